What follows belongs to an exercise in optimizing a design on an open flow for small area, a short achievable clock period and few clock cycles; a production flow would make more cautious choices. RTL that was checked went through simulation tests only; none was proved equivalent to the original. Order is by start time. A run may have started before the one above it ended, and the first run may already hold edits. Not every run is shown, and edits may drop behaviour that the tests do not exercise. Only the layout flow was run in runs 4, 5, 9, 10, 14 and 15; the RTL was not checked for function there. No activity file was given, so power comes from the tool's default toggle rates.

## flow/design.v

```verilog
module shc_motor (
   input  logic        clock,
   input  logic        reset,
   input  logic        go,
   input  logic [2:0]  command,
   input  logic        selected,
   input  logic [31:0] count,
   input  logic [1:0]  sw,
   input  logic [15:0] target,
   input  logic [15:0] start,
   input  logic [15:0] pulloff,
   input  logic        cfg_load,
   input  logic [15:0] cfg_value,
   output logic [155:0] next_state,
   output logic [1:0]  status
);
   localparam NUM_MOTORS = 2;
   localparam RAMP_SHIFT = 6;
   localparam logic [15:0] RESET_TARGET  = 16'd1000;
   localparam logic [15:0] RESET_START   = 16'd2000;
   localparam logic [15:0] RESET_PULLOFF = 16'd100;
   typedef enum logic [2:0] {
      CMD_TICK  = 3'd0,
      CMD_MOVE  = 3'd1,
      CMD_PULL  = 3'd2,
      CMD_CCW   = 3'd3,
      CMD_CW    = 3'd4,
      CMD_STOP  = 3'd5,
      CMD_ZSTOP = 3'd6,
      CMD_QUERY = 3'd7
   } cmd_type;
   localparam logic [2:0] M_RELAX = 3'd0;
   localparam logic [2:0] M_RUN   = 3'd1;
   localparam logic [2:0] M_STOP  = 3'd2;
   localparam logic [2:0] M_ZSTOP = 3'd3;
   localparam logic [2:0] M_MOVE  = 3'd4;
   localparam logic [2:0] M_PULL  = 3'd5;
   localparam logic [1:0] D_CW      = 2'd0;
   localparam logic [1:0] D_CCW     = 2'd1;
   localparam logic [1:0] D_STOPPED = 2'd2;
   localparam logic [1:0] ST_OK    = 2'd0;
   localparam logic [1:0] ST_REJ   = 2'd1;
   localparam logic [1:0] ST_LOWER = 2'd2;
   localparam logic [1:0] ST_UPPER = 2'd3;
   localparam logic [1:0] REG_TARGET_0 = 2'd0;
   localparam logic [1:0] REG_TARGET_1 = 2'd1;
   localparam logic [1:0] REG_START    = 2'd2;
   localparam logic [1:0] REG_PULLOFF  = 2'd3;
   typedef struct packed {
      logic [2:0]  command;
      logic        motor_index;
      logic signed [31:0] step_count;
      logic [1:0]  switches_0;
      logic [1:0]  switches_1;
   } req_type;
   typedef struct packed {
      logic [3:0]  coils_0;
      logic [3:0]  coils_1;
      logic [1:0]  status;
      logic signed [31:0] position;
      logic signed [31:0] steps_remaining;
      logic [2:0]  motor_mode;
      logic [1:0]  direction;
      logic [15:0] current_period;
   } rsp_type;
   typedef struct packed {
      logic [2:0]  mode;
      logic [1:0]  dir;
      logic [31:0] steps_to_go;
      logic [31:0] pos;
      logic [31:0] steps_at_switch;
      logic [15:0] ramp_step;
      logic [2:0]  phase;
      logic [15:0] period;
      logic [15:0] countdown;
      logic [3:0]  coil_latch;
   } motor_type;
   function automatic logic [3:0] coil_of(input logic [2:0] ph);
      logic [3:0] c;
      unique case (ph)
         3'd0: c = 4'b1000;
         3'd1: c = 4'b1010;
         3'd2: c = 4'b0010;
         3'd3: c = 4'b0110;
         3'd4: c = 4'b0100;
         3'd5: c = 4'b0101;
         3'd6: c = 4'b0001;
         default: c = 4'b1001;
      endcase
      coil_of = c;
   endfunction
   function automatic logic [15:0] nz(input logic [15:0] v);
      nz = (v == 16'd0) ? 16'd1 : v;
   endfunction
   motor_type m_ff, m_in;
   logic [15:0] tgt, sp, dec;
   logic [31:0] mag, n;
   logic        ok;
   logic signed [32:0] diff;
   always_comb begin
      m_in   = m_ff;
      status = ST_OK;
      tgt    = nz(target);
      sp     = nz(start);
      dec    = m_ff.period - m_ff.ramp_step;
      mag    = 32'd0 - count;
      if (mag == 32'h8000_0000) mag = 32'h7FFF_FFFF;
      n      = count;
      ok     = 1'b0;
      diff   = 33'sd0;
      if (go && command == CMD_TICK && m_ff.dir != D_STOPPED) begin
         if (m_ff.countdown > 16'd1) begin
            m_in.countdown = m_ff.countdown - 16'd1;
         end else begin
            if (m_ff.ramp_step != 16'd0) begin
               if (m_ff.period < m_ff.ramp_step || dec < tgt) begin
                  m_in.period = tgt;
                  m_in.ramp_step = 16'd0;
               end else begin
                  m_in.period = dec;
               end
            end
            m_in.coil_latch = coil_of(m_ff.phase);
            m_in.countdown = m_in.period;
            if (!m_ff.phase[0]) begin
               m_in.steps_to_go = m_ff.steps_to_go - 32'd1;
               m_in.pos = (m_ff.dir == D_CCW) ? m_ff.pos - 32'd1 : m_ff.pos + 32'd1;
            end
            if (!m_ff.phase[0] && (m_ff.mode == M_STOP || m_ff.mode == M_ZSTOP)) begin
               m_in.coil_latch = 4'd0;
               m_in.steps_to_go = 32'd0;
               m_in.dir = D_STOPPED;
            end else if (m_ff.dir == D_CCW) begin
               m_in.phase = m_ff.phase - 3'd1;
            end else begin
               m_in.phase = m_ff.phase + 3'd1;
            end
         end
      end else if (go && selected) begin
         unique case (command)
            CMD_MOVE, CMD_PULL: begin
               if (m_ff.dir != D_STOPPED) begin
                  status = ST_REJ;
               end else if (command == CMD_PULL && sw != 2'd0) begin
                  if (count[31] && sw[0]) status = ST_REJ;
                  else begin
                     ok = 1'b1;
                     m_in.dir = count[31] ? D_CCW : D_CW;
                     n = count[31] ? mag : count;
                     m_in.steps_at_switch = n;
                     m_in.mode = M_PULL;
                  end
               end else if (count[31]) begin
                  if (sw != 2'd0) status = ST_REJ;
                  else begin
                     ok = 1'b1;
                     m_in.dir = D_CCW;
                     n = mag;
                     m_in.mode = M_MOVE;
                  end
               end else begin
                  if (sw[1]) status = ST_REJ;
                  else begin
                     ok = 1'b1;
                     m_in.dir = D_CW;
                     m_in.mode = sw[0] ? M_PULL : M_MOVE;
                  end
               end
               if (ok) m_in.steps_to_go = n;
            end
            CMD_CCW: begin
               if (sw[0]) status = ST_LOWER;
               else begin
                  ok = 1'b1; m_in.mode = M_RUN; m_in.dir = D_CCW;
               end
            end
            CMD_CW: begin
               if (sw[1]) status = ST_UPPER;
               else begin
                  ok = 1'b1; m_in.mode = M_RUN; m_in.dir = D_CW;
               end
            end
            CMD_STOP:  m_in.mode = M_STOP;
            CMD_ZSTOP: m_in.mode = M_ZSTOP;
            default: ;
         endcase
         if (ok) begin
            m_in.coil_latch = coil_of(m_ff.phase);
            if (sp >= tgt) begin
               m_in.period = sp;
               m_in.ramp_step = 16'd1 + ((sp - tgt) >> RAMP_SHIFT);
            end else begin
               m_in.period = tgt;
               m_in.ramp_step = 16'd0;
            end
            m_in.countdown = m_in.period;
         end
      end
      if (go) begin
         diff = $signed({m_in.steps_at_switch[31], m_in.steps_at_switch})
              - $signed({m_in.steps_to_go[31], m_in.steps_to_go});
         unique case (m_in.mode)
            M_PULL: begin
               if ($signed(m_in.steps_to_go) < 32'sd2) m_in.mode = M_STOP;
               else if (diff >= $signed({17'd0, pulloff})) m_in.mode = M_MOVE;
            end
            M_MOVE, M_RUN: begin
               if (m_in.mode == M_MOVE && $signed(m_in.steps_to_go) < 32'sd2)
                  m_in.mode = M_STOP;
               if (sw != 2'd0) begin
                  if (m_in.dir == D_CCW) begin
                     if (m_in.mode == M_RUN) begin
                        if (sw[0]) m_in.mode = M_ZSTOP;
                     end else begin
                        m_in.mode = M_STOP;
                     end
                  end else if (sw[1]) begin
                     m_in.mode = M_STOP;
                  end
               end
            end
            M_STOP:  if (m_in.dir == D_STOPPED) m_in.mode = M_RELAX;
            M_ZSTOP: if (m_in.dir == D_STOPPED) begin
               m_in.pos = 32'd0; m_in.mode = M_RELAX;
            end
            default: ;
         endcase
      end
      if (cfg_load) begin
         m_in.period = nz(cfg_value);
         m_in.ramp_step = 16'd0;
      end
   end
   always_ff @(posedge clock) begin
      if (reset) begin
         m_ff.mode <= M_RELAX;
         m_ff.dir <= D_STOPPED;
         m_ff.steps_to_go <= 32'd0;
         m_ff.pos <= 32'd0;
         m_ff.steps_at_switch <= 32'd0;
         m_ff.ramp_step <= 16'd0;
         m_ff.phase <= 3'd0;
         m_ff.period <= RESET_TARGET;
         m_ff.countdown <= 16'd0;
         m_ff.coil_latch <= 4'd0;
      end else begin
         m_ff <= m_in;
      end
   end
   assign next_state = m_in;
endmodule
module stepper_halfstep_controller_unit (
   input  logic        clock,
   input  logic        reset,
   input  logic        req_valid,
   output logic        req_ready,
   input  logic [2:0]  req_command,
   input  logic        req_motor,
   input  logic [31:0] req_step_count,
   input  logic [1:0]  req_switches_0,
   input  logic [1:0]  req_switches_1,
   output logic        rsp_valid,
   input  logic        rsp_ready,
   output logic [3:0]  rsp_coils_0,
   output logic [3:0]  rsp_coils_1,
   output logic [1:0]  rsp_status,
   output logic [31:0] rsp_position,
   output logic [31:0] rsp_steps_remaining,
   output logic [2:0]  rsp_motor_mode,
   output logic [1:0]  rsp_direction,
   output logic [15:0] rsp_current_period,
   input  logic        csr_we,
   input  logic [1:0]  csr_index,
   input  logic [15:0] csr_wdata
);
   localparam NUM_MOTORS = 2;
   localparam RAMP_SHIFT = 6;
   localparam logic [15:0] RESET_TARGET  = 16'd1000;
   localparam logic [15:0] RESET_START   = 16'd2000;
   localparam logic [15:0] RESET_PULLOFF = 16'd100;
   typedef enum logic [2:0] {
      CMD_TICK  = 3'd0,
      CMD_MOVE  = 3'd1,
      CMD_PULL  = 3'd2,
      CMD_CCW   = 3'd3,
      CMD_CW    = 3'd4,
      CMD_STOP  = 3'd5,
      CMD_ZSTOP = 3'd6,
      CMD_QUERY = 3'd7
   } cmd_type;
   localparam logic [2:0] M_RELAX = 3'd0;
   localparam logic [2:0] M_RUN   = 3'd1;
   localparam logic [2:0] M_STOP  = 3'd2;
   localparam logic [2:0] M_ZSTOP = 3'd3;
   localparam logic [2:0] M_MOVE  = 3'd4;
   localparam logic [2:0] M_PULL  = 3'd5;
   localparam logic [1:0] D_CW      = 2'd0;
   localparam logic [1:0] D_CCW     = 2'd1;
   localparam logic [1:0] D_STOPPED = 2'd2;
   localparam logic [1:0] ST_OK    = 2'd0;
   localparam logic [1:0] ST_REJ   = 2'd1;
   localparam logic [1:0] ST_LOWER = 2'd2;
   localparam logic [1:0] ST_UPPER = 2'd3;
   localparam logic [1:0] REG_TARGET_0 = 2'd0;
   localparam logic [1:0] REG_TARGET_1 = 2'd1;
   localparam logic [1:0] REG_START    = 2'd2;
   localparam logic [1:0] REG_PULLOFF  = 2'd3;
   typedef struct packed {
      logic [2:0]  command;
      logic        motor_index;
      logic signed [31:0] step_count;
      logic [1:0]  switches_0;
      logic [1:0]  switches_1;
   } req_type;
   typedef struct packed {
      logic [3:0]  coils_0;
      logic [3:0]  coils_1;
      logic [1:0]  status;
      logic signed [31:0] position;
      logic signed [31:0] steps_remaining;
      logic [2:0]  motor_mode;
      logic [1:0]  direction;
      logic [15:0] current_period;
   } rsp_type;
   typedef struct packed {
      logic [2:0]  mode;
      logic [1:0]  dir;
      logic [31:0] steps_to_go;
      logic [31:0] pos;
      logic [31:0] steps_at_switch;
      logic [15:0] ramp_step;
      logic [2:0]  phase;
      logic [15:0] period;
      logic [15:0] countdown;
      logic [3:0]  coil_latch;
   } motor_type;
   function automatic logic [3:0] coil_of(input logic [2:0] ph);
      logic [3:0] c;
      unique case (ph)
         3'd0: c = 4'b1000;
         3'd1: c = 4'b1010;
         3'd2: c = 4'b0010;
         3'd3: c = 4'b0110;
         3'd4: c = 4'b0100;
         3'd5: c = 4'b0101;
         3'd6: c = 4'b0001;
         default: c = 4'b1001;
      endcase
      coil_of = c;
   endfunction
   function automatic logic [15:0] nz(input logic [15:0] v);
      nz = (v == 16'd0) ? 16'd1 : v;
   endfunction
   req_type     req_data;
   rsp_type     rsp_data;
   assign req_data.command = req_command;
   assign req_data.motor_index = req_motor;
   assign req_data.step_count = req_step_count;
   assign req_data.switches_0 = req_switches_0;
   assign req_data.switches_1 = req_switches_1;
   assign rsp_coils_0 = rsp_data.coils_0;
   assign rsp_coils_1 = rsp_data.coils_1;
   assign rsp_status = rsp_data.status;
   assign rsp_position = rsp_data.position;
   assign rsp_steps_remaining = rsp_data.steps_remaining;
   assign rsp_motor_mode = rsp_data.motor_mode;
   assign rsp_direction = rsp_data.direction;
   assign rsp_current_period = rsp_data.current_period;
   logic [15:0] tgt0_ff, tgt1_ff, start_ff, pull_ff;
   logic        valid_ff;
   rsp_type     out_ff, out_in;
   logic        go;
   motor_type   s0, s1, sel;
   logic [1:0]  st0, st1;
   assign req_ready = !valid_ff || rsp_ready;
   assign go = req_valid && req_ready;
   shc_motor u_m0 (
      .clock, .reset, .go, .command(req_data.command),
      .selected(req_data.motor_index == 1'b0), .count(req_data.step_count),
      .sw(req_data.switches_0), .target(tgt0_ff), .start(start_ff),
      .pulloff(pull_ff), .cfg_load(csr_we && csr_index == REG_TARGET_0),
      .cfg_value(csr_wdata), .next_state(s0), .status(st0));
   shc_motor u_m1 (
      .clock, .reset, .go, .command(req_data.command),
      .selected(req_data.motor_index == 1'b1), .count(req_data.step_count),
      .sw(req_data.switches_1), .target(tgt1_ff), .start(start_ff),
      .pulloff(pull_ff), .cfg_load(csr_we && csr_index == REG_TARGET_1),
      .cfg_value(csr_wdata), .next_state(s1), .status(st1));
   always_comb begin
      sel = req_data.motor_index ? s1 : s0;
      out_in.coils_0 = s0.coil_latch;
      out_in.coils_1 = s1.coil_latch;
      out_in.status = req_data.motor_index ? st1 : st0;
      out_in.position = sel.pos;
      out_in.steps_remaining = sel.steps_to_go;
      out_in.motor_mode = sel.mode;
      out_in.direction = sel.dir;
      out_in.current_period = sel.period;
   end
   always_ff @(posedge clock) begin
      if (reset) begin
         tgt0_ff <= RESET_TARGET; tgt1_ff <= RESET_TARGET;
         start_ff <= RESET_START; pull_ff <= RESET_PULLOFF;
         valid_ff <= 1'b0;
      end else begin
         if (csr_we) begin
            unique case (csr_index)
               REG_TARGET_0: tgt0_ff <= csr_wdata;
               REG_TARGET_1: tgt1_ff <= csr_wdata;
               REG_START:    start_ff <= csr_wdata;
               default:      pull_ff <= csr_wdata;
            endcase
         end
         if (req_ready) valid_ff <= req_valid;
      end
      if (go) out_ff <= out_in;
   end
   assign rsp_valid = valid_ff;
   assign rsp_data = out_ff;
endmodule
```

## flow/run.sh

```bash
#!/bin/bash
# synth_recipe.tcl (not shown) runs the flow's synth.tcl, then flattens the netlist and writes it again
# the make line also repeats each setting of config.mk as NAME=value (left out here)
make -C /OpenROAD-flow-scripts/flow DESIGN_CONFIG=/design/flow/config.mk WORK_HOME=/design/flow/orfs CLKGATE_MAP_FILE= SYNTH_SCRIPT=/design/flow/synth_recipe.tcl finish
```

## flow/config.mk

```make
export PLATFORM = sky130hd
export DESIGN_NAME = stepper_halfstep_controller_unit
export DESIGN_NICKNAME = stepper_halfstep_controller_unit
export VERILOG_FILES = /design/flow/design.v
export SDC_FILE = /design/flow/constraint.sdc
export NUM_CORES = 4
export LEC_CHECK = 0
export CAP_MARGIN = 20
export CORE_MARGIN = 2
export CORE_UTILIZATION = 40
export SLEW_MARGIN = 20
```

## flow/constraint.sdc

```tcl
create_clock -name core_clock -period 11.5 [get_ports {clock}]
set_input_delay 2.3000 -clock core_clock [delete_from_list [all_inputs] [get_ports {clock}]]
set_output_delay 2.3000 -clock core_clock [all_outputs]
set_load 0.01 [all_outputs]
```

==> flow_summary.json, run 1 <==
{
  "hold_class": "reg2reg",
  "synth_edf_count": 95,
  "synth_seq_area_share_pct": 28.10,
  "powerDensity_nw_per_um2": 121.2,
  "cts.sinks": 472,
  "power_frac_clock_pct": 37.5,
  "postRouteAntennaNets": 0,
  "start_util_pct": 40.37,
  "cpPeakStageDelay_ps": 630,
  "slew_headroom_pct": 14.75,
  "critPathTopFamily": "compound AO/OA/AOI/OAI gates",
  "wl_um": 161700,
  "worst_slew_pin_slew_ps": 1265,
  "clockBufferDepth": 3,
  "synth_cells": 4971,
  "dpl_cell_area_um2": 41230,
  "pre_cts_slack_ps": -289.6,
  "cp.required_ps": 11990,
  "startpoint": "req_step_count[15]",
  "gp_congestion": 1.017,
  "drive_above_1_share_pct": 9.918,
  "p_comb_share_pct": 28.6,
  "stdcell_area_um2": 43400,
  "viasPerCell": 6.152,
  "crit_cells": 37,
  "avgSynthCellArea_um2": 7.444,
  "cts_hold_buffers": 0,
  "io_buffers": 159,
  "outcome": "no timing/DRC/antenna violations",
  "synth_nets": 5293,
  "wire_per_inst_um": 25.10,
  "crit_path_end_kind": "flip-flop",
  "grt_setup_unrepaired": "no",
  "grt_overflow_total": 0,
  "core-area_um2": 91660,
  "hold_violations": 0,
  "firstDrtPassIters": 9,
  "internal_power_w": 0.003466,
  "yosysUniqueCellTypes": 106,
  "switching_share_pct": 34.10,
  "r2r-end": "out_ff[18]",
  "dieArea_um2": 94960,
  "synth_area_um2": 37000,
  "maxSlewViolCount": 0,
  "cap_viol_max_count": 0,
  "fp.dieH_um": 308.2,
  "synth-seq-cells": 472,
  "p_leak_nw": 17.63,
  "timing.final.crit_share_pct": 94.83,
  "clk_pin_slew_ps": 60,
  "reg2regPathDepth": 31,
  "timing.final.ws_setup_ps": 594.0,
  "slowest_stage": "or4_1",
  "worstPathMaxFanout": 14,
  "cp-start-kind": "primary input",
  "ys.flop_type": "dfxtp_1",
  "crit_type": "in2reg",
  "critPathBufInv": 6,
  "p_seq_share_pct": 33.9,
  "num_io_pins": 160,
  "antenna_found_initial": 7,
  "cp-endpoint": "out_ff[18]",
  "dp_hpwl_um": 123300,
  "async_flop_share_pct": 0,
  "drc": 0,
  "rows": 111,
  "drt-initial-drc-count": 5128,
  "vdd_drop_max_uv": 145.5,
  "cp.arrival_ps": 11390,
  "vias": 39630,
  "die_w_um": 308.2,
  "area_growth_pct": 17.27,
  "fin_skew_ps": 45.73,
  "grt_max_degree": 101,
  "final_nets": 5527,
  "min_period_ps": 10910,
  "clock_tree.root_cell": "clkbuf_16",
  "grt_pass1_vias": 36030,
  "rrSetupSlack_ps": 2810,
  "h-tree-depth": 2,
  "numCtsBuffers": 57,
  "synth_warnings": 2,
  "clock_latency_ps": 680,
  "grt_usage_pct": 32.92,
  "grt_pass1_wl_um": 236200,
  "crit_top_cell": "buf_4",
  "cts_tree": "done",
  "max_freq_mhz": 91.69,
  "power_switching_w": 0.001794,
  "setup_viol": 0
}
layer usage:
layer  part of all wire, %  wire length (um)  track usage, %
met5                 0.022                36               0
met2                    41             65950           47.68
met1                    45             72220           47.12
met3                    11             17450           8.308
met4                   3.7              5989           10.97
stage by stage:
step	total power (W)	utilization [%]	hold slack, ps	cells	setup TNS (ps)
after CTS	0.005229	47.19	455.9	6435	0
after global routing	0.005453	47.34	477.5	6440	0
after detailed placement	0.003260	44.98	448.0	6328	-574.1
after global placement	0.003259	44.98	442.3	6328	-159.8
final	0.005259	47.34	454.6	6441	0
after floorplan	0.002724	-	436.1	4971	0
Yosys cell counts, types with 54 or more instances:
library cell  number  share of area [%]
a21o_1            59                1.2
a21oi_1          452                6.1
a31oi_1           77                1.3
clkbuf_1         245                2.5
dfxtp_1          377                 20
edfxtp_1          95                7.7
ha_1             253                8.6
inv_1            196                2.0
mux2i_1           96                2.6
nand2_1          562                5.7
nand2b_1          68                1.1
nand3_1          102                1.4
nand4_1           54               0.91
nor2_1           657                6.7
nor2b_1          104                1.8
nor3_1           151                2.0
nor4_1            71                1.2
o21ai_0          339                4.6
xnor2_1          114                2.7
xor2_1            62                1.5
flip-flops by register name, summed over array words and instances, names as in the netlist, named ones only:
signal / count
u_m0.m_ff: 137
u_m1.m_ff: 137
out_ff: 95
pull_ff: 16
start_ff: 16
tgt0_ff: 16
tgt1_ff: 16
valid_ff: 1
cell families (layout without fill, tap and decap cells):
kind of cell | count (synthesis) | count (layout) | synth area share [%]
and+or+nand+nor | 2009 | 2009 | 25.49
adders and majority gates | 263 | 263 | 8.987
DFF | 472 | 472 | 28.10
xor gates and xnor gates | 176 | 176 | 4.166
AOI/OAI and AO/OA | 1465 | 1465 | 25.21
other | 0 | 2 | 0
muxes | 111 | 111 | 3.053
buffers and inverters | 475 | 757 | 4.984
worst reg2reg max path, delay by kind of cell (launching register included):
kind            cells  cell delay (ps)
xor+xnor            1              160
flops               1              350
compound gates     15             3030
mux                 1              160
simple gates       10             3890
fa+ha+maj           2              550
buf+inv             2              360
worst min path at each step:
stage	depth (start not counted)	startpoint	slack, ps	to
final	2	pull_ff[10]	450	pull_ff[10]
after global routing	2	pull_ff[7]	480	pull_ff[7]
after floorplan	2	start_ff[0]	440	start_ff[0]
after CTS	2	pull_ff[10]	460	pull_ff[10]
after detailed placement	2	pull_ff[11]	450	pull_ff[11]
after global placement	2	tgt1_ff[0]	440	tgt1_ff[0]
area by class of cell:
| cell class | count | area, um^2 |
|---|---|---|
| Antenna cell | 2 | 5.005 |
| Clock inverter | 21 | 290.3 |
| Timing Repair Buffer | 453 | 3794 |
| Multi-Input combinational cell | 4024 | 24940 |
| Clock buffer | 86 | 1739 |
| Tap cell | 1186 | 1484 |
| Inverter | 197 | 742.0 |
| Fill cell | 9292 | 48270 |
| Sequential cell | 472 | 10400 |
placed cells by master (no fill, tap or decap), types with 41 or more instances in the layout:
| master | n |
|---|---|
| o31ai_1 | 47 |
| o21a_1 | 53 |
| clkdlybuf4s50_1 | 156 |
| buf_4 | 294 |
| nand4_1 | 54 |
| inv_1 | 195 |
| nand2_1 | 561 |
| xnor2_1 | 114 |
| a211oi_1 | 51 |
| clkbuf_16 | 60 |
| edfxtp_1 | 95 |
| and3_1 | 41 |
| nor2b_1 | 103 |
| nor2_1 | 654 |
| or3_1 | 44 |
| xor2_1 | 62 |
| nand2b_1 | 68 |
| a21o_1 | 59 |
| nand3_1 | 102 |
| nor4_1 | 65 |
| dfxtp_1 | 377 |
| o21ai_0 | 336 |
| a21oi_1 | 450 |
| mux2i_1 | 96 |
| ha_1 | 253 |
| a31oi_1 | 77 |
| nor3_1 | 146 |
power by group through the flow:
| stage | clock, W | combinational (W) | sequential [W] |
|---|---|---|---|
| after floorplan | 0 | 0.000915 | 0.00181 |
| after CTS | 0.00199 | 0.00146 | 0.00178 |
| final | 0.00197 | 0.00151 | 0.00178 |
| after global routing | 0.00205 | 0.00162 | 0.00178 |
| after detailed placement | 0 | 0.00145 | 0.00182 |
| after global placement | 0 | 0.00144 | 0.00181 |
repair_timing:
item,CTS,global route
resized for setup,0,23
setup endpoints to repair,0,2
setup buffers,0,3
hold endpoints to repair,0,0
Testbench counts, summed over its fixed seeds: cycles 24,008.
==> inputs of run 2 (changes only) <==
==> flow/design.v (replaced) <==
module shc_motor (
   input  logic        clock,
   input  logic        reset,
   input  logic        go,           
   input  logic [2:0]  command,
   input  logic        selected,
   input  logic [31:0] count,
   input  logic [30:0] n,            
   input  logic        n_lt2,        
   input  logic [1:0]  sw,
   input  logic [15:0] tgt,          
   input  logic [15:0] sp,           
   input  logic [15:0] pulloff,
   input  logic        xc,           
   input  logic        cfg_load,
   input  logic [15:0] cfg_value,    
   output logic [2:0]  mode,
   output logic [1:0]  dir,
   output logic [31:0] steps_to_go,
   output logic [31:0] pos,
   output logic [31:0] sas,
   output logic [15:0] period,
   output logic [3:0]  coil,
   output logic [1:0]  status
);
   localparam logic [2:0] CMD_TICK  = 3'd0;
   localparam logic [2:0] CMD_MOVE  = 3'd1;
   localparam logic [2:0] CMD_PULL  = 3'd2;
   localparam logic [2:0] CMD_CCW   = 3'd3;
   localparam logic [2:0] CMD_CW    = 3'd4;
   localparam logic [2:0] CMD_STOP  = 3'd5;
   localparam logic [2:0] CMD_ZSTOP = 3'd6;
   localparam logic [2:0] M_RELAX = 3'd0;
   localparam logic [2:0] M_RUN   = 3'd1;
   localparam logic [2:0] M_STOP  = 3'd2;
   localparam logic [2:0] M_ZSTOP = 3'd3;
   localparam logic [2:0] M_MOVE  = 3'd4;
   localparam logic [2:0] M_PULL  = 3'd5;
   localparam logic [1:0] D_CW      = 2'd0;
   localparam logic [1:0] D_CCW     = 2'd1;
   localparam logic [1:0] D_STOPPED = 2'd2;
   localparam logic [1:0] ST_OK    = 2'd0;
   localparam logic [1:0] ST_REJ   = 2'd1;
   localparam logic [1:0] ST_LOWER = 2'd2;
   localparam logic [1:0] ST_UPPER = 2'd3;
   function automatic logic [3:0] coil_of(input logic [2:0] ph);
      logic [3:0] c;
      case (ph)
         3'd0: c = 4'b1000;
         3'd1: c = 4'b1010;
         3'd2: c = 4'b0010;
         3'd3: c = 4'b0110;
         3'd4: c = 4'b0100;
         3'd5: c = 4'b0101;
         3'd6: c = 4'b0001;
         default: c = 4'b1001;
      endcase
      coil_of = c;
   endfunction
   logic [10:0] ramp;         
   logic [2:0]  phase;
   logic [15:0] cd;           
   logic is_tick, moving, ccw, step, even, stopping, estep;
   logic [15:0] dec, per_step;
   logic        ramp_end, ramp_on;
   logic [16:0] rt;
   logic [31:0] stg_dec, pos_step;
   logic [2:0]  phase_step;
   assign is_tick  = command == CMD_TICK;
   assign moving   = dir != D_STOPPED;
   assign ccw      = dir == D_CCW;
   assign step     = is_tick && moving && cd[15:1] == 15'd0;
   assign even     = !phase[0];
   assign estep    = step && even;
   assign stopping = estep && (mode == M_STOP || mode == M_ZSTOP);
   assign ramp_on  = ramp != 11'd0;
   assign dec      = period - {5'd0, ramp};
   assign rt       = {6'd0, ramp} + {1'b0, tgt};
   assign ramp_end = {1'b0, period} < rt;
   assign per_step = !ramp_on ? period : ramp_end ? tgt : dec;
   assign stg_dec  = steps_to_go - 32'd1;
   assign pos_step = (({32{ccw}} ^ pos) + 32'd1) ^ {32{ccw}};
   assign phase_step = ccw ? phase - 3'd1 : phase + 3'd1;
   logic cmd, neg, sw_any, pull_sw, ok_mp, ok_run, ok, set_sas;
   logic [2:0] mode_cmd;
   logic [1:0] dir_cmd;
   logic [15:0] init_period;
   logic [10:0] init_ramp;
   logic [16:0] spt;
   assign cmd     = selected && !is_tick;
   assign neg     = count[31];
   assign sw_any  = sw != 2'd0;
   assign pull_sw = command == CMD_PULL && sw_any;
   assign ok_mp   = (command == CMD_MOVE || command == CMD_PULL) && !moving &&
                    (pull_sw ? !(neg && sw[0]) : neg ? !sw_any : !sw[1]);
   assign ok_run  = (command == CMD_CCW && !sw[0]) || (command == CMD_CW && !sw[1]);
   assign ok      = cmd && (ok_mp || ok_run);
   assign set_sas = cmd && ok_mp && pull_sw;
   always_comb begin
      if (command == CMD_CCW || command == CMD_CW) begin
         mode_cmd = M_RUN;
         dir_cmd  = command == CMD_CCW ? D_CCW : D_CW;
      end else begin
         mode_cmd = (pull_sw || (!neg && sw[0])) ? M_PULL : M_MOVE;
         dir_cmd  = neg ? D_CCW : D_CW;
      end
      status = ST_OK;
      if (cmd) begin
         case (command)
            CMD_MOVE, CMD_PULL: if (!ok_mp) status = ST_REJ;
            CMD_CCW: if (sw[0]) status = ST_LOWER;
            CMD_CW:  if (sw[1]) status = ST_UPPER;
            default: ;
         endcase
      end
   end
   assign spt         = {1'b0, sp} - {1'b0, tgt};
   assign init_period = spt[16] ? tgt : sp;
   assign init_ramp   = spt[16] ? 11'd0 : {1'b0, spt[15:6]} + 11'd1;
   logic [2:0]  mode1, mode2;
   logic [1:0]  dir1;
   logic [31:0] stg1, pos1;
   logic        lt2, ge, x0, x1;
   logic [33:0] y;
   assign y  = {{2{sas[31]}}, sas} - {{2{steps_to_go[31]}}, steps_to_go} - {18'd0, pulloff};
   assign x0 = !y[33];
   assign x1 = !y[33] || y == {34{1'b1}};
   always_comb begin
      mode1 = mode;
      if (ok) mode1 = mode_cmd;
      else if (cmd && command == CMD_STOP) mode1 = M_STOP;
      else if (cmd && command == CMD_ZSTOP) mode1 = M_ZSTOP;
      dir1 = stopping ? D_STOPPED : ok ? dir_cmd : dir;
      if (stopping) begin
         stg1 = 32'd0;
         lt2  = 1'b1;
      end else if (estep) begin
         stg1 = stg_dec;
         lt2  = (steps_to_go[31] && steps_to_go[30:0] != 31'd0) ||
                steps_to_go[31:2] == 30'd0 && steps_to_go[1:0] != 2'd3;
      end else if (ok && ok_mp) begin
         stg1 = {1'b0, n};
         lt2  = n_lt2;
      end else begin
         stg1 = steps_to_go;
         lt2  = steps_to_go[31] || steps_to_go[31:1] == 31'd0;
      end
      if (set_sas) ge = pulloff == 16'd0;
      else if (ok && ok_mp) ge = xc;
      else if (estep) ge = x1;
      else ge = x0;
      pos1 = estep ? pos_step : pos;
      mode2 = mode1;
      case (mode1)
         M_PULL: begin
            if (lt2) mode2 = M_STOP;
            else if (ge) mode2 = M_MOVE;
         end
         M_MOVE: begin
            if (lt2 || (sw_any && dir1 == D_CCW) || (sw[1] && dir1 != D_CCW)) mode2 = M_STOP;
         end
         M_RUN: begin
            if (dir1 == D_CCW) begin
               if (sw[0]) mode2 = M_ZSTOP;
            end else if (sw[1]) mode2 = M_STOP;
         end
         M_STOP: if (dir1 == D_STOPPED) mode2 = M_RELAX;
         M_ZSTOP: if (dir1 == D_STOPPED) begin
            mode2 = M_RELAX;
            pos1 = 32'd0;
         end
         default: ;
      endcase
   end
   always_ff @(posedge clock) begin
      if (reset) begin
         mode <= M_RELAX;
         dir <= D_STOPPED;
         steps_to_go <= 32'd0;
         pos <= 32'd0;
         sas <= 32'd0;
         ramp <= 11'd0;
         phase <= 3'd0;
         period <= 16'd1000;
         cd <= 16'd0;
         coil <= 4'd0;
      end else if (go) begin
         mode <= mode2;
         dir <= dir1;
         steps_to_go <= stg1;
         pos <= pos1;
         if (set_sas) sas <= {1'b0, n};
         if (step) begin
            if (ramp_on && ramp_end) ramp <= 11'd0;
            period <= per_step;
            cd <= per_step;
            coil <= stopping ? 4'd0 : coil_of(phase);
            if (!stopping) phase <= phase_step;
         end else if (ok) begin
            ramp <= init_ramp;
            period <= init_period;
            cd <= init_period;
            coil <= coil_of(phase);
         end else if (is_tick && moving) begin
            cd <= cd - 16'd1;
         end
      end else if (cfg_load) begin
         period <= cfg_value;
         ramp <= 11'd0;
      end
   end
endmodule
module stepper_halfstep_controller_unit (
   input  logic        clock,
   input  logic        reset,
   input  logic        req_valid,
   output logic        req_ready,
   input  logic [2:0]  req_command,
   input  logic        req_motor,
   input  logic [31:0] req_step_count,
   input  logic [1:0]  req_switches_0,
   input  logic [1:0]  req_switches_1,
   output logic        rsp_valid,
   input  logic        rsp_ready,
   output logic [3:0]  rsp_coils_0,
   output logic [3:0]  rsp_coils_1,
   output logic [1:0]  rsp_status,
   output logic [31:0] rsp_position,
   output logic [31:0] rsp_steps_remaining,
   output logic [2:0]  rsp_motor_mode,
   output logic [1:0]  rsp_direction,
   output logic [15:0] rsp_current_period,
   input  logic        csr_we,
   input  logic [1:0]  csr_index,
   input  logic [15:0] csr_wdata
);
   localparam logic [1:0] REG_TARGET_0 = 2'd0;
   localparam logic [1:0] REG_TARGET_1 = 2'd1;
   localparam logic [1:0] REG_START    = 2'd2;
   logic [15:0] tgt0_ff, tgt1_ff, start_ff, pull_ff, wdata_nz;
   assign wdata_nz = (csr_wdata == 16'd0) ? 16'd1 : csr_wdata;
   always_ff @(posedge clock) begin
      if (reset) begin
         tgt0_ff <= 16'd1000; tgt1_ff <= 16'd1000;
         start_ff <= 16'd2000; pull_ff <= 16'd100;
      end else if (csr_we) begin
         case (csr_index)
            REG_TARGET_0: tgt0_ff <= wdata_nz;
            REG_TARGET_1: tgt1_ff <= wdata_nz;
            REG_START:    start_ff <= wdata_nz;
            default:      pull_ff <= csr_wdata;
         endcase
      end
   end
   logic        r_valid, s_valid, v_ff, sel_ff, go, accept;
   logic [2:0]  r_cmd, s_cmd;
   logic        r_motor, s_motor;
   logic [31:0] r_count, s_count;
   logic [1:0]  r_sw0, r_sw1, s_sw0, s_sw1;
   logic [1:0]  status_ff;
   assign req_ready = !s_valid;
   assign accept = req_valid && !s_valid;
   assign go = r_valid && (!v_ff || rsp_ready);
   always_ff @(posedge clock) begin
      if (reset) begin
         r_valid <= 1'b0;
         s_valid <= 1'b0;
         v_ff <= 1'b0;
      end else begin
         if (go || !r_valid) begin
            r_valid <= s_valid || accept;
            s_valid <= 1'b0;
         end else if (accept) begin
            s_valid <= 1'b1;
         end
         if (go) v_ff <= 1'b1;
         else if (rsp_ready) v_ff <= 1'b0;
      end
      if (go || !r_valid) begin
         if (s_valid) begin
            r_cmd <= s_cmd; r_motor <= s_motor; r_count <= s_count;
            r_sw0 <= s_sw0; r_sw1 <= s_sw1;
         end else begin
            r_cmd <= req_command; r_motor <= req_motor; r_count <= req_step_count;
            r_sw0 <= req_switches_0; r_sw1 <= req_switches_1;
         end
      end
      if (!s_valid) begin
         s_cmd <= req_command; s_motor <= req_motor; s_count <= req_step_count;
         s_sw0 <= req_switches_0; s_sw1 <= req_switches_1;
      end
   end
   logic [30:0] n;
   logic        n_lt2, xc;
   logic [31:0] sas_sel;
   logic [33:0] yc;
   assign n = !r_count[31] ? r_count[30:0] :
              (r_count[30:0] == 31'd0) ? 31'h7FFF_FFFF : 31'd0 - r_count[30:0];
   assign n_lt2 = r_count[31:1] == 31'd0 || r_count == 32'hFFFF_FFFF;
   logic [2:0]  mode0, mode1;
   logic [1:0]  dir0, dir1, st0, st1;
   logic [31:0] stg0, stg1, pos0, pos1, sas0, sas1;
   logic [15:0] per0, per1;
   assign sas_sel = r_motor ? sas1 : sas0;
   assign yc = {{2{sas_sel[31]}}, sas_sel} - {{2{r_count[31]}}, r_count} - {18'd0, pull_ff};
   assign xc = !yc[33];
   shc_motor u_m0 (
      .clock, .reset, .go, .command(r_cmd), .selected(r_motor == 1'b0),
      .count(r_count), .n, .n_lt2, .sw(r_sw0), .tgt(tgt0_ff), .sp(start_ff),
      .pulloff(pull_ff), .xc, .cfg_load(csr_we && csr_index == REG_TARGET_0),
      .cfg_value(wdata_nz), .mode(mode0), .dir(dir0), .steps_to_go(stg0),
      .pos(pos0), .sas(sas0), .period(per0), .coil(rsp_coils_0), .status(st0));
   shc_motor u_m1 (
      .clock, .reset, .go, .command(r_cmd), .selected(r_motor == 1'b1),
      .count(r_count), .n, .n_lt2, .sw(r_sw1), .tgt(tgt1_ff), .sp(start_ff),
      .pulloff(pull_ff), .xc, .cfg_load(csr_we && csr_index == REG_TARGET_1),
      .cfg_value(wdata_nz), .mode(mode1), .dir(dir1), .steps_to_go(stg1),
      .pos(pos1), .sas(sas1), .period(per1), .coil(rsp_coils_1), .status(st1));
   always_ff @(posedge clock) begin
      if (go) begin
         sel_ff <= r_motor;
         status_ff <= st0 | st1;
      end
   end
   assign rsp_valid           = v_ff;
   assign rsp_status          = status_ff;
   assign rsp_position        = sel_ff ? pos1 : pos0;
   assign rsp_steps_remaining = sel_ff ? stg1 : stg0;
   assign rsp_motor_mode      = sel_ff ? mode1 : mode0;
   assign rsp_direction       = sel_ff ? dir1 : dir0;
   assign rsp_current_period  = sel_ff ? per1 : per0;
endmodule
==> flow_summary.json, run 2 <==
{
  "layout_commonest_cell": "nor2_1",
  "grt_pass1_vias": 32620,
  "fp.dieH_um": 303.8,
  "clock_latency_ps": 640,
  "synth_comb_area_leader": "simple AND/OR/NAND/NOR gates",
  "synth_cells": 4741,
  "ys.flop_type": "dfxtp_1",
  "clk_pin_slew_ps": 60,
  "synth-compound-area-share_pct": 22.60,
  "grt_overflow_total": 0,
  "clock_tree.root_cell": "clkbuf_16",
  "worstPathMaxFanout": 7,
  "antenna_found_initial": 2,
  "fillers": 8934,
  "drt-initial-drc-count": 3715,
  "max_freq_mhz": 175.0,
  "vdd_drop_max_uv": 112.6,
  "crit_type": "reg2reg",
  "wire_per_inst_um": 21.95,
  "grt_usage_pct": 27.36,
  "hold_violations": 0,
  "synthAdderAreaFrac_pct": 10.69,
  "synth_xor_area_share_pct": 6.090,
  "drc": 0,
  "cts.sinks": 450,
  "synth_warnings": 2,
  "cp-start-kind": "flip-flop",
  "synthSimpleGateAreaFrac_pct": 23.00,
  "gp_congestion": 1.003,
  "outcome": "no timing/DRC/antenna violations",
  "hold_class": "reg2reg",
  "numCtsBuffers": 53,
  "synth_edf_count": 43,
  "fin_setup_tns_ps": 0,
  "final_nets": 5122,
  "worst_slew_pin_slew_ps": 1148,
  "crit_path_end_kind": "flip-flop",
  "yosys.area.top_type_share_pct": 22.66,
  "layout_common_cells": "nor2_1, nand2_1, dfxtp_1, a21oi_1, o21ai_0",
  "num_io_pins": 160,
  "vias": 35930,
  "drt-met1-wl_um": 59250,
  "start_util_pct": 40.50,
  "min_period_ps": 5714,
  "grt_max_degree": 100,
  "timing.final.crit_share_pct": 49.69,
  "wl_met2_um": 55240,
  "cpPeakStageDelay_ps": 630,
  "synthTopCellsByArea": "dfxtp_1, ha_1, nor2_1",
  "synth_nets": 5098,
  "crit_path_cell_trace": "inv_1 > ha_1 > nor2b_4 > o31a_1 > o31ai_2 > nand2_1 > a21o_1 > a21oi_1 > xnor2_1 > ha_1 > o2111a_1 > o31ai_1 > a31oi_1 > or2_2 > nor2_1 > o31a_1 > o21ai_0 > nand4_1 > a2111oi_2 > a41oi_1",
  "dp_hpwl_um": 99260,
  "clockBufferDepth": 3,
  "synth_top_area_cell": "dfxtp_1",
  "fin_skew_ps": 29.36,
  "synth_seq_area_share_pct": 26.25,
  "io_buffers": 159,
  "h-tree-depth": 2,
  "maxSlewViolCount": 0,
  "area_growth_pct": 12.43,
  "powerDensity_nw_per_um2": 121.3,
  "slew_headroom_pct": 23.22,
  "postRouteAntennaNets": 0,
  "rrSetupSlack_ps": 5790,
  "yosys-top-cells-count": "nor2_1, nand2_1, dfxtp_1",
  "core-area_um2": 88780,
  "synth.area.mux_share_pct": 5.972,
  "synth_area_um2": 35950,
  "rows": 109,
  "yosysUniqueCellTypes": 102,
  "viasPerCell": 6.014,
  "p_leak_nw": 15.81,
  "cts_tree": "done",
  "wl_um": 131100,
  "cts_resized": 0,
  "drive_above_1_share_pct": 7.259,
  "slowest_stage": "a31oi_1",
  "cp.arrival_ps": 6220,
  "wl_met3_um": 10890,
  "grt_pass1_wl_um": 198900,
  "avgSynthCellArea_um2": 7.583,
  "async_flop_share_pct": 0,
  "layout.area.seq_um2": 9440,
  "setup_viol": 0,
  "die_w_um": 303.8,
  "synth_most_common_cell": "nor2_1",
  "cp.required_ps": 12000,
  "firstDrtPassIters": 7,
  "synth-seq-cells": 450,
  "cts_hold_buffers": 0,
  "dieArea_um2": 92300,
  "multi_input_area_um2": 24630,
  "top_layer_used": "met4",
  "post_cts_buffers": 0,
  "grt_setup_unrepaired": "no",
  "p_total_w": 0.004904,
  "cap_viol_max_count": 0
}
[run 2: cell types whose count changed in the layout (fill, tap and decap cells not counted), sizes merged, moves of 70 or more]
cell and change:
buf -242, nor2 -120, mux2 +109, a21oi -82
inv +70, nor2b -70
[run 2: cell type report]
type                       instances  area share [%]
timing repair buffer             213           4.952
clock buffer                      70           3.764
tap                             1165           3.606
clock inverter                    28          0.9255
antenna                            1        0.006190
inverter                         265           2.461
multi-input combinational       3782           60.93
sequential                       450           23.35
[run 2: worst paths after layout]
kind | from | endpoint | depth (start not counted)
hold / removal | u_m0.steps_to_go[28] | u_m0.steps_to_go[28] | 2
setup reg to reg | u_m1.steps_to_go[1] | u_m1.mode[0] | 20
setup / recovery | u_m1.steps_to_go[1] | u_m1.mode[0] | 20
hold reg to reg | u_m0.steps_to_go[28] | u_m0.steps_to_go[28] | 2
[run 2: worst max-delay path, delay by kind of cell (launching register included)]
family	cells	cell delay [ps]
adders and majority gates	2	790
and+or+nand+nor	5	820
buffers and inverters	1	260
DFF	1	610
AOI/OAI and AO/OA	11	3010
xor gates and xnor gates	1	90
[run 2: cell families after synthesis]
logic type | after synthesis
flops | 450
xor+xnor | 250
buf+inv | 509
compound gates | 1274
fa+ha+maj | 294
mux | 199
simple gates | 1765
[run 2: stage by stage]
step	area (um^2)	hold slack [ps]	worst slack [ps]	std cells	utilization, %
floorplan	35950	439.4	6456	4741	-
global placement	38510	453.3	5558	5874	43.38
finish	40420	464.4	5786	5974	45.53
global route	40420	483.4	5391	5973	45.53
detailed placement	38520	459.0	5463	5874	43.38
CTS	40410	469.5	5907	5972	45.52
[run 2: where the power goes]
part           internal (W)  total, W  switching [W]
sequential          0.00163   0.00171      0.0000797
clock               0.00109   0.00185       0.000755
combinational      0.000523   0.00135       0.000825
total               0.00324   0.00490        0.00166
[run 2: routing by layer]
layer,track usage (%),vias up
li1,-,17140
met1,38.78,16950
met2,41.24,1567
met3,4.304,273
met4,11.19,0
met5,0,-
Testbench counts for the RTL of run 2, summed over its fixed seeds: cycles 24,016.
==> inputs of run 3 (changes only) <==
--- a/flow/design.v
+++ b/flow/design.v
@@ -9,16 +9,17 @@
    input  logic        n_lt2,        
    input  logic [1:0]  sw,
    input  logic [15:0] tgt,          
-   input  logic [15:0] sp,           
-   input  logic [15:0] pulloff,
-   input  logic        xc,           
+   input  logic [16:0] pull_neg,     
+   input  logic        pull_zero,    
+   input  logic [15:0] init_period,  
+   input  logic        init_on,      
+   input  logic [9:0]  init_rm,
    input  logic        cfg_load,
    input  logic [15:0] cfg_value,    
    output logic [2:0]  mode,
    output logic [1:0]  dir,
    output logic [31:0] steps_to_go,
    output logic [31:0] pos,
-   output logic [31:0] sas,
    output logic [15:0] period,
    output logic [3:0]  coil,
    output logic [1:0]  status
@@ -57,15 +58,36 @@
       endcase
       coil_of = c;
    endfunction
-   logic [10:0] ramp;         
+   function automatic logic [31:0] pand(input logic [31:0] x);
+      logic [31:0] p;
+      p = x;
+      for (int l = 0; l < 5; l++)
+         for (int i = 0; i < 32; i++)
+            if (((i >> l) & 1) == 1) p[i] = p[i] & p[((i >> l) << l) - 1];
+      pand = p;
+   endfunction
+   function automatic logic [1:0] gp64(input logic [63:0] g, input logic [63:0] p);
+      logic [63:0] gg, pp;
+      gg = g; pp = p;
+      for (int l = 0; l < 6; l++)
+         for (int i = 0; i < 64; i++)
+            if (i % (2 << l) == 0) begin
+               gg[i] = gg[i + (1 << l)] | (pp[i + (1 << l)] & gg[i]);
+               pp[i] = pp[i + (1 << l)] & pp[i];
+            end
+      gp64 = {gg[0], pp[0]};
+   endfunction
+   logic [31:0] sas;          
+   logic [9:0]  rm;           
+   logic        ron;          
    logic [2:0]  phase;
    logic [15:0] cd;           
-   logic is_tick, moving, ccw, step, even, stopping, estep;
-   logic [15:0] dec, per_step;
-   logic        ramp_end, ramp_on;
-   logic [16:0] rt;
-   logic [31:0] stg_dec, pos_step;
+   logic is_tick, moving, ccw, step, even, stopping, estep, ramp_end;
+   logic [15:0] dec, per_step, cd_dec;
+   logic [31:0] stg_dec, pos_step, pd, pu;
    logic [2:0]  phase_step;
+   logic [17:0] ra, rb, rc, rs, rcy;
+   logic [1:0]  rgp;
    assign is_tick  = command == CMD_TICK;
    assign moving   = dir != D_STOPPED;
    assign ccw      = dir == D_CCW;
@@ -73,20 +95,26 @@
    assign even     = !phase[0];
    assign estep    = step && even;
    assign stopping = estep && (mode == M_STOP || mode == M_ZSTOP);
-   assign ramp_on  = ramp != 11'd0;
-   assign dec      = period - {5'd0, ramp};
-   assign rt       = {6'd0, ramp} + {1'b0, tgt};
-   assign ramp_end = {1'b0, period} < rt;
-   assign per_step = !ramp_on ? period : ramp_end ? tgt : dec;
-   assign stg_dec  = steps_to_go - 32'd1;
-   assign pos_step = (({32{ccw}} ^ pos) + 32'd1) ^ {32{ccw}};
+   assign dec      = period + {6'h3F, ~rm};
+   assign ra  = {2'b00, period};
+   assign rb  = ~{8'd0, rm};
+   assign rc  = ~{2'b00, tgt};
+   assign rs  = ra ^ rb ^ rc;
+   assign rcy = {(ra[16:0] & rb[16:0]) | (ra[16:0] & rc[16:0]) | (rb[16:0] & rc[16:0]), 1'b1};
+   assign rgp = gp64({47'd0, rs[16:0] & rcy[16:0]}, {47'h7FFF_FFFF_FFFF, rs[16:0] ^ rcy[16:0]});
+   assign ramp_end = rs[17] ^ rcy[17] ^ rgp[1];
+   assign per_step = !ron ? period : ramp_end ? tgt : dec;
+   assign pd       = pand(~steps_to_go);
+   assign stg_dec  = steps_to_go ^ {pd[30:0], 1'b1};
+   assign pu       = pand(pos ^ {32{ccw}});
+   assign pos_step = pos ^ {pu[30:0], 1'b1};
    assign phase_step = ccw ? phase - 3'd1 : phase + 3'd1;
-   logic cmd, neg, sw_any, pull_sw, ok_mp, ok_run, ok, set_sas;
+   logic [31:0] pc;
+   assign pc       = pand({16'd0, ~cd});
+   assign cd_dec   = cd ^ {pc[14:0], 1'b1};
+   logic cmd, neg, sw_any, pull_sw, ok_mp, ok_run, ok, set_sas, use_cnt;
    logic [2:0] mode_cmd;
    logic [1:0] dir_cmd;
-   logic [15:0] init_period;
-   logic [10:0] init_ramp;
-   logic [16:0] spt;
    assign cmd     = selected && !is_tick;
    assign neg     = count[31];
    assign sw_any  = sw != 2'd0;
@@ -95,7 +123,8 @@
                     (pull_sw ? !(neg && sw[0]) : neg ? !sw_any : !sw[1]);
    assign ok_run  = (command == CMD_CCW && !sw[0]) || (command == CMD_CW && !sw[1]);
    assign ok      = cmd && (ok_mp || ok_run);
-   assign set_sas = cmd && ok_mp && pull_sw;
+   assign use_cnt = cmd && ok_mp;
+   assign set_sas = use_cnt && pull_sw;
    always_comb begin
       if (command == CMD_CCW || command == CMD_CW) begin
          mode_cmd = M_RUN;
@@ -114,17 +143,23 @@
          endcase
       end
    end
-   assign spt         = {1'b0, sp} - {1'b0, tgt};
-   assign init_period = spt[16] ? tgt : sp;
-   assign init_ramp   = spt[16] ? 11'd0 : {1'b0, spt[15:6]} + 11'd1;
+   logic [31:0] op;
+   logic [33:0] ya, yb, yc, ys, ycy;
+   logic [1:0]  ygp;
+   logic        x0, x1;
+   assign op  = use_cnt ? count : steps_to_go;
+   assign ya  = {{2{sas[31]}}, sas};
+   assign yb  = ~{{2{op[31]}}, op};
+   assign yc  = {{17{pull_neg[16]}}, pull_neg};
+   assign ys  = ya ^ yb ^ yc;
+   assign ycy = {(ya[32:0] & yb[32:0]) | (ya[32:0] & yc[32:0]) | (yb[32:0] & yc[32:0]), 1'b1};
+   assign ygp = gp64({31'd0, ys[32:0] & ycy[32:0]}, {31'h7FFF_FFFF, ys[32:0] ^ ycy[32:0]});
+   assign x0  = !(ys[33] ^ ycy[33] ^ ygp[1]);
+   assign x1  = !(ys[33] ^ ycy[33] ^ (ygp[1] | ygp[0]));
    logic [2:0]  mode1, mode2;
    logic [1:0]  dir1;
    logic [31:0] stg1, pos1;
-   logic        lt2, ge, x0, x1;
-   logic [33:0] y;
-   assign y  = {{2{sas[31]}}, sas} - {{2{steps_to_go[31]}}, steps_to_go} - {18'd0, pulloff};
-   assign x0 = !y[33];
-   assign x1 = !y[33] || y == {34{1'b1}};
+   logic        lt2, ge;
    always_comb begin
       mode1 = mode;
       if (ok) mode1 = mode_cmd;
@@ -138,15 +173,14 @@
          stg1 = stg_dec;
          lt2  = (steps_to_go[31] && steps_to_go[30:0] != 31'd0) ||
                 steps_to_go[31:2] == 30'd0 && steps_to_go[1:0] != 2'd3;
-      end else if (ok && ok_mp) begin
+      end else if (use_cnt) begin
          stg1 = {1'b0, n};
          lt2  = n_lt2;
       end else begin
          stg1 = steps_to_go;
          lt2  = steps_to_go[31] || steps_to_go[31:1] == 31'd0;
       end
-      if (set_sas) ge = pulloff == 16'd0;
-      else if (ok && ok_mp) ge = xc;
+      if (set_sas) ge = pull_zero;
       else if (estep) ge = x1;
       else ge = x0;
       pos1 = estep ? pos_step : pos;
@@ -179,7 +213,8 @@
          steps_to_go <= 32'd0;
          pos <= 32'd0;
          sas <= 32'd0;
-         ramp <= 11'd0;
+         rm <= 10'd0;
+         ron <= 1'b0;
          phase <= 3'd0;
          period <= 16'd1000;
          cd <= 16'd0;
@@ -191,22 +226,23 @@
          pos <= pos1;
          if (set_sas) sas <= {1'b0, n};
          if (step) begin
-            if (ramp_on && ramp_end) ramp <= 11'd0;
+            if (ramp_end) ron <= 1'b0;
             period <= per_step;
             cd <= per_step;
             coil <= stopping ? 4'd0 : coil_of(phase);
             if (!stopping) phase <= phase_step;
          end else if (ok) begin
-            ramp <= init_ramp;
+            ron <= init_on;
+            rm <= init_rm;
             period <= init_period;
             cd <= init_period;
             coil <= coil_of(phase);
          end else if (is_tick && moving) begin
-            cd <= cd - 16'd1;
+            cd <= cd_dec;
          end
       end else if (cfg_load) begin
          period <= cfg_value;
-         ramp <= 11'd0;
+         ron <= 1'b0;
       end
    end
 endmodule
@@ -237,18 +273,19 @@
    localparam logic [1:0] REG_TARGET_0 = 2'd0;
    localparam logic [1:0] REG_TARGET_1 = 2'd1;
    localparam logic [1:0] REG_START    = 2'd2;
-   logic [15:0] tgt0_ff, tgt1_ff, start_ff, pull_ff, wdata_nz;
+   logic [15:0] tgt0_ff, tgt1_ff, start_ff, wdata_nz;
+   logic [16:0] pulln_ff;
    assign wdata_nz = (csr_wdata == 16'd0) ? 16'd1 : csr_wdata;
    always_ff @(posedge clock) begin
       if (reset) begin
          tgt0_ff <= 16'd1000; tgt1_ff <= 16'd1000;
-         start_ff <= 16'd2000; pull_ff <= 16'd100;
+         start_ff <= 16'd2000; pulln_ff <= -17'sd100;
       end else if (csr_we) begin
          case (csr_index)
             REG_TARGET_0: tgt0_ff <= wdata_nz;
             REG_TARGET_1: tgt1_ff <= wdata_nz;
             REG_START:    start_ff <= wdata_nz;
-            default:      pull_ff <= csr_wdata;
+            default:      pulln_ff <= 17'd0 - {1'b0, csr_wdata};
          endcase
       end
    end
@@ -291,31 +328,41 @@
       end
    end
    logic [30:0] n;
-   logic        n_lt2, xc;
-   logic [31:0] sas_sel;
-   logic [33:0] yc;
-   assign n = !r_count[31] ? r_count[30:0] :
-              (r_count[30:0] == 31'd0) ? 31'h7FFF_FFFF : 31'd0 - r_count[30:0];
+   logic        n_lt2, init_on;
+   logic [31:0] cor;
+   logic [15:0] tgt_sel, init_period;
+   logic [16:0] spt;
+   always_comb begin
+      cor[0] = 1'b0;
+      for (int i = 1; i < 32; i++) cor[i] = cor[i-1] | r_count[i-1];
+   end
+   assign n = (r_count[31] && !cor[31]) ? 31'h7FFF_FFFF :
+              r_count[30:0] ^ ({31{r_count[31]}} & cor[30:0]);
    assign n_lt2 = r_count[31:1] == 31'd0 || r_count == 32'hFFFF_FFFF;
+   assign tgt_sel = r_motor ? tgt1_ff : tgt0_ff;
+   assign spt = {1'b0, start_ff} - {1'b0, tgt_sel};
+   assign init_on = !spt[16];
+   assign init_period = spt[16] ? tgt_sel : start_ff;
    logic [2:0]  mode0, mode1;
    logic [1:0]  dir0, dir1, st0, st1;
-   logic [31:0] stg0, stg1, pos0, pos1, sas0, sas1;
+   logic [31:0] stg0, stg1, pos0, pos1;
    logic [15:0] per0, per1;
-   assign sas_sel = r_motor ? sas1 : sas0;
-   assign yc = {{2{sas_sel[31]}}, sas_sel} - {{2{r_count[31]}}, r_count} - {18'd0, pull_ff};
-   assign xc = !yc[33];
    shc_motor u_m0 (
       .clock, .reset, .go, .command(r_cmd), .selected(r_motor == 1'b0),
-      .count(r_count), .n, .n_lt2, .sw(r_sw0), .tgt(tgt0_ff), .sp(start_ff),
-      .pulloff(pull_ff), .xc, .cfg_load(csr_we && csr_index == REG_TARGET_0),
-      .cfg_value(wdata_nz), .mode(mode0), .dir(dir0), .steps_to_go(stg0),
-      .pos(pos0), .sas(sas0), .period(per0), .coil(rsp_coils_0), .status(st0));
+      .count(r_count), .n, .n_lt2, .sw(r_sw0), .tgt(tgt0_ff),
+      .pull_neg(pulln_ff), .pull_zero(pulln_ff == 17'd0),
+      .init_period, .init_on, .init_rm(spt[15:6]),
+      .cfg_load(csr_we && csr_index == REG_TARGET_0), .cfg_value(wdata_nz),
+      .mode(mode0), .dir(dir0), .steps_to_go(stg0), .pos(pos0), .period(per0),
+      .coil(rsp_coils_0), .status(st0));
    shc_motor u_m1 (
       .clock, .reset, .go, .command(r_cmd), .selected(r_motor == 1'b1),
-      .count(r_count), .n, .n_lt2, .sw(r_sw1), .tgt(tgt1_ff), .sp(start_ff),
-      .pulloff(pull_ff), .xc, .cfg_load(csr_we && csr_index == REG_TARGET_1),
-      .cfg_value(wdata_nz), .mode(mode1), .dir(dir1), .steps_to_go(stg1),
-      .pos(pos1), .sas(sas1), .period(per1), .coil(rsp_coils_1), .status(st1));
+      .count(r_count), .n, .n_lt2, .sw(r_sw1), .tgt(tgt1_ff),
+      .pull_neg(pulln_ff), .pull_zero(pulln_ff == 17'd0),
+      .init_period, .init_on, .init_rm(spt[15:6]),
+      .cfg_load(csr_we && csr_index == REG_TARGET_1), .cfg_value(wdata_nz),
+      .mode(mode1), .dir(dir1), .steps_to_go(stg1), .pos(pos1), .period(per1),
+      .coil(rsp_coils_1), .status(st1));
    always_ff @(posedge clock) begin
       if (go) begin
          sel_ff <= r_motor;
==> flow_summary.json, run 3 <==
{
  "crit_type": "reg2out",
  "avgSynthCellArea_um2": 8.166,
  "yosysUniqueCellTypes": 100,
  "p_seq_share_pct": 37.6,
  "synth_nets": 4168,
  "power_frac_clock_pct": 41.3,
  "grt_max_degree": 91,
  "yosys.area.top_type_share_pct": 26.03,
  "io_buffers": 159,
  "power_switching_w": 0.001461,
  "cts_resized": 0,
  "synth_top_area_cell": "dfxtp_1",
  "worstPathMaxFanout": 59,
  "worst_slew_pin_slew_ps": 1237,
  "stdcell_count": 4952,
  "hold_class": "reg2reg",
  "ys.flop_type": "dfxtp_1",
  "clk_pin_slew_ps": 60,
  "fin_skew_ps": 33.62,
  "synth_most_common_cell": "dfxtp_1",
  "cp.arrival_ps": 3700,
  "h-tree-depth": 2,
  "grt_setup_unrepaired": "no",
  "grt_pass1_vias": 26820,
  "p_comb_share_pct": 21.1,
  "maxSlewViolCount": 0,
  "slew_headroom_pct": 16.66,
  "fin_util_pct": 45.99,
  "viasPerCell": 5.907,
  "synth-seq-cells": 451,
  "synth_xor_area_share_pct": 4.270,
  "min_period_ps": 6000,
  "crit_path_cell_trace": "buf_4 > buf_4 > mux2_2 > clkdlybuf4s50_1",
  "drt-initial-drc-count": 3128,
  "vdd_drop_max_uv": 117.4,
  "firstDrtPassIters": 8,
  "core-area_um2": 77590,
  "synth.area.mux_share_pct": 7.304,
  "postRouteAntennaNets": 0,
  "async_flop_share_pct": 0,
  "switching_share_pct": 32.06,
  "crit_top_cell": "buf_4",
  "synth_area_um2": 31380,
  "startpoint": "sel_ff",
  "gp_congestion": 0.9486,
  "grt_usage_pct": 27.06,
  "hold_violations": 0,
  "outcome": "no timing/DRC/antenna violations",
  "wire_per_inst_um": 22.72,
  "slowest_stage": "edfxtp_1",
  "rows": 102,
  "die_w_um": 284.1,
  "cpPeakStageDelay_ps": 960,
  "critPathTopFamily": "buffers and inverters",
  "num_io_pins": 160,
  "synth_comb_area_leader": "compound AO/OA/AOI/OAI gates",
  "yosys-top-cells-count": "dfxtp_1, nor2_1, nand2_1",
  "grt_pass1_wl_um": 169700,
  "timing.final.ws_setup_ps": 5500,
  "wl_um": 112500,
  "synth-compound-area-share_pct": 20.10,
  "antenna_found_initial": 6,
  "final_nets": 4189,
  "setup_viol": 0,
  "synth_edf_count": 43,
  "dieArea_um2": 80710,
  "fin_setup_tns_ps": 0,
  "cap_viol_max_count": 0,
  "layout_commonest_cell": "dfxtp_1",
  "synth_cells": 3843,
  "layout_common_cells": "dfxtp_1, nor2_1, nand2_1, inv_1, o21ai_0",
  "p_leak_nw": 13.70,
  "timing.final.crit_share_pct": 52.17,
  "start_util_pct": 40.44,
  "drive_above_1_share_pct": 9.491,
  "cts.sinks": 451,
  "area_growth_pct": 13.70,
  "vias": 29250,
  "synth_seq_area_share_pct": 30.14,
  "clockBufferDepth": 3,
  "cp-start-kind": "flip-flop",
  "synthTopCellsByArea": "dfxtp_1, ha_1, mux2_2",
  "crit_path_end_kind": "output pin",
  "clock_latency_ps": 650,
  "post_cts_buffers": 0,
  "cp.required_ps": 9200,
  "r2r_start": "r_cmd[1]",
  "powerDensity_nw_per_um2": 127.7,
  "worstHoldStart": "u_m0.rm[4]",
  "synth_warnings": 2,
  "cts_tree": "done",
  "numCtsBuffers": 55,
  "grt_overflow_total": 0,
  "synthSimpleGateAreaFrac_pct": 19.10,
  "fp.dieH_um": 284.1,
  "drc": 0,
  "dp_hpwl_um": 81670,
  "cts_hold_buffers": 0,
  "synthAdderAreaFrac_pct": 12.46,
  "placed_cells": 4847,
  "clock_tree.root_cell": "clkbuf_16",
  "internal_power_w": 0.003096,
  "max_freq_mhz": 166.7,
  "critPathBufInv": 3,
  "pre_cts_slack_ps": 5855
}
[run 3: final timing paths]
check	cells past startpoint	slack [ps]	endpoint
setup reg to reg	15	6000	u_m1.mode[0]
setup / recovery	4	5500	rsp_position[25]
hold / removal	2	460	u_m0.rm[4]
hold reg to reg	2	460	u_m0.rm[4]
[run 3: layout make-up]
cell class	instances	area [um^2]
flip-flops and latches	451	9460
clock buffers	71	1508
fillers	7801	41910
well taps	1040	1301
repair buffers	213	2001
clock inverters	31	405.4
multi-input cells	2851	19900
diodes	3	7.507
inverters	292	1096
[run 3: power by group through the flow]
stage,clock [W],combinational (W),sequential (W)
final,0.00188,0.000961,0.00171
after global routing,0.00196,0.00105,0.00172
after CTS,0.00190,0.000940,0.00171
after detailed placement,0,0.000933,0.00174
after global placement,0,0.000928,0.00174
after floorplan,0,0.000648,0.00170
[run 3: layer usage]
metal	GRT usage [%]	routed length (um)	vias up
met5	0	43	-
met4	9.526	3704	6
met3	5.401	11130	234
met2	40.12	47420	1388
met1	38.84	50210	13950
li1	-	-	13670
[run 3: tightest hold or removal path, stage by stage, from the launching register on]
cell	delay, ps
dfxtp_1	310
nand2_1	50
a21oi_1	50
[run 3: through the flow]
step	instance area [um^2]	total power (W)	hold slack (ps)
final	35680	0.004557	455.7
after global routing	35680	0.004727	472.5
after CTS	35680	0.004550	456.9
after detailed placement	33760	0.002677	449.2
after global placement	33760	0.002672	444.3
after floorplan	31380	0.002348	436.3
[run 3: cell families after synthesis]
| logic type | count (synthesis) |
|---|---|
| buffers and inverters | 541 |
| XOR/XNOR | 153 |
| adder cells (fa/ha/maj) | 262 |
| AND/OR/NAND/NOR | 1255 |
| AO/OA/AOI/OAI | 972 |
| flip-flops | 451 |
| multiplexers | 209 |
Testbench counts for the RTL of run 3, summed over its fixed seeds: cycles 24,016.
==> inputs of run 4 (changes only) <==
--- a/flow/design.v
+++ b/flow/design.v
@@ -14,8 +14,7 @@
    input  logic [15:0] init_period,  
    input  logic        init_on,      
    input  logic [9:0]  init_rm,
-   input  logic        cfg_load,
-   input  logic [15:0] cfg_value,    
+   input  logic        cfg_load,     
    output logic [2:0]  mode,
    output logic [1:0]  dir,
    output logic [31:0] steps_to_go,
@@ -77,7 +76,7 @@
             end
       gp64 = {gg[0], pp[0]};
    endfunction
-   logic [31:0] sas;          
+   logic [30:0] sas;          
    logic [9:0]  rm;           
    logic        ron;          
    logic [2:0]  phase;
@@ -143,19 +142,19 @@
          endcase
       end
    end
-   logic [31:0] op;
-   logic [33:0] ya, yb, yc, ys, ycy;
+   logic [30:0] op;
+   logic [32:0] ya, yb, yc, ys, ycy;
    logic [1:0]  ygp;
    logic        x0, x1;
-   assign op  = use_cnt ? count : steps_to_go;
-   assign ya  = {{2{sas[31]}}, sas};
-   assign yb  = ~{{2{op[31]}}, op};
-   assign yc  = {{17{pull_neg[16]}}, pull_neg};
+   assign op  = use_cnt ? count[30:0] : steps_to_go[30:0];
+   assign ya  = {2'b00, sas};
+   assign yb  = ~{2'b00, op};
+   assign yc  = {{16{pull_neg[16]}}, pull_neg};
    assign ys  = ya ^ yb ^ yc;
-   assign ycy = {(ya[32:0] & yb[32:0]) | (ya[32:0] & yc[32:0]) | (yb[32:0] & yc[32:0]), 1'b1};
-   assign ygp = gp64({31'd0, ys[32:0] & ycy[32:0]}, {31'h7FFF_FFFF, ys[32:0] ^ ycy[32:0]});
-   assign x0  = !(ys[33] ^ ycy[33] ^ ygp[1]);
-   assign x1  = !(ys[33] ^ ycy[33] ^ (ygp[1] | ygp[0]));
+   assign ycy = {(ya[31:0] & yb[31:0]) | (ya[31:0] & yc[31:0]) | (yb[31:0] & yc[31:0]), 1'b1};
+   assign ygp = gp64({32'd0, ys[31:0] & ycy[31:0]}, {32'hFFFF_FFFF, ys[31:0] ^ ycy[31:0]});
+   assign x0  = !(ys[32] ^ ycy[32] ^ ygp[1]);
+   assign x1  = !(ys[32] ^ ycy[32] ^ (ygp[1] | ygp[0]));
    logic [2:0]  mode1, mode2;
    logic [1:0]  dir1;
    logic [31:0] stg1, pos1;
@@ -212,19 +211,16 @@
          dir <= D_STOPPED;
          steps_to_go <= 32'd0;
          pos <= 32'd0;
-         sas <= 32'd0;
-         rm <= 10'd0;
-         ron <= 1'b0;
+         sas <= 31'd0;
          phase <= 3'd0;
          period <= 16'd1000;
-         cd <= 16'd0;
          coil <= 4'd0;
       end else if (go) begin
          mode <= mode2;
          dir <= dir1;
          steps_to_go <= stg1;
          pos <= pos1;
-         if (set_sas) sas <= {1'b0, n};
+         if (set_sas) sas <= n;
          if (step) begin
             if (ramp_end) ron <= 1'b0;
             period <= per_step;
@@ -241,7 +237,7 @@
             cd <= cd_dec;
          end
       end else if (cfg_load) begin
-         period <= cfg_value;
+         period <= tgt;
          ron <= 1'b0;
       end
    end
@@ -275,41 +271,46 @@
    localparam logic [1:0] REG_START    = 2'd2;
    logic [15:0] tgt0_ff, tgt1_ff, start_ff, wdata_nz;
    logic [16:0] pulln_ff;
+   logic        load0_ff, load1_ff;
    assign wdata_nz = (csr_wdata == 16'd0) ? 16'd1 : csr_wdata;
    always_ff @(posedge clock) begin
       if (reset) begin
          tgt0_ff <= 16'd1000; tgt1_ff <= 16'd1000;
          start_ff <= 16'd2000; pulln_ff <= -17'sd100;
+         load0_ff <= 1'b0; load1_ff <= 1'b0;
       end else if (csr_we) begin
+         load0_ff <= csr_index == REG_TARGET_0;
+         load1_ff <= csr_index == REG_TARGET_1;
          case (csr_index)
             REG_TARGET_0: tgt0_ff <= wdata_nz;
             REG_TARGET_1: tgt1_ff <= wdata_nz;
             REG_START:    start_ff <= wdata_nz;
             default:      pulln_ff <= 17'd0 - {1'b0, csr_wdata};
          endcase
+      end else begin
+         load0_ff <= 1'b0; load1_ff <= 1'b0;
       end
    end
-   logic        r_valid, s_valid, v_ff, sel_ff, go, accept;
+   logic        r_valid, s_valid, s_next, rdy_ff, v_ff, sel_ff, seln_ff, go, accept;
    logic [2:0]  r_cmd, s_cmd;
    logic        r_motor, s_motor;
    logic [31:0] r_count, s_count;
    logic [1:0]  r_sw0, r_sw1, s_sw0, s_sw1;
    logic [1:0]  status_ff;
-   assign req_ready = !s_valid;
+   assign req_ready = rdy_ff;
    assign accept = req_valid && !s_valid;
    assign go = r_valid && (!v_ff || rsp_ready);
+   assign s_next = (go || !r_valid) ? 1'b0 : (s_valid || accept);
    always_ff @(posedge clock) begin
       if (reset) begin
          r_valid <= 1'b0;
          s_valid <= 1'b0;
+         rdy_ff <= 1'b1;
          v_ff <= 1'b0;
       end else begin
-         if (go || !r_valid) begin
-            r_valid <= s_valid || accept;
-            s_valid <= 1'b0;
-         end else if (accept) begin
-            s_valid <= 1'b1;
-         end
+         if (go || !r_valid) r_valid <= s_valid || accept;
+         s_valid <= s_next;
+         rdy_ff <= !s_next;
          if (go) v_ff <= 1'b1;
          else if (rsp_ready) v_ff <= 1'b0;
       end
@@ -352,7 +353,7 @@
       .count(r_count), .n, .n_lt2, .sw(r_sw0), .tgt(tgt0_ff),
       .pull_neg(pulln_ff), .pull_zero(pulln_ff == 17'd0),
       .init_period, .init_on, .init_rm(spt[15:6]),
-      .cfg_load(csr_we && csr_index == REG_TARGET_0), .cfg_value(wdata_nz),
+      .cfg_load(load0_ff),
       .mode(mode0), .dir(dir0), .steps_to_go(stg0), .pos(pos0), .period(per0),
       .coil(rsp_coils_0), .status(st0));
    shc_motor u_m1 (
@@ -360,20 +361,22 @@
       .count(r_count), .n, .n_lt2, .sw(r_sw1), .tgt(tgt1_ff),
       .pull_neg(pulln_ff), .pull_zero(pulln_ff == 17'd0),
       .init_period, .init_on, .init_rm(spt[15:6]),
-      .cfg_load(csr_we && csr_index == REG_TARGET_1), .cfg_value(wdata_nz),
+      .cfg_load(load1_ff),
       .mode(mode1), .dir(dir1), .steps_to_go(stg1), .pos(pos1), .period(per1),
       .coil(rsp_coils_1), .status(st1));
    always_ff @(posedge clock) begin
       if (go) begin
          sel_ff <= r_motor;
+         seln_ff <= !r_motor;
          status_ff <= st0 | st1;
       end
    end
    assign rsp_valid           = v_ff;
    assign rsp_status          = status_ff;
    assign rsp_position        = sel_ff ? pos1 : pos0;
-   assign rsp_steps_remaining = sel_ff ? stg1 : stg0;
-   assign rsp_motor_mode      = sel_ff ? mode1 : mode0;
-   assign rsp_direction       = sel_ff ? dir1 : dir0;
-   assign rsp_current_period  = sel_ff ? per1 : per0;
+   assign rsp_steps_remaining[31:16] = sel_ff ? stg1[31:16] : stg0[31:16];
+   assign rsp_steps_remaining[15:0]  = seln_ff ? stg0[15:0] : stg1[15:0];
+   assign rsp_motor_mode      = seln_ff ? mode0 : mode1;
+   assign rsp_direction       = seln_ff ? dir0 : dir1;
+   assign rsp_current_period  = seln_ff ? per0 : per1;
 endmodule
==> flow/flow/run.sh (new file) <==
#!/bin/bash
# The standard layout, with a tighter setup-repair target than the
# clock period (the SDC is unchanged) and plain buffers on the ports.
export SETUP_SLACK_MARGIN=7.2
export BUFFER_PORTS_ARGS="-buffer_cell sky130_fd_sc_hd__buf_2"
bash standard.sh > standard_run.log 2>&1
==> flow/standard.sh (new file) <==
#!/bin/bash
# synth_recipe.tcl (not shown) runs the flow's synth.tcl, then flattens the netlist and writes it again
# the make line also repeats each setting of config.mk as NAME=value (left out here)
make -C /OpenROAD-flow-scripts/flow DESIGN_CONFIG=/design/flow/config.mk WORK_HOME=/design/flow/orfs CLKGATE_MAP_FILE= SYNTH_SCRIPT=/design/flow/synth_recipe.tcl "${@:-finish}"
removed: flow/run.sh
==> flow_summary.json, run 4 <==
{
  "synthSimpleGateAreaFrac_pct": 18.61,
  "synth_cells": 3536,
  "cp.arrival_ps": 4810,
  "grt_setup_unrepaired": "yes",
  "wl_um": 103100,
  "synthTopCellsByArea": "dfxtp_1, edfxtp_1, ha_1",
  "avgSynthCellArea_um2": 8.535,
  "h-tree-depth": 2,
  "core-area_um2": 74570,
  "stdcell_area_um2": 34320,
  "worstPathMaxFanout": 7,
  "cp.required_ps": 11990,
  "multi_input_area_um2": 18850,
  "yosys.area.top_type_share_pct": 23.68,
  "diodes": 0,
  "rows": 100,
  "maxSlewViolCount": 0,
  "dieArea_um2": 77670,
  "synth_seq_area_share_pct": 33.43,
  "synth_edf_count": 98,
  "grt_max_degree": 84,
  "cts.sinks": 455,
  "synth_warnings": 2,
  "gp_congestion": 0.9358,
  "fillers": 7367,
  "drc": 0,
  "start_util_pct": 40.47,
  "clock_tree.root_cell": "clkbuf_16",
  "layout_commonest_cell": "nand2_1",
  "slowest_stage": "edfxtp_1",
  "fin_skew_ps": 31.17,
  "synth_xor_area_share_pct": 4.382,
  "crit_type": "reg2reg",
  "final_nets": 3931,
  "layout_common_cells": "nand2_1, nor2_1, dfxtp_1, a21oi_1, o21ai_0",
  "powerDensity_nw_per_um2": 124.3,
  "postRouteAntennaNets": 0,
  "grt_pass1_vias": 25370,
  "grt_usage_pct": 25.76,
  "crit_path_end_kind": "flip-flop",
  "viasPerCell": 5.874,
  "grt_overflow_total": 0,
  "synth.area.mux_share_pct": 7.201,
  "antenna_found_initial": 1,
  "firstDrtPassIters": 6,
  "outcome": "no timing/DRC/antenna violations",
  "cp-start-kind": "flip-flop",
  "synthAdderAreaFrac_pct": 12.79,
  "clockBufferDepth": 3,
  "clk_pin_slew_ps": 60,
  "clock_latency_ps": 630,
  "synth_area_um2": 30180,
  "p_leak_nw": 13.32,
  "timing.final.crit_share_pct": 37.55,
  "dp_hpwl_um": 74220,
  "dpl_cell_area_um2": 31790,
  "die_w_um": 278.7,
  "worst_slew_pin_slew_ps": 1156,
  "crit_top_cell": "buf_6",
  "crit_path_cell_trace": "buf_6 > nor2_2 > a21oi_2 > nor4_4 > buf_6 > buf_12 > buf_4 > mux2i_2 > fa_1 > ha_1 > nand4_1 > buf_6 > nor4_4 > o21ai_2 > or3_1 > o211ai_1 > a21oi_1 > o21ai_1 > a31oi_1",
  "drt-initial-drc-count": 2983,
  "stdcell_count": 4625,
  "cap_viol_max_count": 0,
  "synth_most_common_cell": "nand2_1",
  "min_period_ps": 4318,
  "vias": 27170,
  "synth_top_area_cell": "dfxtp_1",
  "cpPeakStageDelay_ps": 460,
  "fp.dieH_um": 278.7,
  "rrSetupSlack_ps": 7180,
  "max_freq_mhz": 231.6,
  "hold_violations": 0,
  "vdd_drop_max_uv": 122.9,
  "io_buffers": 159,
  "async_flop_share_pct": 0,
  "cts_tree": "done",
  "critPathTopFamily": "simple AND/OR/NAND/NOR gates",
  "fin_setup_tns_ps": 0,
  "numCtsBuffers": 54,
  "synth_nets": 3857,
  "synth_comb_area_leader": "simple AND/OR/NAND/NOR gates",
  "fin_util_pct": 46.02,
  "placed_cells": 4483,
  "cts_hold_buffers": 0,
  "ys.flop_type": "dfxtp_1",
  "num_io_pins": 160,
  "layout.area.seq_um2": 10090,
  "wire_per_inst_um": 22.29,
  "drive_above_1_share_pct": 14.82,
  "setup_viol": 0,
  "critPathBufInv": 5,
  "yosysUniqueCellTypes": 90,
  "synth-seq-cells": 455,
  "fin_hold_ws_ps": 453.9,
  "synth-compound-area-share_pct": 18.61,
  "yosys-top-cells-count": "nand2_1, nor2_1, dfxtp_1",
  "hold_class": "reg2reg",
  "grt_pass1_wl_um": 156500,
  "area_growth_pct": 13.71,
  "slew_headroom_pct": 22.53
}
run 4: cell count changes in the layout (fill, tap and decap cells not counted), sizes merged, moves of 16 or more:
cell           previous run  this run
nor3                     70        97
inv                     294       170
o21ai                   243       192
buf                      54       241
mux2i                    49        81
nor4                     57        41
clkdlybuf4s50           158         0
nand3                    87        65
mux2                    160       121
a211oi                  100        67
edfxtp                   43        98
dfxtp                   408       357
run 4: worst paths after layout:
kind             endpoint         start  depth (start not counted)
max          u_m1.mode[0]      r_cmd[1]                         19
min          u_m0.coil[1]  u_m0.coil[1]                          2
max reg2reg  u_m1.mode[0]      r_cmd[1]                         19
min reg2reg  u_m0.coil[1]  u_m0.coil[1]                          2
run 4: power breakdown:
group | switching, W | internal [W] | total [W]
Combinational | 0.000442 | 0.000262 | 0.000704
Clock | 0.000749 | 0.00107 | 0.00182
Sequential | 0.0000621 | 0.00168 | 0.00174
Total | 0.00125 | 0.00301 | 0.00427
run 4: worst min-delay path, delay by kind of cell (launching register included):
family          cells  cell delay [ps]
flops               1              310
simple gates        1               50
compound gates      1               50
run 4: cells by family (layout without fill, tap and decap cells):
family / after synthesis / count (layout)
fa+ha+maj: 258 / 258
mux: 202 / 202
xor+xnor: 151 / 151
flops: 455 / 455
simple gates: 1212 / 1213
buf+inv: 397 / 516
compound gates: 861 / 861
run 4: through the flow:
stage | worst slack, ps | total power [W]
global placement | 6180 | 0.002422
floorplan | 7210 | 0.002196
CTS | 6983 | 0.004263
global route | 6942 | 0.004433
detailed placement | 6044 | 0.002426
finish | 7182 | 0.004266
run 4: layer usage:
metal / vias up / track usage (%) / wire length [um]
met2: 1133 / 41.78 / 47580
met4: 2 / 8.644 / 3461
met1: 12940 / 34.93 / 43990
li1: 12880 / - / -
met5: - / 0 / 12
met3: 220 / 4.083 / 8035
run 4: final cells by class:
class                           count  area share, %
Multi-Input combinational cell   2685          54.93
Timing Repair Buffer              244          4.758
Sequential cell                   455          29.41
Clock buffer                       71          4.576
Inverter                          170          1.878
Tap cell                          969          3.533
Clock inverter                     31         0.9151
run 4: repair_timing:
| action | CTS | global route |
|---|---|---|
| pin swaps | 4 | 11 |
| setup buffers | 7 | 29 |
| gates resized for setup | 37 | 36 |
| cloned | 2 | 2 |
| endpoints found under the setup margin | 158 | 69 |
==> inputs of run 5 (changes only) <==
--- a/flow/config.mk
+++ b/flow/config.mk
@@ -7,5 +7,5 @@
 export LEC_CHECK = 0
 export CAP_MARGIN = 20
 export CORE_MARGIN = 2
-export CORE_UTILIZATION = 40
+export CORE_UTILIZATION = 60
 export SLEW_MARGIN = 20
==> flow_summary.json, run 5 <==
{
  "outcome": "no timing/DRC/antenna violations",
  "grt_usage_pct": 38.46,
  "grt_max_degree": 85,
  "yosys-top-cells-count": "nand2_1, nor2_1, dfxtp_1",
  "async_flop_share_pct": 0,
  "powerDensity_nw_per_um2": 122.4,
  "synth_most_common_cell": "nand2_1",
  "hold_violations": 0,
  "synth_warnings": 2,
  "rrSetupSlack_ps": 6990,
  "crit_top_cell": "o21ai_1",
  "area_growth_pct": 12.38,
  "synth_area_um2": 30180,
  "layout.area.seq_um2": 10090,
  "p_total_w": 0.004153,
  "wl_um": 104800,
  "start_util_pct": 60.53,
  "grt_setup_unrepaired": "yes",
  "synth_nets": 3857,
  "cp.required_ps": 11980,
  "vdd_drop_max_uv": 126.1,
  "yosysUniqueCellTypes": 90,
  "hold_depth": 2,
  "grt_overflow_total": 0,
  "r2r_start": "r_motor",
  "drt-initial-drc-count": 3501,
  "yosys.area.top_type_share_pct": 23.68,
  "postRouteAntennaNets": 0,
  "synth-seq-cells": 455,
  "startpoint": "r_motor",
  "fillers": 4116,
  "drc": 0,
  "wire_per_inst_um": 24.16,
  "cp.arrival_ps": 4990,
  "drive_above_1_share_pct": 14.99,
  "cts_hold_buffers": 0,
  "multi_input_area_um2": 18900,
  "cts.sinks": 455,
  "crit_path_cell_trace": "buf_12 > clkinvlp_4 > nor4_4 > buf_6 > buf_8 > mux2i_4 > fa_1 > ha_4 > nand4_1 > nor4_2 > o21ai_1 > or3_1 > o211ai_1 > a21oi_1 > o21ai_1 > a31oi_1",
  "timing.final.crit_share_pct": 39.25,
  "grt_pass1_wl_um": 157500,
  "final_nets": 3940,
  "fp.dieH_um": 228.3,
  "min_period_ps": 4514,
  "reg2regPathDepth": 16,
  "clk_pin_slew_ps": 60,
  "avgSynthCellArea_um2": 8.535,
  "dieArea_um2": 52110,
  "worst_slew_pin_slew_ps": 1055,
  "setup_viol": 0,
  "p_leak_nw": 13.29,
  "maxSlewViolCount": 0,
  "h-tree-depth": 2,
  "die_w_um": 228.3,
  "hold_class": "reg2reg",
  "clock_tree.root_cell": "clkbuf_16",
  "layout_commonest_cell": "nand2_1",
  "max_freq_mhz": 221.5,
  "cts_tree": "done",
  "crit_type": "reg2reg",
  "synth_top_area_cell": "dfxtp_1",
  "viasPerCell": 6.625,
  "firstDrtPassIters": 6,
  "fin_util_pct": 68.02,
  "rows": 82,
  "worstPathMaxFanout": 13,
  "grt_pass1_vias": 27260,
  "synth_edf_count": 98,
  "num_io_pins": 160,
  "dp_hpwl_um": 75180,
  "slowest_stage": "fa_1",
  "layout_common_cells": "nand2_1, nor2_1, dfxtp_1, a21oi_1, o21ai_0",
  "cap_viol_max_count": 0,
  "ys.flop_type": "dfxtp_1",
  "synthTopCellsByArea": "dfxtp_1, edfxtp_1, ha_1",
  "clock_latency_ps": 620,
  "crit_path_end_kind": "flip-flop",
  "slew_headroom_pct": 29.66,
  "core-area_um2": 49860,
  "fin_setup_tns_ps": 0,
  "antenna_found_initial": 2,
  "cp-start-kind": "flip-flop",
  "worstHoldStart": "u_m1.coil[1]",
  "io_buffers": 159,
  "vias": 28740,
  "clockBufferDepth": 3,
  "synth_seq_area_share_pct": 33.43,
  "cpPeakStageDelay_ps": 480,
  "gp_congestion": 0.9871,
  "fin_skew_ps": 33.57,
  "numCtsBuffers": 52,
  "synth_cells": 3536
}
[run 5: cell counts after synthesis]
No cell type changed its count.
[run 5: worst paths after layout]
kind | to
hold reg to reg | u_m1.coil[1]
hold / removal | u_m1.coil[1]
setup reg to reg | u_m1.mode[0]
setup / recovery | u_m1.mode[0]
[run 5: what timing repair did]
| item | 4_1_cts | 5_1_grt |
|---|---|---|
| cloned | 0 | 5 |
| setup buffers | 16 | 29 |
| setup endpoints to repair | 177 | 133 |
| pin swaps | 2 | 12 |
| gates resized for setup | 27 | 52 |
| hold endpoints to repair | 0 | 0 |
[run 5: layout make-up]
type,count,area share (%)
Multi-Input combinational cell,2685,55.73
Sequential cell,455,29.76
Timing Repair Buffer,255,5.017
Clock buffer,74,4.633
Tap cell,672,2.479
Inverter,170,1.892
Clock inverter,24,0.4648
Antenna cell,3,0.02213
[run 5: logic make-up (layout without fill, tap and decap cells)]
group                      after synthesis  after routing  synth area share (%)
xor gates and xnor gates               151            151                 4.382
DFF                                    455            455                 33.43
AOI/OAI and AO/OA                      861            861                 18.61
muxes                                  202            202                 7.201
and+or+nand+nor                       1212           1213                 18.61
adders and majority gates              258            258                 12.79
other                                    0              3                     0
buffers and inverters                  397            523                 4.987
[run 5: metal layers]
metal / GRT usage [%] / part of all wire, %
met2: 61.65 / 45
met5: 0 / 0
met1: 50.35 / 39
met4: 20.63 / 6.1
met3: 5.663 / 9.4
[run 5: critical path: cells and delay by family, from the launching register on]
family,cells,cell delay (ps)
AO/OA/AOI/OAI,5,980
multiplexers,1,240
buffers and inverters,4,680
AND/OR/NAND/NOR,4,1310
adder cells (fa/ha/maj),2,770
flip-flops,1,400
[run 5: per-stage QoR]
stage	hold WS (ps)	instances	instance area [um^2]	worst slack, ps
2_1_floorplan	424.4	3536	30190	7210
6_report	459.6	4338	33920	6986
4_1_cts	457.3	4301	33410	6662
3_3_place_gp	447.5	4184	31380	5777
5_1_grt	481.1	4335	33910	6913
3_5_place_dp	449.0	4187	31440	6063
[run 5: power by group]
group / switching (W) / leakage, nW / internal [W] / total (W)
Combinational: 0.000456 / 8.58 / 0.000267 / 0.000723
Sequential: 0.0000638 / 3.85 / 0.00168 / 0.00174
Clock: 0.000716 / 0.859 / 0.000974 / 0.00169
==> inputs of run 6 (changes only) <==
--- a/flow/design.v
+++ b/flow/design.v
@@ -143,10 +143,12 @@
       end
    end
    logic [30:0] op;
+   logic        sel_op;
+   assign sel_op = selected && command == CMD_MOVE && !moving;
    logic [32:0] ya, yb, yc, ys, ycy;
    logic [1:0]  ygp;
    logic        x0, x1;
-   assign op  = use_cnt ? count[30:0] : steps_to_go[30:0];
+   assign op  = sel_op ? count[30:0] : steps_to_go[30:0];
    assign ya  = {2'b00, sas};
    assign yb  = ~{2'b00, op};
    assign yc  = {{16{pull_neg[16]}}, pull_neg};
==> flow/flow/run.sh (replaced) <==
#!/bin/bash
# The standard layout, with a tighter setup-repair target than the
# clock period (the SDC is unchanged) and plain buffers on the ports.
export SETUP_SLACK_MARGIN=7.6
export BUFFER_PORTS_ARGS="-buffer_cell sky130_fd_sc_hd__buf_2"
bash standard.sh > standard_run.log 2>&1
--- a/flow/config.mk
+++ b/flow/config.mk
@@ -7,5 +7,5 @@
 export LEC_CHECK = 0
 export CAP_MARGIN = 20
 export CORE_MARGIN = 2
-export CORE_UTILIZATION = 60
+export CORE_UTILIZATION = 40
 export SLEW_MARGIN = 20
==> flow_summary.json, run 6 <==
{
  "cts_hold_buffers": 0,
  "rows": 101,
  "hold_violations": 0,
  "firstDrtPassIters": 6,
  "crit_type": "reg2out",
  "dieArea_um2": 78320,
  "grt_pass1_wl_um": 162400,
  "cp.arrival_ps": 1920,
  "antenna_found_initial": 7,
  "worst_slew_pin_slew_ps": 1040,
  "fin_setup_tns_ps": 0,
  "pre_cts_slack_ps": 6645,
  "clockBufferDepth": 3,
  "hold_class": "reg2reg",
  "h-tree-depth": 2,
  "max_freq_mhz": 237.0,
  "start_util_pct": 40.21,
  "grt_max_degree": 80,
  "fp.dieH_um": 279.9,
  "io_buffers": 159,
  "synth_nets": 3860,
  "yosys.area.top_type_share_pct": 23.48,
  "yosys-top-cells-count": "nand2_1, dfxtp_1, nor2_1",
  "synth_cells": 3539,
  "maxSlewViolCount": 0,
  "crit_path_end_kind": "output pin",
  "clock_tree.root_cell": "clkbuf_16",
  "cp-start-kind": "flip-flop",
  "fin_hold_ws_ps": 458.2,
  "vdd_drop_max_uv": 128.2,
  "dp_hpwl_um": 77960,
  "powerDensity_nw_per_um2": 118.3,
  "cts.sinks": 455,
  "numCtsBuffers": 53,
  "synth-seq-cells": 455,
  "gp_congestion": 0.9347,
  "grt_usage_pct": 26.97,
  "min_period_ps": 4220,
  "synth_top_area_cell": "dfxtp_1",
  "p_leak_nw": 14.01,
  "postRouteAntennaNets": 0,
  "avgSynthCellArea_um2": 8.601,
  "worstPathMaxFanout": 25,
  "wire_per_inst_um": 23.66,
  "grt_setup_unrepaired": "yes",
  "fin_skew_ps": 42.03,
  "clock_latency_ps": 650,
  "crit_path_cell_trace": "buf_4 > clkbuf_16 > mux2_2 > buf_2",
  "grt_pass1_vias": 25710,
  "cts_tree": "done",
  "drc": 0,
  "clk_pin_slew_ps": 60,
  "timing.final.ws_setup_ps": 7280,
  "rrSetupSlack_ps": 7530,
  "die_w_um": 279.9,
  "drive_above_1_share_pct": 17.97,
  "wl_um": 110800,
  "outcome": "no timing/DRC/antenna violations",
  "viasPerCell": 6.009,
  "grt_overflow_total": 0,
  "cp.required_ps": 9200,
  "yosysUniqueCellTypes": 96,
  "cpPeakStageDelay_ps": 410,
  "async_flop_share_pct": 0,
  "setup_viol": 0,
  "area_growth_pct": 18.15,
  "cap_viol_max_count": 0,
  "vias": 28150,
  "synthTopCellsByArea": "dfxtp_1, edfxtp_1, ha_1",
  "layout_commonest_cell": "dfxtp_1",
  "slowest_stage": "mux2_2",
  "synth_edf_count": 98,
  "synth_area_um2": 30440,
  "p_total_w": 0.004256,
  "slew_headroom_pct": 30.70,
  "ys.flop_type": "dfxtp_1",
  "synth_warnings": 2,
  "final_nets": 3985,
  "synth_seq_area_share_pct": 33.15,
  "layout_common_cells": "dfxtp_1, nand2_1, nor2_1, a21oi_1, o21ai_0",
  "drt-initial-drc-count": 3009,
  "synth_most_common_cell": "nand2_1",
  "timing.final.crit_share_pct": 36.69,
  "num_io_pins": 160,
  "core-area_um2": 75700
}
run 6: final timing paths:
| check | start | end | cells after the start |
|---|---|---|---|
| max | sel_ff | rsp_steps_remaining[27] | 4 |
| min | u_m0.coil[3] | u_m0.coil[3] | 2 |
| max reg2reg | r_cmd[1] | u_m1.mode[0] | 16 |
| min reg2reg | u_m0.coil[3] | u_m0.coil[3] | 2 |
run 6: cells by family (layout without fill, tap and decap cells):
family	after synthesis	in the layout	synth area share [%]
AO/OA/AOI/OAI	884	884	18.61
XOR/XNOR	153	153	4.402
adder cells (fa/ha/maj)	258	258	12.68
buffers and inverters	379	546	4.747
flip-flops	455	455	33.15
multiplexers	224	224	7.908
other	0	1	0
AND/OR/NAND/NOR	1186	1186	18.51
run 6: where the power goes:
| part | leakage (nW) | switching [W] | internal [W] | total [W] |
|---|---|---|---|---|
| Sequential | 3.85 | 0.0000668 | 0.00167 | 0.00174 |
| Clock | 0.874 | 0.000749 | 0.00102 | 0.00177 |
| Combinational | 9.28 | 0.000458 | 0.000289 | 0.000747 |
run 6: cell type report:
cell class / count / area, um^2
Antenna cell: 1 / 2.502
Clock buffer: 71 / 1476
Clock inverter: 26 / 307.8
Fill cell: 7152 / 39730
Inverter: 164 / 634.4
Multi-Input combinational cell: 2705 / 19820
Sequential cell: 455 / 10100
Tap cell: 978 / 1224
Timing Repair Buffer: 285 / 2407
run 6: routing by layer:
layer | vias to the layer above | wire (um) | share of wire, % | global-route usage [%]
li1 | 13020 | - | - | -
met1 | 13390 | 48080 | 43 | 38.49
met2 | 1481 | 46550 | 42 | 39.35
met3 | 247 | 12400 | 11 | 6.322
met4 | 12 | 3742 | 3.4 | 9.982
met5 | - | 74 | 0.067 | 0
run 6: what timing repair did:
item	in CTS	in global routing
endpoints found under the hold margin	0	0
resized for setup	109	158
cloned	4	8
pin swaps	13	37
setup buffers	28	36
endpoints found under the setup margin	205	161
run 6: metrics by stage:
stage / cell area [um^2] / std cells / util, %
floorplan: 30560 / 3539 / -
global placement: 32160 / 4509 / 42.49
detailed placement: 32180 / 4510 / 42.51
CTS: 34730 / 4639 / 45.88
global route: 35960 / 4684 / 47.51
finish: 35970 / 4685 / 47.51
run 6: critical path, delay by kind of cell (launching register included):
| kind | cells | cell delay (ps) |
|---|---|---|
| buf+inv | 3 | 500 |
| flops | 1 | 360 |
| mux | 1 | 410 |
Testbench counts for the RTL of run 6, summed over its fixed seeds: cycles 24,016.
==> inputs of run 7 (changes only) <==
==> flow/flow/run.sh (replaced) <==
#!/bin/bash
# The standard layout, with a tighter setup-repair target than the
# clock period (the SDC is unchanged) and plain buffers on the ports.
export SETUP_SLACK_MARGIN=7.4
export BUFFER_PORTS_ARGS="-buffer_cell sky130_fd_sc_hd__buf_2"
bash standard.sh > standard_run.log 2>&1
==> flow_summary.json, run 7 <==
{
  "vdd_drop_max_uv": 105.7,
  "grt_pass1_wl_um": 162200,
  "vias": 27970,
  "synth_area_um2": 30440,
  "pre_cts_slack_ps": 6498,
  "synth_xor_area_share_pct": 4.402,
  "layout_common_cells": "nand2_1, dfxtp_1, nor2_1, a21oi_1, o21ai_0",
  "numCtsBuffers": 54,
  "grt_pass1_vias": 25620,
  "wl_um": 109800,
  "synth_nets": 3860,
  "rows": 101,
  "clockBufferDepth": 3,
  "clock_tree.root_cell": "clkbuf_16",
  "avgSynthCellArea_um2": 8.601,
  "synth-compound-area-share_pct": 18.61,
  "antenna_found_initial": 5,
  "fillers": 7371,
  "synth_comb_area_leader": "compound AO/OA/AOI/OAI gates",
  "grt_overflow_total": 0,
  "worst_slew_pin_slew_ps": 1074,
  "grt_setup_unrepaired": "yes",
  "critPathTopFamily": "buffers and inverters",
  "firstDrtPassIters": 8,
  "clk_pin_slew_ps": 60,
  "wire_per_inst_um": 23.59,
  "cap_viol_max_count": 0,
  "timing.final.ws_setup_ps": 7264,
  "synthTopCellsByArea": "dfxtp_1, edfxtp_1, ha_1",
  "fp.dieH_um": 279.9,
  "cp.required_ps": 9200,
  "grt_usage_pct": 27.04,
  "hold_violations": 0,
  "powerDensity_nw_per_um2": 121.2,
  "critPathBufInv": 4,
  "crit_type": "reg2out",
  "dieArea_um2": 78320,
  "synthAdderAreaFrac_pct": 12.68,
  "synth_edf_count": 98,
  "min_period_ps": 4236,
  "start_util_pct": 40.21,
  "synthSimpleGateAreaFrac_pct": 18.51,
  "clock_latency_ps": 640,
  "cts_tree": "done",
  "maxSlewViolCount": 0,
  "async_flop_share_pct": 0,
  "synth_seq_area_share_pct": 33.15,
  "drc": 0,
  "area_growth_pct": 15.36,
  "synth_most_common_cell": "nand2_1",
  "grt_max_degree": 77,
  "final_nets": 3956,
  "synth_warnings": 2,
  "timing.final.crit_share_pct": 36.84,
  "dp_hpwl_um": 78580,
  "p_leak_nw": 13.80,
  "fin_setup_tns_ps": 0,
  "yosysUniqueCellTypes": 96,
  "cpPeakStageDelay_ps": 380,
  "yosys-top-cells-count": "nand2_1, dfxtp_1, nor2_1",
  "synth_top_area_cell": "dfxtp_1",
  "die_w_um": 279.9,
  "worstPathMaxFanout": 7,
  "drt-initial-drc-count": 2773,
  "ys.flop_type": "dfxtp_1",
  "gp_congestion": 0.9297,
  "h-tree-depth": 2,
  "core-area_um2": 75700,
  "max_freq_mhz": 236.0,
  "slew_headroom_pct": 28.40,
  "crit_path_end_kind": "output pin",
  "cp.arrival_ps": 1940,
  "setup_viol": 0,
  "yosys.area.top_type_share_pct": 23.48,
  "num_io_pins": 160,
  "slowest_stage": "edfxtp_1",
  "outcome": "no timing/DRC/antenna violations",
  "fin_skew_ps": 49.96,
  "layout_commonest_cell": "nand2_1",
  "synth_cells": 3539,
  "postRouteAntennaNets": 0,
  "synth-seq-cells": 455,
  "synth.area.mux_share_pct": 7.908,
  "cp-start-kind": "flip-flop",
  "io_buffers": 159,
  "drive_above_1_share_pct": 15.68,
  "cts.sinks": 455,
  "crit_path_cell_trace": "buf_8 > buf_12 > buf_16 > mux2_2 > buf_2",
  "hold_class": "reg2reg",
  "viasPerCell": 6.012
}
==> run 7: final timing paths <==
| check | depth (start not counted) | to | startpoint | slack (ps) |
|---|---|---|---|---|
| setup reg to reg | 11 | u_m0.mode[0] | u_m0.dir[0] | 7410 |
| hold reg to reg | 1 | s_count[9] | s_count[9] | 470 |
| hold / removal | 1 | s_count[9] | s_count[9] | 470 |
| setup / recovery | 5 | rsp_steps_remaining[18] | sel_ff | 7260 |
==> run 7: power breakdown <==
part | total [W] | internal [W] | switching (W)
clock network | 0.00181 | 0.00106 | 0.000750
registers | 0.00174 | 0.00167 | 0.0000662
logic | 0.000712 | 0.000269 | 0.000443
total | 0.00426 | 0.00300 | 0.00126
==> run 7: what timing repair did <==
action | 4_1_cts | 5_1_grt
endpoints found under the hold margin | 0 | 0
pin swaps | 4 | 3
gates resized for setup | 69 | 81
hold buffers | 0 | 0
setup buffers | 24 | 12
gates cloned | 5 | 5
endpoints found under the setup margin | 149 | 171
==> run 7: cells by family after synthesis <==
| logic type | Yosys count |
|---|---|
| AO/OA/AOI/OAI | 884 |
| XOR/XNOR | 153 |
| adder cells (fa/ha/maj) | 258 |
| buffers and inverters | 379 |
| flip-flops | 455 |
| multiplexers | 224 |
| AND/OR/NAND/NOR | 1186 |
==> run 7: final cells by class <==
type | count | area [um^2] | share of cell area (%)
Sequential cell | 455 | 10100 | 28.75
Timing Repair Buffer | 253 | 2026 | 5.768
Antenna cell | 1 | 2.502 | 0.007126
Multi-Input combinational cell | 2707 | 19330 | 55.05
Clock inverter | 27 | 325.3 | 0.9264
Inverter | 164 | 616.8 | 1.757
Clock buffer | 68 | 1495 | 4.258
Tap cell | 978 | 1224 | 3.485
==> run 7: metrics by stage <==
step                area, um^2  power (W)  std cells  util [%]  hold WS, ps
floorplan                30490   0.002186       3539         -        446.1
global placement         32140   0.002415       4511     42.46        453.5
detailed placement       32140   0.002417       4511     42.46        458.9
CTS                      34520   0.004243       4635     45.60        472.0
global route             35110   0.004397       4652     46.39        482.8
finish                   35120   0.004258       4653     46.39        471.2
==> run 7: layer usage <==
layer / share of wire, % / global-route usage, % / vias up
li1: - / - / 12990
met2: 42 / 39.23 / 1325
met5: 0.031 / 0 / -
met3: 10 / 6.297 / 243
met1: 44 / 38.80 / 13410
met4: 3.9 / 10.02 / 8
==> inputs of run 8 (changes only) <==
--- a/flow/config.mk
+++ b/flow/config.mk
@@ -9,3 +9,4 @@
 export CORE_MARGIN = 2
 export CORE_UTILIZATION = 40
 export SLEW_MARGIN = 20
+export TNS_END_PERCENT = 0
==> flow_summary.json, run 8 <==
{
  "core-area_um2": 75700,
  "dieArea_um2": 78320,
  "switching_share_pct": 30.29,
  "rrSetupSlack_ps": 7290,
  "final_nets": 3926,
  "yosys-top-cells-count": "nand2_1, dfxtp_1, nor2_1",
  "synthTopCellsByArea": "dfxtp_1, edfxtp_1, ha_1",
  "viasPerCell": 6.020,
  "gp_congestion": 0.9533,
  "fin_skew_ps": 47.64,
  "yosysUniqueCellTypes": 96,
  "p_seq_share_pct": 41.6,
  "postRouteAntennaNets": 0,
  "start_util_pct": 40.21,
  "num_io_pins": 160,
  "cap_viol_max_count": 0,
  "clockBufferDepth": 3,
  "grt_setup_unrepaired": "yes",
  "grt_max_degree": 79,
  "numCtsBuffers": 53,
  "slew_headroom_pct": 17.48,
  "max_freq_mhz": 232.4,
  "grt_pass1_vias": 25500,
  "firstDrtPassIters": 6,
  "clock_latency_ps": 660,
  "synth-seq-cells": 455,
  "layout_commonest_cell": "nand2_1",
  "wl_um": 108000,
  "worst_slew_pin_slew_ps": 1228,
  "outcome": "no timing/DRC/antenna violations",
  "vdd_drop_max_uv": 122.9,
  "cp.arrival_ps": 4850,
  "clock_tree.root_cell": "clkbuf_16",
  "antenna_found_initial": 7,
  "min_period_ps": 4304,
  "internal_power_w": 0.002913,
  "maxSlewViolCount": 0,
  "synth_top_area_cell": "dfxtp_1",
  "die_w_um": 279.9,
  "cts_tree": "done",
  "synth_most_common_cell": "nand2_1",
  "cp.required_ps": 12040,
  "io_buffers": 159,
  "synth_seq_area_share_pct": 33.15,
  "p_leak_nw": 13.36,
  "power_switching_w": 0.001266,
  "clk_pin_slew_ps": 60,
  "cts.sinks": 455,
  "layout_common_cells": "nand2_1, dfxtp_1, nor2_1, a21oi_1, o21ai_0",
  "synth_cells": 3539,
  "dp_hpwl_um": 78600,
  "async_flop_share_pct": 0,
  "grt_usage_pct": 26.89,
  "drc": 0,
  "rows": 101,
  "grt_pass1_wl_um": 161300,
  "wire_per_inst_um": 23.33,
  "timing.final.crit_share_pct": 37.42,
  "grt_overflow_total": 0,
  "synth_nets": 3860,
  "area_growth_pct": 12.42,
  "yosys.area.top_type_share_pct": 23.48,
  "worstPathMaxFanout": 78,
  "synth_area_um2": 30440,
  "p_comb_share_pct": 16.6,
  "fp.dieH_um": 279.9,
  "drt-initial-drc-count": 3016,
  "cp-start-kind": "primary input",
  "crit_path_end_kind": "flip-flop",
  "crit_type": "in2reg",
  "p_total_w": 0.004179,
  "fin_setup_tns_ps": 0,
  "hold_class": "reg2reg",
  "drive_above_1_share_pct": 14.16,
  "vias": 27870,
  "h-tree-depth": 2,
  "powerDensity_nw_per_um2": 122.1,
  "power_frac_clock_pct": 41.8,
  "ys.flop_type": "dfxtp_1",
  "synth_warnings": 2,
  "avgSynthCellArea_um2": 8.601,
  "synth_edf_count": 98,
  "setup_viol": 0,
  "hold_violations": 0
}
==> run 8: cell type report <==
type	count	area [um^2]
fill	7416	41480
multi-input combinational	2705	19090
sequential	455	10090
clock buffer	73	1451
timing repair buffer	226	1435
tap	978	1224
inverter	164	619.3
clock inverter	27	306.5
antenna	1	2.502
==> run 8: cell families (layout without fill, tap and decap cells) <==
| group | after synthesis | in the layout | synth area share [%] |
|---|---|---|---|
| other cells | 0 | 1 | 0 |
| xor+xnor | 153 | 153 | 4.402 |
| flops | 455 | 455 | 33.15 |
| fa+ha+maj | 258 | 258 | 12.68 |
| compound gates | 884 | 884 | 18.61 |
| mux | 224 | 224 | 7.908 |
| simple gates | 1186 | 1186 | 18.51 |
| buf+inv | 379 | 490 | 4.747 |
==> run 8: repair_timing <==
action	CTS	global route
pin swaps	4	1
resized for setup	29	11
endpoints found under the setup margin	169	243
cloned	1	0
setup buffers	8	7
hold buffers	0	0
==> run 8: final timing paths <==
kind                          end         start  cells past startpoint
max reg2reg          u_m1.mode[0]       r_motor                     15
max          u_m0.steps_to_go[29]         reset                      5
min reg2reg          u_m0.coil[3]  u_m0.coil[3]                      2
min                  u_m0.coil[3]  u_m0.coil[3]                      2
==> run 8: critical path, cell delays in order <==
cell and delay, ps:
buf_6 490, buf_4 700, buf_6 550, nor2_1 260, a221o_1 390
==> run 8: metrics by stage <==
stage	setup slack (ps)	hold slack [ps]	area, um^2	instances	utilization (%)
after floorplan	7378	446.1	30470	3539	-
after CTS	7213	454.1	34080	4620	45.03
final	7196	455.6	34220	4629	45.21
after global placement	6334	441.8	32110	4510	42.42
after detailed placement	6302	445.8	32140	4511	42.46
after global routing	7125	486.8	34220	4629	45.21
==> run 8: power groups by stage <==
stage	combinational [W]	sequential [W]	clock, W
after floorplan	0.000449	0.00174	0
after global placement	0.000641	0.00177	0
after detailed placement	0.000645	0.00177	0
after CTS	0.000664	0.00174	0.00177
after global routing	0.000750	0.00174	0.00184
final	0.000692	0.00174	0.00175
==> run 8: layer usage <==
layer	track usage, %	vias up	wire (um)
met1	38.91	13430	47850
met2	39.58	1316	45700
met4	8.570	8	3455
met3	5.863	189	10960
met5	0	-	29
li1	-	12920	-
==> inputs of run 9 (changes only) <==
--- a/flow/design.v
+++ b/flow/design.v
@@ -85,8 +85,6 @@
    logic [15:0] dec, per_step, cd_dec;
    logic [31:0] stg_dec, pos_step, pd, pu;
    logic [2:0]  phase_step;
-   logic [17:0] ra, rb, rc, rs, rcy;
-   logic [1:0]  rgp;
    assign is_tick  = command == CMD_TICK;
    assign moving   = dir != D_STOPPED;
    assign ccw      = dir == D_CCW;
@@ -94,14 +92,12 @@
    assign even     = !phase[0];
    assign estep    = step && even;
    assign stopping = estep && (mode == M_STOP || mode == M_ZSTOP);
-   assign dec      = period + {6'h3F, ~rm};
-   assign ra  = {2'b00, period};
-   assign rb  = ~{8'd0, rm};
-   assign rc  = ~{2'b00, tgt};
-   assign rs  = ra ^ rb ^ rc;
-   assign rcy = {(ra[16:0] & rb[16:0]) | (ra[16:0] & rc[16:0]) | (rb[16:0] & rc[16:0]), 1'b1};
-   assign rgp = gp64({47'd0, rs[16:0] & rcy[16:0]}, {47'h7FFF_FFFF_FFFF, rs[16:0] ^ rcy[16:0]});
-   assign ramp_end = rs[17] ^ rcy[17] ^ rgp[1];
+   logic [16:0] dec17;
+   logic        re_ff;
+   assign dec17    = {1'b0, period} + {7'h7F, ~rm};
+   assign dec      = dec17[15:0];
+   always_ff @(posedge clock) re_ff <= dec17[16] || dec < tgt;
+   assign ramp_end = re_ff || period[15:1] == 15'd0;
    assign per_step = !ron ? period : ramp_end ? tgt : dec;
    assign pd       = pand(~steps_to_go);
    assign stg_dec  = steps_to_go ^ {pd[30:0], 1'b1};
@@ -293,7 +289,8 @@
          load0_ff <= 1'b0; load1_ff <= 1'b0;
       end
    end
-   logic        r_valid, s_valid, s_next, rdy_ff, v_ff, sel_ff, seln_ff, go, accept;
+   logic        r_valid, s_valid, s_next, rdy_ff, v_ff, go, accept;
+   logic        sel_ff, seln_ff, selv_ff, selvn_ff;
    logic [2:0]  r_cmd, s_cmd;
    logic        r_motor, s_motor;
    logic [31:0] r_count, s_count;
@@ -372,13 +369,19 @@
          seln_ff <= !r_motor;
          status_ff <= st0 | st1;
       end
+      if (go || !v_ff) begin
+         selv_ff <= r_motor;
+         selvn_ff <= !r_motor;
+      end
    end
    assign rsp_valid           = v_ff;
    assign rsp_status          = status_ff;
-   assign rsp_position        = sel_ff ? pos1 : pos0;
-   assign rsp_steps_remaining[31:16] = sel_ff ? stg1[31:16] : stg0[31:16];
-   assign rsp_steps_remaining[15:0]  = seln_ff ? stg0[15:0] : stg1[15:0];
-   assign rsp_motor_mode      = seln_ff ? mode0 : mode1;
-   assign rsp_direction       = seln_ff ? dir0 : dir1;
-   assign rsp_current_period  = seln_ff ? per0 : per1;
+   assign rsp_position[31:16] = sel_ff ? pos1[31:16] : pos0[31:16];
+   assign rsp_position[15:0]  = selv_ff ? pos1[15:0] : pos0[15:0];
+   assign rsp_steps_remaining[31:16] = seln_ff ? stg0[31:16] : stg1[31:16];
+   assign rsp_steps_remaining[15:0]  = selvn_ff ? stg0[15:0] : stg1[15:0];
+   assign rsp_motor_mode      = sel_ff ? mode1 : mode0;
+   assign rsp_direction       = selv_ff ? dir1 : dir0;
+   assign rsp_current_period[15:8] = seln_ff ? per0[15:8] : per1[15:8];
+   assign rsp_current_period[7:0]  = selvn_ff ? per0[7:0] : per1[7:0];
 endmodule
--- a/flow/config.mk
+++ b/flow/config.mk
@@ -8,5 +8,5 @@
 export CAP_MARGIN = 20
 export CORE_MARGIN = 2
 export CORE_UTILIZATION = 40
+export CTS_BUF_LIST = sky130_fd_sc_hd__clkbuf_8
 export SLEW_MARGIN = 20
-export TNS_END_PERCENT = 0
==> flow_summary.json, run 9 <==
{
  "holdPathEnd": "s_count[3]",
  "hold_depth": 1,
  "synth.area.mux_share_pct": 7.213,
  "fin_skew_ps": 56.38,
  "drt-initial-drc-count": 3627,
  "grt_usage_pct": 27.61,
  "cpPeakStageDelay_ps": 550,
  "wire_per_inst_um": 23.77,
  "reg2regPathDepth": 12,
  "grt_pass1_vias": 26000,
  "clockBufferDepth": 3,
  "synth_top_area_cell": "dfxtp_1",
  "cap_viol_max_count": 0,
  "ys.flop_type": "dfxtp_1",
  "p_leak_nw": 13.91,
  "synth_area_um2": 29990,
  "area_growth_pct": 17.20,
  "synthTopCellsByArea": "dfxtp_1, edfxtp_1, ha_1",
  "power_frac_clock_pct": 39.9,
  "h-tree-depth": 3,
  "dp_hpwl_um": 79410,
  "wl_um": 111800,
  "power_switching_w": 0.001309,
  "cp.arrival_ps": 4960,
  "yosysUniqueCellTypes": 92,
  "cp-start-kind": "flip-flop",
  "stdcell_count": 4704,
  "num_io_pins": 160,
  "avgSynthCellArea_um2": 8.574,
  "maxSlewViolCount": 0,
  "numCtsBuffers": 88,
  "vdd_drop_max_uv": 75.86,
  "io_buffers": 159,
  "synthAdderAreaFrac_pct": 11.03,
  "outcome": "no timing/DRC/antenna violations",
  "cts_tree": "done",
  "die_w_um": 277.8,
  "synth_cells": 3498,
  "vias": 28620,
  "synth_xor_area_share_pct": 4.994,
  "worstPathMaxFanout": 5,
  "rrSetupSlack_ps": 7150,
  "slowest_stage": "or4_4",
  "grt_setup_unrepaired": "yes",
  "rows": 100,
  "synth_most_common_cell": "nor2_1",
  "cts.sinks": 459,
  "max_freq_mhz": 229.6,
  "placed_cells": 4467,
  "synth_nets": 3787,
  "r2r-end": "u_m0.mode[0]",
  "p_comb_share_pct": 17.7,
  "synth_warnings": 2,
  "yosys-top-cells-count": "nor2_1, dfxtp_1, nand2_1",
  "fin_setup_tns_ps": 0,
  "firstDrtPassIters": 6,
  "r2r_start": "u_m0.steps_to_go[19]",
  "drive_above_1_share_pct": 17.69,
  "crit_type": "reg2reg",
  "switching_share_pct": 31.51,
  "synth-seq-cells": 459,
  "start_util_pct": 40.35,
  "timing.final.crit_share_pct": 37.87,
  "internal_power_w": 0.002846,
  "powerDensity_nw_per_um2": 118.2,
  "worstHoldStart": "s_count[3]",
  "async_flop_share_pct": 0,
  "pre_cts_slack_ps": 6004,
  "core-area_um2": 74320,
  "timing.final.ws_setup_ps": 7145,
  "dieArea_um2": 77180,
  "antenna_found_initial": 8,
  "fp.dieH_um": 277.8,
  "synth-compound-area-share_pct": 18.81,
  "postRouteAntennaNets": 0,
  "critPathBufInv": 0,
  "synth_edf_count": 100,
  "min_period_ps": 4355,
  "drc": 0,
  "p_seq_share_pct": 42.4,
  "slew_headroom_pct": 26.90,
  "clk_pin_slew_ps": 60,
  "grt_overflow_total": 0,
  "hold_violations": 0,
  "critPathTopFamily": "simple AND/OR/NAND/NOR gates",
  "crit_top_cell": "or4_4",
  "crit_path_end_kind": "flip-flop",
  "layout_commonest_cell": "nor2_1",
  "setup_viol": 0,
  "grt_pass1_wl_um": 163900,
  "crit_path_cell_trace": "or4_4 > or4_4 > nor4_4 > or4b_4 > nor3_4 > nand2b_1 > ha_1 > a211oi_1 > o22ai_1 > or2_2 > a2111o_1 > a221oi_1",
  "yosys.area.top_type_share_pct": 23.96,
  "synth_comb_area_leader": "simple AND/OR/NAND/NOR gates",
  "synth_seq_area_share_pct": 33.98,
  "grt_max_degree": 81,
  "worst_slew_pin_slew_ps": 1069,
  "hold_class": "reg2reg",
  "viasPerCell": 6.084,
  "cp.required_ps": 12110,
  "layout_common_cells": "nor2_1, dfxtp_1, nand2_1, a21oi_1, o21ai_0",
  "clock_tree.root_cell": "clkbuf_8",
  "final_nets": 3945,
  "clock_latency_ps": 730,
  "synthSimpleGateAreaFrac_pct": 19.60,
  "gp_congestion": 0.9605,
  "cts_hold_buffers": 0,
  "p_total_w": 0.004155,
  "fin_hold_ws_ps": 470.4
}
[run 9: cell types whose count changed after synthesis, sizes merged, moves of 14 or more]
cell / change
inv: -39
o21ai: -25
o221ai: +24
nand3: +23
xnor2: +21
fa: -20
nor2: +19
a21oi: -16
mux2: -14
[run 9: power groups by stage]
| stage | clock (W) | combinational (W) | sequential [W] |
|---|---|---|---|
| after floorplan | 0 | 0.000437 | 0.00175 |
| after global placement | 0 | 0.000638 | 0.00180 |
| after detailed placement | 0 | 0.000642 | 0.00180 |
| after CTS | 0.00169 | 0.000681 | 0.00176 |
| after global routing | 0.00175 | 0.000789 | 0.00176 |
| final | 0.00166 | 0.000734 | 0.00176 |
[run 9: repair_timing]
item                                    CTS  global route
gates resized for setup                  98           126
setup buffers                            19            33
gates cloned                              6             9
endpoints found under the setup margin  162           120
pin swaps                                 2            17
[run 9: worst max path at each step]
stage                                    start               to  slack, ps  cells after the start
after floorplan                      rsp_ready       u_m0.cd[0]       7150                      6
after global placement               rsp_ready  u_m1.period[13]       6050                     12
after detailed placement             rsp_ready  u_m1.period[13]       6000                     12
after CTS                              r_motor     u_m0.mode[0]       7010                     14
after global routing      u_m0.steps_to_go[18]     u_m0.mode[0]       7120                     12
final                     u_m0.steps_to_go[19]     u_m0.mode[0]       7150                     12
[run 9: final cells by class]
type,instances,area [um^2]
fillers,7237,39170
multi-input cells,2692,18960
flip-flops and latches,459,10200
repair buffers,289,2526
clock buffers,105,1445
well taps,969,1212
inverters,126,476.7
clock inverters,60,327.8
diodes,4,10.01
[run 9: routing by layer]
metal	share of wire, %	wire (um)	global-route usage (%)	up-vias
li1	-	-	-	13080
met1	43	48510	38.70	13780
met2	42	46580	40.26	1457
met3	11	11970	7.336	296
met4	4.2	4717	10.64	8
met5	0.045	50	0	-
[run 9: through the flow]
step / area [um^2] / util [%]
detailed placement: 31690 / 42.64
global placement: 31690 / 42.64
CTS: 34180 / 45.99
finish: 35150 / 47.30
floorplan: 30010 / -
global route: 35150 / 47.29
[run 9: logic make-up after synthesis]
family                     after synthesis
AOI/OAI and AO/OA                      868
and+or+nand+nor                       1226
DFF                                    459
adders and majority gates              226
buffers and inverters                  347
muxes                                  201
xor gates and xnor gates               171
==> inputs of run 10 (changes only) <==
--- a/flow/config.mk
+++ b/flow/config.mk
@@ -8,5 +8,4 @@
 export CAP_MARGIN = 20
 export CORE_MARGIN = 2
 export CORE_UTILIZATION = 40
-export CTS_BUF_LIST = sky130_fd_sc_hd__clkbuf_8
 export SLEW_MARGIN = 20
==> flow_summary.json, run 10 <==
{
  "synth_warnings": 2,
  "worst_slew_pin_slew_ps": 1009,
  "synth_edf_count": 100,
  "timing.final.crit_share_pct": 36.81,
  "synth.area.mux_share_pct": 7.213,
  "cp-start-kind": "flip-flop",
  "hold_violations": 0,
  "synthSimpleGateAreaFrac_pct": 19.60,
  "yosys-top-cells-count": "nor2_1, dfxtp_1, nand2_1",
  "cap_viol_max_count": 0,
  "die_w_um": 277.8,
  "slew_headroom_pct": 31.01,
  "antenna_found_initial": 5,
  "fin_hold_ws_ps": 471.3,
  "area_growth_pct": 16.65,
  "async_flop_share_pct": 0,
  "grt_overflow_total": 0,
  "rows": 100,
  "rrSetupSlack_ps": 7270,
  "gp_congestion": 0.9605,
  "synth_top_area_cell": "dfxtp_1",
  "setup_viol": 0,
  "synth_area_um2": 29990,
  "drc": 0,
  "fp.dieH_um": 277.8,
  "num_io_pins": 160,
  "core-area_um2": 74320,
  "p_leak_nw": 13.67,
  "synthAdderAreaFrac_pct": 11.03,
  "cts.sinks": 459,
  "clk_pin_slew_ps": 60,
  "dieArea_um2": 77180,
  "firstDrtPassIters": 6,
  "io_buffers": 159,
  "grt_pass1_wl_um": 163100,
  "grt_usage_pct": 27.34,
  "ys.flop_type": "dfxtp_1",
  "synth-seq-cells": 459,
  "cp.required_ps": 9200,
  "grt_pass1_vias": 25730,
  "viasPerCell": 6.077,
  "vias": 28140,
  "hold_class": "reg2reg",
  "wl_um": 110100,
  "synth_cells": 3498,
  "powerDensity_nw_per_um2": 124.7,
  "wire_per_inst_um": 23.78,
  "yosys.area.top_type_share_pct": 23.96,
  "dp_hpwl_um": 79410,
  "vdd_drop_max_uv": 111.1,
  "synthTopCellsByArea": "dfxtp_1, edfxtp_1, ha_1",
  "synth_nets": 3787,
  "cp.arrival_ps": 1930,
  "yosysUniqueCellTypes": 92,
  "synth_xor_area_share_pct": 4.994,
  "synth_comb_area_leader": "simple AND/OR/NAND/NOR gates",
  "grt_setup_unrepaired": "yes",
  "final_nets": 3903,
  "fillers": 7217,
  "worstPathMaxFanout": 5,
  "start_util_pct": 40.35,
  "synth-compound-area-share_pct": 18.81,
  "fin_skew_ps": 27.25,
  "crit_path_end_kind": "output pin",
  "synth_most_common_cell": "nor2_1",
  "cts_tree": "done",
  "maxSlewViolCount": 0,
  "crit_type": "reg2out",
  "layout_common_cells": "nor2_1, dfxtp_1, nand2_1, a21oi_1, o21ai_0",
  "grt_max_degree": 81,
  "fin_setup_tns_ps": 0,
  "min_period_ps": 4233,
  "clock_tree.root_cell": "clkbuf_16",
  "max_freq_mhz": 236.3,
  "synth_seq_area_share_pct": 33.98,
  "h-tree-depth": 2,
  "avgSynthCellArea_um2": 8.574,
  "drt-initial-drc-count": 3191,
  "numCtsBuffers": 55,
  "postRouteAntennaNets": 0,
  "drive_above_1_share_pct": 16.63,
  "outcome": "no timing/DRC/antenna violations",
  "clockBufferDepth": 3,
  "layout_commonest_cell": "nor2_1",
  "clock_latency_ps": 640
}
## run 10: cell counts after synthesis
No cell type changed its count.
## run 10: report_power, final
group	internal [W]	total (W)	leakage [nW]	switching [W]
Clock	0.00110	0.00188	0.940	0.000780
Sequential	0.00169	0.00176	3.89	0.0000704
Combinational	0.000271	0.000723	8.84	0.000453
## run 10: final cells by class
| type | instances | area [um^2] | share of cell area [%] |
|---|---|---|---|
| antenna | 1 | 2.502 | 0.007153 |
| inverter | 126 | 473.0 | 1.352 |
| timing repair buffer | 279 | 2283 | 6.527 |
| clock buffer | 67 | 1463 | 4.181 |
| sequential | 459 | 10200 | 29.15 |
| tap | 969 | 1212 | 3.466 |
| clock inverter | 37 | 447.9 | 1.280 |
| multi-input combinational | 2693 | 18900 | 54.04 |
## run 10: what timing repair did
| action | CTS | global route |
|---|---|---|
| hold buffers | 0 | 0 |
| cloned | 6 | 6 |
| setup buffers | 17 | 29 |
| endpoints found under the setup margin | 160 | 107 |
| endpoints found under the hold margin | 0 | 0 |
| pin swaps | 2 | 18 |
| resized for setup | 81 | 85 |
## run 10: final timing paths
path / endpoint / from / cells past startpoint
min reg2reg: s_count[7] / s_count[7] / 1
max: rsp_steps_remaining[31] / seln_ff / 5
max reg2reg: u_m0.mode[0] / u_m0.steps_to_go[18] / 12
min: s_count[7] / s_count[7] / 1
## run 10: routing by layer
layer	global-route usage (%)	wire (um)
met1	39.04	48110
met2	39.81	46090
met3	6.300	11580
met4	10.37	4307
met5	0	47
## run 10: worst max-delay path, cell delays in order (launching register included)
cell and delay [ps]:
edfxtp_1 410, buf_12 160, buf_8 130, buf_12 140, mux2_4 340, buf_6 130
## run 10: logic make-up (layout without fill, tap and decap cells)
logic type,after synthesis,count (layout)
simple gates,1226,1227
compound gates,868,868
flops,459,459
buf+inv,347,509
fa+ha+maj,226,226
mux,201,201
xor+xnor,171,171
other cells,0,1
## run 10: metrics by stage
stage,power [W],setup WS [ps],instance area [um^2],instances,util (%)
detailed placement,0.002441,6004,31690,4467,42.64
floorplan,0.002191,7155,30010,3498,-
CTS,0.004334,7030,34240,4594,46.07
global placement,0.002436,6053,31690,4467,42.64
finish,0.004362,7267,34980,4631,47.07
global route,0.004501,7180,34980,4631,47.07
==> inputs of run 11 (changes only) <==
--- a/flow/design.v
+++ b/flow/design.v
@@ -3,10 +3,13 @@
    input  logic        reset,
    input  logic        go,           
    input  logic [2:0]  command,
+   input  logic        is_tick,      
+   input  logic        move_sel,     
    input  logic        selected,
    input  logic [31:0] count,
    input  logic [30:0] n,            
    input  logic        n_lt2,        
+   input  logic        n_le2,        
    input  logic [1:0]  sw,
    input  logic [15:0] tgt,          
    input  logic [16:0] pull_neg,     
@@ -81,11 +84,11 @@
    logic        ron;          
    logic [2:0]  phase;
    logic [15:0] cd;           
-   logic is_tick, moving, ccw, step, even, stopping, estep, ramp_end;
+   logic        f0, f1;       
+   logic moving, ccw, step, even, stopping, estep, ramp_end;
    logic [15:0] dec, per_step, cd_dec;
    logic [31:0] stg_dec, pos_step, pd, pu;
    logic [2:0]  phase_step;
-   assign is_tick  = command == CMD_TICK;
    assign moving   = dir != D_STOPPED;
    assign ccw      = dir == D_CCW;
    assign step     = is_tick && moving && cd[15:1] == 15'd0;
@@ -140,7 +143,7 @@
    end
    logic [30:0] op;
    logic        sel_op;
-   assign sel_op = selected && command == CMD_MOVE && !moving;
+   assign sel_op = move_sel && !moving;
    logic [32:0] ya, yb, yc, ys, ycy;
    logic [1:0]  ygp;
    logic        x0, x1;
@@ -156,7 +159,7 @@
    logic [2:0]  mode1, mode2;
    logic [1:0]  dir1;
    logic [31:0] stg1, pos1;
-   logic        lt2, ge;
+   logic        lt2, le2, ge;
    always_comb begin
       mode1 = mode;
       if (ok) mode1 = mode_cmd;
@@ -166,16 +169,19 @@
       if (stopping) begin
          stg1 = 32'd0;
          lt2  = 1'b1;
+         le2  = 1'b1;
       end else if (estep) begin
          stg1 = stg_dec;
-         lt2  = (steps_to_go[31] && steps_to_go[30:0] != 31'd0) ||
-                steps_to_go[31:2] == 30'd0 && steps_to_go[1:0] != 2'd3;
+         lt2  = f1;
+         le2  = (steps_to_go[31] && steps_to_go[30:1] != 30'd0) || steps_to_go[31:2] == 30'd0;
       end else if (use_cnt) begin
          stg1 = {1'b0, n};
          lt2  = n_lt2;
+         le2  = n_le2;
       end else begin
          stg1 = steps_to_go;
-         lt2  = steps_to_go[31] || steps_to_go[31:1] == 31'd0;
+         lt2  = f0;
+         le2  = f1;
       end
       if (set_sas) ge = pull_zero;
       else if (estep) ge = x1;
@@ -208,6 +214,8 @@
          mode <= M_RELAX;
          dir <= D_STOPPED;
          steps_to_go <= 32'd0;
+         f0 <= 1'b1;
+         f1 <= 1'b1;
          pos <= 32'd0;
          sas <= 31'd0;
          phase <= 3'd0;
@@ -217,6 +225,8 @@
          mode <= mode2;
          dir <= dir1;
          steps_to_go <= stg1;
+         f0 <= lt2;
+         f1 <= le2;
          pos <= pos1;
          if (set_sas) sas <= n;
          if (step) begin
@@ -295,6 +305,11 @@
    logic        r_motor, s_motor;
    logic [31:0] r_count, s_count;
    logic [1:0]  r_sw0, r_sw1, s_sw0, s_sw1;
+   logic        r_tick, r_mv0, r_mv1;
+   logic [2:0]  in_cmd;
+   logic        in_motor;
+   assign in_cmd   = s_valid ? s_cmd : req_command;
+   assign in_motor = s_valid ? s_motor : req_motor;
    logic [1:0]  status_ff;
    assign req_ready = rdy_ff;
    assign accept = req_valid && !s_valid;
@@ -321,6 +336,9 @@
             r_cmd <= req_command; r_motor <= req_motor; r_count <= req_step_count;
             r_sw0 <= req_switches_0; r_sw1 <= req_switches_1;
          end
+         r_tick <= in_cmd == 3'd0;
+         r_mv0 <= in_cmd == 3'd1 && !in_motor;
+         r_mv1 <= in_cmd == 3'd1 && in_motor;
       end
       if (!s_valid) begin
          s_cmd <= req_command; s_motor <= req_motor; s_count <= req_step_count;
@@ -328,7 +346,7 @@
       end
    end
    logic [30:0] n;
-   logic        n_lt2, init_on;
+   logic        n_lt2, n_le2, init_on;
    logic [31:0] cor;
    logic [15:0] tgt_sel, init_period;
    logic [16:0] spt;
@@ -339,6 +357,8 @@
    assign n = (r_count[31] && !cor[31]) ? 31'h7FFF_FFFF :
               r_count[30:0] ^ ({31{r_count[31]}} & cor[30:0]);
    assign n_lt2 = r_count[31:1] == 31'd0 || r_count == 32'hFFFF_FFFF;
+   assign n_le2 = r_count[31:2] == 30'd0 && r_count[1:0] != 2'd3 ||
+                  r_count[31:1] == 31'h7FFF_FFFF;
    assign tgt_sel = r_motor ? tgt1_ff : tgt0_ff;
    assign spt = {1'b0, start_ff} - {1'b0, tgt_sel};
    assign init_on = !spt[16];
@@ -348,16 +368,16 @@
    logic [31:0] stg0, stg1, pos0, pos1;
    logic [15:0] per0, per1;
    shc_motor u_m0 (
-      .clock, .reset, .go, .command(r_cmd), .selected(r_motor == 1'b0),
-      .count(r_count), .n, .n_lt2, .sw(r_sw0), .tgt(tgt0_ff),
+      .clock, .reset, .go, .command(r_cmd), .is_tick(r_tick), .move_sel(r_mv0), .selected(r_motor == 1'b0),
+      .count(r_count), .n, .n_lt2, .n_le2, .sw(r_sw0), .tgt(tgt0_ff),
       .pull_neg(pulln_ff), .pull_zero(pulln_ff == 17'd0),
       .init_period, .init_on, .init_rm(spt[15:6]),
       .cfg_load(load0_ff),
       .mode(mode0), .dir(dir0), .steps_to_go(stg0), .pos(pos0), .period(per0),
       .coil(rsp_coils_0), .status(st0));
    shc_motor u_m1 (
-      .clock, .reset, .go, .command(r_cmd), .selected(r_motor == 1'b1),
-      .count(r_count), .n, .n_lt2, .sw(r_sw1), .tgt(tgt1_ff),
+      .clock, .reset, .go, .command(r_cmd), .is_tick(r_tick), .move_sel(r_mv1), .selected(r_motor == 1'b1),
+      .count(r_count), .n, .n_lt2, .n_le2, .sw(r_sw1), .tgt(tgt1_ff),
       .pull_neg(pulln_ff), .pull_zero(pulln_ff == 17'd0),
       .init_period, .init_on, .init_rm(spt[15:6]),
       .cfg_load(load1_ff),
==> flow/flow/run.sh (replaced) <==
#!/bin/bash
# The standard layout, with a tighter setup-repair target than the
# clock period (the SDC is unchanged) and plain buffers on the ports.
export SETUP_SLACK_MARGIN=7.6
export BUFFER_PORTS_ARGS="-buffer_cell sky130_fd_sc_hd__buf_2"
bash standard.sh > standard_run.log 2>&1
==> flow_summary.json, run 11 <==
{
  "worstPathMaxFanout": 16,
  "stdcell_count": 4697,
  "layout_commonest_cell": "nand2_1",
  "drc": 0,
  "crit_path_cell_trace": "buf_12 > mux2_2 > buf_2",
  "grt_usage_pct": 27.35,
  "startpoint": "seln_ff",
  "postRouteAntennaNets": 0,
  "synth_most_common_cell": "nand2_1",
  "synth_cells": 3585,
  "critPathBufInv": 2,
  "io_buffers": 159,
  "crit_path_end_kind": "output pin",
  "clk_pin_slew_ps": 60,
  "synth_area_um2": 30390,
  "min_period_ps": 4104,
  "wire_per_inst_um": 23.36,
  "crit_type": "reg2out",
  "drive_above_1_share_pct": 15.77,
  "hold_class": "reg2reg",
  "avgSynthCellArea_um2": 8.478,
  "grt_pass1_vias": 25730,
  "num_io_pins": 160,
  "maxSlewViolCount": 0,
  "dp_hpwl_um": 81340,
  "clockBufferDepth": 3,
  "rrSetupSlack_ps": 7660,
  "layout_common_cells": "nand2_1, dfxtp_1, nor2_1, a21oi_1, o21ai_0",
  "synth_warnings": 2,
  "cap_viol_max_count": 0,
  "clock_latency_ps": 650,
  "rows": 101,
  "reg2regPathDepth": 11,
  "final_nets": 3955,
  "timing.final.crit_share_pct": 35.69,
  "synthTopCellsByArea": "dfxtp_1, edfxtp_1, ha_1",
  "yosysUniqueCellTypes": 92,
  "synth_top_area_cell": "dfxtp_1",
  "p_total_w": 0.004481,
  "synth-seq-cells": 466,
  "crit_cells": 3,
  "cp-start-kind": "flip-flop",
  "drt-initial-drc-count": 2998,
  "yosys-top-cells-count": "nand2_1, dfxtp_1, nor2_1",
  "cp-endpoint": "rsp_steps_remaining[21]",
  "cts.sinks": 466,
  "p_leak_nw": 13.81,
  "fillers": 7284,
  "h-tree-depth": 2,
  "cpPeakStageDelay_ps": 410,
  "firstDrtPassIters": 6,
  "numCtsBuffers": 55,
  "core-area_um2": 75570,
  "max_freq_mhz": 243.7,
  "dieArea_um2": 78210,
  "antenna_found_initial": 3,
  "grt_overflow_total": 0,
  "placed_cells": 4556,
  "viasPerCell": 6.017,
  "slew_headroom_pct": 22.30,
  "synth_seq_area_share_pct": 34.09,
  "worst_slew_pin_slew_ps": 1160,
  "r2r-end": "u_m1.mode[0]",
  "yosys.area.top_type_share_pct": 23.91,
  "critPathTopFamily": "flip-flops",
  "gp_congestion": 0.9916,
  "setup_viol": 0,
  "vias": 28260,
  "grt_max_degree": 96,
  "async_flop_share_pct": 0,
  "ys.flop_type": "dfxtp_1",
  "start_util_pct": 40.22,
  "vdd_drop_max_uv": 105.0,
  "slowest_stage": "edfxtp_1",
  "outcome": "no timing/DRC/antenna violations",
  "cp.required_ps": 9200,
  "powerDensity_nw_per_um2": 127.4,
  "cp.arrival_ps": 1800,
  "synth_edf_count": 103,
  "hold_violations": 0,
  "fin_skew_ps": 52.68,
  "r2r_start": "u_m1.dir[0]",
  "clock_tree.root_cell": "clkbuf_16",
  "cts_tree": "done",
  "grt_setup_unrepaired": "yes",
  "fin_setup_tns_ps": 0,
  "area_growth_pct": 15.77,
  "die_w_um": 279.7,
  "synth_nets": 3870,
  "grt_pass1_wl_um": 163900,
  "wl_um": 109700,
  "fp.dieH_um": 279.7
}
## run 11: cell types whose count changed in the layout (fill, tap and decap cells not counted), moves of 20 or more
cell,delta
nor3_1,+21
xnor2_1,-22
a21o_1,-20
nand2_1,+27
o21ai_0,+36
buf_4,-24
## run 11: logic make-up (layout without fill, tap and decap cells)
family	count (synthesis)	in the layout	synth area share [%]
muxes	221	221	7.780
xor gates and xnor gates	162	162	4.668
and+or+nand+nor	1268	1268	19.62
DFF	466	466	34.09
buffers and inverters	351	483	4.384
AOI/OAI and AO/OA	895	895	18.74
other	0	2	0
adders and majority gates	222	222	10.72
## run 11: area by class of cell
type | count | area, um^2 | share of cell area (%)
flip-flops and latches | 466 | 10370 | 29.46
multi-input cells | 2768 | 19340 | 54.97
diodes | 2 | 5.005 | 0.01422
clock buffers | 73 | 1556 | 4.423
clock inverters | 31 | 416.7 | 1.184
well taps | 978 | 1224 | 3.478
repair buffers | 246 | 1778 | 5.053
inverters | 133 | 499.2 | 1.419
## run 11: metal layers
layer | wire [um] | global-route usage (%) | vias up
li1 | - | - | 13200
met1 | 47990 | 38.89 | 13500
met2 | 45890 | 39.81 | 1342
met3 | 11480 | 6.489 | 226
met4 | 4328 | 10.65 | 4
met5 | 24 | 0 | -
## run 11: how the worst min path moves through the flow
stage / from / slack [ps] / to / cells past startpoint
floorplan: u_m0.f1 / 430 / u_m0.f1 / 2
global placement: u_m0.coil[1] / 440 / u_m0.coil[1] / 2
finish: u_m0.coil[1] / 460 / u_m0.coil[1] / 2
global route: s_count[7] / 490 / s_count[7] / 1
CTS: u_m0.f0 / 470 / u_m0.f0 / 2
detailed placement: u_m0.f0 / 450 / u_m0.f0 / 2
## run 11: tightest hold or removal path: cells and delay by family, from the launching register on
kind             cells  cell delay, ps
AND/OR/NAND/NOR      1              50
AO/OA/AOI/OAI        1              50
flip-flops           1             310
## run 11: where the power goes
| group | leakage (nW) | switching (W) | internal, W |
|---|---|---|---|
| Sequential | 3.96 | 0.0000738 | 0.00172 |
| Combinational | 8.89 | 0.000489 | 0.000285 |
| Clock | 0.954 | 0.000777 | 0.00114 |
## run 11: what timing repair did
action / in CTS / in global routing
hold buffers: 0 / 0
setup endpoints to repair: 276 / 244
pin swaps: 6 / 10
gates cloned: 1 / 1
setup buffers: 17 / 15
resized for setup: 111 / 59
## run 11: per-stage QoR
step / hold WS (ps) / area (um^2) / utilization (%) / setup WS, ps
finish: 463.6 / 35190 / 46.56 / 7396
global route: 489.4 / 35180 / 46.56 / 7367
CTS: 467.0 / 34750 / 45.99 / 7378
detailed placement: 451.4 / 32150 / 42.55 / 6062
global placement: 443.9 / 32150 / 42.54 / 6157
floorplan: 431.4 / 30490 / - / 7561
Testbench counts for the RTL of run 11, summed over its fixed seeds: cycles 24,016.
==> inputs of run 12 (changes only) <==
--- a/flow/design.v
+++ b/flow/design.v
@@ -396,12 +396,12 @@
    end
    assign rsp_valid           = v_ff;
    assign rsp_status          = status_ff;
-   assign rsp_position[31:16] = sel_ff ? pos1[31:16] : pos0[31:16];
-   assign rsp_position[15:0]  = selv_ff ? pos1[15:0] : pos0[15:0];
-   assign rsp_steps_remaining[31:16] = seln_ff ? stg0[31:16] : stg1[31:16];
-   assign rsp_steps_remaining[15:0]  = selvn_ff ? stg0[15:0] : stg1[15:0];
-   assign rsp_motor_mode      = sel_ff ? mode1 : mode0;
-   assign rsp_direction       = selv_ff ? dir1 : dir0;
-   assign rsp_current_period[15:8] = seln_ff ? per0[15:8] : per1[15:8];
-   assign rsp_current_period[7:0]  = selvn_ff ? per0[7:0] : per1[7:0];
+   assign rsp_position[31:16] = ({16{sel_ff}} & pos1[31:16]) | ({16{seln_ff}} & pos0[31:16]);
+   assign rsp_position[15:0]  = ({16{selv_ff}} & pos1[15:0]) | ({16{selvn_ff}} & pos0[15:0]);
+   assign rsp_steps_remaining[31:16] = ({16{selv_ff}} & stg1[31:16]) | ({16{selvn_ff}} & stg0[31:16]);
+   assign rsp_steps_remaining[15:0]  = ({16{sel_ff}} & stg1[15:0]) | ({16{seln_ff}} & stg0[15:0]);
+   assign rsp_motor_mode      = ({3{sel_ff}} & mode1) | ({3{seln_ff}} & mode0);
+   assign rsp_direction       = ({2{selv_ff}} & dir1) | ({2{selvn_ff}} & dir0);
+   assign rsp_current_period[15:8] = ({8{sel_ff}} & per1[15:8]) | ({8{seln_ff}} & per0[15:8]);
+   assign rsp_current_period[7:0]  = ({8{selv_ff}} & per1[7:0]) | ({8{selvn_ff}} & per0[7:0]);
 endmodule
==> flow/flow/run.sh (replaced) <==
#!/bin/bash
# The standard layout, with a tighter setup-repair target than the
# clock period (the SDC is unchanged) and plain buffers on the ports.
export SETUP_SLACK_MARGIN=7.8
export BUFFER_PORTS_ARGS="-buffer_cell sky130_fd_sc_hd__buf_2"
bash standard.sh > standard_run.log 2>&1
==> flow_summary.json, run 12 <==
{
  "outcome": "no timing/DRC/antenna violations",
  "crit_path_cell_trace": "buf_6 > buf_12 > a22o_2 > buf_2",
  "cp.required_ps": 9200,
  "vdd_drop_max_uv": 109.8,
  "fillers": 7200,
  "layout_common_cells": "nor2_1, dfxtp_1, nand2_1, o21ai_0, a21oi_1",
  "synth_edf_count": 103,
  "cp-start-kind": "flip-flop",
  "synth_top_area_cell": "dfxtp_1",
  "diodes": 0,
  "synth_cells": 3556,
  "num_io_pins": 160,
  "drc": 0,
  "layout.area.seq_um2": 10370,
  "synth_area_um2": 30280,
  "final_nets": 3931,
  "numCtsBuffers": 57,
  "h-tree-depth": 2,
  "cp.arrival_ps": 1820,
  "cts.sinks": 466,
  "grt_overflow_total": 0,
  "worstHoldStart": "u_m0.coil[2]",
  "start_util_pct": 40.53,
  "holdPathEnd": "u_m0.coil[2]",
  "synth_warnings": 2,
  "vias": 28730,
  "firstDrtPassIters": 6,
  "p_leak_nw": 13.79,
  "max_freq_mhz": 242.8,
  "worst_slew_pin_slew_ps": 1055,
  "reg2regPathDepth": 13,
  "yosys-top-cells-count": "nor2_1, dfxtp_1, nand2_1",
  "clk_pin_slew_ps": 60,
  "critPathBufInv": 3,
  "drive_above_1_share_pct": 15.84,
  "synthTopCellsByArea": "dfxtp_1, edfxtp_1, ha_1",
  "wire_per_inst_um": 24.29,
  "viasPerCell": 6.162,
  "synth-seq-cells": 466,
  "r2r_start": "u_m1.dir[1]",
  "synth_seq_area_share_pct": 34.22,
  "grt_pass1_wl_um": 166100,
  "grt_setup_unrepaired": "yes",
  "hold_violations": 0,
  "multi_input_area_um2": 19530,
  "postRouteAntennaNets": 0,
  "r2r-end": "u_m1.mode[0]",
  "die_w_um": 279.1,
  "timing.final.ws_setup_ps": 7381,
  "drt-initial-drc-count": 3176,
  "fin_skew_ps": 34.93,
  "clockBufferDepth": 3,
  "io_buffers": 159,
  "yosys.area.top_type_share_pct": 24.00,
  "cts_tree": "done",
  "area_growth_pct": 16.89,
  "antenna_found_initial": 2,
  "dieArea_um2": 77910,
  "cpPeakStageDelay_ps": 380,
  "layout_commonest_cell": "nor2_1",
  "timing.final.crit_share_pct": 35.81,
  "crit_type": "reg2out",
  "ys.flop_type": "dfxtp_1",
  "grt_usage_pct": 27.65,
  "min_period_ps": 4119,
  "pre_cts_slack_ps": 6380,
  "fin_setup_tns_ps": 0,
  "synth_nets": 3841,
  "wl_um": 113200,
  "clock_tree.root_cell": "clkbuf_16",
  "slew_headroom_pct": 29.64,
  "fp.dieH_um": 279.1,
  "gp_congestion": 0.9478,
  "maxSlewViolCount": 0,
  "setup_viol": 0,
  "rows": 100,
  "p_total_w": 0.004393,
  "crit_path_end_kind": "output pin",
  "hold_depth": 2,
  "powerDensity_nw_per_um2": 124.1,
  "synth_most_common_cell": "nor2_1",
  "grt_pass1_vias": 26280,
  "hold_class": "reg2reg",
  "dp_hpwl_um": 80500,
  "clock_latency_ps": 640,
  "avgSynthCellArea_um2": 8.514,
  "yosysUniqueCellTypes": 87,
  "async_flop_share_pct": 0,
  "rrSetupSlack_ps": 7430,
  "slowest_stage": "edfxtp_1",
  "grt_max_degree": 77,
  "core-area_um2": 74700,
  "cap_viol_max_count": 0,
  "critPathTopFamily": "buffers and inverters",
  "worstPathMaxFanout": 6
}
[run 12: cell types whose count changed after synthesis, sizes merged, moves of 15 or more]
cell,change
o22ai,-15
nand2,-53
a21oi,-23
nor2,+29
mux2,-63
clkbuf,+21
a21o,+16
a22o,+86
o21ai,-23
[run 12: worst max path at each step]
stage,startpoint,end,slack [ps],cells after the start
floorplan,rsp_ready,u_m1.pos[29],7440,7
global placement,rsp_ready,u_m0.pos[29],6430,10
detailed placement,rsp_ready,u_m0.pos[29],6380,10
CTS,sel_ff,rsp_steps_remaining[14],7390,3
global route,selv_ff,rsp_direction[0],7360,4
finish,sel_ff,rsp_motor_mode[2],7380,4
[run 12: kinds of logic after synthesis]
family	Yosys count	synth area share [%]
xor+xnor	159	4.600
fa+ha+maj	222	10.76
flops	466	34.22
simple gates	1233	19.38
mux	153	5.302
compound gates	955	21.13
buf+inv	368	4.612
[run 12: area by class of cell]
type / instances / area share (%)
Sequential cell: 466 / 29.31
Multi-Input combinational cell: 2724 / 55.18
Clock buffer: 75 / 4.366
Clock inverter: 31 / 0.8944
Timing Repair Buffer: 258 / 5.328
Inverter: 139 / 1.492
Tap cell: 969 / 3.426
[run 12: report_power, final]
part	internal (W)	switching, W	total (W)
logic	0.000290	0.000465	0.000754
registers	0.00172	0.0000772	0.00180
clock network	0.00108	0.000766	0.00184
[run 12: per-stage QoR]
step | cells | hold slack [ps] | instance area [um^2] | util, %
final | 4662 | 458.6 | 35390 | 47.38
after CTS | 4634 | 463.8 | 34470 | 46.15
after floorplan | 3556 | 440.6 | 30430 | -
after detailed placement | 4499 | 456.5 | 31930 | 42.75
after global placement | 4499 | 454.3 | 31930 | 42.75
after global routing | 4662 | 484.5 | 35390 | 47.38
[run 12: worst register-to-register path, stage by stage (launching register included)]
cell and delay [ps]:
dfxtp_2 470, nor2b_4 290, nand2_2 100, buf_12 180, mux2i_1 320, fa_1 460, ha_1 310, nand4_1 230
nor4_2 270, o211ai_1 150, o211ai_1 570, a2111oi_4 190, o31ai_2 300, a31oi_1 110
[run 12: layer usage]
| layer | track usage (%) | vias up | wire length (um) |
|---|---|---|---|
| li1 | - | 13190 | - |
| met1 | 39.42 | 13840 | 49120 |
| met2 | 40.62 | 1440 | 47680 |
| met3 | 6.870 | 257 | 12180 |
| met4 | 9.030 | 2 | 4250 |
| met5 | 0 | - | 7 |
[run 12: what timing repair did]
action,CTS,global route
pin swaps,25,31
setup buffers,26,20
hold buffers,0,0
gates cloned,3,8
endpoints found under the setup margin,328,272
gates resized for setup,90,102
Testbench counts for the RTL of run 12, summed over its fixed seeds: cycles 24,016.
==> inputs of run 13 (changes only) <==
==> flow/flow/run.sh (replaced) <==
#!/bin/bash
# The standard layout, with a tighter setup-repair target than the
# clock period (the SDC is unchanged) and plain buffers on the ports.
export SETUP_SLACK_MARGIN=7.4
export BUFFER_PORTS_ARGS="-buffer_cell sky130_fd_sc_hd__buf_2"
bash standard.sh > standard_run.log 2>&1
==> flow_summary.json, run 13 <==
{
  "startpoint": "sel_ff",
  "postRouteAntennaNets": 0,
  "cts_hold_buffers": 0,
  "fin_skew_ps": 50.80,
  "wl_um": 109400,
  "crit_path_end_kind": "output pin",
  "setup_viol": 0,
  "yosys-top-cells-count": "nor2_1, dfxtp_1, nand2_1",
  "cp-start-kind": "flip-flop",
  "drc": 0,
  "area_growth_pct": 13.41,
  "use_met1_pct": 38.97,
  "drive_above_1_share_pct": 13.08,
  "start_util_pct": 40.53,
  "vdd_drop_max_uv": 99.83,
  "min_period_ps": 4132,
  "grt_overflow_total": 0,
  "avgSynthCellArea_um2": 8.514,
  "wire_per_inst_um": 23.66,
  "synth_top_area_cell": "dfxtp_1",
  "cp.arrival_ps": 1830,
  "holdPathEnd": "u_m0.coil[3]",
  "cts.sinks": 466,
  "slew_headroom_pct": 31.81,
  "antenna_found_initial": 4,
  "layout_common_cells": "nor2_1, dfxtp_1, nand2_1, a21oi_1, o21ai_0",
  "pre_cts_slack_ps": 5944,
  "grt_pass1_wl_um": 163300,
  "numCtsBuffers": 55,
  "async_flop_share_pct": 0,
  "r2r-end": "u_m1.mode[0]",
  "worstPathMaxFanout": 4,
  "worst_slew_pin_slew_ps": 1023,
  "fin_hold_ws_ps": 470.4,
  "diodes": 0,
  "yosys.area.top_type_share_pct": 24.00,
  "synth_cells": 3556,
  "hold_violations": 0,
  "h-tree-depth": 2,
  "io_buffers": 159,
  "max_freq_mhz": 242.0,
  "final_nets": 3894,
  "grt_pass1_vias": 26050,
  "crit_type": "reg2out",
  "clock_latency_ps": 650,
  "synth_edf_count": 103,
  "cp.required_ps": 9200,
  "p_total_w": 0.004361,
  "grt_setup_unrepaired": "yes",
  "layout_commonest_cell": "nor2_1",
  "grt_max_degree": 74,
  "hold_class": "reg2reg",
  "synth-seq-cells": 466,
  "drt-initial-drc-count": 3141,
  "grtUsageMet3_pct": 5.723,
  "powerDensity_nw_per_um2": 127.0,
  "synth_nets": 3841,
  "vias": 28300,
  "timing.final.ws_setup_ps": 7368,
  "clock_tree.root_cell": "clkbuf_16",
  "dp_hpwl_um": 79700,
  "core-area_um2": 74700,
  "dieArea_um2": 77910,
  "synth_warnings": 2,
  "synthTopCellsByArea": "dfxtp_1, edfxtp_1, ha_1",
  "fin_setup_tns_ps": 0,
  "worstHoldStart": "u_m0.coil[3]",
  "rrSetupSlack_ps": 7470,
  "synth_most_common_cell": "nor2_1",
  "firstDrtPassIters": 6,
  "num_io_pins": 160,
  "r2r_start": "u_m1.dir[0]",
  "p_leak_nw": 13.41,
  "maxSlewViolCount": 0,
  "stdcell_area_um2": 34340,
  "clockBufferDepth": 3,
  "synth_area_um2": 30280,
  "timing.final.crit_share_pct": 35.93,
  "yosysUniqueCellTypes": 87,
  "fp.dieH_um": 279.1,
  "reg2regPathDepth": 13,
  "grt_use_met2_pct": 39.84,
  "cts_tree": "done",
  "ys.flop_type": "dfxtp_1",
  "gp_congestion": 0.9500,
  "die_w_um": 279.1,
  "grt_usage_pct": 27.11,
  "dpl_cell_area_um2": 31850,
  "clk_pin_slew_ps": 60,
  "outcome": "no timing/DRC/antenna violations",
  "synth_seq_area_share_pct": 34.22,
  "cap_viol_max_count": 0,
  "fillers": 7247,
  "top_usage_layer": "met2",
  "viasPerCell": 6.120,
  "hold_depth": 2,
  "rows": 100
}
-- run 13: how the worst max path moves through the flow --
stage | cells after the start | endpoint | slack [ps]
after global placement | 11 | u_m1.steps_to_go[24] | 6000
after floorplan | 6 | u_m0.cd[0] | 7240
final | 4 | rsp_motor_mode[0] | 7370
after CTS | 3 | rsp_steps_remaining[31] | 7380
after detailed placement | 11 | u_m1.steps_to_go[21] | 5940
after global routing | 13 | u_m1.mode[0] | 7280
-- run 13: worst max-delay path, cell delays in order (launching register included) --
cell and delay [ps]:
edfxtp_1 400, buf_6 180, clkbuf_16 170, a22o_4 290, buf_2 150
-- run 13: cell type report --
type / count / area [um^2] / share of cell area [%]
Multi-Input combinational cell: 2723 / 18870 / 54.95
Sequential cell: 466 / 10370 / 30.19
Clock buffer: 66 / 1479 / 4.307
Timing Repair Buffer: 224 / 1448 / 4.216
Tap cell: 969 / 1212 / 3.531
Inverter: 139 / 528.0 / 1.538
Clock inverter: 37 / 432.9 / 1.261
-- run 13: cells by family (layout without fill, tap and decap cells) --
group           after synthesis  in the layout  share of synthesized area, %
fa+ha+maj                   222            222                         10.76
mux                         153            153                         5.302
simple gates               1233           1233                         19.38
compound gates              955            956                         21.13
xor+xnor                    159            159                         4.600
buf+inv                     368            466                         4.612
flops                       466            466                         34.22
-- run 13: what timing repair did --
| action | 4_1_cts | 5_1_grt |
|---|---|---|
| gates resized for setup | 54 | 34 |
| setup buffers | 7 | 7 |
| cloned | 0 | 4 |
| setup endpoints to repair | 222 | 59 |
| pin swaps | 2 | 7 |
-- run 13: layer usage --
metal | wire length, um | vias up
li1 | - | 13100
met1 | 47740 | 13590
met2 | 46100 | 1370
met3 | 11450 | 247
met4 | 4074 | 2
met5 | 20 | -
-- run 13: report_power, final --
group / switching, W / internal (W)
registers: 0.0000737 / 0.00172
clock network: 0.000770 / 0.00112
logic: 0.000433 / 0.000249
total: 0.00128 / 0.00308
-- run 13: through the flow --
step                util (%)  instances
global placement       42.64       4503
detailed placement     42.64       4503
CTS                    45.60       4613
finish                 45.97       4624
floorplan                  -       3556
global route           45.97       4624
==> inputs of run 14 (changes only) <==
--- a/flow/design.v
+++ b/flow/design.v
@@ -2,9 +2,10 @@
    input  logic        clock,
    input  logic        reset,
    input  logic        go,           
+   input  logic        valid,        
    input  logic [2:0]  command,
    input  logic        is_tick,      
-   input  logic        move_sel,     
+   input  logic        sel_op,       
    input  logic        selected,
    input  logic [31:0] count,
    input  logic [30:0] n,            
@@ -24,7 +25,8 @@
    output logic [31:0] pos,
    output logic [15:0] period,
    output logic [3:0]  coil,
-   output logic [1:0]  status
+   output logic [1:0]  status,
+   output logic        stopped_next  
 );
    localparam logic [2:0] CMD_TICK  = 3'd0;
    localparam logic [2:0] CMD_MOVE  = 3'd1;
@@ -142,8 +144,6 @@
       end
    end
    logic [30:0] op;
-   logic        sel_op;
-   assign sel_op = move_sel && !moving;
    logic [32:0] ya, yb, yc, ys, ycy;
    logic [1:0]  ygp;
    logic        x0, x1;
@@ -166,6 +166,7 @@
       else if (cmd && command == CMD_STOP) mode1 = M_STOP;
       else if (cmd && command == CMD_ZSTOP) mode1 = M_ZSTOP;
       dir1 = stopping ? D_STOPPED : ok ? dir_cmd : dir;
+      stopped_next = valid ? dir1 == D_STOPPED : !moving;
       if (stopping) begin
          stg1 = 32'd0;
          lt2  = 1'b1;
@@ -305,7 +306,7 @@
    logic        r_motor, s_motor;
    logic [31:0] r_count, s_count;
    logic [1:0]  r_sw0, r_sw1, s_sw0, s_sw1;
-   logic        r_tick, r_mv0, r_mv1;
+   logic        r_tick, r_mv0, r_mv1, stp0, stp1;
    logic [2:0]  in_cmd;
    logic        in_motor;
    assign in_cmd   = s_valid ? s_cmd : req_command;
@@ -337,8 +338,8 @@
             r_sw0 <= req_switches_0; r_sw1 <= req_switches_1;
          end
          r_tick <= in_cmd == 3'd0;
-         r_mv0 <= in_cmd == 3'd1 && !in_motor;
-         r_mv1 <= in_cmd == 3'd1 && in_motor;
+         r_mv0 <= in_cmd == 3'd1 && !in_motor && stp0;
+         r_mv1 <= in_cmd == 3'd1 && in_motor && stp1;
       end
       if (!s_valid) begin
          s_cmd <= req_command; s_motor <= req_motor; s_count <= req_step_count;
@@ -368,21 +369,21 @@
    logic [31:0] stg0, stg1, pos0, pos1;
    logic [15:0] per0, per1;
    shc_motor u_m0 (
-      .clock, .reset, .go, .command(r_cmd), .is_tick(r_tick), .move_sel(r_mv0), .selected(r_motor == 1'b0),
+      .clock, .reset, .go, .valid(r_valid), .command(r_cmd), .is_tick(r_tick), .sel_op(r_mv0), .selected(r_motor == 1'b0),
       .count(r_count), .n, .n_lt2, .n_le2, .sw(r_sw0), .tgt(tgt0_ff),
       .pull_neg(pulln_ff), .pull_zero(pulln_ff == 17'd0),
       .init_period, .init_on, .init_rm(spt[15:6]),
       .cfg_load(load0_ff),
       .mode(mode0), .dir(dir0), .steps_to_go(stg0), .pos(pos0), .period(per0),
-      .coil(rsp_coils_0), .status(st0));
+      .coil(rsp_coils_0), .status(st0), .stopped_next(stp0));
    shc_motor u_m1 (
-      .clock, .reset, .go, .command(r_cmd), .is_tick(r_tick), .move_sel(r_mv1), .selected(r_motor == 1'b1),
+      .clock, .reset, .go, .valid(r_valid), .command(r_cmd), .is_tick(r_tick), .sel_op(r_mv1), .selected(r_motor == 1'b1),
       .count(r_count), .n, .n_lt2, .n_le2, .sw(r_sw1), .tgt(tgt1_ff),
       .pull_neg(pulln_ff), .pull_zero(pulln_ff == 17'd0),
       .init_period, .init_on, .init_rm(spt[15:6]),
       .cfg_load(load1_ff),
       .mode(mode1), .dir(dir1), .steps_to_go(stg1), .pos(pos1), .period(per1),
-      .coil(rsp_coils_1), .status(st1));
+      .coil(rsp_coils_1), .status(st1), .stopped_next(stp1));
    always_ff @(posedge clock) begin
       if (go) begin
          sel_ff <= r_motor;
==> flow_summary.json, run 14 <==
{
  "outcome": "no timing/DRC/antenna violations",
  "grt_setup_unrepaired": "yes",
  "wl_um": 110700,
  "r2r_start": "r_motor",
  "die_w_um": 282.2,
  "rrSetupSlack_ps": 7400,
  "synthTopCellsByArea": "dfxtp_1, edfxtp_1, ha_1",
  "num_io_pins": 160,
  "layout_commonest_cell": "nor2_1",
  "antenna_found_initial": 6,
  "postRouteAntennaNets": 0,
  "yosysUniqueCellTypes": 100,
  "synth_most_common_cell": "nor2_1",
  "grt_overflow_total": 0,
  "h-tree-depth": 2,
  "drc": 0,
  "grt_usage_pct": 27.20,
  "p_leak_nw": 13.70,
  "fin_setup_tns_ps": 0,
  "cp-start-kind": "flip-flop",
  "drt-met1-wl_um": 49500,
  "cap_viol_max_count": 0,
  "cts_tree": "done",
  "crit_path_end_kind": "output pin",
  "cpPeakStageDelay_ps": 440,
  "timing.final.crit_share_pct": 35.82,
  "hold_class": "reg2reg",
  "stdcell_count": 4883,
  "vdd_drop_max_uv": 120.1,
  "synth_cells": 3757,
  "powerDensity_nw_per_um2": 124.9,
  "r2r-end": "u_m1.cd[9]",
  "io_buffers": 159,
  "max_freq_mhz": 242.7,
  "grt_pass1_wl_um": 165100,
  "maxSlewViolCount": 0,
  "cp-endpoint": "rsp_steps_remaining[14]",
  "async_flop_share_pct": 0,
  "viasPerCell": 5.880,
  "synth_top_area_cell": "dfxtp_1",
  "layout_common_cells": "nor2_1, nand2_1, dfxtp_1, inv_1, a21oi_1",
  "synth-seq-cells": 466,
  "yosys.area.top_type_share_pct": 23.48,
  "fp.dieH_um": 282.2,
  "synth_seq_area_share_pct": 33.47,
  "wire_per_inst_um": 22.68,
  "cts_hold_buffers": 0,
  "slowest_stage": "edfxtp_1",
  "area_growth_pct": 12.40,
  "drt-initial-drc-count": 3322,
  "synth_area_um2": 30950,
  "yosys-top-cells-count": "nor2_1, nand2_1, dfxtp_1",
  "clk_pin_slew_ps": 70,
  "worstPathMaxFanout": 37,
  "grt_pass1_vias": 25940,
  "avgSynthCellArea_um2": 8.238,
  "startpoint": "sel_ff",
  "start_util_pct": 40.15,
  "crit_type": "reg2out",
  "wl_met3_um": 10970,
  "hold_violations": 0,
  "dp_hpwl_um": 81280,
  "worst_slew_pin_slew_ps": 1093,
  "clock_tree.root_cell": "clkbuf_16",
  "min_period_ps": 4120,
  "grt_max_degree": 81,
  "drive_above_1_share_pct": 12.55,
  "fin_skew_ps": 36.39,
  "rows": 102,
  "placed_cells": 4771,
  "cp.required_ps": 9200,
  "synth_nets": 4042,
  "vias": 28710,
  "wl_met2_um": 46760,
  "fin_hold_ws_ps": 456.4,
  "setup_viol": 0,
  "top_layer_used": "met5",
  "clockBufferDepth": 3,
  "synth_warnings": 2,
  "clock_latency_ps": 650,
  "slew_headroom_pct": 26.36,
  "cts.sinks": 466,
  "p_total_w": 0.004346,
  "gp_congestion": 0.9574,
  "firstDrtPassIters": 6,
  "crit_path_cell_trace": "buf_12 > a22o_4 > buf_2",
  "ys.flop_type": "dfxtp_1",
  "core-area_um2": 77080,
  "cp.arrival_ps": 1820,
  "synth_edf_count": 103,
  "final_nets": 4081,
  "dieArea_um2": 79610,
  "numCtsBuffers": 55,
  "reg2regPathDepth": 11
}
==> run 14: cells by family (layout without fill, tap and decap cells) <==
group / after synthesis / after routing / share of synthesized area (%)
AND/OR/NAND/NOR: 1237 / 1237 / 18.86
AO/OA/AOI/OAI: 988 / 988 / 21.39
buffers and inverters: 562 / 647 / 6.970
flip-flops: 466 / 466 / 33.47
adder cells (fa/ha/maj): 222 / 222 / 10.53
XOR/XNOR: 168 / 168 / 4.754
multiplexers: 114 / 114 / 4.035
other: 0 / 1 / 0
==> run 14: metal layers <==
layer  track usage, %  vias up
li1                 -    13450
met1            39.55    13720
met2            40.04     1346
met3            5.584      198
met4            8.696        4
met5                0        -
==> run 14: metrics by stage <==
| step | area (um^2) | util (%) | setup slack (ps) |
|---|---|---|---|
| final | 34790 | 45.13 | 7380 |
| after global routing | 34780 | 45.12 | 7278 |
| after CTS | 34660 | 44.97 | 7349 |
| after detailed placement | 32560 | 42.24 | 6209 |
| after global placement | 32540 | 42.22 | 6292 |
| after floorplan | 30950 | - | 7503 |
==> run 14: where the power goes <==
| part | leakage, nW | switching, W | internal [W] |
|---|---|---|---|
| registers | 3.96 | 0.0000727 | 0.00172 |
| clock network | 0.926 | 0.000757 | 0.00110 |
| logic | 8.81 | 0.000455 | 0.000240 |
==> run 14: worst min path at each step <==
stage | from | to | slack, ps | cells past startpoint
2_1_floorplan | u_m0.sas[29] | u_m0.sas[29] | 440 | 2
3_5_place_dp | u_m1.sas[29] | u_m1.sas[29] | 450 | 2
4_1_cts | u_m1.sas[29] | u_m1.sas[29] | 460 | 2
6_report | u_m1.coil[2] | u_m1.coil[2] | 460 | 2
3_3_place_gp | u_m0.sas[29] | u_m0.sas[29] | 450 | 2
5_1_grt | u_m0.sas[29] | u_m0.sas[29] | 480 | 2
==> run 14: critical path: cells and delay by family, from the launching register on <==
kind	cells	cell delay (ps)
AOI/OAI and AO/OA	1	320
buffers and inverters	2	350
DFF	1	440
==> run 14: repair_timing <==
item	in CTS	in global routing
setup buffers	6	2
gates resized for setup	34	21
pin swaps	2	1
hold endpoints to repair	0	0
setup endpoints to repair	199	70
==> run 14: cell type report <==
class | count | area [um^2]
fillers | 7699 | 42300
multi-input cells | 2729 | 18690
repair buffers | 216 | 1313
diodes | 1 | 2.502
flip-flops and latches | 466 | 10360
inverters | 328 | 1231
clock inverters | 17 | 229.0
clock buffers | 86 | 1659
well taps | 1040 | 1301
==> inputs of run 15 (changes only) <==
--- a/flow/design.v
+++ b/flow/design.v
@@ -301,7 +301,7 @@
       end
    end
    logic        r_valid, s_valid, s_next, rdy_ff, v_ff, go, accept;
-   logic        sel_ff, seln_ff, selv_ff, selvn_ff;
+   logic [3:0]  sel_ff, seln_ff;
    logic [2:0]  r_cmd, s_cmd;
    logic        r_motor, s_motor;
    logic [31:0] r_count, s_count;
@@ -384,25 +384,25 @@
       .cfg_load(load1_ff),
       .mode(mode1), .dir(dir1), .steps_to_go(stg1), .pos(pos1), .period(per1),
       .coil(rsp_coils_1), .status(st1), .stopped_next(stp1));
+   logic [3:0] sel_en;
+   assign sel_en = {go || (!v_ff && !r_valid), go || (!v_ff && r_valid), go || !v_ff, go};
    always_ff @(posedge clock) begin
-      if (go) begin
-         sel_ff <= r_motor;
-         seln_ff <= !r_motor;
-         status_ff <= st0 | st1;
-      end
-      if (go || !v_ff) begin
-         selv_ff <= r_motor;
-         selvn_ff <= !r_motor;
-      end
+      if (go) status_ff <= st0 | st1;
+      for (int i = 0; i < 4; i++)
+         if (sel_en[i]) begin
+            sel_ff[i] <= r_motor;
+            seln_ff[i] <= !r_motor;
+         end
    end
-   assign rsp_valid           = v_ff;
-   assign rsp_status          = status_ff;
-   assign rsp_position[31:16] = ({16{sel_ff}} & pos1[31:16]) | ({16{seln_ff}} & pos0[31:16]);
-   assign rsp_position[15:0]  = ({16{selv_ff}} & pos1[15:0]) | ({16{selvn_ff}} & pos0[15:0]);
-   assign rsp_steps_remaining[31:16] = ({16{selv_ff}} & stg1[31:16]) | ({16{selvn_ff}} & stg0[31:16]);
-   assign rsp_steps_remaining[15:0]  = ({16{sel_ff}} & stg1[15:0]) | ({16{seln_ff}} & stg0[15:0]);
-   assign rsp_motor_mode      = ({3{sel_ff}} & mode1) | ({3{seln_ff}} & mode0);
-   assign rsp_direction       = ({2{selv_ff}} & dir1) | ({2{selvn_ff}} & dir0);
-   assign rsp_current_period[15:8] = ({8{sel_ff}} & per1[15:8]) | ({8{seln_ff}} & per0[15:8]);
-   assign rsp_current_period[7:0]  = ({8{selv_ff}} & per1[7:0]) | ({8{selvn_ff}} & per0[7:0]);
+   assign rsp_valid  = v_ff;
+   assign rsp_status = status_ff;
+   assign rsp_position[31:16] = ({16{sel_ff[0]}} & pos1[31:16]) | ({16{seln_ff[0]}} & pos0[31:16]);
+   assign rsp_motor_mode      = ({3{sel_ff[0]}} & mode1) | ({3{seln_ff[0]}} & mode0);
+   assign rsp_direction       = ({2{sel_ff[0]}} & dir1) | ({2{seln_ff[0]}} & dir0);
+   assign rsp_position[15:0]  = ({16{sel_ff[1]}} & pos1[15:0]) | ({16{seln_ff[1]}} & pos0[15:0]);
+   assign rsp_current_period[15:11] = ({5{sel_ff[1]}} & per1[15:11]) | ({5{seln_ff[1]}} & per0[15:11]);
+   assign rsp_steps_remaining[31:16] = ({16{sel_ff[2]}} & stg1[31:16]) | ({16{seln_ff[2]}} & stg0[31:16]);
+   assign rsp_current_period[10:6] = ({5{sel_ff[2]}} & per1[10:6]) | ({5{seln_ff[2]}} & per0[10:6]);
+   assign rsp_steps_remaining[15:0] = ({16{sel_ff[3]}} & stg1[15:0]) | ({16{seln_ff[3]}} & stg0[15:0]);
+   assign rsp_current_period[5:0] = ({6{sel_ff[3]}} & per1[5:0]) | ({6{seln_ff[3]}} & per0[5:0]);
 endmodule
==> flow_summary.json, run 15 <==
{
  "synth_edf_count": 107,
  "layout.area.seq_um2": 10480,
  "area_growth_pct": 12.77,
  "cap_viol_max_count": 0,
  "clock_latency_ps": 640,
  "multi_input_area_um2": 18860,
  "firstDrtPassIters": 6,
  "synth_cells": 3758,
  "antenna_found_initial": 4,
  "timing.final.crit_share_pct": 37.02,
  "grt_max_degree": 74,
  "vdd_drop_max_uv": 110.3,
  "slowest_stage": "a2111oi_1",
  "fin_util_pct": 45.45,
  "timing.final.ws_setup_ps": 7243,
  "reg2regPathDepth": 13,
  "hold_violations": 0,
  "synth_most_common_cell": "nor2_1",
  "maxSlewViolCount": 0,
  "start_util_pct": 40.30,
  "crit_path_end_kind": "flip-flop",
  "setup_viol": 0,
  "yosys.area.top_type_share_pct": 23.32,
  "max_freq_mhz": 234.9,
  "clock_tree.root_cell": "clkbuf_16",
  "gp_congestion": 0.9525,
  "avgSynthCellArea_um2": 8.293,
  "ys.flop_type": "dfxtp_1",
  "grt_setup_unrepaired": "yes",
  "layout_commonest_cell": "nor2_1",
  "wl_um": 113100,
  "min_period_ps": 4257,
  "vias": 29100,
  "grt_pass1_wl_um": 167800,
  "diodes": 0,
  "h-tree-depth": 2,
  "placed_cells": 4792,
  "crit_type": "reg2reg",
  "clockBufferDepth": 3,
  "rows": 102,
  "rrSetupSlack_ps": 7240,
  "hold_class": "reg2reg",
  "r2r_start": "r_mv1",
  "cts_tree": "done",
  "cp-endpoint": "u_m1.mode[0]",
  "r2r-end": "u_m1.mode[0]",
  "die_w_um": 283.1,
  "drt-initial-drc-count": 3062,
  "postRouteAntennaNets": 0,
  "outcome": "no timing/DRC/antenna violations",
  "fp.dieH_um": 283.1,
  "p_leak_nw": 13.99,
  "synth_top_area_cell": "dfxtp_1",
  "stdcell_count": 4919,
  "num_io_pins": 160,
  "crit_path_cell_trace": "buf_6 > mux2_2 > fa_1 > inv_1 > ha_1 > nand4_1 > nor3_4 > o211ai_1 > a31oi_1 > a2111o_1 > o211ai_1 > a2111oi_1 > a2111oi_0",
  "grt_pass1_vias": 26430,
  "cts.sinks": 470,
  "cts_hold_buffers": 0,
  "startpoint": "r_mv1",
  "grt_overflow_total": 0,
  "synthTopCellsByArea": "dfxtp_1, edfxtp_1, ha_1",
  "fin_setup_tns_ps": 0,
  "cp.arrival_ps": 4740,
  "numCtsBuffers": 55,
  "dp_hpwl_um": 82590,
  "final_nets": 4118,
  "fin_hold_ws_ps": 458.0,
  "worstPathMaxFanout": 37,
  "async_flop_share_pct": 0,
  "synth_area_um2": 31170,
  "critPathBufInv": 2,
  "yosys-top-cells-count": "nor2_1, dfxtp_1, nand2_1",
  "pre_cts_slack_ps": 6094,
  "fillers": 7687,
  "layout_common_cells": "nor2_1, dfxtp_1, nand2_1, inv_1, o21ai_0",
  "io_buffers": 159,
  "critPathTopFamily": "compound AO/OA/AOI/OAI gates",
  "grt_usage_pct": 27.07,
  "synth-seq-cells": 470,
  "slew_headroom_pct": 32.29,
  "clk_pin_slew_ps": 70,
  "synth_seq_area_share_pct": 33.63,
  "fin_skew_ps": 33.67,
  "powerDensity_nw_per_um2": 121.6,
  "synth_nets": 4043,
  "cp-start-kind": "flip-flop",
  "viasPerCell": 5.916,
  "dieArea_um2": 80170,
  "worst_slew_pin_slew_ps": 1012,
  "wire_per_inst_um": 23.00,
  "synth_warnings": 2,
  "drive_above_1_share_pct": 12.99,
  "cpPeakStageDelay_ps": 530,
  "cp.required_ps": 11980,
  "crit_top_cell": "o211ai_1",
  "drc": 0,
  "yosysUniqueCellTypes": 92,
  "crit_cells": 13,
  "core-area_um2": 77340
}
-- run 15: cell count changes after synthesis, moves of 13 or more --
cell / change
mux2_2: +21
buf_2: -15
nand2_1: -20
a21oi_1: -13
nor2_1: +18
o21a_1: -16
mux2i_1: +19
nand3_1: -16
-- run 15: timing repair --
item	in CTS	in global routing
setup endpoints to repair	275	129
pin swaps	1	1
gates cloned	0	1
setup buffers	17	6
resized for setup	22	16
-- run 15: worst min path at each step --
stage	cells past startpoint	startpoint	slack, ps	endpoint
2_1_floorplan	2	u_m0.f0	440	u_m0.f0
3_3_place_gp	2	u_m1.coil[3]	450	u_m1.coil[3]
3_5_place_dp	2	u_m1.coil[1]	440	u_m1.coil[1]
4_1_cts	2	u_m1.coil[1]	450	u_m1.coil[1]
5_1_grt	1	s_count[5]	490	s_count[5]
6_report	2	u_m1.coil[3]	460	u_m1.coil[3]
-- run 15: stage by stage --
step,power [W],cell area [um^2]
finish,0.004273,35150
global route,0.004431,35150
CTS,0.004272,34930
detailed placement,0.002527,32910
global placement,0.002521,32910
floorplan,0.002280,31200
-- run 15: layer usage --
metal,wire [um],up-vias,track usage [%]
met4,4092,6,9.590
met5,34,-,0
met2,48300,1337,40.67
met1,49760,13990,38.36
li1,-,13530,-
met3,10950,239,5.491
-- run 15: where the power goes --
group / switching, W / internal [W] / total (W)
combinational: 0.000475 / 0.000257 / 0.000732
sequential: 0.0000687 / 0.00174 / 0.00181
clock: 0.000760 / 0.000974 / 0.00173
total: 0.00130 / 0.00297 / 0.00427
-- run 15: worst register-to-register path, stage by stage, from the launching register on --
cell       delay [ps]
edfxtp_1          340
buf_6             340
mux2_2            430
fa_1              480
inv_1              50
ha_1              310
nand4_1           190
nor3_4            400
o211ai_1          150
a31oi_1           400
a2111o_1          240
o211ai_1          140
a2111oi_1         530
a2111oi_0         130
-- run 15: area by class of cell --
class                   count  share of cell area [%]
inverters                 338                   3.617
flip-flops and latches    470                   29.83
repair buffers            230                   4.240
multi-input cells        2738                   53.65
clock buffers              78                   4.482
well taps                1040                   3.702
clock inverters            25                  0.4841
-- run 15: cell families after synthesis --
kind of cell    share of synthesized area [%]
flops                                   33.63
mux                                     5.376
xor+xnor                                4.777
compound gates                          20.14
buf+inv                                 6.712
simple gates                            18.91
fa+ha+maj                               10.45
==> inputs of run 16 (changes only) <==
==> flow/design.v: back to that of run 11 <==
==> flow_summary.json, run 16 <==
{
  "outcome": "no timing/DRC/antenna violations",
  "grt_overflow_total": 0,
  "yosysUniqueCellTypes": 92,
  "dieArea_um2": 78210,
  "synth_seq_area_share_pct": 34.09,
  "area_growth_pct": 13.30,
  "rrSetupSlack_ps": 7520,
  "worstPathMaxFanout": 27,
  "fin_setup_tns_ps": 0,
  "dpl_cell_area_um2": 32090,
  "p_comb_share_pct": 17.0,
  "cts.sinks": 466,
  "vdd_drop_max_uv": 134.1,
  "postRouteAntennaNets": 0,
  "maxSlewViolCount": 0,
  "synth_top_area_cell": "dfxtp_1",
  "clk_pin_slew_ps": 60,
  "core-area_um2": 75570,
  "synth_nets": 3870,
  "wl_um": 109300,
  "yosys.area.top_type_share_pct": 23.91,
  "internal_power_w": 0.003046,
  "hold_violations": 0,
  "synth_cells": 3585,
  "num_io_pins": 160,
  "holdPathEnd": "u_m0.coil[3]",
  "fin_util_pct": 45.57,
  "diodes": 0,
  "dp_hpwl_um": 81140,
  "layout_commonest_cell": "nand2_1",
  "firstDrtPassIters": 8,
  "reg2regPathDepth": 9,
  "synthTopCellsByArea": "dfxtp_1, edfxtp_1, ha_1",
  "synth_edf_count": 103,
  "worstHoldStart": "u_m0.coil[3]",
  "fp.dieH_um": 279.7,
  "vias": 28270,
  "synth-seq-cells": 466,
  "switching_share_pct": 30.42,
  "hold_depth": 2,
  "setup_viol": 0,
  "grt_setup_unrepaired": "yes",
  "clock_tree.root_cell": "clkbuf_16",
  "crit_type": "reg2out",
  "hold_class": "reg2reg",
  "rows": 101,
  "wire_per_inst_um": 23.37,
  "numCtsBuffers": 56,
  "io_buffers": 159,
  "stdcell_area_um2": 34440,
  "die_w_um": 279.7,
  "power_switching_w": 0.001331,
  "yosys-top-cells-count": "nand2_1, dfxtp_1, nor2_1",
  "cp.required_ps": 9200,
  "final_nets": 3934,
  "r2r-end": "u_m0.steps_to_go[0]",
  "slew_headroom_pct": 25.54,
  "drive_above_1_share_pct": 14.63,
  "worst_slew_pin_slew_ps": 1117,
  "cts_tree": "done",
  "layout_common_cells": "nand2_1, dfxtp_1, nor2_1, a21oi_1, o21ai_0",
  "antenna_found_initial": 3,
  "async_flop_share_pct": 0,
  "h-tree-depth": 2,
  "gp_congestion": 0.9814,
  "cp.arrival_ps": 1800,
  "p_seq_share_pct": 41.0,
  "p_total_w": 0.004378,
  "r2r_start": "r_count[4]",
  "ys.flop_type": "dfxtp_1",
  "cap_viol_max_count": 0,
  "drt-initial-drc-count": 3226,
  "min_period_ps": 4099,
  "p_leak_nw": 13.50,
  "synth_most_common_cell": "nand2_1",
  "drc": 0,
  "avgSynthCellArea_um2": 8.478,
  "fin_skew_ps": 50.83,
  "synth_warnings": 2,
  "cp-start-kind": "flip-flop",
  "viasPerCell": 6.047,
  "synth_area_um2": 30390,
  "clockBufferDepth": 3,
  "grt_usage_pct": 27.23,
  "timing.final.crit_share_pct": 35.65,
  "grt_pass1_wl_um": 163800,
  "grt_pass1_vias": 25710,
  "grt_max_degree": 136,
  "power_frac_clock_pct": 42.0,
  "powerDensity_nw_per_um2": 127.1,
  "clock_latency_ps": 650,
  "start_util_pct": 40.22,
  "crit_path_end_kind": "output pin",
  "max_freq_mhz": 243.9
}
[run 16: kinds of logic (layout without fill, tap and decap cells)]
| group | Yosys count | count (layout) | synth area share, % |
|---|---|---|---|
| flip-flops | 466 | 466 | 34.09 |
| AO/OA/AOI/OAI | 895 | 895 | 18.74 |
| adder cells (fa/ha/maj) | 222 | 222 | 10.72 |
| AND/OR/NAND/NOR | 1268 | 1268 | 19.62 |
| XOR/XNOR | 162 | 162 | 4.668 |
| multiplexers | 221 | 221 | 7.780 |
| buffers and inverters | 351 | 463 | 4.384 |
[run 16: what timing repair did]
action                                 in CTS  in global routing
hold buffers                                0                  0
setup endpoints to repair                 246                112
resized for setup                          43                 32
endpoints found under the hold margin       0                  0
pin swaps                                   2                  3
setup buffers                              10                  3
[run 16: through the flow]
step                hold slack, ps  cells  worst slack (ps)
floorplan                    431.4   3585              7170
global placement             442.0   4556              6230
detailed placement           449.5   4556              6173
CTS                          458.0   4672              7380
global route                 463.0   4675              7345
finish                       452.1   4675              7401
[run 16: worst max-delay path by stage]
stage                                   end  slack (ps)  cells after the start       from
finish              rsp_steps_remaining[30]        7400                      3    seln_ff
global route                     u_m0.cd[4]        7340                     12    r_motor
CTS                              u_m0.cd[4]        7380                     12    r_motor
detailed placement     u_m1.steps_to_go[14]        6170                     11  rsp_ready
global placement       u_m1.steps_to_go[22]        6230                     11  rsp_ready
floorplan                        u_m0.cd[0]        7170                      6  rsp_ready
[run 16: layer usage]
layer	GRT usage, %	part of all wire (%)	up-vias
li1	-	-	13150
met1	39.55	45	13510
met2	39.85	42	1380
met3	5.363	9.8	223
met4	9.708	3.7	6
met5	0	0.038	-
[run 16: power groups by stage]
stage	Sequential, W	Combinational [W]	Clock [W]
finish	0.00180	0.000744	0.00184
global placement	0.00183	0.000687	0
detailed placement	0.00183	0.000692	0
floorplan	0.00178	0.000481	0
global route	0.00180	0.000807	0.00193
CTS	0.00179	0.000714	0.00187
[run 16: cell type report]
cell class                 count  area, um^2
fill                        7401       41130
multi-input combinational   2768       19060
sequential                   466       10360
clock buffer                  72        1533
timing repair buffer         224        1391
tap                          978        1224
inverter                     133       503.0
clock inverter                34       361.6
[run 16: worst max-delay path, stage by stage (launching register included)]
cell      delay [ps]
edfxtp_1         370
buf_12           230
mux2_2           400
buf_2            150
Testbench counts for the RTL of run 16, summed over its fixed seeds: cycles 24,016.
==> inputs of run 17 (changes only) <==
--- a/flow/design.v
+++ b/flow/design.v
@@ -396,12 +396,12 @@
    end
    assign rsp_valid           = v_ff;
    assign rsp_status          = status_ff;
-   assign rsp_position[31:16] = sel_ff ? pos1[31:16] : pos0[31:16];
-   assign rsp_position[15:0]  = selv_ff ? pos1[15:0] : pos0[15:0];
-   assign rsp_steps_remaining[31:16] = seln_ff ? stg0[31:16] : stg1[31:16];
-   assign rsp_steps_remaining[15:0]  = selvn_ff ? stg0[15:0] : stg1[15:0];
-   assign rsp_motor_mode      = sel_ff ? mode1 : mode0;
-   assign rsp_direction       = selv_ff ? dir1 : dir0;
-   assign rsp_current_period[15:8] = seln_ff ? per0[15:8] : per1[15:8];
-   assign rsp_current_period[7:0]  = selvn_ff ? per0[7:0] : per1[7:0];
+   assign rsp_position[31:16] = ({16{sel_ff}} & pos1[31:16]) | ({16{seln_ff}} & pos0[31:16]);
+   assign rsp_position[15:0]  = ({16{selv_ff}} & pos1[15:0]) | ({16{selvn_ff}} & pos0[15:0]);
+   assign rsp_steps_remaining[31:16] = ({16{selv_ff}} & stg1[31:16]) | ({16{selvn_ff}} & stg0[31:16]);
+   assign rsp_steps_remaining[15:0]  = ({16{sel_ff}} & stg1[15:0]) | ({16{seln_ff}} & stg0[15:0]);
+   assign rsp_motor_mode      = ({3{sel_ff}} & mode1) | ({3{seln_ff}} & mode0);
+   assign rsp_direction       = ({2{selv_ff}} & dir1) | ({2{selvn_ff}} & dir0);
+   assign rsp_current_period[15:8] = ({8{sel_ff}} & per1[15:8]) | ({8{seln_ff}} & per0[15:8]);
+   assign rsp_current_period[7:0]  = ({8{selv_ff}} & per1[7:0]) | ({8{selvn_ff}} & per0[7:0]);
 endmodule
==> flow/flow/run.sh (replaced) <==
#!/bin/bash
# The standard layout, with a tighter setup-repair target than the
# clock period (the SDC is unchanged) and plain buffers on the ports.
export SETUP_SLACK_MARGIN=7.4
export BUFFER_PORTS_ARGS="-buffer_cell sky130_fd_sc_hd__buf_1"
bash standard.sh > standard_run.log 2>&1
--- a/flow/config.mk
+++ b/flow/config.mk
@@ -8,4 +8,6 @@
 export CAP_MARGIN = 20
 export CORE_MARGIN = 2
 export CORE_UTILIZATION = 40
+export CTS_CLUSTER_DIAMETER = 100
+export CTS_CLUSTER_SIZE = 20
 export SLEW_MARGIN = 20
==> flow_summary.json, run 17 <==
{
  "rows": 100,
  "vdd_drop_max_uv": 108.0,
  "max_freq_mhz": 238.5,
  "grt_max_degree": 154,
  "clockBufferDepth": 3,
  "grt_pass1_vias": 25690,
  "yosys.area.top_type_share_pct": 24.00,
  "maxSlewViolCount": 0,
  "synth_comb_area_leader": "compound AO/OA/AOI/OAI gates",
  "diodes": 0,
  "gp_congestion": 0.9492,
  "async_flop_share_pct": 0,
  "avgSynthCellArea_um2": 8.514,
  "hold_violations": 0,
  "clock_latency_ps": 640,
  "placed_cells": 4499,
  "clock_tree.root_cell": "clkbuf_16",
  "numCtsBuffers": 29,
  "grt_setup_unrepaired": "yes",
  "final_nets": 3873,
  "fin_hold_ws_ps": 468.0,
  "worst_slew_pin_slew_ps": 1079,
  "synthAdderAreaFrac_pct": 10.76,
  "yosysUniqueCellTypes": 87,
  "worstPathMaxFanout": 4,
  "p_leak_nw": 12.64,
  "cp.arrival_ps": 1890,
  "ys.flop_type": "dfxtp_1",
  "synth_most_common_cell": "nor2_1",
  "synth_nets": 3841,
  "io_buffers": 159,
  "fin_setup_tns_ps": 0,
  "core-area_um2": 74700,
  "min_period_ps": 4193,
  "setup_viol": 0,
  "die_w_um": 279.1,
  "postRouteAntennaNets": 0,
  "dieArea_um2": 77910,
  "clk_pin_slew_ps": 90,
  "layout_common_cells": "nor2_1, dfxtp_1, nand2_1, a21oi_1, o21ai_0",
  "crit_path_end_kind": "output pin",
  "synth-compound-area-share_pct": 21.13,
  "fp.dieH_um": 279.1,
  "cp-start-kind": "flip-flop",
  "hold_class": "reg2reg",
  "p_total_w": 0.003597,
  "slew_headroom_pct": 27.38,
  "dp_hpwl_um": 79180,
  "synth_edf_count": 103,
  "cap_viol_max_count": 0,
  "start_util_pct": 40.53,
  "stdcell_count": 4577,
  "synth_xor_area_share_pct": 4.600,
  "timing.final.ws_setup_ps": 7307,
  "synth_top_area_cell": "dfxtp_1",
  "synthTopCellsByArea": "dfxtp_1, edfxtp_1, ha_1",
  "grt_usage_pct": 26.76,
  "area_growth_pct": 10.33,
  "synth_area_um2": 30280,
  "drive_above_1_share_pct": 9.035,
  "antenna_found_initial": 1,
  "layout_commonest_cell": "nor2_1",
  "synth.area.mux_share_pct": 5.302,
  "vias": 28070,
  "synth-seq-cells": 466,
  "cts.sinks": 466,
  "synth_seq_area_share_pct": 34.22,
  "drt-initial-drc-count": 2834,
  "num_io_pins": 160,
  "synth_warnings": 2,
  "viasPerCell": 6.132,
  "cp.required_ps": 9200,
  "wl_um": 108300,
  "pre_cts_slack_ps": 6432,
  "wire_per_inst_um": 23.66,
  "drc": 0,
  "crit_type": "reg2out",
  "grt_overflow_total": 0,
  "synth_cells": 3556,
  "cts_tree": "done",
  "grt_pass1_wl_um": 161500,
  "timing.final.crit_share_pct": 36.46,
  "fin_skew_ps": 61.19,
  "firstDrtPassIters": 6,
  "synthSimpleGateAreaFrac_pct": 19.38,
  "yosys-top-cells-count": "nor2_1, dfxtp_1, nand2_1",
  "outcome": "no timing/DRC/antenna violations",
  "h-tree-depth": 1,
  "powerDensity_nw_per_um2": 107.7
}
run 17: final timing paths:
path	from	end	slack (ps)	depth (start not counted)
hold / removal	u_m0.coil[2]	u_m0.coil[2]	470	2
hold reg to reg	u_m0.coil[2]	u_m0.coil[2]	470	2
setup reg to reg	u_m1.dir[0]	u_m1.mode[0]	7410	13
setup / recovery	sel_ff	rsp_steps_remaining[12]	7310	5
run 17: power by group:
group / total, W / internal (W) / switching [W]
clock network: 0.00112 / 0.000502 / 0.000616
registers: 0.00179 / 0.00172 / 0.0000735
logic: 0.000690 / 0.000252 / 0.000438
run 17: area by class of cell:
cell class | count | area, um^2
Timing Repair Buffer | 230 | 1486
Sequential cell | 466 | 10370
Multi-Input combinational cell | 2722 | 18940
Clock inverter | 10 | 98.84
Clock buffer | 41 | 775.7
Inverter | 139 | 521.8
Tap cell | 969 | 1212
Fill cell | 7294 | 41290
run 17: logic make-up (layout without fill, tap and decap cells):
| family | after synthesis | in the layout |
|---|---|---|
| adders and majority gates | 222 | 222 |
| buffers and inverters | 368 | 420 |
| AOI/OAI and AO/OA | 955 | 955 |
| and+or+nand+nor | 1233 | 1233 |
| muxes | 153 | 153 |
| DFF | 466 | 466 |
| xor gates and xnor gates | 159 | 159 |
run 17: worst max-delay path, cell delays in order, from the launching register on:
cell and delay (ps):
edfxtp_1 430, buf_6 160, buf_12 130, buf_16 140
a22o_1 230, buf_2 150
run 17: per-stage QoR:
step	area (um^2)	util, %
global route	33400	44.72
finish	33400	44.72
CTS	33000	44.18
global placement	31630	42.35
floorplan	30290	-
detailed placement	31640	42.36
run 17: routing by layer:
metal | track usage [%] | part of all wire, % | wire length, um | vias up
met5 | 0 | 0 | 0 | -
met4 | 9.526 | 3.9 | 4194 | 0
met3 | 5.523 | 9.8 | 10620 | 239
met2 | 39.97 | 42 | 45760 | 1279
met1 | 38.04 | 44 | 47730 | 13510
li1 | - | - | - | 13040
run 17: repair_timing:
action | in CTS | in global routing
gates resized for setup | 79 | 77
hold buffers | 0 | 0
setup endpoints to repair | 203 | 164
setup buffers | 9 | 8
pin swaps | 22 | 13
cloned | 5 | 3
Testbench counts for the RTL of run 17, summed over its fixed seeds: cycles 24,016.
==> inputs of run 18 (changes only) <==
--- a/flow/config.mk
+++ b/flow/config.mk
@@ -8,6 +8,6 @@
 export CAP_MARGIN = 20
 export CORE_MARGIN = 2
 export CORE_UTILIZATION = 40
-export CTS_CLUSTER_DIAMETER = 100
-export CTS_CLUSTER_SIZE = 20
+export CTS_CLUSTER_DIAMETER = 120
+export CTS_CLUSTER_SIZE = 24
 export SLEW_MARGIN = 20
==> flow_summary.json, run 18 <==
{
  "synth_nets": 3841,
  "max_freq_mhz": 246.3,
  "synth_top_area_cell": "dfxtp_1",
  "synth-seq-cells": 466,
  "internal_power_w": 0.002340,
  "critPathBufInv": 1,
  "switching_share_pct": 31.77,
  "gp_congestion": 0.9492,
  "p_comb_share_pct": 19.6,
  "multi_input_area_um2": 18840,
  "crit_top_cell": "o211ai_1",
  "timing.final.crit_share_pct": 35.30,
  "avgSynthCellArea_um2": 8.514,
  "grt_usage_pct": 26.58,
  "wire_per_inst_um": 23.51,
  "clock_latency_ps": 610,
  "crit_type": "reg2reg",
  "synthTopCellsByArea": "dfxtp_1, edfxtp_1, ha_1",
  "cp-start-kind": "flip-flop",
  "clock_tree.root_cell": "clkbuf_16",
  "core-area_um2": 74700,
  "worst_slew_pin_slew_ps": 1024,
  "layout_common_cells": "nor2_1, dfxtp_1, nand2_1, a21oi_1, o21ai_0",
  "clk_pin_slew_ps": 110,
  "critPathTopFamily": "simple AND/OR/NAND/NOR gates",
  "wl_um": 107000,
  "placed_cells": 4499,
  "rows": 100,
  "synth_area_um2": 30280,
  "cap_viol_max_count": 0,
  "num_io_pins": 160,
  "fin_skew_ps": 41.56,
  "synth_seq_area_share_pct": 34.22,
  "holdPathEnd": "u_m0.coil[2]",
  "final_nets": 3852,
  "cts.sinks": 466,
  "numCtsBuffers": 23,
  "cts_tree": "done",
  "async_flop_share_pct": 0,
  "firstDrtPassIters": 6,
  "grt_overflow_total": 0,
  "synth_warnings": 2,
  "dp_hpwl_um": 79180,
  "rrSetupSlack_ps": 7440,
  "pre_cts_slack_ps": 6432,
  "h-tree-depth": 1,
  "hold_depth": 2,
  "die_w_um": 279.1,
  "outcome": "no timing/DRC/antenna violations",
  "synth_cells": 3556,
  "p_seq_share_pct": 52.2,
  "stdcell_count": 4551,
  "viasPerCell": 6.144,
  "antenna_found_initial": 2,
  "fp.dieH_um": 279.1,
  "maxSlewViolCount": 0,
  "start_util_pct": 40.53,
  "drc": 0,
  "grt_setup_unrepaired": "yes",
  "synth_most_common_cell": "nor2_1",
  "p_leak_nw": 12.15,
  "r2r-end": "u_m0.mode[0]",
  "clockBufferDepth": 3,
  "yosysUniqueCellTypes": 87,
  "slew_headroom_pct": 31.09,
  "hold_violations": 0,
  "dieArea_um2": 77910,
  "synth_edf_count": 103,
  "cp.arrival_ps": 4530,
  "min_period_ps": 4060,
  "crit_path_cell_trace": "nor2b_4 > nand2_2 > buf_6 > mux2i_1 > fa_1 > ha_1 > nand3_1 > or4_1 > nor2_1 > o211ai_1 > o211ai_1 > a21oi_1 > o211ai_1 > o21ai_0",
  "setup_viol": 0,
  "drive_above_1_share_pct": 6.870,
  "cp.required_ps": 11970,
  "yosys.area.top_type_share_pct": 24.00,
  "fin_setup_tns_ps": 0,
  "fillers": 7384,
  "vias": 27960,
  "layout_commonest_cell": "nor2_1",
  "power_switching_w": 0.001090,
  "fin_hold_ws_ps": 468.4,
  "cpPeakStageDelay_ps": 590,
  "grt_max_degree": 154,
  "vdd_drop_max_uv": 92.38,
  "slowest_stage": "dfxtp_1",
  "postRouteAntennaNets": 0,
  "r2r_start": "u_m0.dir[0]",
  "layout.area.seq_um2": 10370,
  "crit_path_end_kind": "flip-flop",
  "grt_pass1_wl_um": 160500,
  "ys.flop_type": "dfxtp_1",
  "timing.final.ws_setup_ps": 7440,
  "drt-initial-drc-count": 3102,
  "worstHoldStart": "u_m0.coil[2]",
  "grt_pass1_vias": 25450,
  "hold_class": "reg2reg",
  "yosys-top-cells-count": "nor2_1, dfxtp_1, nand2_1",
  "reg2regPathDepth": 14,
  "powerDensity_nw_per_um2": 104.8,
  "power_frac_clock_pct": 28.2,
  "io_buffers": 159,
  "p_total_w": 0.003430,
  "worstPathMaxFanout": 31,
  "area_growth_pct": 8.100
}
[run 18: cell counts after synthesis]
Identical to the previous run, type by type.
[run 18: worst reg2reg max path: cells and delay by family, from the launching register on]
family	cells	cell delay (ps)
AO/OA/AOI/OAI	5	810
adder cells (fa/ha/maj)	2	760
buffers and inverters	1	360
flip-flops	1	590
multiplexers	1	410
AND/OR/NAND/NOR	5	1010
[run 18: power by group through the flow]
stage               Combinational, W  Clock (W)  Sequential (W)
detailed placement          0.000632          0         0.00182
floorplan                   0.000443          0         0.00178
finish                      0.000674   0.000966         0.00179
CTS                         0.000648   0.000978         0.00179
global route                0.000733    0.00103         0.00179
global placement            0.000627          0         0.00182
[run 18: repair_timing]
action                     4_1_cts  5_1_grt
setup endpoints to repair      207      119
hold buffers                     0        0
setup buffers                    4        6
gates resized for setup         45       42
pin swaps                        2        6
[run 18: how the worst max path moves through the flow]
stage	end	from	slack (ps)	cells after the start
floorplan	u_m0.cd[0]	rsp_ready	7240	6
global placement	u_m1.steps_to_go[10]	rsp_ready	6500	10
detailed placement	u_m1.steps_to_go[23]	rsp_ready	6430	10
CTS	u_m0.ron	rsp_ready	7310	9
global route	u_m1.mode[0]	u_m1.dir[1]	7370	13
finish	u_m0.mode[0]	u_m0.dir[0]	7440	14
[run 18: per-layer routing]
metal / part of all wire (%) / GRT usage [%]
met5: 0 / 0
met4: 3.3 / 8.644
met3: 9.3 / 4.920
met2: 43 / 39.97
met1: 45 / 38.22
[run 18: stage by stage]
| step | cell area [um^2] | utilization (%) |
|---|---|---|
| finish | 32730 | 43.82 |
| global route | 32730 | 43.81 |
| CTS | 32500 | 43.51 |
| detailed placement | 31640 | 42.36 |
| global placement | 31630 | 42.35 |
| floorplan | 30290 | - |
[run 18: logic make-up (layout without fill, tap and decap cells)]
family                     Yosys count  in the layout  synth area share [%]
buffers and inverters              368            393                 4.612
other                                0              1                     0
DFF                                466            466                 34.22
xor gates and xnor gates           159            159                 4.600
muxes                              153            153                 5.302
adders and majority gates          222            222                 10.76
and+or+nand+nor                   1233           1233                 19.38
AOI/OAI and AO/OA                  955            955                 21.13
[run 18: area by class of cell]
type                    instances  area share, %
clock buffers                  37          1.919
flip-flops and latches        466          31.68
repair buffers                215          3.467
multi-input cells            2722          57.57
inverters                     139          1.594
well taps                     969          3.704
diodes                          1       0.007646
clock inverters                 2        0.05352
==> inputs of run 19 (changes only) <==
--- a/flow/config.mk
+++ b/flow/config.mk
@@ -8,6 +8,6 @@
 export CAP_MARGIN = 20
 export CORE_MARGIN = 2
 export CORE_UTILIZATION = 40
-export CTS_CLUSTER_DIAMETER = 120
-export CTS_CLUSTER_SIZE = 24
+export CTS_CLUSTER_DIAMETER = 130
+export CTS_CLUSTER_SIZE = 26
 export SLEW_MARGIN = 20
==> flow_summary.json, run 19 <==
{
  "numCtsBuffers": 21,
  "synth_xor_area_share_pct": 4.600,
  "maxSlewViolCount": 0,
  "gp_congestion": 0.9492,
  "avgSynthCellArea_um2": 8.514,
  "clk_pin_slew_ps": 110,
  "yosys-top-cells-count": "nor2_1, dfxtp_1, nand2_1",
  "cts_tree": "done",
  "core-area_um2": 74700,
  "dpl_cell_area_um2": 31640,
  "synth_area_um2": 30280,
  "min_period_ps": 4066,
  "start_util_pct": 40.53,
  "wl_um": 106900,
  "stdcell_area_um2": 32670,
  "synth_most_common_cell": "nor2_1",
  "synth_nets": 3841,
  "clock_tree.root_cell": "clkbuf_16",
  "critPathTopFamily": "buffers and inverters",
  "synth_edf_count": 103,
  "final_nets": 3851,
  "dieArea_um2": 77910,
  "dp_hpwl_um": 79180,
  "wire_per_inst_um": 23.50,
  "drt-initial-drc-count": 2913,
  "layout_commonest_cell": "nor2_1",
  "die_w_um": 279.1,
  "setup_viol": 0,
  "yosys.area.top_type_share_pct": 24.00,
  "grt_max_degree": 154,
  "cts_hold_buffers": 0,
  "crit_path_end_kind": "output pin",
  "synthAdderAreaFrac_pct": 10.76,
  "fin_util_pct": 43.73,
  "h-tree-depth": 1,
  "io_buffers": 159,
  "hold_class": "reg2reg",
  "worstPathMaxFanout": 43,
  "antenna_found_initial": 1,
  "slew_headroom_pct": 31.27,
  "cap_viol_max_count": 0,
  "cp.arrival_ps": 1770,
  "r2r_start": "u_m0.dir[1]",
  "drive_above_1_share_pct": 6.819,
  "synth_seq_area_share_pct": 34.22,
  "synth.area.mux_share_pct": 5.302,
  "cp-start-kind": "flip-flop",
  "fillers": 7377,
  "slowest_stage": "edfxtp_1",
  "synth_comb_area_leader": "compound AO/OA/AOI/OAI gates",
  "grt_setup_unrepaired": "yes",
  "synth-seq-cells": 466,
  "hold_depth": 2,
  "drc": 0,
  "crit_cells": 3,
  "max_freq_mhz": 245.9,
  "grt_overflow_total": 0,
  "p_leak_nw": 12.11,
  "yosysUniqueCellTypes": 87,
  "synthTopCellsByArea": "dfxtp_1, edfxtp_1, ha_1",
  "cts.sinks": 466,
  "outcome": "no timing/DRC/antenna violations",
  "clockBufferDepth": 3,
  "synthSimpleGateAreaFrac_pct": 19.38,
  "postRouteAntennaNets": 0,
  "timing.final.crit_share_pct": 35.36,
  "synth_warnings": 2,
  "worstHoldStart": "u_m0.coil[2]",
  "critPathBufInv": 2,
  "vdd_drop_max_uv": 95.59,
  "async_flop_share_pct": 0,
  "firstDrtPassIters": 7,
  "grt_usage_pct": 26.52,
  "fp.dieH_um": 279.1,
  "fin_skew_ps": 33.50,
  "synth_cells": 3556,
  "cp.required_ps": 9200,
  "holdPathEnd": "u_m0.coil[2]",
  "clock_latency_ps": 590,
  "crit_type": "reg2out",
  "grt_pass1_vias": 25450,
  "grt_pass1_wl_um": 160100,
  "synth-compound-area-share_pct": 21.13,
  "worst_slew_pin_slew_ps": 1031,
  "vias": 27940,
  "rrSetupSlack_ps": 7480,
  "fin_setup_tns_ps": 0,
  "synth_top_area_cell": "dfxtp_1",
  "rows": 100,
  "powerDensity_nw_per_um2": 103.6,
  "cpPeakStageDelay_ps": 400,
  "layout_common_cells": "nor2_1, dfxtp_1, nand2_1, a21oi_1, o21ai_0",
  "diodes": 0,
  "area_growth_pct": 7.893,
  "num_io_pins": 160,
  "hold_violations": 0,
  "r2r-end": "u_m0.mode[0]",
  "ys.flop_type": "dfxtp_1",
  "crit_path_cell_trace": "buf_12 > a22o_1 > buf_1",
  "reg2regPathDepth": 14,
  "viasPerCell": 6.144
}
run 19: cell counts after synthesis:
No cell type changed its count.
run 19: layer usage:
layer	vias up	track usage, %	wire length (um)
li1	12980	-	-
met1	13520	37.97	47710
met2	1232	39.87	45590
met3	200	5.255	10150
met4	0	8.506	3424
met5	-	0	0
run 19: logic make-up after synthesis:
group,Yosys count
DFF,466
AOI/OAI and AO/OA,955
buffers and inverters,368
and+or+nand+nor,1233
adders and majority gates,222
xor gates and xnor gates,159
muxes,153
run 19: worst min-delay path, stage by stage (launching register included):
cell     delay [ps]
dfxtp_1         330
nand2_1          50
a21oi_1          50
run 19: worst max-delay path by stage:
| stage | startpoint | slack, ps | endpoint |
|---|---|---|---|
| floorplan | rsp_ready | 7240 | u_m0.cd[0] |
| global placement | rsp_ready | 6500 | u_m1.steps_to_go[10] |
| detailed placement | rsp_ready | 6430 | u_m1.steps_to_go[23] |
| CTS | rsp_ready | 7300 | u_m0.ron |
| global route | u_m1.dir[1] | 7380 | u_m1.mode[0] |
| finish | seln_ff | 7430 | rsp_motor_mode[0] |
run 19: report_power, final:
| part | switching (W) | total (W) | internal [W] |
|---|---|---|---|
| logic | 0.000433 | 0.000675 | 0.000242 |
| clock network | 0.000566 | 0.000918 | 0.000352 |
| registers | 0.0000727 | 0.00179 | 0.00172 |
run 19: what timing repair did:
| item | in CTS | in global routing |
|---|---|---|
| gates cloned | 0 | 0 |
| resized for setup | 46 | 40 |
| setup endpoints to repair | 207 | 118 |
| pin swaps | 2 | 5 |
| setup buffers | 5 | 6 |
run 19: layout make-up:
| cell class | count | area [um^2] | area share (%) |
|---|---|---|---|
| Clock buffer | 35 | 581.8 | 1.781 |
| Timing Repair Buffer | 216 | 1146 | 3.509 |
| Sequential cell | 466 | 10370 | 31.74 |
| Tap cell | 969 | 1212 | 3.712 |
| Multi-Input combinational cell | 2722 | 18830 | 57.66 |
| Inverter | 139 | 521.8 | 1.597 |
run 19: per-stage QoR:
stage	hold WS [ps]	setup WS [ps]	std cells	total power (W)
floorplan	440.6	7244	3556	0.002225
global placement	445.2	6502	4499	0.002449
detailed placement	458.1	6432	4499	0.002454
CTS	474.3	7304	4539	0.003367
global route	496.6	7383	4547	0.003514
finish	470.2	7434	4547	0.003383
==> inputs of run 20 (changes only) <==
==> flow/flow/run.sh (replaced) <==
#!/bin/bash
# The standard layout, with a tighter setup-repair target than the
# clock period (the SDC is unchanged) and plain buffers on the ports.
export SETUP_SLACK_MARGIN=7.4
export BUFFER_PORTS_ARGS="-buffer_cell sky130_fd_sc_hd__buf_2"
bash standard.sh > standard_run.log 2>&1
--- a/flow/config.mk
+++ b/flow/config.mk
@@ -8,6 +8,6 @@
 export CAP_MARGIN = 20
 export CORE_MARGIN = 2
 export CORE_UTILIZATION = 40
-export CTS_CLUSTER_DIAMETER = 130
-export CTS_CLUSTER_SIZE = 26
+export CTS_CLUSTER_DIAMETER = 120
+export CTS_CLUSTER_SIZE = 24
 export SLEW_MARGIN = 20
==> flow_summary.json, run 20 <==
{
  "cp.arrival_ps": 1770,
  "postRouteAntennaNets": 0,
  "ys.flop_type": "dfxtp_1",
  "final_nets": 3857,
  "io_buffers": 159,
  "grt_setup_unrepaired": "yes",
  "rows": 100,
  "cap_viol_max_count": 0,
  "firstDrtPassIters": 7,
  "layout_common_cells": "nor2_1, dfxtp_1, nand2_1, a21oi_1, o21ai_0",
  "maxSlewViolCount": 0,
  "grt_overflow_total": 0,
  "cp.required_ps": 9200,
  "avgSynthCellArea_um2": 8.514,
  "p_leak_nw": 12.77,
  "fin_skew_ps": 29.43,
  "hold_violations": 0,
  "drc": 0,
  "clock_tree.root_cell": "clkbuf_16",
  "dieArea_um2": 77910,
  "synth_most_common_cell": "nor2_1",
  "powerDensity_nw_per_um2": 105.3,
  "synth_area_um2": 30280,
  "yosys.area.top_type_share_pct": 24.00,
  "outcome": "no timing/DRC/antenna violations",
  "hold_class": "reg2reg",
  "vdd_drop_max_uv": 94.53,
  "antenna_found_initial": 3,
  "slew_headroom_pct": 30.90,
  "fin_setup_tns_ps": 0,
  "max_freq_mhz": 245.8,
  "synth_top_area_cell": "dfxtp_1",
  "grt_pass1_vias": 25680,
  "num_io_pins": 160,
  "die_w_um": 279.1,
  "drt-initial-drc-count": 3097,
  "yosysUniqueCellTypes": 87,
  "layout_commonest_cell": "nor2_1",
  "synthTopCellsByArea": "dfxtp_1, edfxtp_1, ha_1",
  "grt_max_degree": 74,
  "cts_hold_buffers": 0,
  "fin_hold_ws_ps": 476.0,
  "area_growth_pct": 8.926,
  "p_total_w": 0.003474,
  "gp_congestion": 0.9500,
  "viasPerCell": 6.114,
  "clk_pin_slew_ps": 110,
  "fillers": 7340,
  "clock_latency_ps": 610,
  "crit_path_end_kind": "output pin",
  "min_period_ps": 4069,
  "synth_nets": 3841,
  "worstPathMaxFanout": 35,
  "grt_usage_pct": 26.73,
  "vias": 27860,
  "grt_pass1_wl_um": 161500,
  "cp-start-kind": "flip-flop",
  "cts.sinks": 466,
  "drive_above_1_share_pct": 11.32,
  "dp_hpwl_um": 79700,
  "synth_cells": 3556,
  "numCtsBuffers": 24,
  "start_util_pct": 40.53,
  "fp.dieH_um": 279.1,
  "yosys-top-cells-count": "nor2_1, dfxtp_1, nand2_1",
  "synth_edf_count": 103,
  "core-area_um2": 74700,
  "cts_tree": "done",
  "async_flop_share_pct": 0,
  "wire_per_inst_um": 23.62,
  "wl_um": 107700,
  "synth_warnings": 2,
  "synth-seq-cells": 466,
  "setup_viol": 0,
  "synth_seq_area_share_pct": 34.22,
  "timing.final.crit_share_pct": 35.38,
  "worst_slew_pin_slew_ps": 1037,
  "h-tree-depth": 1,
  "crit_type": "reg2out",
  "clockBufferDepth": 3
}
[run 20: cell counts after synthesis]
No cell type changed its count.
[run 20: final timing paths]
| path | startpoint | endpoint | slack [ps] | cells past startpoint |
|---|---|---|---|---|
| worst max-delay path | sel_ff | rsp_steps_remaining[4] | 7430 | 3 |
| worst min-delay path | u_m0.coil[2] | u_m0.coil[2] | 480 | 2 |
| worst max register to register | r_motor | u_m0.cd[13] | 7570 | 15 |
| worst min register to register | u_m0.coil[2] | u_m0.coil[2] | 480 | 2 |
[run 20: through the flow]
step	worst slack (ps)	utilization, %	cells	instance area, um^2
after floorplan	7244	-	3556	30290
after global placement	6002	42.64	4503	31850
after detailed placement	5944	42.64	4503	31850
after CTS	7403	43.93	4550	32810
after global routing	7294	44.15	4557	32980
final	7431	44.15	4557	32980
[run 20: per-layer routing]
layer / track usage [%] / wire length, um / vias to the layer above
met5: 0 / 0 / -
met4: 8.933 / 4031 / 0
met3: 5.146 / 10760 / 210
met2: 39.67 / 45400 / 1301
met1: 38.64 / 47460 / 13370
li1: - / - / 12980
[run 20: worst max-delay path, stage by stage (launching register included)]
cell	delay, ps
edfxtp_1	450
buf_12	210
a22o_1	310
buf_2	160
[run 20: cell type report]
class                      instances  area, um^2  area share [%]
clock buffer                      38       674.4           2.045
multi-input combinational       2723       18820           57.07
sequential                       466       10370           31.44
timing repair buffer             218        1333           4.041
clock inverter                     3       41.29          0.1252
inverter                         139       528.0           1.601
antenna                            1       2.502        0.007588
tap                              969        1212           3.676
[run 20: timing repair]
item,4_1_cts,5_1_grt
setup buffers,6,5
setup endpoints to repair,241,71
pin swaps,2,4
gates cloned,0,1
gates resized for setup,50,29
[run 20: cell families after synthesis]
kind of cell / after synthesis / share of synthesized area (%)
AOI/OAI and AO/OA: 955 / 21.13
xor gates and xnor gates: 159 / 4.600
adders and majority gates: 222 / 10.76
buffers and inverters: 368 / 4.612
DFF: 466 / 34.22
muxes: 153 / 5.302
and+or+nand+nor: 1233 / 19.38
[run 20: report_power, final]
| group | switching (W) | internal [W] | total, W |
|---|---|---|---|
| Combinational | 0.000427 | 0.000245 | 0.000672 |
| Clock | 0.000596 | 0.000415 | 0.00101 |
| Sequential | 0.0000737 | 0.00172 | 0.00179 |
| Total | 0.00110 | 0.00238 | 0.00347 |
==> inputs of run 21 (changes only) <==
--- a/flow/config.mk
+++ b/flow/config.mk
@@ -8,6 +8,6 @@
 export CAP_MARGIN = 20
 export CORE_MARGIN = 2
 export CORE_UTILIZATION = 40
-export CTS_CLUSTER_DIAMETER = 120
-export CTS_CLUSTER_SIZE = 24
+export CTS_CLUSTER_DIAMETER = 130
+export CTS_CLUSTER_SIZE = 26
 export SLEW_MARGIN = 20
==> flow_summary.json, run 21 <==
{
  "worst_slew_pin_slew_ps": 1058,
  "synth-seq-cells": 466,
  "clock_latency_ps": 620,
  "wl_um": 108200,
  "power_frac_clock_pct": 27.3,
  "numCtsBuffers": 21,
  "postRouteAntennaNets": 0,
  "timing.final.ws_setup_ps": 7364,
  "antenna_found_initial": 3,
  "crit_path_end_kind": "output pin",
  "fillers": 7338,
  "yosysUniqueCellTypes": 87,
  "dp_hpwl_um": 79700,
  "setup_viol": 0,
  "fp.dieH_um": 279.1,
  "synth_most_common_cell": "nor2_1",
  "async_flop_share_pct": 0,
  "maxSlewViolCount": 0,
  "powerDensity_nw_per_um2": 103.0,
  "grt_max_degree": 74,
  "io_buffers": 159,
  "rows": 100,
  "vias": 28030,
  "synthTopCellsByArea": "dfxtp_1, edfxtp_1, ha_1",
  "grt_pass1_wl_um": 161300,
  "drc": 0,
  "cts_tree": "done",
  "internal_power_w": 0.002318,
  "area_growth_pct": 8.951,
  "synthSimpleGateAreaFrac_pct": 19.38,
  "clock_tree.root_cell": "clkbuf_16",
  "synth_xor_area_share_pct": 4.600,
  "max_freq_mhz": 241.8,
  "drt-initial-drc-count": 3309,
  "cap_viol_max_count": 0,
  "pre_cts_slack_ps": 5944,
  "hold_violations": 0,
  "yosys.area.top_type_share_pct": 24.00,
  "cts_hold_buffers": 0,
  "layout_common_cells": "nor2_1, dfxtp_1, nand2_1, a21oi_1, o21ai_0",
  "drive_above_1_share_pct": 11.48,
  "die_w_um": 279.1,
  "synth_edf_count": 103,
  "cp.arrival_ps": 1840,
  "p_leak_nw": 12.77,
  "vdd_drop_max_uv": 98.16,
  "viasPerCell": 6.149,
  "firstDrtPassIters": 8,
  "core-area_um2": 74700,
  "gp_congestion": 0.9500,
  "synthAdderAreaFrac_pct": 10.76,
  "h-tree-depth": 1,
  "dieArea_um2": 77910,
  "clk_pin_slew_ps": 110,
  "num_io_pins": 160,
  "start_util_pct": 40.53,
  "cp.required_ps": 9200,
  "grt_overflow_total": 0,
  "wire_per_inst_um": 23.73,
  "power_switching_w": 0.001079,
  "synth_top_area_cell": "dfxtp_1",
  "synth_comb_area_leader": "compound AO/OA/AOI/OAI gates",
  "synth_cells": 3556,
  "synth_seq_area_share_pct": 34.22,
  "layout_commonest_cell": "nor2_1",
  "worstPathMaxFanout": 9,
  "fin_skew_ps": 50.47,
  "grt_setup_unrepaired": "yes",
  "synth_warnings": 2,
  "p_comb_share_pct": 20.0,
  "avgSynthCellArea_um2": 8.514,
  "timing.final.crit_share_pct": 35.96,
  "final_nets": 3862,
  "min_period_ps": 4136,
  "clockBufferDepth": 3,
  "crit_type": "reg2out",
  "synth-compound-area-share_pct": 21.13,
  "grt_pass1_vias": 25550,
  "slew_headroom_pct": 29.30,
  "synth_nets": 3841,
  "fin_setup_tns_ps": 0,
  "yosys-top-cells-count": "nor2_1, dfxtp_1, nand2_1",
  "grt_usage_pct": 26.70,
  "cp-start-kind": "flip-flop",
  "hold_class": "reg2reg",
  "synth.area.mux_share_pct": 5.302,
  "cts.sinks": 466,
  "switching_share_pct": 31.76,
  "ys.flop_type": "dfxtp_1",
  "synth_area_um2": 30280,
  "outcome": "no timing/DRC/antenna violations",
  "p_seq_share_pct": 52.7
}
[run 21: cell count changes in the layout (fill, tap and decap cells not counted), sizes merged]
cell	change
clkbuf	-3
clkinv	-1
inv	-1
buf	+6
[run 21: worst paths after layout]
check | slack, ps | cells past startpoint | start | end
max | 7360 | 4 | sel_ff | rsp_motor_mode[0]
min | 470 | 2 | u_m0.coil[2] | u_m0.coil[2]
max reg2reg | 7550 | 13 | u_m1.dir[0] | u_m1.mode[0]
min reg2reg | 470 | 2 | u_m0.coil[2] | u_m0.coil[2]
[run 21: layer usage]
layer,share of wire (%),vias to the layer above,GRT usage [%],wire length (um)
li1,-,13010,-,-
met1,44,13500,39.00,48070
met2,42,1314,39.52,45760
met3,9.7,201,4.878,10510
met4,3.6,0,8.506,3844
met5,0,-,0,0
[run 21: critical path, stage by stage, from the launching register on]
cell	delay, ps
edfxtp_1	420
buf_6	180
clkbuf_16	180
a22o_4	280
buf_2	150
[run 21: power by group through the flow]
stage	Combinational (W)	Clock [W]	Sequential [W]
3_5_place_dp	0.000631	0	0.00182
4_1_cts	0.000651	0.000947	0.00179
6_report	0.000678	0.000929	0.00179
2_1_floorplan	0.000443	0	0.00178
3_3_place_gp	0.000627	0	0.00182
5_1_grt	0.000738	0.00100	0.00179
[run 21: stage by stage]
step	instances	cell area (um^2)	power, W	hold WS, ps	utilization [%]
global route	4557	32980	0.003534	499.9	44.16
global placement	4503	31850	0.002452	454.6	42.64
floorplan	3556	30290	0.002225	440.6	-
detailed placement	4503	31850	0.002456	457.4	42.64
CTS	4546	32720	0.003384	478.2	43.81
finish	4558	32990	0.003397	475.0	44.16
[run 21: area by class of cell]
cell class,count,area [um^2],share of cell area [%]
antenna,1,2.502,0.007586
clock buffer,33,580.6,1.760
clock inverter,1,8.758,0.02655
inverter,139,528.0,1.601
multi-input combinational,2723,18820,57.06
sequential,466,10370,31.43
tap,969,1212,3.675
timing repair buffer,226,1465,4.442
[run 21: what timing repair did]
| action | in CTS | in global routing |
|---|---|---|
| gates cloned | 0 | 4 |
| setup buffers | 9 | 7 |
| setup endpoints to repair | 239 | 67 |
| gates resized for setup | 49 | 34 |
| pin swaps | 2 | 6 |
[run 21: cells by family after synthesis]
family,Yosys count
compound gates,955
xor+xnor,159
fa+ha+maj,222
buf+inv,368
flops,466
mux,153
simple gates,1233

re-timing with driven ports:
Ports are ideal in the flow. The routed layouts listed here were re-timed in OpenROAD.
Step 1: set_driving_cell puts a clkbuf_16 on clock and a buf_2 on each other input, an assumption about the parent block.
Step 2 times the ports against the registers' clock, not the clock port: input delays grow and output delays shrink by t, the midpoint of the rising clock arrivals with the driver on.
Slacks: no drivers / after step 1 / after step 2; pairs: no drivers / after step 1.
| run | t, ns | setup WS [ns] | hold WS [ns] |
|---|---|---|---|
| run 1 | 0.721 | 0.594 / 0.633 / -0.088 | 0.455 / 0.455 / 0.455 |
| run 2 | 0.693 | 5.786 / 5.786 / 5.407 | 0.464 / 0.464 / 0.464 |
| run 3 | 0.702 | 5.500 / 5.433 / 5.770 | 0.456 / 0.456 / 0.456 |
| run 4 | 0.677 | 7.182 / 7.178 / 6.639 | 0.454 / 0.454 / 0.454 |
| run 5 | 0.665 | 6.986 / 6.986 / 6.712 | 0.460 / 0.460 / 0.460 |
| run 6 | 0.694 | 7.280 / 7.213 / 6.935 | 0.458 / 0.458 / 0.458 |
| run 7 | 0.677 | 7.264 / 7.198 / 6.836 | 0.471 / 0.471 / 0.471 |
| run 8 | 0.701 | 7.196 / 7.186 / 6.489 | 0.456 / 0.456 / 0.456 |
| run 9 | 0.760 | 7.145 / 7.095 / 6.730 | 0.470 / 0.470 / 0.470 |
| run 10 | 0.694 | 7.267 / 7.200 / 6.740 | 0.471 / 0.471 / 0.471 |
| run 11 | 0.693 | 7.396 / 7.328 / 7.062 | 0.464 / 0.464 / 0.464 |
| run 12 | 0.680 | 7.381 / 7.320 / 7.187 | 0.459 / 0.459 / 0.459 |
| run 13 | 0.691 | 7.368 / 7.303 / 6.880 | 0.470 / 0.470 / 0.470 |
| run 14 | 0.695 | 7.380 / 7.312 / 6.823 | 0.456 / 0.456 / 0.456 |
| run 15 | 0.682 | 7.243 / 7.243 / 6.814 | 0.458 / 0.458 / 0.458 |
| run 16 | 0.696 | 7.401 / 7.334 / 6.838 | 0.452 / 0.452 / 0.452 |
| run 17 | 0.670 | 7.307 / 7.249 / 6.910 | 0.468 / 0.468 / 0.468 |
| run 18 | 0.649 | 7.440 / 7.394 / 6.942 | 0.468 / 0.468 / 0.468 |
| run 19 | 0.636 | 7.434 / 7.376 / 6.916 | 0.470 / 0.470 / 0.470 |
| run 20 | 0.655 | 7.431 / 7.369 / 6.903 | 0.476 / 0.476 / 0.476 |
| run 21 | 0.659 | 7.364 / 7.303 / 6.939 | 0.475 / 0.475 / 0.475 |
Met with ideal ports but missed after step 2: setup timing in run 1. For run 8, which loses most, drivers alone change the setup slack by -0.010 ns; drivers and shift together by -0.707 ns.
